From an optimization exercise on the open Yosys and OpenROAD flow, aimed at small area; shortcuts taken in it are not production practice.
At most, simulation tests tie the RTL to the original design; equivalence was not proved.
Order is by start time. A run may have started before the one above it ended, and the first run may already hold edits.
The series may have gaps, and a smaller design here may also do less where the tests do not look.
Only the layout flow was run in runs 7, 8 and 10 to 14; the RTL was not checked for function there.
The clock cells of runs 16 to 29 come from the design's own scripts or RTL, not from TritonCTS.
No driver is modelled on the clock port, so clock power and skew are understated where the tree is cut down; a real chip needs a root buffer or a tree.
Power figures rest on the tool's default switching activity, not on a simulated workload.

`flow/config.mk`:
```
export PLATFORM = sky130hd
export DESIGN_NAME = white_ball_motion
export DESIGN_NICKNAME = white_ball_motion
export VERILOG_FILES = /design/flow/design.v
export SDC_FILE = /design/flow/constraint.sdc
export NUM_CORES = 4
export LEC_CHECK = 0
export CAP_MARGIN = 20
export CORE_MARGIN = 2
export CORE_UTILIZATION = 40
export SLEW_MARGIN = 20
```
`flow/constraint.sdc`:
```
create_clock -name core_clock -period 10.0 [get_ports {clk}]
set_input_delay 2.0000 -clock core_clock [delete_from_list [all_inputs] [get_ports {clk}]]
set_output_delay 2.0000 -clock core_clock [all_outputs]
set_load 0.01 [all_outputs]
```
`flow/design.v`:
```
`default_nettype none
package ball_pkg;
	function automatic logic [18:0] wb_add18(input logic [17:0] a, input logic [17:0] b, input logic cin);
		logic c;
		c = cin;
		for (int i = 0; i < 18; i++) begin
			wb_add18[i] = a[i] ^ b[i] ^ c;
			c = (a[i] & b[i]) | (c & (a[i] ^ b[i]));
		end
		wb_add18[18] = c;
	endfunction
endpackage
`default_nettype wire
`timescale 1ns/10ps
`default_nettype none
module wb_axis #(
	parameter logic [17:0] START_RAW = 18'd0,
	parameter int          HIGH_EDGE = 0
) (
	input  logic        clk,
	input  logic        resetN,
	input  logic        pocket,
	input  logic        sof,
	input  logic        shot_valid,
	input  logic        slow_gift,
	input  logic        fast_gift,
	input  logic [12:0] shot,
	input  logic        dec,
	output logic [17:0] p_q,
	output logic [15:0] v_q
);
	logic [1:0]  blk_q;
	logic        s;
	logic        at_cushion, bounce;
	logic        stop_v;
	logic        inv, k, cin, oinv;
	logic [15:0] a, r, fr;
	logic [18:0] sum;
	logic [17:0] p_add;
	assign s = v_q[15];
	assign at_cushion = ($signed(p_q) <= $signed(18'(30*64))) || ($signed(p_q) >= $signed(18'(HIGH_EDGE)));
	assign bounce = at_cushion && blk_q == 2'd0 && !pocket && !sof && !shot_valid && !slow_gift && !fast_gift;
	assign stop_v = (v_q[15:3] == 13'd0 && !(v_q[2] && v_q[1:0] != 2'd0)) || (v_q[15:2] == 14'h3fff);
	always_comb begin
		if (sof) begin
			inv = ~s; k = 1'b1; cin = 1'b0;
		end else if (slow_gift) begin
			inv = 1'b0; k = 1'b0; cin = s;
		end else begin
			inv = 1'b1; k = 1'b0; cin = 1'b1;
		end
		a   = v_q ^ {16{inv}};
		sum = ball_pkg::wb_add18({2'b00, a}, {16'd0, k, k}, cin);
		r   = sum[15:0];
		fr  = r ^ {16{~s}};
	end
	assign p_add = ball_pkg::wb_add18(p_q, {{2{s}}, v_q}, 1'b0);
	always_ff @(posedge clk or negedge resetN) begin
		if (!resetN) begin
			p_q   <= START_RAW;
			v_q   <= '0;
			blk_q <= '0;
		end else begin
			if (pocket) begin
				p_q <= START_RAW;
				v_q <= '0;
			end else if (sof) begin
				p_q <= p_add[17:0];
				if (stop_v) v_q <= '0;
				else if (dec) v_q <= fr;
			end else if (shot_valid) begin
				v_q <= {{3{shot[12]}}, shot};
			end else if (slow_gift) begin
				v_q <= {r[15], r[15:1]};
			end else if (fast_gift) begin
				v_q <= {v_q[14:0], 1'b0};
			end else if (bounce) begin
				v_q <= r;
			end
			if (bounce) blk_q <= 2'd1;
			else if (sof && blk_q != 2'd0) blk_q <= blk_q + 2'd1;
		end
	end
endmodule
module white_ball_motion (
	input  logic                     clk,
	input  logic                     resetN,
	input  logic                     start_of_frame,
	input  logic                     hit,
	input  logic                     can_cont,
	input  logic [11-1:0] cursor_x,
	input  logic [11-1:0] cursor_y,
	input  logic [4-1:0] power,
	input  logic                     pocket,
	input  logic                     fast_gift,
	input  logic                     slow_gift,
	output logic signed [12-1:0] pos_x,
	output logic signed [12-1:0] pos_y,
	output logic signed [16-1:0] speed_x,
	output logic signed [16-1:0] speed_y,
	output logic                     moving
);
	logic [17:0] px, py;
	logic [15:0] vx, vy;
	logic        req_level_q, req_q, shot_valid_q;
	logic        req_d;
	logic [12:0] dy_q;
	logic [3:0]  pow_q;
	logic [12:0] shot_x_q, shot_y_q;
	logic [18:0] dx_s, dy_s;
	logic [12:0] m_d;
	logic [3:0]  m_p;
	logic [16:0] row0, row1, row2, row3;
	logic [18:0] acc1, acc2, acc3;
	logic [16:0] prod;
	logic        pos_ovf, neg_ovf;
	logic [12:0] m_sat;
	assign req_d = hit & can_cont & ~req_level_q;
	assign dx_s = ball_pkg::wb_add18({{6{px[17]}}, px[17:6]}, {7'h7f, ~cursor_x}, 1'b1);
	assign dy_s = ball_pkg::wb_add18({{6{py[17]}}, py[17:6]}, {7'h7f, ~cursor_y}, 1'b1);
	assign m_d = req_q ? dy_q : dx_s[12:0];
	assign m_p = req_q ? pow_q : power;
	assign row0 = {{4{m_d[12]}}, m_d} & {17{m_p[0]}};
	assign row1 = {{3{m_d[12]}}, m_d, 1'b0} & {17{m_p[1]}};
	assign row2 = {{2{m_d[12]}}, m_d, 2'b0} & {17{m_p[2]}};
	assign row3 = {m_d[12], m_d, 3'b0} & {17{m_p[3]}};
	assign acc1 = ball_pkg::wb_add18({1'b0, row0}, {1'b0, row1}, 1'b0);
	assign acc2 = ball_pkg::wb_add18({1'b0, acc1[16:0]}, {1'b0, row2}, 1'b0);
	assign acc3 = ball_pkg::wb_add18({1'b0, acc2[16:0]}, {1'b0, row3}, 1'b0);
	assign prod = acc3[16:0];
	assign pos_ovf = !prod[16] && prod[15:12] != 4'd0;
	assign neg_ovf = prod[16] && (prod[15:12] != 4'hf || prod[11:0] == 12'd0);
	assign m_sat   = pos_ovf ? 13'h0fff : neg_ovf ? 13'h1001 : prod[12:0];
	always_ff @(posedge clk or negedge resetN) begin
		if (!resetN) begin
			req_level_q  <= 1'b0;
			req_q        <= 1'b0;
			shot_valid_q <= 1'b0;
		end else begin
			req_level_q  <= hit & can_cont;
			req_q        <= req_d;
			shot_valid_q <= req_q;
		end
	end
	always_ff @(posedge clk) begin
		dy_q     <= dy_s[12:0];
		pow_q    <= power;
		shot_y_q <= m_sat;
		if (req_d) shot_x_q <= m_sat;
	end
	logic        sx, sy;
	logic [14:0] ax, ay;
	logic [18:0] dif;
	logic        d_neg, d_zero, d_m1, d_p1;
	logic        dec_x, dec_y;
	assign sx = speed_x[15];
	assign sy = speed_y[15];
	assign ax = speed_x[14:0] ^ {15{sx}};
	assign ay = speed_y[14:0] ^ {15{sy}};
	assign dif = ball_pkg::wb_add18({3'b000, ax}, {3'b111, ~ay}, 1'b1);
	assign d_neg  = dif[15];
	assign d_zero = dif[15:0] == 16'd0;
	assign d_m1   = dif[15:0] == 16'hffff;
	assign d_p1   = dif[15:0] == 16'd1;
	always_comb begin
		case ({sx, sy})
			2'b10: begin
				dec_x = !d_neg || d_m1;
				dec_y = d_neg;
			end
			2'b01: begin
				dec_x = !d_neg && !d_zero;
				dec_y = d_neg || d_zero || d_p1;
			end
			default: begin
				dec_x = !d_neg;
				dec_y = d_neg || d_zero;
			end
		endcase
	end
	wb_axis #(
		.START_RAW (18'(280 * 64)),
		.HIGH_EDGE ((639 - 62) * 64)
	) u_x (
		.clk (clk), .resetN (resetN), .pocket (pocket), .sof (start_of_frame),
		.shot_valid (shot_valid_q), .slow_gift (slow_gift), .fast_gift (fast_gift),
		.shot (shot_x_q), .dec (dec_x), .p_q (px), .v_q (vx)
	);
	wb_axis #(
		.START_RAW (18'(185 * 64)),
		.HIGH_EDGE ((479 - 62) * 64)
	) u_y (
		.clk (clk), .resetN (resetN), .pocket (pocket), .sof (start_of_frame),
		.shot_valid (shot_valid_q), .slow_gift (slow_gift), .fast_gift (fast_gift),
		.shot (shot_y_q), .dec (dec_y), .p_q (py), .v_q (vy)
	);
	always_ff @(posedge clk or negedge resetN) begin
		if (!resetN) begin
			speed_x <= '0;
			speed_y <= '0;
		end else begin
			speed_x <= vx;
			speed_y <= vy;
		end
	end
	assign pos_x  = px[17:6];
	assign pos_y  = py[17:6];
	assign moving = |{speed_x, speed_y};
endmodule
`default_nettype wire
```
`flow/run.sh`:
```
#!/bin/bash
# synth_recipe.tcl (not shown) runs the flow's synth.tcl, then flattens the netlist and writes it again
# the make line also repeats each setting of config.mk as NAME=value (left out here)
make -C /OpenROAD-flow-scripts/flow DESIGN_CONFIG=/design/flow/config.mk WORK_HOME=/design/flow/orfs CLKGATE_MAP_FILE= SYNTH_SCRIPT=/design/flow/synth_recipe.tcl finish
```
==> run_results.csv, run 1 <==
group,metric,value,unit
status,so_faults,"negative setup slack",
drt,drt_iter0_markers,572,
yosys,synthTopCellsByArea,"dfrtp_1 (22%), fa_1 (20%), xnor2_1 (5.8%)",
layout,regArea,3680,sq um
worst_setup_path,r2r_setup_slack,0.29,ns
yosys,syn_area,11400,sq um
worst_setup_path,slowest_delay,0.53,ns
timing,max_freq,93.5,MHz
timing,min_period,10.69,ns
drt,ant_nets,0,
cts,ctsHoldBuffers,0,
timing,worst-slew-pin-transition,0.991,ns
worst_setup_path,r2r-start,"u_x.p_q[6]",
floorplanning,die_area,29800,sq um
yosys,ys_ff_latch,150,
yosys,synthArstFlopShare,71.3,%
floorplanning,rows,61,
layout,diodes,0,
global_routing,grt_pass1_vias,8505,
cts,ctsRootBufferMaster,"clkbuf_16",
run,cap_violations,0,
timing,relSlewSlack,33.7,%
yosys,synth_edf_count,13,
global_routing,antenna_found_initial,0,
drt,vias,8255,
yosys,synth_warnings,3,
drt,met3_length,1300,um
timing,setup_violations,26,
drt,first_pass_iters,5,
drt,post-route-drc-count,0,
yosys,syn_inst,1113,
timing,hold_viol_final,0,
floorplanning,die_y,173,um
worst_setup_path,endpoint,"shot_x_q[2]",
yosys,syn_avg_cell_area,10.2,sq um
yosys,synthDistinctLibCells,61,
yosys,synth_top_flop_cell,"dfrtp_1",
timing,rsz0062_at_grt,"yes",
worst_setup_path,rr_endpoint,"shot_x_q[2]",
timing,post-route-period-util,107,%
cts,clockBufferDepth,2,
placement,io_buffers,90,
placement,place_congestion,0.878,
yosys,synth_top_area_cell,"dfrtp_1",
layout,nets,1395,
status,status,"finished with violations",
drt,wl,29600,um
cts,path_clk_slew,0.06,ns
worst_setup_path,worst-path-max-fanout,5,
cts,insertion_delay,0.43,ns
worst_setup_path,rr_worst_depth,33,
layout,area_delta_synth_final,20.3,%
cts,htreeDepth,4,
yosys,yosysSeqAreaShare,32.3,%
worst_setup_path,startpoint,"cursor_x[0]",
min_path,hold_path_class,"register to register",
timing,fin_setup_tns,-14.74,ns
global_routing,grt_start_max_net_pins,64,
floorplanning,start_util,40.8,%
drt,wl_per_cell,18.5,um
drt,top_layer_used,"met4",
yosys,syn-num-nets,1300,
global_routing,track_usage,20.5,%
worst_setup_path,endpoint_kind,"register",
floorplanning,core-area,27900,sq um
floorplanning,dieWidth,173,um
worst_setup_path,required,10.18,ns
floorplanning,pin_count,91,
worst_setup_path,path_common_cell,"fa_2",
cts,clkSinkCount,150,
timing,worst_slack,-0.692,ns
global_routing,grt_first_pass_wirelength,47700,um
worst_setup_path,cp.arrival,10.87,ns
worst_setup_path,crit_path_start_kind,"primary input",
yosys,synth_top_area_share,21.8,%
layout,multi_input_area,7050,sq um
cts,cts_buffers,17,
layout,fillCellCount,2624,
drt,wl_met1,13800,um
drt,routed_via_density,5.16,
worst_setup_path,path_class,"primary input to register",
drt,wl_met2,14000,um
cts,cts_tree,"built",
layout,drive_above_1_share,16.9,%
worst_setup_path,crit_slowest_cell,"fa_2",
global_routing,grt_overflow_total,0,
timing,drv_slew,0,
placement,dpl.hpwl,22200,um
timing,fin_skew,0.0110,ns
## kinds of logic (layout without fill, tap and decap cells)
kind of cell,Yosys count,after routing,synth area share [%]
buffers and inverters,225,332,8.49
AO/OA/AOI/OAI,161,162,9.17
multiplexers,93,93,8.52
adder cells (fa/ha/maj),153,153,24.1
XOR/XNOR,103,103,7.92
flip-flops,150,150,32.3
AND/OR/NAND/NOR,228,228,9.46
## stage by stage
stage	instance area (sq um)	setup slack, ns	hold slack, ns	utilization (%)	std cells
final	13700	-0.692	0.442	49.1	1599
after global routing	13700	-0.913	0.463	49.1	1599
after CTS	13600	-0.969	0.446	48.5	1594
after detailed placement	12900	-1.50	0.430	46.0	1552
after global placement	12900	-1.47	0.439	46.0	1552
after floorplan	11600	-0.647	0.389	-	1113
## cell usage after synthesis (all sizes together), types with 4 or more instances
cell type  number
a22o            6
dfrtp          99
mux2           28
inv           149
edfxtp         13
dfxtp          30
a2bb2oi         4
mux2i          65
o22ai          11
nor2           94
nand2b         12
a21oi          48
fa            111
a211oi         14
nand2          56
o211ai          4
xnor2          76
nand4          13
a22oi          13
or2             4
nor3            7
buf            47
nor4           17
dfstp           8
clkbuf         27
o21ai          45
ha             42
xor2           27
nand3           4
## cells in the final DEF, fill, tap and decap left out, types with 26 or more instances in the layout
cell / n
a21oi_1: 35
buf_4: 55
clkdlybuf4s50_1: 86
dfrtp_1: 99
dfxtp_1: 30
fa_1: 83
fa_2: 28
ha_1: 41
inv_1: 141
mux2_2: 26
mux2i_1: 59
nand2_1: 53
nor2_1: 93
o21ai_0: 42
xnor2_1: 74
xor2_1: 27
## what timing repair did
item	CTS	global route
endpoints found under the setup margin	26	26
pin swaps	20	26
gates cloned	1	1
setup buffers	9	4
resized for setup	25	18
## how the worst min path moves through the flow
stage                     startpoint         end  cells after the start  slack, ns
after floorplan           u_x.v_q[1]  speed_x[1]                      0       0.39
after global placement    u_x.v_q[1]  speed_x[1]                      0       0.44
after detailed placement  u_x.v_q[1]  speed_x[1]                      0       0.43
after CTS                 u_x.v_q[1]  speed_x[1]                      0       0.45
after global routing      u_x.v_q[1]  speed_x[1]                      0       0.46
final                     u_x.v_q[1]  speed_x[1]                      0       0.44
## critical path: cells and delay by family
family                   cells  cell delay, ns
AO/OA/AOI/OAI                2            0.32
XOR/XNOR                     2            0.30
adder cells (fa/ha/maj)     19            7.06
buffers and inverters        7            0.50
multiplexers                 1            0.16
AND/OR/NAND/NOR              2            0.49
## area by class of cell
class / count / share of cell area, %
Timing Repair Buffer: 149 / 10.2
Tap cell: 378 / 3.45
Multi-Input combinational cell: 739 / 51.4
Inverter: 151 / 4.14
Sequential cell: 150 / 26.8
Clock inverter: 12 / 0.639
Clock buffer: 20 / 3.34
## flip-flops by register name, summed over array words and instances (netlist names)
register,count
shot_y_q,13
u_y.p_q,18
u_y.blk_q,2
u_x.blk_q,2
shot_valid_q,1
req_q,1
u_x.v_q,16
speed_y,16
dy_q,13
req_level_q,1
speed_x,16
pow_q,4
shot_x_q,13
u_x.p_q,18
u_y.v_q,16
## routing by layer
| metal | vias up | global-route usage, % |
|---|---|---|
| li1 | 3839 | - |
| met1 | 4138 | 28.8 |
| met2 | 245 | 33.3 |
| met3 | 33 | 3.21 |
| met4 | 0 | 5.19 |
| met5 | - | 0 |
Power of run 1 is not shown: the default activity estimate is doubtful for this run.
==> run 2, diff against run 1 <==
--- a/flow/config.mk
+++ b/flow/config.mk
@@ -8,4 +8,5 @@
 export CAP_MARGIN = 20
 export CORE_MARGIN = 2
 export CORE_UTILIZATION = 40
+export CTS_BUF_LIST = sky130_fd_sc_hd__clkbuf_4 sky130_fd_sc_hd__clkbuf_8
 export SLEW_MARGIN = 20
==> run_results.csv, run 2 <==
group,metric,value,unit
status,status,"finished with violations",
status,so_faults,"negative setup slack",
worst_setup_path,rr_worst_depth,33,
drt,ant_nets,0,
worst_setup_path,crit_slowest_cell,"fa_2",
yosys,synth_edf_count,13,
min_path,hold_path_class,"register to register",
worst_setup_path,slowest_delay,0.53,ns
yosys,syn_inst,1113,
placement,dpl.hpwl,22200,um
global_routing,track_usage,20.4,%
layout,nets,1393,
worst_setup_path,path_common_cell,"fa_2",
timing,min_period,10.63,ns
worst_setup_path,worst-path-max-fanout,5,
yosys,ys_ff_latch,150,
global_routing,antenna_found_initial,0,
global_routing,grt.met3_usage,3.10,%
yosys,synth_warnings,3,
floorplanning,pin_count,91,
timing,worst_slack,-0.631,ns
worst_setup_path,worstPathBufferInverterCount,7,
global_routing,grt_start_max_net_pins,64,
yosys,synth_top_area_cell,"dfrtp_1",
drt,post-route-drc-count,0,
floorplanning,start_util,40.8,%
worst_setup_path,endpoint_kind,"register",
layout,top_regs,"u_x.p_q x18, u_y.p_q x18",
layout,diodes,0,
cts,path_clk_slew,0.08,ns
timing,fin_setup_tns,-13.08,ns
drt,wl,29400,um
global_routing,grt_most_used_layer,"met2",
floorplanning,core-area,27900,sq um
cts,insertion_delay,0.47,ns
yosys,syn_avg_cell_area,10.2,sq um
global_routing,grt_overflow_total,0,
global_routing,met1_usage,28.6,%
min_path,holdPathStages,0,
timing,post-route-period-util,106,%
yosys,syn-num-nets,1300,
floorplanning,dieWidth,173,um
timing,max_freq,94.1,MHz
cts,ctsRootBufferMaster,"clkbuf_8",
timing,relSlewSlack,31.8,%
layout,final_cell_mix,"inv_1 (141), dfrtp_1 (99), nor2_1 (93)",
timing,rsz0062_at_grt,"yes",
floorplanning,die_y,173,um
timing,worst-slew-pin-transition,1.02,ns
global_routing,grt_pass1_vias,8507,
worst_setup_path,cp.arrival,10.85,ns
worst_setup_path,crit_path_start_kind,"primary input",
drt,drt_iter0_markers,556,
layout,area_delta_synth_final,18.1,%
run,cap_violations,0,
yosys,synthTopCellsByArea,"dfrtp_1 (22%), fa_1 (20%), xnor2_1 (5.8%)",
timing,fin_skew,0.0166,ns
yosys,yosysMostFrequentCell,"inv_1",
yosys,yosysSeqAreaShare,32.3,%
worst_setup_path,worst-path-stages,33,
cts,cts_tree,"built",
worst_setup_path,path_delay_family,"adder cells",
cts,htreeDepth,4,
cts,clkSinkCount,150,
worst_setup_path,required,10.22,ns
yosys,synth_top_flop_cell,"dfrtp_1",
timing,hold_viol_final,0,
cts,cts_buffers,17,
floorplanning,rows,61,
yosys,synth_top_area_share,21.8,%
layout,fillCellCount,2664,
worst_setup_path,path_class,"primary input to register",
yosys,yosys-top-cells-count,"inv_1 (149), fa_1 (111), dfrtp_1 (99), nor2_1 (94), xnor2_1 (76)",
drt,vias,8159,
global_routing,grt_first_pass_wirelength,47400,um
drt,wl_per_cell,18.4,um
layout,final_common_cell,"inv_1",
drt,first_pass_iters,5,
yosys,synthArstFlopShare,71.3,%
timing,setup_violations,26,
placement,place_congestion,0.878,
yosys,syn_area,11400,sq um
placement,io_buffers,90,
timing,drv_slew,0,
layout,drive_above_1_share,16.8,%
cts,clockBufferDepth,2,
drt,routed_via_density,5.11,
floorplanning,die_area,29800,sq um
global_routing,use_met2,32.6,%
yosys,synthDistinctLibCells,61,
## run 2: cell counts after synthesis
No cell type changed its count.
## run 2: per-stage QoR
step	instance area [sq um]	setup slack (ns)	utilization [%]	hold WS [ns]	cells
2_1_floorplan	11600	-0.647	-	0.389	1113
3_3_place_gp	12900	-1.47	46.0	0.439	1552
4_1_cts	13400	-0.924	47.8	0.451	1594
3_5_place_dp	12900	-1.50	46.0	0.430	1552
5_1_grt	13500	-0.863	48.2	0.469	1597
6_report	13500	-0.631	48.2	0.455	1597
## run 2: area by class of cell
class / instances / area [sq um] / area share (%)
Sequential cell: 150 / 3680 / 27.3
Multi-Input combinational cell: 739 / 7010 / 52.1
Inverter: 151 / 567 / 4.21
Clock inverter: 13 / 118 / 0.874
Timing Repair Buffer: 147 / 1360 / 10.1
Clock buffer: 19 / 249 / 1.85
Tap cell: 378 / 473 / 3.52
## run 2: worst reg2reg max path, delay by kind of cell, from the launching register on
kind,cells,cell delay (ns)
DFF,1,0.44
AOI/OAI and AO/OA,2,0.33
muxes,1,0.16
buffers and inverters,7,0.61
and+or+nand+nor,2,0.49
adders and majority gates,19,7.11
xor gates and xnor gates,2,0.30
## run 2: kinds of logic (layout without fill, tap and decap cells)
family / count (synthesis) / count (layout) / synth area share [%]
adder cells (fa/ha/maj): 153 / 153 / 24.1
multiplexers: 93 / 93 / 8.52
XOR/XNOR: 103 / 103 / 7.92
AO/OA/AOI/OAI: 161 / 162 / 9.17
flip-flops: 150 / 150 / 32.3
AND/OR/NAND/NOR: 228 / 228 / 9.46
buffers and inverters: 225 / 330 / 8.49
## run 2: repair_timing
| item | in CTS | in global routing |
|---|---|---|
| endpoints found under the setup margin | 26 | 26 |
| resized for setup | 23 | 14 |
| hold buffers | 0 | 0 |
| gates cloned | 1 | 0 |
| setup buffers | 9 | 3 |
| pin swaps | 20 | 19 |
## run 2: metal layers
metal  vias up  wire (um)
met2       213      13700
met5         -          0
met4         0        645
met1      4094      13600
met3        32       1360
li1       3820          -
## run 2: final timing paths
kind	endpoint	from	slack, ns
hold / removal	speed_x[1]	u_x.v_q[1]	0.45
setup reg to reg	shot_x_q[5]	u_x.p_q[6]	0.31
hold reg to reg	speed_x[1]	u_x.v_q[1]	0.45
max in group asynchronous	u_x.p_q[1]	resetN	7.25
setup / recovery	shot_x_q[5]	cursor_x[0]	-0.63
min in group asynchronous	u_y.v_q[8]	resetN	1.63
Power of run 2 is not shown: the default activity estimate is doubtful for this run.
==> run 3, diff against run 2 <==
--- a/flow/design.v
+++ b/flow/design.v
@@ -33,8 +33,8 @@
 	logic        s;
 	logic        at_cushion, bounce;
 	logic        stop_v;
-	logic        inv, k, cin, oinv;
-	logic [15:0] a, r, fr;
+	logic        inv;
+	logic [15:0] a, r;
 	logic [18:0] sum;
 	logic [17:0] p_add;
 	assign s = v_q[15];
@@ -42,19 +42,12 @@
 	assign bounce = at_cushion && blk_q == 2'd0 && !pocket && !sof && !shot_valid && !slow_gift && !fast_gift;
 	assign stop_v = (v_q[15:3] == 13'd0 && !(v_q[2] && v_q[1:0] != 2'd0)) || (v_q[15:2] == 14'h3fff);
 	always_comb begin
-		if (sof) begin
-			inv = ~s; k = 1'b1; cin = 1'b0;
-		end else if (slow_gift) begin
-			inv = 1'b0; k = 1'b0; cin = s;
-		end else begin
-			inv = 1'b1; k = 1'b0; cin = 1'b1;
-		end
+		inv = !sof && !slow_gift;
 		a   = v_q ^ {16{inv}};
-		sum = ball_pkg::wb_add18({2'b00, a}, {16'd0, k, k}, cin);
+		sum = ball_pkg::wb_add18({2'b00, a}, {2'b00, {14{sof & ~s}}, sof & s, sof}, inv | (!sof & slow_gift & s));
 		r   = sum[15:0];
-		fr  = r ^ {16{~s}};
-	end
-	assign p_add = ball_pkg::wb_add18(p_q, {{2{s}}, v_q}, 1'b0);
+	end
+	assign p_add = ball_pkg::wb_add18(p_q, {{2{s}}, v_q} & {18{sof}}, 1'b0);
 	always_ff @(posedge clk or negedge resetN) begin
 		if (!resetN) begin
 			p_q   <= START_RAW;
@@ -63,11 +56,14 @@
 		end else begin
 			if (pocket) begin
 				p_q <= START_RAW;
+			end else begin
+				p_q <= p_add[17:0];
+			end
+			if (pocket) begin
 				v_q <= '0;
 			end else if (sof) begin
-				p_q <= p_add[17:0];
 				if (stop_v) v_q <= '0;
-				else if (dec) v_q <= fr;
+				else if (dec) v_q <= r;
 			end else if (shot_valid) begin
 				v_q <= {{3{shot[12]}}, shot};
 			end else if (slow_gift) begin
@@ -104,33 +100,39 @@
 	logic [15:0] vx, vy;
 	logic        req_level_q, req_q, shot_valid_q;
 	logic        req_d;
-	logic [12:0] dy_q;
+	logic [12:0] dx_q, dy_q;
 	logic [3:0]  pow_q;
-	logic [12:0] shot_x_q, shot_y_q;
+	logic [12:0] shot_x_q;
 	logic [18:0] dx_s, dy_s;
 	logic [12:0] m_d;
 	logic [3:0]  m_p;
-	logic [16:0] row0, row1, row2, row3;
+	logic [12:0] row0, row1, row2, row3;
 	logic [18:0] acc1, acc2, acc3;
-	logic [16:0] prod;
-	logic        pos_ovf, neg_ovf;
+	logic [12:0] prod;
+	logic        ovf, pos_ovf, neg_ovf;
 	logic [12:0] m_sat;
 	assign req_d = hit & can_cont & ~req_level_q;
 	assign dx_s = ball_pkg::wb_add18({{6{px[17]}}, px[17:6]}, {7'h7f, ~cursor_x}, 1'b1);
 	assign dy_s = ball_pkg::wb_add18({{6{py[17]}}, py[17:6]}, {7'h7f, ~cursor_y}, 1'b1);
-	assign m_d = req_q ? dy_q : dx_s[12:0];
-	assign m_p = req_q ? pow_q : power;
-	assign row0 = {{4{m_d[12]}}, m_d} & {17{m_p[0]}};
-	assign row1 = {{3{m_d[12]}}, m_d, 1'b0} & {17{m_p[1]}};
-	assign row2 = {{2{m_d[12]}}, m_d, 2'b0} & {17{m_p[2]}};
-	assign row3 = {m_d[12], m_d, 3'b0} & {17{m_p[3]}};
-	assign acc1 = ball_pkg::wb_add18({1'b0, row0}, {1'b0, row1}, 1'b0);
-	assign acc2 = ball_pkg::wb_add18({1'b0, acc1[16:0]}, {1'b0, row2}, 1'b0);
-	assign acc3 = ball_pkg::wb_add18({1'b0, acc2[16:0]}, {1'b0, row3}, 1'b0);
-	assign prod = acc3[16:0];
-	assign pos_ovf = !prod[16] && prod[15:12] != 4'd0;
-	assign neg_ovf = prod[16] && (prod[15:12] != 4'hf || prod[11:0] == 12'd0);
-	assign m_sat   = pos_ovf ? 13'h0fff : neg_ovf ? 13'h1001 : prod[12:0];
+	assign m_d = shot_valid_q ? dy_q : dx_q;
+	assign m_p = pow_q;
+	assign row0 = m_d & {13{m_p[0]}};
+	assign row1 = {m_d[11:0], 1'b0} & {13{m_p[1]}};
+	assign row2 = {m_d[10:0], 2'b0} & {13{m_p[2]}};
+	assign row3 = {m_d[9:0], 3'b0} & {13{m_p[3]}};
+	assign acc1 = ball_pkg::wb_add18({5'd0, row0}, {5'd0, row1}, 1'b0);
+	assign acc2 = ball_pkg::wb_add18({5'd0, acc1[12:0]}, {5'd0, row2}, 1'b0);
+	assign acc3 = ball_pkg::wb_add18({5'd0, acc2[12:0]}, {5'd0, row3}, 1'b0);
+	assign prod = acc3[12:0];
+	assign ovf = (m_p[1] && m_d[12] != m_d[11]) ||
+	             (m_p[2] && m_d[12:10] != {3{m_d[12]}}) ||
+	             (m_p[3] && m_d[12:9] != {4{m_d[12]}}) ||
+	             (row0[12] == row1[12] && acc1[12] != row0[12]) ||
+	             (acc1[12] == row2[12] && acc2[12] != acc1[12]) ||
+	             (acc2[12] == row3[12] && acc3[12] != acc2[12]);
+	assign pos_ovf = !m_d[12] && ovf;
+	assign neg_ovf = m_d[12] && (ovf || prod == 13'h1000);
+	assign m_sat   = pos_ovf ? 13'h0fff : neg_ovf ? 13'h1001 : prod;
 	always_ff @(posedge clk or negedge resetN) begin
 		if (!resetN) begin
 			req_level_q  <= 1'b0;
@@ -143,10 +145,12 @@
 		end
 	end
 	always_ff @(posedge clk) begin
-		dy_q     <= dy_s[12:0];
-		pow_q    <= power;
-		shot_y_q <= m_sat;
-		if (req_d) shot_x_q <= m_sat;
+		dx_q     <= dx_s[12:0];
+		shot_x_q <= m_sat;
+		if (req_d) begin
+			dy_q  <= dy_s[12:0];
+			pow_q <= power;
+		end
 	end
 	logic        sx, sy;
 	logic [14:0] ax, ay;
@@ -192,7 +196,7 @@
 	) u_y (
 		.clk (clk), .resetN (resetN), .pocket (pocket), .sof (start_of_frame),
 		.shot_valid (shot_valid_q), .slow_gift (slow_gift), .fast_gift (fast_gift),
-		.shot (shot_y_q), .dec (dec_y), .p_q (py), .v_q (vy)
+		.shot (m_sat), .dec (dec_y), .p_q (py), .v_q (vy)
 	);
 	always_ff @(posedge clk or negedge resetN) begin
 		if (!resetN) begin
--- a/flow/config.mk
+++ b/flow/config.mk
@@ -8,5 +8,4 @@
 export CAP_MARGIN = 20
 export CORE_MARGIN = 2
 export CORE_UTILIZATION = 40
-export CTS_BUF_LIST = sky130_fd_sc_hd__clkbuf_4 sky130_fd_sc_hd__clkbuf_8
 export SLEW_MARGIN = 20
==> run_results.csv, run 3 <==
group,metric,value,unit
cts,cts_buffers,17,
cts,ctsHoldBuffers,0,
layout,top_regs,"u_x.p_q x18, u_y.p_q x18",
drt,wl_per_cell,18.4,um
layout,finish.utilization,46.5,%
yosys,synth_top_area_share,22.0,%
worst_setup_path,endpoint_kind,"register",
worst_setup_path,worstPathBufferInverterCount,4,
worst_setup_path,path_class,"primary input to register",
cts,cts_tree,"built",
floorplanning,die_y,172,um
yosys,synthTopCellsByArea,"dfrtp_1 (22%), fa_1 (22%), dfxtp_1 (4.6%)",
global_routing,grt_first_pass_wirelength,46700,um
drt,first_pass_iters,5,
cts,clockBufferDepth,2,
yosys,synth_top_flop_cell,"dfrtp_1",
layout,drive_above_1_share,8.62,%
yosys,synthDistinctLibCells,64,
global_routing,antenna_found_initial,0,
cts,post_cts_buffers,0,
placement,dpl.hpwl,21500,um
worst_setup_path,slowest_delay,0.45,ns
timing,min_period,9.23,ns
timing,setup_violations,0,
yosys,synth_top_area_cell,"dfrtp_1",
placement,post-place-cells,1541,
worst_setup_path,path_delay_family,"adder cells",
drt,drt_iter0_markers,747,
timing,drv_slew,0,
yosys,ys_ff_latch,150,
worst_setup_path,startpoint,"slow_gift",
global_routing,track_usage,20.8,%
layout,diodes,0,
global_routing,grt_start_max_net_pins,69,
yosys,synth_warnings,3,
floorplanning,die_area,29400,sq um
drt,wl,29000,um
layout,stdcell_count,1573,
global_routing,grt_overflow_total,0,
yosys,synth_edf_count,17,
yosys,syn_inst,1139,
drt,post-route-drc-count,0,
yosys,yosysSeqAreaShare,33.1,%
placement,place_congestion,0.887,
worst_setup_path,required,10.30,ns
yosys,yosys-top-cells-count,"inv_1 (128), fa_1 (122), nand2_1 (115), dfrtp_1 (99), nor2_1 (70)",
worst_setup_path,r2r-start,"speed_x[15]",
timing,hold_viol_final,0,
floorplanning,rows,61,
min_path,hold_start,"req_q",
drt,ant_nets,0,
layout,final_common_cell,"inv_1",
cts,htreeDepth,4,
timing,post-route-period-util,92.3,%
worst_setup_path,worst-path-max-fanout,68,
cts,insertion_delay,0.43,ns
layout,final_cell_mix,"inv_1 (128), fa_1 (122), nand2_1 (115)",
worst_setup_path,path_common_cell,"fa_1",
cts,post_cts_resized,0,
yosys,syn_area,11200,sq um
yosys,yosysMostFrequentCell,"inv_1",
layout,regArea,3720,sq um
yosys,synthArstFlopShare,71.3,%
placement,io_buffers,90,
drt,routed_via_density,5.22,
timing,worst-slew-pin-transition,1.00,ns
timing,max_freq,108,MHz
drt,vias,8217,
timing,fin_setup_tns,0,ns
timing,hold_slack,0.347,ns
layout,nets,1355,
floorplanning,pin_count,91,
worst_setup_path,cp.arrival,9.53,ns
timing,relSlewSlack,33.3,%
min_path,hold_path_class,"register to register",
floorplanning,core-area,27700,sq um
run,cap_violations,0,
global_routing,grt_pass1_vias,8258,
worst_setup_path,crit_slowest_cell,"fa_1",
floorplanning,start_util,40.6,%
worst_setup_path,crit_path_start_kind,"primary input",
cts,path_clk_slew,0.06,ns
cts,clkSinkCount,150,
cts,ctsRootBufferMaster,"clkbuf_16",
timing,fin_skew,0.0135,ns
status,status,"no timing/DRC/antenna violations",
floorplanning,dieWidth,172,um
layout,multi_input_area,6620,sq um
layout,fillCellCount,2638,
layout,area_delta_synth_final,14.6,%
yosys,syn_avg_cell_area,9.86,sq um
yosys,syn-num-nets,1312,
timing,rsz0062_at_grt,"no",
## run 3: cell types whose count changed after synthesis, moves of 11 or more
cell      delta
mux2_2      -12
and2_1      +19
nor2b_1     +24
nand2_1     +59
xnor2_1     -26
clkbuf_1    +17
fa_1        +11
inv_1       -21
nor2_1      -24
a21oi_1     +13
mux2i_1     -35
ha_1        -25
## run 3: through the flow
stage               setup slack (ns)  area [sq um]
floorplan                      0.275         11200
global placement               0.510         12300
detailed placement             0.384         12300
CTS                            0.838         12900
global route                   0.443         12900
finish                         0.770         12900
## run 3: worst paths after layout
| path | to | cells after the start | slack [ns] |
|---|---|---|---|
| max reg2reg | u_y.v_q[0] | 27 | 1.48 |
| min reg2reg | shot_valid_q | 0 | 0.35 |
| max | u_y.v_q[15] | 27 | 0.77 |
| min in group asynchronous | u_y.p_q[14] | 1 | 1.59 |
| min | shot_valid_q | 0 | 0.35 |
| max in group asynchronous | u_x.p_q[6] | 2 | 7.13 |
## run 3: kinds of logic after synthesis
kind of cell / count (synthesis) / share of synthesized area [%]
simple gates: 348 / 15.4
buf+inv: 212 / 8.08
compound gates: 174 / 9.81
flops: 150 / 33.1
fa+ha+maj: 141 / 23.8
xor+xnor: 68 / 5.45
mux: 46 / 4.30
## run 3: final cells by class
class | instances | share of cell area, %
sequential | 150 | 28.9
clock inverter | 11 | 0.709
tap | 378 | 3.67
timing repair buffer | 107 | 7.91
clock buffer | 21 | 3.65
inverter | 129 | 3.76
multi-input combinational | 777 | 51.4
## run 3: metal layers
layer  vias to the layer above  wire length [um]  track usage, %
met1                      4041             13400            29.6
met4                         0               843            7.48
met2                       314             13000            32.0
met3                        50              1690            3.66
li1                       3812                 -               -
met5                         -                 0               0
## run 3: worst register-to-register path: cells and delay by family (launching register included)
| family | cells | cell delay, ns |
|---|---|---|
| AO/OA/AOI/OAI | 3 | 0.98 |
| buffers and inverters | 4 | 0.52 |
| AND/OR/NAND/NOR | 4 | 0.75 |
| XOR/XNOR | 1 | 0.20 |
| adder cells (fa/ha/maj) | 15 | 5.56 |
| flip-flops | 1 | 0.45 |
Power of run 3 is not shown: the default activity estimate is doubtful for this run.
==> run 4, diff against run 3 <==
--- a/flow/config.mk
+++ b/flow/config.mk
@@ -8,4 +8,5 @@
 export CAP_MARGIN = 20
 export CORE_MARGIN = 2
 export CORE_UTILIZATION = 40
+export CTS_BUF_LIST = sky130_fd_sc_hd__clkbuf_4 sky130_fd_sc_hd__clkbuf_8
 export SLEW_MARGIN = 20
==> run_results.csv, run 4 <==
group,metric,value,unit
yosys,synth_mux_area_share,4.30,%
global_routing,grt_first_pass_wirelength,46800,um
cts,cts_buffers,17,
cts,clockBufferDepth,2,
yosys,synth_top_area_cell,"dfrtp_1",
cts,insertion_delay,0.48,ns
global_routing,track_usage,20.9,%
yosys,synthArstFlopShare,71.3,%
drt,routed_via_density,5.19,
cts,cts_tree,"built",
floorplanning,die_y,172,um
yosys,yosysSeqAreaShare,33.1,%
yosys,syn_inst,1139,
floorplanning,rows,61,
timing,fin_skew,0.0245,ns
worst_setup_path,r2r_setup_slack,1.49,ns
worst_setup_path,path_class,"primary input to register",
run,cap_violations,0,
cts,clkSinkCount,150,
worst_setup_path,rr_worst_depth,27,
global_routing,grt_overflow_total,0,
timing,setup_violations,0,
yosys,synth_xor_area_share,5.45,%
yosys,yosys-top-cells-count,"inv_1 (128), fa_1 (122), nand2_1 (115), dfrtp_1 (99), nor2_1 (70)",
yosys,synth_comb_area_leader,"adder cells",
timing,hold_viol_final,0,
cts,htreeDepth,4,
layout,final_cell_mix,"inv_1 (128), fa_1 (122), nand2_1 (115)",
timing,worst-slew-pin-transition,0.990,ns
floorplanning,die_area,29400,sq um
layout,nets,1355,
min_path,hold_start,"req_q",
min_path,min_to,"shot_valid_q",
yosys,ys_ff_latch,150,
placement,dpl.hpwl,21500,um
layout,drive_above_1_share,8.70,%
timing,min_period,9.19,ns
layout,final_common_cell,"inv_1",
yosys,synth_edf_count,17,
min_path,hold_path_class,"register to register",
drt,drt_iter0_markers,765,
yosys,yosys.area_share.simple,15.4,%
drt,first_pass_iters,5,
layout,diodes,0,
floorplanning,core-area,27700,sq um
drt,post-route-drc-count,0,
yosys,synth_top_flop_cell,"dfrtp_1",
yosys,synth-compound-area-share,9.81,%
yosys,syn_area,11200,sq um
worst_setup_path,crit_path_start_kind,"primary input",
yosys,synth-adder-area-share,23.8,%
cts,post_cts_buffers,0,
floorplanning,pin_count,91,
cts,post_cts_resized,0,
floorplanning,dieWidth,172,um
yosys,synth_warnings,3,
layout,fillCellCount,2669,
drt,wl,28900,um
floorplanning,start_util,40.6,%
global_routing,antenna_found_initial,0,
yosys,synthDistinctLibCells,64,
yosys,syn-num-nets,1312,
drt,ant_nets,0,
yosys,yosysMostFrequentCell,"inv_1",
layout,area_delta_synth_final,13.0,%
timing,post-route-period-util,91.9,%
placement,io_buffers,90,
placement,place_congestion,0.887,
cts,path_clk_slew,0.08,ns
layout,top_regs,"u_x.p_q x18, u_y.p_q x18",
drt,wl_per_cell,18.4,um
timing,max_freq,109,MHz
drt,vias,8158,
global_routing,grt_start_max_net_pins,69,
global_routing,grt_pass1_vias,8233,
cts,ctsRootBufferMaster,"clkbuf_8",
min_path,holdPathStages,0,
worst_setup_path,rr_endpoint,"u_y.v_q[0]",
timing,rsz0062_at_grt,"no",
worst_setup_path,worst-path-max-fanout,68,
worst_setup_path,r2r-start,"speed_x[15]",
cts,ctsHoldBuffers,0,
worst_setup_path,endpoint_kind,"register",
worst_setup_path,required,10.36,ns
yosys,synthTopCellsByArea,"dfrtp_1 (22%), fa_1 (22%), dfxtp_1 (4.6%)",
yosys,syn_avg_cell_area,9.86,sq um
status,status,"no timing/DRC/antenna violations",
timing,relSlewSlack,33.7,%
timing,fin_setup_tns,0,ns
timing,drv_slew,0,
yosys,synth_top_area_share,22.0,%
worst_setup_path,cp.arrival,9.55,ns
## run 4: cell counts after synthesis
No cell type changed its count.
## run 4: per-stage QoR
stage / hold WS (ns) / setup slack (ns) / instances / utilization [%] / cell area (sq um)
final: 0.353 / 0.811 / 1573 / 45.8 / 12700
after global routing: 0.363 / 0.499 / 1573 / 45.8 / 12700
after CTS: 0.353 / 0.888 / 1573 / 45.8 / 12700
after detailed placement: 0.335 / 0.384 / 1541 / 44.4 / 12300
after global placement: 0.334 / 0.510 / 1541 / 44.4 / 12300
after floorplan: 0.331 / 0.275 / 1139 / - / 11200
## run 4: area by class of cell
cell class,instances,area (sq um),share of cell area [%]
clock buffer,21,283,2.23
clock inverter,11,91.3,0.720
inverter,129,484,3.82
multi-input combinational,777,6620,52.2
sequential,150,3720,29.3
tap,378,473,3.73
timing repair buffer,107,1020,8.02
## run 4: logic make-up (layout without fill, tap and decap cells)
logic type,count (synthesis),count (layout)
simple gates,348,348
buf+inv,212,268
compound gates,174,174
flops,150,150
fa+ha+maj,141,141
xor+xnor,68,68
mux,46,46
## run 4: critical path, cell delays in order
cell	delay, ns
buf_2	0.12
buf_12	0.27
nor2b_1	0.20
xnor2_1	0.08
ha_1	0.18
or2_2	0.30
fa_1	0.39
fa_1	0.40
fa_1	0.40
fa_1	0.39
fa_1	0.39
fa_1	0.40
fa_1	0.39
fa_1	0.39
fa_1	0.39
fa_1	0.40
fa_1	0.40
fa_1	0.37
inv_1	0.08
fa_1	0.17
inv_1	0.05
fa_1	0.45
o21ai_0	0.19
a21oi_1	0.09
or4_1	0.40
a31oi_1	0.17
o22ai_1	0.08
## run 4: layer usage
metal  global-route usage [%]  part of all wire, %
met1                     29.5                   47
met2                     32.3                   45
met3                     3.64                  5.2
met4                     7.55                  2.9
met5                        0                    0
## run 4: how the worst max path moves through the flow
stage	slack (ns)	depth (start not counted)	startpoint	to
CTS	0.89	26	slow_gift	u_x.v_q[14]
detailed placement	0.38	26	slow_gift	u_x.v_q[14]
floorplan	0.27	27	slow_gift	u_x.v_q[14]
global placement	0.51	27	slow_gift	u_y.v_q[15]
finish	0.81	27	slow_gift	u_y.v_q[15]
global route	0.50	27	slow_gift	u_y.v_q[15]
Power of run 4 is not shown: the default activity estimate is doubtful for this run.
==> run 5, diff against run 4 <==
--- a/flow/design.v
+++ b/flow/design.v
@@ -100,9 +100,8 @@
 	logic [15:0] vx, vy;
 	logic        req_level_q, req_q, shot_valid_q;
 	logic        req_d;
-	logic [12:0] dx_q, dy_q;
+	logic [12:0] xr_q, dy_q;    
 	logic [3:0]  pow_q;
-	logic [12:0] shot_x_q;
 	logic [18:0] dx_s, dy_s;
 	logic [12:0] m_d;
 	logic [3:0]  m_p;
@@ -114,7 +113,7 @@
 	assign req_d = hit & can_cont & ~req_level_q;
 	assign dx_s = ball_pkg::wb_add18({{6{px[17]}}, px[17:6]}, {7'h7f, ~cursor_x}, 1'b1);
 	assign dy_s = ball_pkg::wb_add18({{6{py[17]}}, py[17:6]}, {7'h7f, ~cursor_y}, 1'b1);
-	assign m_d = shot_valid_q ? dy_q : dx_q;
+	assign m_d = shot_valid_q ? dy_q : xr_q;
 	assign m_p = pow_q;
 	assign row0 = m_d & {13{m_p[0]}};
 	assign row1 = {m_d[11:0], 1'b0} & {13{m_p[1]}};
@@ -145,8 +144,7 @@
 		end
 	end
 	always_ff @(posedge clk) begin
-		dx_q     <= dx_s[12:0];
-		shot_x_q <= m_sat;
+		xr_q <= req_q ? m_sat : dx_s[12:0];
 		if (req_d) begin
 			dy_q  <= dy_s[12:0];
 			pow_q <= power;
@@ -188,7 +186,7 @@
 	) u_x (
 		.clk (clk), .resetN (resetN), .pocket (pocket), .sof (start_of_frame),
 		.shot_valid (shot_valid_q), .slow_gift (slow_gift), .fast_gift (fast_gift),
-		.shot (shot_x_q), .dec (dec_x), .p_q (px), .v_q (vx)
+		.shot (xr_q), .dec (dec_x), .p_q (px), .v_q (vx)
 	);
 	wb_axis #(
 		.START_RAW (18'(185 * 64)),
==> run_results.csv, run 5 <==
group,metric,value,unit
layout,diodes,0,
layout,final_common_cell,"nand2_1",
drt,first_pass_iters,8,
layout,top_regs,"u_x.p_q x18, u_y.p_q x18",
layout,fillCellCount,2673,
run,cap_violations,0,
timing,relSlewSlack,31.3,%
cts,cts_tree,"built",
layout,drive_above_1_share,10.3,%
cts,post_cts_resized,0,
cts,cts_buffers,17,
pwr,leakagePower,0.00532,uW
yosys,syn-num-nets,1271,
global_routing,grt_overflow_total,0,
worst_setup_path,crit_path_start_kind,"primary input",
yosys,synth_top_flop_cell,"dfrtp_1",
min_path,hold_path_class,"register to register",
yosys,synth_top_area_cell,"dfrtp_1",
layout,final_cell_mix,"nand2_1 (128), fa_1 (122), inv_1 (113)",
yosys,syn_avg_cell_area,10.1,sq um
timing,fin_setup_tns,0,ns
global_routing,track_usage,21.6,%
cts,insertion_delay,0.46,ns
layout,stdcell_count,1529,
layout,area_delta_synth_final,13.0,%
cts,ctsRootBufferMaster,"clkbuf_8",
floorplanning,core-area,27600,sq um
global_routing,grt_start_max_net_pins,63,
timing,worst_slack,0.687,ns
timing,max_freq,107,MHz
yosys,synthTopCellsByArea,"dfrtp_1 (22%), fa_1 (22%), edfxtp_1 (4.6%)",
drt,vias,8171,
timing,setup_violations,0,
worst_setup_path,endpoint_kind,"register",
global_routing,grt_pass1_vias,8418,
drt,wl_per_cell,19.3,um
drt,ant_nets,0,
floorplanning,start_util,40.3,%
yosys,synthArstFlopShare,78.1,%
timing,hold_viol_final,0,
timing,post-route-period-util,93.1,%
yosys,syn_inst,1098,
floorplanning,pin_count,91,
timing,min_period,9.31,ns
pwr,power_density,340,nW/um^2
worst_setup_path,cp.arrival,9.68,ns
worst_setup_path,path_class,"primary input to register",
placement,place_congestion,0.878,
yosys,syn_area,11100,sq um
timing,fin_skew,0.0171,ns
global_routing,grt_first_pass_wirelength,47800,um
floorplanning,dieWidth,171,um
drt,post-route-drc-count,0,
timing,drv_slew,0,
status,status,"no timing/DRC/antenna violations",
worst_setup_path,required,10.37,ns
drt,routed_via_density,5.34,
cts,htreeDepth,4,
yosys,ys_ff_latch,137,
floorplanning,rows,61,
floorplanning,die_area,29200,sq um
cts,clockBufferDepth,2,
global_routing,antenna_found_initial,2,
yosys,yosysMostFrequentCell,"nand2_1",
cts,path_clk_slew,0.08,ns
placement,dpl.hpwl,22200,um
layout,nets,1312,
yosys,yosysSeqAreaShare,31.0,%
layout,multi_input_area,6820,sq um
worst_setup_path,worst-path-max-fanout,3,
pwr,ir_drop,0.000170,V
cts,clkSinkCount,137,
floorplanning,die_y,171,um
yosys,synth_warnings,3,
timing,rsz0062_at_grt,"no",
placement,post-place-cells,1498,
placement,dp_slack,0.162,ns
cts,post_cts_buffers,0,
yosys,yosys-top-cells-count,"nand2_1 (128), fa_1 (122), inv_1 (113), dfrtp_1 (99), nor2_1 (55)",
placement,io_buffers,90,
drt,wl,29500,um
cts,ctsHoldBuffers,0,
yosys,synth_edf_count,17,
yosys,synth_top_area_share,22.2,%
timing,worst-slew-pin-transition,1.03,ns
yosys,synthDistinctLibCells,69,
layout,regArea,3460,sq um
drt,drt_iter0_markers,624,
pwr,power.total,4270,uW
==> run 5: cell count changes in the layout (fill, tap and decap cells not counted), moves of 9 or more <==
cell      before  now
nor2_1        70   54
a31oi_2       10    0
nand3_1       14    3
o31ai_1        2   11
inv_1        128  113
dfxtp_1       26   13
nand2_1      115  128
a21oi_1       58   32
xor2_1        17   47
xnor2_1       50   21
o41ai_2        0   10
o221ai_2       0   10
==> run 5: per-layer routing <==
layer  GRT usage (%)  wire [um]  up-vias
li1                -          -     3757
met1            30.5      13500     4076
met2            33.8      13700      282
met3            3.56       1590       52
met4            7.33        757        4
met5               0         28        -
==> run 5: cells by family after synthesis <==
group / share of synthesized area [%]
compound gates: 12.4
xor+xnor: 5.35
fa+ha+maj: 23.9
buf+inv: 7.83
flops: 31.0
mux: 5.18
simple gates: 14.3
==> run 5: worst max-delay path, cell delays in order <==
cell,delay [ns]
buf_2,0.11
nor2b_1,0.13
xnor2_1,0.13
ha_1,0.19
or2_2,0.30
fa_1,0.39
fa_1,0.42
fa_1,0.44
fa_1,0.43
fa_1,0.43
fa_1,0.43
fa_1,0.42
fa_1,0.42
fa_1,0.42
fa_1,0.42
fa_1,0.43
fa_1,0.40
inv_1,0.08
fa_1,0.17
inv_1,0.06
fa_1,0.58
nor2b_1,0.14
a211oi_1,0.06
a2111oi_0,0.42
a21oi_1,0.07
o211ai_1,0.18
==> run 5: final timing paths <==
kind / end / from / slack [ns] / cells after the start
min in group asynchronous: u_x.p_q[3] / resetN / 1.56 / 1
worst max register to register: u_x.v_q[1] / speed_x[15] / 1.36 / 27
worst max-delay path: u_y.v_q[14] / slow_gift / 0.69 / 26
max in group asynchronous: u_y.p_q[2] / resetN / 7.20 / 2
worst min-delay path: speed_y[0] / u_y.v_q[0] / 0.54 / 0
worst min register to register: speed_y[0] / u_y.v_q[0] / 0.54 / 0
==> run 5: final cells by class <==
| cell class | count | area share [%] |
|---|---|---|
| multi-input combinational | 762 | 54.2 |
| sequential | 137 | 27.5 |
| timing repair buffer | 108 | 8.05 |
| tap | 378 | 3.76 |
| inverter | 113 | 3.37 |
| clock buffer | 21 | 2.25 |
| clock inverter | 10 | 0.934 |
==> run 5: where the power goes <==
group / switching, uW / internal (uW)
Combinational: 1490 / 1240
Clock: 227 / 243
Sequential: 302 / 778
==> run 5: per-stage QoR <==
step | util (%) | hold slack [ns] | area (sq um)
5_1_grt | 45.6 | 0.567 | 12600
4_1_cts | 45.6 | 0.536 | 12600
6_report | 45.6 | 0.538 | 12600
3_5_place_dp | 44.1 | 0.510 | 12200
2_1_floorplan | - | 0.352 | 11200
3_3_place_gp | 44.1 | 0.503 | 12200
==> run 6, diff against run 5 <==
--- a/flow/config.mk
+++ b/flow/config.mk
@@ -7,6 +7,6 @@
 export LEC_CHECK = 0
 export CAP_MARGIN = 20
 export CORE_MARGIN = 2
-export CORE_UTILIZATION = 40
+export CORE_UTILIZATION = 70
 export CTS_BUF_LIST = sky130_fd_sc_hd__clkbuf_4 sky130_fd_sc_hd__clkbuf_8
 export SLEW_MARGIN = 20
==> run_results.csv, run 6 <==
group,metric,value,unit
yosys,synth_top_area_share,22.2,%
layout,nets,1312,
global_routing,antenna_found_initial,0,
cts,ctsHoldBuffers,0,
worst_setup_path,crit_slowest_cell,"buf_4",
layout,area_delta_synth_final,11.7,%
layout,drive_above_1_share,10.2,%
timing,hold_viol_final,0,
cts,post_cts_resized,0,
timing,worst-slew-pin-transition,1.06,ns
drt,vias,8404,
timing,post-route-period-util,94.0,%
cts,path_clk_slew,0.08,ns
timing,relSlewSlack,29.2,%
yosys,syn_avg_cell_area,10.1,sq um
drt,post-route-drc-count,0,
cts,clockBufferDepth,2,
min_path,holdPathStages,1,
drt,first_pass_iters,8,
yosys,synth_top_area_cell,"dfrtp_1",
placement,place_congestion,0.897,
yosys,syn-num-nets,1271,
floorplanning,die_y,130,um
timing,rsz0062_at_grt,"no",
status,status,"no timing/DRC/antenna violations",
layout,final_common_cell,"nand2_1",
yosys,synthTopCellsByArea,"dfrtp_1 (22%), fa_1 (22%), edfxtp_1 (4.6%)",
layout,design_area,12400,sq um
global_routing,grt_pass1_vias,8153,
timing,fin_skew,0.0122,ns
yosys,yosysSeqAreaShare,31.0,%
cts,clkSinkCount,137,
worst_setup_path,r2r-start,"speed_x[15]",
worst_setup_path,endpoint_kind,"register",
timing,min_period,9.40,ns
layout,final_cell_mix,"nand2_1 (128), fa_1 (122), inv_1 (113)",
cts,htreeDepth,4,
worst_setup_path,rr_endpoint,"u_x.v_q[15]",
floorplanning,dieWidth,130,um
run,cap_violations,0,
timing,max_freq,106,MHz
worst_setup_path,r2r_setup_slack,1.03,ns
floorplanning,pin_count,91,
min_path,hold_path_class,"register to register",
min_path,min_to,"req_q",
yosys,synth_edf_count,17,
yosys,yosys-top-cells-count,"nand2_1 (128), fa_1 (122), inv_1 (113), dfrtp_1 (99), nor2_1 (55)",
cts,insertion_delay,0.46,ns
timing,fin_setup_tns,0,ns
drt,ant_nets,0,
worst_setup_path,rr_worst_depth,25,
floorplanning,rows,46,
drt,routed_via_density,6.14,
worst_setup_path,path_common_cell,"fa_1",
drt,wl,27700,um
yosys,synthDistinctLibCells,69,
timing,drv_slew,0,
timing,setup_violations,0,
floorplanning,start_util,70.9,%
floorplanning,die_area,16900,sq um
placement,dpl.hpwl,20600,um
layout,diodes,0,
min_path,hold_start,"req_level_q",
yosys,syn_inst,1098,
worst_setup_path,slowest_delay,0.46,ns
worst_setup_path,path_class,"primary input to register",
cts,ctsRootBufferMaster,"clkbuf_8",
global_routing,track_usage,34.7,%
yosys,ys_ff_latch,137,
worst_setup_path,path_delay_family,"adder cells",
worst_setup_path,crit_path_start_kind,"primary input",
worst_setup_path,worstPathBufferInverterCount,4,
cts,cts_buffers,17,
worst_setup_path,required,10.35,ns
worst_setup_path,cp.arrival,9.75,ns
global_routing,grt_start_max_net_pins,68,
yosys,synth_top_flop_cell,"dfrtp_1",
global_routing,grt_first_pass_wirelength,44000,um
layout,fillCellCount,1082,
placement,io_buffers,90,
layout,top_regs,"u_x.p_q x18, u_y.p_q x18",
yosys,syn_area,11100,sq um
worst_setup_path,worst-path-max-fanout,45,
cts,post_cts_buffers,0,
yosys,synth_warnings,3,
yosys,yosysMostFrequentCell,"nand2_1",
floorplanning,core-area,15700,sq um
yosys,synthArstFlopShare,78.1,%
placement,placed_cell_area,12000,sq um
cts,cts_tree,"built",
drt,wl_per_cell,20.3,um
drt,drt_iter0_markers,880,
global_routing,grt_overflow_total,0,
==> run 6: layout make-up <==
type | count | area, sq um | area share [%]
Multi-Input combinational cell | 762 | 6820 | 54.8
Sequential cell | 137 | 3460 | 27.8
Timing Repair Buffer | 108 | 1020 | 8.19
Inverter | 113 | 424 | 3.41
Clock buffer | 21 | 283 | 2.27
Tap cell | 216 | 270 | 2.17
Clock inverter | 11 | 168 | 1.35
==> run 6: kinds of logic after synthesis <==
| group | count (synthesis) | synth area share [%] |
|---|---|---|
| buffers and inverters | 199 | 7.83 |
| AO/OA/AOI/OAI | 178 | 12.4 |
| adder cells (fa/ha/maj) | 140 | 23.9 |
| multiplexers | 54 | 5.18 |
| flip-flops | 137 | 31.0 |
| AND/OR/NAND/NOR | 322 | 14.3 |
| XOR/XNOR | 68 | 5.35 |
==> run 6: metrics by stage <==
stage | util, % | instances | hold slack (ns) | setup WS (ns)
after detailed placement | 76.3 | 1336 | 0.417 | 0.193
final | 79.2 | 1368 | 0.425 | 0.601
after floorplan | - | 1098 | 0.352 | 0.0562
after global placement | 76.3 | 1336 | 0.410 | 0.298
after CTS | 79.2 | 1368 | 0.429 | 0.639
after global routing | 79.2 | 1368 | 0.443 | 0.197
==> run 6: how the worst max path moves through the flow <==
stage                  end  cells after the start           start  slack (ns)
6_report       u_x.v_q[15]                     26       slow_gift        0.60
5_1_grt        u_y.v_q[14]                     26       slow_gift        0.20
4_1_cts        u_y.v_q[14]                     26       slow_gift        0.64
3_5_place_dp   u_y.v_q[14]                     26       slow_gift        0.19
3_3_place_gp   u_x.v_q[15]                     26       slow_gift        0.30
2_1_floorplan  u_y.v_q[14]                     27  start_of_frame        0.06
==> run 6: routing by layer <==
metal	wire length, um	part of all wire, %	GRT usage (%)	up-vias
li1	-	-	-	3740
met1	11400	41	48.1	4166
met2	13400	48	56.0	427
met3	2110	7.6	6.03	71
met4	858	3.1	11.8	0
met5	0	0	0	-
Power of run 6 is not shown: the default activity estimate is doubtful for this run.
==> run 7, diff against run 6 <==
--- a/flow/design.v
+++ b/flow/design.v
@@ -33,18 +33,20 @@
 	logic        s;
 	logic        at_cushion, bounce;
 	logic        stop_v;
-	logic        inv;
+	logic        inv, fric;
 	logic [15:0] a, r;
 	logic [18:0] sum;
 	logic [17:0] p_add;
 	assign s = v_q[15];
+	assign fric = sof & dec;
 	assign at_cushion = ($signed(p_q) <= $signed(18'(30*64))) || ($signed(p_q) >= $signed(18'(HIGH_EDGE)));
 	assign bounce = at_cushion && blk_q == 2'd0 && !pocket && !sof && !shot_valid && !slow_gift && !fast_gift;
 	assign stop_v = (v_q[15:3] == 13'd0 && !(v_q[2] && v_q[1:0] != 2'd0)) || (v_q[15:2] == 14'h3fff);
 	always_comb begin
-		inv = !sof && !slow_gift;
+		inv = bounce;
 		a   = v_q ^ {16{inv}};
-		sum = ball_pkg::wb_add18({2'b00, a}, {2'b00, {14{sof & ~s}}, sof & s, sof}, inv | (!sof & slow_gift & s));
+		sum = ball_pkg::wb_add18({2'b00, a}, {2'b00, {14{fric & ~s}}, fric & s, fric},
+			bounce | (!sof & slow_gift & s));
 		r   = sum[15:0];
 	end
 	assign p_add = ball_pkg::wb_add18(p_q, {{2{s}}, v_q} & {18{sof}}, 1'b0);
@@ -59,18 +61,15 @@
 			end else begin
 				p_q <= p_add[17:0];
 			end
-			if (pocket) begin
+			if (pocket || (sof && stop_v)) begin
 				v_q <= '0;
-			end else if (sof) begin
-				if (stop_v) v_q <= '0;
-				else if (dec) v_q <= r;
-			end else if (shot_valid) begin
+			end else if (!sof && shot_valid) begin
 				v_q <= {{3{shot[12]}}, shot};
-			end else if (slow_gift) begin
+			end else if (!sof && slow_gift) begin
 				v_q <= {r[15], r[15:1]};
-			end else if (fast_gift) begin
+			end else if (!sof && fast_gift) begin
 				v_q <= {v_q[14:0], 1'b0};
-			end else if (bounce) begin
+			end else begin
 				v_q <= r;
 			end
 			if (bounce) blk_q <= 2'd1;
==> flow/flow/run.sh (new file) <==
#!/bin/bash
# Own layout flow: the standard ORFS flow with
#  - an area-oriented ABC script for the combinational mapping (registers
#    are untouched: same synthesis script, same flops and names),
#  - the smallest buffer for the port buffers,
#  - small clock buffers and no CTS dummy loads.
set -euo pipefail
here=$(pwd)
rm -rf "$here/abc_scripts"
cp -r "$FLOW_HOME/scripts" "$here/abc_scripts"
cp "$here/flow/abc_area.script" "$here/abc_scripts/abc_area.script"
bash standard.sh SCRIPTS_DIR="$here/abc_scripts" ABC_AREA=1 synth > "$here/synth.log" 2>&1
bash standard.sh \
  'BUFFER_PORTS_ARGS=-buffer_cell sky130_fd_sc_hd__buf_1' \
  'CTS_ARGS=-sink_clustering_enable -repair_clock_nets -buf_list {sky130_fd_sc_hd__clkbuf_4 sky130_fd_sc_hd__clkbuf_8} -dont_use_dummy_load' \
  finish > "$here/layout.log" 2>&1
==> flow/flow/abc_area.script (new file) <==
strash
&get -n
&deepsyn -T 60
&put
dch -f
map -a
topo
==> flow/standard.sh (new file) <==
#!/bin/bash
# synth_recipe.tcl (not shown) runs the flow's synth.tcl, then flattens the netlist and writes it again
# the make line also repeats each setting of config.mk as NAME=value (left out here)
make -C /OpenROAD-flow-scripts/flow DESIGN_CONFIG=/design/flow/config.mk WORK_HOME=/design/flow/orfs CLKGATE_MAP_FILE= SYNTH_SCRIPT=/design/flow/synth_recipe.tcl "${@:-finish}"
--- a/flow/config.mk
+++ b/flow/config.mk
@@ -7,6 +7,6 @@
 export LEC_CHECK = 0
 export CAP_MARGIN = 20
 export CORE_MARGIN = 2
-export CORE_UTILIZATION = 70
+export CORE_UTILIZATION = 40
 export CTS_BUF_LIST = sky130_fd_sc_hd__clkbuf_4 sky130_fd_sc_hd__clkbuf_8
 export SLEW_MARGIN = 20
removed: flow/run.sh
==> run_results.csv, run 7 <==
group,metric,value,unit
yosys,synthDistinctLibCells,38,
yosys,synth_edf_count,17,
yosys,synthArstFlopShare,78.1,%
status,status,"finished with violations",
yosys,synth_top_area_cell,"dfrtp_1",
worst_setup_path,crit_path_start_kind,"register",
yosys,syn_avg_cell_area,10.0,sq um
yosys,synthTopCellsByArea,"dfrtp_1 (26%), fa_1 (26%), clkinv_1 (7.2%)",
cts,clockBufferDepth,2,
global_routing,track_usage,21.7,%
layout,top_regs,"u_x.p_q x18, u_y.p_q x18",
worst_setup_path,r2r-start,"speed_x[0]",
yosys,yosysSeqAreaShare,35.9,%
yosys,ys_ff_latch,137,
worst_setup_path,path_class,"register to register",
yosys,synth_warnings,3,
min_path,hold_path_class,"register to register",
layout,area_delta_synth_final,14.2,%
floorplanning,rows,56,
cts,ctsHoldBuffers,0,
worst_setup_path,worst-path-max-fanout,2,
status,so_faults,"negative setup slack",
layout,design_area,11000,sq um
global_routing,grt_overflow_total,0,
pwr,power_density,342,nW/um^2
min_path,hold_start,"u_y.v_q[12]",
timing,fin_skew,0.0316,ns
placement,placed_cell_area,10600,sq um
pwr,ir_drop,0.000130,V
placement,io_buffers,90,
cts,htreeDepth,4,
drt,post-route-drc-count,0,
timing,drv_slew,0,
global_routing,antenna_found_initial,0,
placement,place_congestion,0.943,
pwr,p_switching,1800,uW
drt,vias,7338,
pwr,p_int,1970,uW
timing,worst-slew-pin-transition,0.903,ns
worst_setup_path,rr_worst_depth,49,
floorplanning,start_util,41.0,%
layout,nets,1272,
timing,worst_slack,-2.33,ns
layout,final_common_cell,"clkinv_1",
run,cap_violations,0,
drt,wl_per_cell,18.6,um
floorplanning,core-area,23500,sq um
layout,diodes,0,
timing,setup_violations,17,
pwr,power.total,3770,uW
pwr,p_sw_share,47.8,%
drt,wl,26300,um
timing,max_freq,81.1,MHz
timing,rsz0062_at_grt,"yes",
floorplanning,dieWidth,159,um
yosys,synth_top_flop_cell,"dfrtp_1",
worst_setup_path,required,10.31,ns
worst_setup_path,cp.arrival,12.64,ns
layout,final_cell_mix,"clkinv_1 (173), nor2_1 (107), dfrtp_1 (97)",
worst_setup_path,endpoint_kind,"register",
worst_setup_path,crit_slowest_cell,"fa_1",
worst_setup_path,slowest_delay,0.53,ns
pwr,p_comb_share,63.6,%
yosys,synth_top_area_share,25.7,%
floorplanning,pin_count,91,
placement,dpl.hpwl,21100,um
worst_setup_path,r2r_setup_slack,-2.33,ns
cts,clkSinkCount,137,
min_path,min_to,"speed_y[12]",
yosys,yosys-top-cells-count,"clkinv_1 (184), fa_1 (123), nor2_1 (110), dfrtp_1 (99), nand2_1 (86)",
global_routing,grt_start_max_net_pins,73,
pwr,clkPwrFrac,8.9,%
pwr,leakagePower,0.00424,uW
drt,ant_nets,0,
cts,cts_tree,"built",
drt,first_pass_iters,5,
timing,hold_viol_final,0,
layout,drive_above_1_share,15.0,%
yosys,yosysMostFrequentCell,"clkinv_1",
floorplanning,die_y,159,um
pwr,p_seq_share,27.5,%
floorplanning,die_area,25400,sq um
yosys,syn_area,9650,sq um
yosys,syn_inst,962,
global_routing,grt_first_pass_wirelength,42200,um
timing,post-route-period-util,123,%
cts,insertion_delay,0.45,ns
timing,relSlewSlack,39.8,%
min_path,holdPathStages,0,
cts,cts_buffers,17,
timing,min_period,12.33,ns
worst_setup_path,path_common_cell,"fa_2",
drt,drt_iter0_markers,549,
cts,ctsRootBufferMaster,"clkbuf_8",
global_routing,grt_pass1_vias,7514,
drt,routed_via_density,5.18,
layout,finish.utilization,46.8,%
yosys,syn-num-nets,1135,
worst_setup_path,rr_endpoint,"u_y.v_q[14]",
cts,path_clk_slew,0.08,ns
## run 7: layout make-up
class | count | area [sq um]
Sequential cell | 137 | 3460
Clock buffer | 17 | 234
Fill cell | 2331 | 12500
Multi-Input combinational cell | 615 | 5470
Inverter | 184 | 704
Timing Repair Buffer | 144 | 752
Tap cell | 319 | 399
## run 7: power by group through the flow
| stage | clock, uW | sequential, uW | combinational [uW] |
|---|---|---|---|
| CTS | 344 | 1030 | 2370 |
| finish | 335 | 1040 | 2390 |
| global route | 365 | 1050 | 2720 |
| global placement | 0 | 1040 | 2240 |
| detailed placement | 0 | 1040 | 2260 |
| floorplan | 0 | 953 | 1620 |
## run 7: logic make-up (layout without fill, tap and decap cells)
group           after synthesis  count (layout)  synth area share [%]
compound gates              138             138                  9.09
xor+xnor                     62              62                  5.63
fa+ha+maj                   139             139                  27.6
buf+inv                     210             345                  9.18
flops                       137             137                  35.9
mux                           2               2                 0.208
simple gates                274             274                  12.4
## run 7: how the worst max path moves through the flow
stage                      from           to  slack, ns
floorplan           speed_y[15]  u_x.v_q[14]      -2.63
CTS                  speed_x[0]  u_x.v_q[14]      -2.42
detailed placement  speed_x[15]  u_x.v_q[14]      -2.87
global route        speed_y[15]  u_x.v_q[14]      -2.76
global placement    speed_x[15]  u_x.v_q[14]      -2.68
finish               speed_x[0]  u_y.v_q[14]      -2.33
## run 7: timing repair
action | CTS | global route
endpoints found under the hold margin | 0 | 0
endpoints found under the setup margin | 19 | 20
pin swaps | 14 | 13
gates resized for setup | 39 | 3
setup buffers | 3 | 2
## run 7: critical path, delay by kind of cell (launching register included)
kind | cells | cell delay, ns
adder cells (fa/ha/maj) | 30 | 10.00
AND/OR/NAND/NOR | 3 | 0.19
AO/OA/AOI/OAI | 4 | 0.44
XOR/XNOR | 2 | 0.37
flip-flops | 1 | 0.40
buffers and inverters | 10 | 0.80
## run 7: per-stage QoR
step           std cells  setup WS [ns]  TNS (ns)  hold WS [ns]
3_3_place_gp        1394          -2.68    -27.04         0.428
6_report            1416          -2.33    -25.10         0.437
3_5_place_dp        1394          -2.87    -29.66         0.421
5_1_grt             1416          -2.76    -31.97         0.433
4_1_cts             1414          -2.42    -25.51         0.424
2_1_floorplan        962          -2.63    -26.42         0.381
## run 7: per-layer routing
metal / vias to the layer above / GRT usage (%) / wire length (um)
met3: 34 / 3.86 / 2060
li1: 3358 / - / -
met5: - / 0 / 0
met2: 297 / 33.5 / 11800
met1: 3649 / 31.2 / 11800
met4: 0 / 6.94 / 611
==> run 8, diff against run 7 <==
--- a/flow/config.mk
+++ b/flow/config.mk
@@ -9,4 +9,5 @@
 export CORE_MARGIN = 2
 export CORE_UTILIZATION = 40
 export CTS_BUF_LIST = sky130_fd_sc_hd__clkbuf_4 sky130_fd_sc_hd__clkbuf_8
+export GPL_TIMING_DRIVEN = 0
 export SLEW_MARGIN = 20
==> run_results.csv, run 8 <==
group,metric,value,unit
layout,design_area,11000,sq um
cts,htreeDepth,4,
layout,nets,1257,
timing,hold_viol_final,0,
floorplanning,dieWidth,159,um
status,status,"finished with violations",
timing,drv_slew,0,
yosys,synth_edf_count,17,
layout,final_cell_mix,"clkinv_1 (173), nor2_1 (107), dfrtp_1 (97)",
pwr,power_density,337,nW/um^2
worst_setup_path,crit_path_start_kind,"register",
cts,clockBufferDepth,2,
yosys,syn_inst,962,
drt,vias,7244,
drt,ant_nets,0,
yosys,syn_avg_cell_area,10.0,sq um
worst_setup_path,path_common_cell,"fa_2",
drt,post-route-drc-count,0,
pwr,ir_drop,0.000133,V
worst_setup_path,required,10.31,ns
timing,fin_skew,0.0303,ns
cts,insertion_delay,0.46,ns
yosys,synth_top_area_cell,"dfrtp_1",
cts,clkSinkCount,137,
placement,placed_cell_area,10600,sq um
layout,regArea,3470,sq um
floorplanning,rows,56,
run,cap_violations,0,
timing,min_period,12.64,ns
yosys,synth_mux_area_share,0.208,%
cts,path_clk_slew,0.08,ns
drt,routed_via_density,5.17,
yosys,synth_warnings,3,
yosys,yosys-top-cells-count,"clkinv_1 (184), fa_1 (123), nor2_1 (110), dfrtp_1 (99), nand2_1 (86)",
floorplanning,die_y,159,um
layout,multi_input_area,5530,sq um
layout,diodes,0,
drt,wl,25900,um
global_routing,grt_start_max_net_pins,36,
placement,io_buffers,90,
yosys,yosysMostFrequentCell,"clkinv_1",
layout,drive_above_1_share,14.9,%
status,so_faults,"negative setup slack",
floorplanning,pin_count,91,
timing,fin_setup_tns,-28.15,ns
timing,setup_violations,19,
layout,final_common_cell,"clkinv_1",
timing,post-route-period-util,126,%
yosys,synth-adder-area-share,27.6,%
worst_setup_path,endpoint_kind,"register",
cts,ctsRootBufferMaster,"clkbuf_8",
timing,worst-slew-pin-transition,0.974,ns
yosys,synth_xor_area_share,5.63,%
yosys,synthTopCellsByArea,"dfrtp_1 (26%), fa_1 (26%), clkinv_1 (7.2%)",
layout,fillCellCount,2301,
placement,dpl.hpwl,20400,um
drt,first_pass_iters,5,
cts,cts_buffers,17,
layout,area_delta_synth_final,14.3,%
floorplanning,die_area,25400,sq um
min_path,hold_path_class,"register to register",
floorplanning,start_util,41.0,%
timing,worst_slack,-2.64,ns
worst_setup_path,path_class,"register to register",
yosys,synth_top_area_share,25.7,%
drt,drt_iter0_markers,605,
worst_setup_path,slowest_delay,0.51,ns
yosys,synth-compound-area-share,9.09,%
cts,cts_tree,"built",
pwr,leakagePower,0.00419,uW
placement,place_congestion,0.887,
yosys,synth_top_flop_cell,"dfrtp_1",
worst_setup_path,cp.arrival,12.95,ns
yosys,ys_ff_latch,137,
yosys,synthArstFlopShare,78.1,%
yosys,synthDistinctLibCells,38,
global_routing,grt_first_pass_wirelength,41700,um
yosys,syn_area,9650,sq um
yosys,syn-num-nets,1135,
worst_setup_path,crit_slowest_cell,"dfrtp_4",
global_routing,track_usage,21.4,%
yosys,synth_comb_area_leader,"adder cells",
global_routing,antenna_found_initial,0,
worst_setup_path,worst-path-max-fanout,2,
yosys,yosys.area_share.simple,12.4,%
floorplanning,core-area,23500,sq um
layout,top_regs,"u_x.p_q x18, u_y.p_q x18",
layout,finish.utilization,46.8,%
timing,rsz0062_at_grt,"yes",
global_routing,grt_overflow_total,0,
global_routing,grt_pass1_vias,7406,
timing,relSlewSlack,34.9,%
timing,max_freq,79.1,MHz
yosys,yosysSeqAreaShare,35.9,%
drt,wl_per_cell,18.5,um
worst_setup_path,r2r_setup_slack,-2.64,ns
==> run 8: cell count changes in the layout (fill, tap and decap cells not counted), moves of 2 or more <==
cell / before / now
buf_4: 53 / 33
dfrtp_4: 0 / 2
dfrtp_2: 2 / 0
buf_2: 0 / 3
a211oi_1: 6 / 4
buf_12: 0 / 4
a211oi_2: 0 / 2
==> run 8: timing repair <==
item | in CTS | in global routing
endpoints found under the hold margin | 0 | 0
setup buffers | 6 | 0
gates resized for setup | 45 | 8
hold buffers | 0 | 0
setup endpoints to repair | 21 | 21
pin swaps | 20 | 12
==> run 8: power by group <==
group          internal (uW)  leakage (uW)  switching (uW)
Sequential               774       0.00166             271
Combinational            997       0.00241            1340
Clock                    149      0.000122             187
Total                   1920       0.00419            1790
==> run 8: per-stage QoR <==
step / hold slack (ns) / cells / total power, uW / setup slack [ns]
final: 0.472 / 1401 / 3710 / -2.64
after global placement: 0.442 / 1371 / 3170 / -3.52
after global routing: 0.460 / 1401 / 4090 / -2.97
after CTS: 0.456 / 1401 / 3690 / -2.77
after floorplan: 0.381 / 962 / 2580 / -2.63
after detailed placement: 0.453 / 1378 / 3240 / -3.56
==> run 8: area by class of cell <==
class | count | share of cell area (%)
Tap cell | 319 | 3.62
Inverter | 184 | 6.38
Timing Repair Buffer | 103 | 4.51
Sequential cell | 137 | 31.4
Buffer | 26 | 1.77
Multi-Input combinational cell | 615 | 50.2
Clock buffer | 17 | 2.12
==> run 8: cells by family (layout without fill, tap and decap cells) <==
logic type	after synthesis	in the layout
mux	2	2
simple gates	274	274
buf+inv	210	330
xor+xnor	62	62
flops	137	137
fa+ha+maj	139	139
compound gates	138	138
==> run 8: worst paths after layout <==
path / start / end / cells after the start
worst max-delay path: speed_y[15] / u_x.v_q[14] / 46
worst min-delay path: u_y.v_q[12] / speed_y[12] / 0
worst max register to register: speed_y[15] / u_x.v_q[14] / 46
worst min register to register: u_y.v_q[12] / speed_y[12] / 0
max in group asynchronous: resetN / u_y.v_q[10] / 3
min in group asynchronous: resetN / u_y.blk_q[0] / 1
==> run 8: worst max-delay path, delay by kind of cell, from the launching register on <==
| family | cells | cell delay [ns] |
|---|---|---|
| AOI/OAI and AO/OA | 4 | 0.66 |
| xor gates and xnor gates | 2 | 0.35 |
| adders and majority gates | 30 | 10.02 |
| buffers and inverters | 7 | 0.42 |
| DFF | 1 | 0.51 |
| and+or+nand+nor | 3 | 0.50 |
==> run 8: metal layers <==
| metal | track usage, % | vias to the layer above | wire, um |
|---|---|---|---|
| li1 | - | 3329 | - |
| met1 | 31.4 | 3607 | 11700 |
| met3 | 3.91 | 42 | 1660 |
| met2 | 31.8 | 266 | 11700 |
| met5 | 0 | - | 0 |
| met4 | 7.85 | 0 | 833 |
==> run 9, diff against run 8 <==
--- a/flow/design.v
+++ b/flow/design.v
@@ -33,20 +33,18 @@
 	logic        s;
 	logic        at_cushion, bounce;
 	logic        stop_v;
-	logic        inv, fric;
+	logic        inv;
 	logic [15:0] a, r;
 	logic [18:0] sum;
 	logic [17:0] p_add;
 	assign s = v_q[15];
-	assign fric = sof & dec;
 	assign at_cushion = ($signed(p_q) <= $signed(18'(30*64))) || ($signed(p_q) >= $signed(18'(HIGH_EDGE)));
 	assign bounce = at_cushion && blk_q == 2'd0 && !pocket && !sof && !shot_valid && !slow_gift && !fast_gift;
 	assign stop_v = (v_q[15:3] == 13'd0 && !(v_q[2] && v_q[1:0] != 2'd0)) || (v_q[15:2] == 14'h3fff);
 	always_comb begin
-		inv = bounce;
+		inv = !sof && !slow_gift;
 		a   = v_q ^ {16{inv}};
-		sum = ball_pkg::wb_add18({2'b00, a}, {2'b00, {14{fric & ~s}}, fric & s, fric},
-			bounce | (!sof & slow_gift & s));
+		sum = ball_pkg::wb_add18({2'b00, a}, {2'b00, {14{sof & ~s}}, sof & s, sof}, inv | (!sof & slow_gift & s));
 		r   = sum[15:0];
 	end
 	assign p_add = ball_pkg::wb_add18(p_q, {{2{s}}, v_q} & {18{sof}}, 1'b0);
@@ -61,15 +59,18 @@
 			end else begin
 				p_q <= p_add[17:0];
 			end
-			if (pocket || (sof && stop_v)) begin
+			if (pocket) begin
 				v_q <= '0;
-			end else if (!sof && shot_valid) begin
+			end else if (sof) begin
+				if (stop_v) v_q <= '0;
+				else if (dec) v_q <= r;
+			end else if (shot_valid) begin
 				v_q <= {{3{shot[12]}}, shot};
-			end else if (!sof && slow_gift) begin
+			end else if (slow_gift) begin
 				v_q <= {r[15], r[15:1]};
-			end else if (!sof && fast_gift) begin
+			end else if (fast_gift) begin
 				v_q <= {v_q[14:0], 1'b0};
-			end else begin
+			end else if (bounce) begin
 				v_q <= r;
 			end
 			if (bounce) blk_q <= 2'd1;
--- a/flow/config.mk
+++ b/flow/config.mk
@@ -9,5 +9,4 @@
 export CORE_MARGIN = 2
 export CORE_UTILIZATION = 40
 export CTS_BUF_LIST = sky130_fd_sc_hd__clkbuf_4 sky130_fd_sc_hd__clkbuf_8
-export GPL_TIMING_DRIVEN = 0
 export SLEW_MARGIN = 20
==> run_results.csv, run 9 <==
group,metric,value,unit
worst_setup_path,crit_path_start_kind,"primary input",
worst_setup_path,path_class,"primary input to register",
status,status,"no timing/DRC/antenna violations",
run,cap_violations,0,
cts,post_cts_buffers,0,
yosys,synth_warnings,3,
yosys,syn-num-nets,1170,
yosys,synthDistinctLibCells,36,
worst_setup_path,worstPathBufferInverterCount,3,
drt,wl,26600,um
drt,ant_nets,0,
cts,ctsRootBufferMaster,"clkbuf_8",
min_path,hold_start,"u_x.v_q[0]",
timing,hold_viol_final,0,
yosys,ys_ff_latch,137,
global_routing,track_usage,21.6,%
drt,vias,7487,
pwr,ir_drop,0.000162,V
yosys,synth_top_area_share,25.2,%
floorplanning,dieWidth,161,um
global_routing,grt_start_max_net_pins,57,
worst_setup_path,r2r_setup_slack,0.95,ns
timing,fin_setup_tns,0,ns
cts,path_clk_slew,0.07,ns
worst_setup_path,endpoint,"u_y.v_q[15]",
layout,final_common_cell,"clkinv_1",
floorplanning,pin_count,91,
yosys,synth_top_area_cell,"dfrtp_1",
floorplanning,die_y,161,um
timing,min_period,9.24,ns
yosys,syn_inst,997,
layout,nets,1272,
yosys,synth_top_flop_cell,"dfrtp_1",
layout,multi_input_area,5450,sq um
worst_setup_path,worst-path-stages,26,
worst_setup_path,path_common_cell,"fa_1",
global_routing,grt_first_pass_wirelength,42500,um
cts,ctsHoldBuffers,0,
placement,dpl.hpwl,21500,um
worst_setup_path,worst-path-max-fanout,5,
floorplanning,start_util,40.6,%
layout,area_delta_synth_final,9.59,%
yosys,syn_area,9840,sq um
timing,post-route-period-util,92.4,%
global_routing,grt_overflow_total,0,
timing,relSlewSlack,48.8,%
floorplanning,core-area,24200,sq um
layout,top_regs,"u_x.p_q x18, u_y.p_q x18",
floorplanning,die_area,25900,sq um
layout,fillCellCount,2434,
min_path,hold_path_class,"register to register",
timing,worst-slew-pin-transition,0.767,ns
timing,drv_slew,0,
pwr,power_density,330,nW/um^2
floorplanning,rows,57,
placement,place_congestion,0.957,
worst_setup_path,slowest_delay,0.47,ns
cts,cts_tree,"built",
yosys,yosysSeqAreaShare,35.1,%
pwr,leakagePower,0.00424,uW
timing,rsz0062_at_grt,"no",
drt,routed_via_density,5.27,
drt,drt_iter0_markers,478,
layout,diodes,0,
drt,wl_per_cell,18.7,um
layout,finish.utilization,44.5,%
yosys,synthTopCellsByArea,"dfrtp_1 (25%), fa_1 (25%), clkinv_1 (7.7%)",
worst_setup_path,required,10.32,ns
worst_setup_path,crit_slowest_cell,"fa_1",
cts,post_cts_resized,0,
layout,drive_above_1_share,6.29,%
global_routing,antenna_found_initial,0,
yosys,syn_avg_cell_area,9.87,sq um
timing,max_freq,108,MHz
cts,cts_buffers,17,
worst_setup_path,path_delay_family,"adder cells",
cts,htreeDepth,4,
worst_setup_path,rr_worst_depth,31,
drt,post-route-drc-count,0,
timing,fin_skew,0.0303,ns
yosys,yosys-top-cells-count,"clkinv_1 (201), fa_1 (122), nor2_1 (108), nand2_1 (105), dfrtp_1 (99)",
yosys,yosysMostFrequentCell,"clkinv_1",
cts,clkSinkCount,137,
drt,first_pass_iters,7,
worst_setup_path,startpoint,"slow_gift",
worst_setup_path,endpoint_kind,"register",
worst_setup_path,cp.arrival,9.56,ns
yosys,synth_edf_count,17,
cts,clockBufferDepth,2,
global_routing,grt_pass1_vias,7600,
layout,final_cell_mix,"clkinv_1 (201), fa_1 (122), nor2_1 (106)",
layout,regArea,3460,sq um
placement,io_buffers,90,
yosys,synthArstFlopShare,78.1,%
cts,insertion_delay,0.46,ns
worst_setup_path,r2r-start,"speed_y[15]",
timing,setup_violations,0,
worst_setup_path,rr_endpoint,"u_x.v_q[11]",
run 9: cell types whose count changed after synthesis, sizes merged, moves of 7 or more:
cell	previous run	this run
clkinv	184	201
o22ai	26	19
a21oi	23	16
o221ai	0	10
xnor2	25	17
xor2	37	45
nand2	86	105
a221oi	7	20
run 9: kinds of logic after synthesis:
family / after synthesis / synth area share [%]
compound gates: 137 / 9.55
buf+inv: 227 / 9.65
xor+xnor: 62 / 5.52
mux: 3 / 0.305
fa+ha+maj: 139 / 27.0
flops: 137 / 35.1
simple gates: 292 / 12.9
run 9: through the flow:
| step | setup WS, ns | area, sq um | hold WS, ns | total power (uW) | instances |
|---|---|---|---|---|---|
| global route | 0.314 | 10800 | 0.477 | 3900 | 1421 |
| CTS | 0.766 | 10800 | 0.469 | 3580 | 1421 |
| detailed placement | 0.311 | 10600 | 0.452 | 3230 | 1404 |
| global placement | 0.381 | 10600 | 0.449 | 3190 | 1404 |
| floorplan | 0.119 | 9840 | 0.399 | 2540 | 997 |
| finish | 0.760 | 10800 | 0.474 | 3560 | 1421 |
run 9: worst min-delay path by stage:
stage,end,slack [ns],depth (start not counted)
after CTS,speed_x[0],0.47,0
final,speed_x[0],0.47,0
after global routing,speed_y[0],0.48,0
after global placement,speed_x[0],0.45,0
after floorplan,speed_x[0],0.40,0
after detailed placement,speed_y[0],0.45,0
run 9: per-layer routing:
metal | vias up | share of wire, % | GRT usage, %
met2 | 282 | 45 | 33.4
li1 | 3424 | - | -
met4 | 0 | 4.3 | 9.82
met1 | 3729 | 45 | 30.3
met5 | - | 0 | 0
met3 | 52 | 5.2 | 2.92
run 9: where the power goes:
part | internal, uW | switching [uW]
Clock | 150 | 189
Sequential | 775 | 271
Combinational | 873 | 1300
Total | 1800 | 1760
run 9: area by class of cell:
class / instances / area share [%]
clock buffer: 17 / 2.17
inverter: 201 / 7.00
tap: 324 / 3.76
multi-input combinational: 633 / 50.5
sequential: 137 / 32.1
timing repair buffer: 109 / 4.49
run 9: worst register-to-register path, delay by kind of cell, from the launching register on:
family	cells	cell delay [ns]
AND/OR/NAND/NOR	9	1.67
XOR/XNOR	1	0.22
AO/OA/AOI/OAI	2	0.36
flip-flops	1	0.72
buffers and inverters	4	0.34
adder cells (fa/ha/maj)	15	5.61
==> run 10, diff against run 9 <==
--- a/flow/design.v
+++ b/flow/design.v
@@ -33,18 +33,20 @@
 	logic        s;
 	logic        at_cushion, bounce;
 	logic        stop_v;
-	logic        inv;
+	logic        inv, fric;
 	logic [15:0] a, r;
 	logic [18:0] sum;
 	logic [17:0] p_add;
 	assign s = v_q[15];
+	assign fric = sof & dec;
 	assign at_cushion = ($signed(p_q) <= $signed(18'(30*64))) || ($signed(p_q) >= $signed(18'(HIGH_EDGE)));
 	assign bounce = at_cushion && blk_q == 2'd0 && !pocket && !sof && !shot_valid && !slow_gift && !fast_gift;
 	assign stop_v = (v_q[15:3] == 13'd0 && !(v_q[2] && v_q[1:0] != 2'd0)) || (v_q[15:2] == 14'h3fff);
 	always_comb begin
-		inv = !sof && !slow_gift;
+		inv = bounce;
 		a   = v_q ^ {16{inv}};
-		sum = ball_pkg::wb_add18({2'b00, a}, {2'b00, {14{sof & ~s}}, sof & s, sof}, inv | (!sof & slow_gift & s));
+		sum = ball_pkg::wb_add18({2'b00, a}, {2'b00, {14{fric & ~s}}, fric & s, fric},
+			bounce | (!sof & slow_gift & s));
 		r   = sum[15:0];
 	end
 	assign p_add = ball_pkg::wb_add18(p_q, {{2{s}}, v_q} & {18{sof}}, 1'b0);
@@ -59,18 +61,15 @@
 			end else begin
 				p_q <= p_add[17:0];
 			end
-			if (pocket) begin
+			if (pocket || (sof && stop_v)) begin
 				v_q <= '0;
-			end else if (sof) begin
-				if (stop_v) v_q <= '0;
-				else if (dec) v_q <= r;
-			end else if (shot_valid) begin
+			end else if (!sof && shot_valid) begin
 				v_q <= {{3{shot[12]}}, shot};
-			end else if (slow_gift) begin
+			end else if (!sof && slow_gift) begin
 				v_q <= {r[15], r[15:1]};
-			end else if (fast_gift) begin
+			end else if (!sof && fast_gift) begin
 				v_q <= {v_q[14:0], 1'b0};
-			end else if (bounce) begin
+			end else begin
 				v_q <= r;
 			end
 			if (bounce) blk_q <= 2'd1;
@@ -154,11 +153,11 @@
 	logic [14:0] ax, ay;
 	logic [18:0] dif;
 	logic        d_neg, d_zero, d_m1, d_p1;
-	logic        dec_x, dec_y;
-	assign sx = speed_x[15];
-	assign sy = speed_y[15];
-	assign ax = speed_x[14:0] ^ {15{sx}};
-	assign ay = speed_y[14:0] ^ {15{sy}};
+	logic        dec_x, dec_y, dec_x_q, dec_y_q;
+	assign sx = vx[15];
+	assign sy = vy[15];
+	assign ax = vx[14:0] ^ {15{sx}};
+	assign ay = vy[14:0] ^ {15{sy}};
 	assign dif = ball_pkg::wb_add18({3'b000, ax}, {3'b111, ~ay}, 1'b1);
 	assign d_neg  = dif[15];
 	assign d_zero = dif[15:0] == 16'd0;
@@ -186,7 +185,7 @@
 	) u_x (
 		.clk (clk), .resetN (resetN), .pocket (pocket), .sof (start_of_frame),
 		.shot_valid (shot_valid_q), .slow_gift (slow_gift), .fast_gift (fast_gift),
-		.shot (xr_q), .dec (dec_x), .p_q (px), .v_q (vx)
+		.shot (xr_q), .dec (dec_x_q), .p_q (px), .v_q (vx)
 	);
 	wb_axis #(
 		.START_RAW (18'(185 * 64)),
@@ -194,15 +193,19 @@
 	) u_y (
 		.clk (clk), .resetN (resetN), .pocket (pocket), .sof (start_of_frame),
 		.shot_valid (shot_valid_q), .slow_gift (slow_gift), .fast_gift (fast_gift),
-		.shot (m_sat), .dec (dec_y), .p_q (py), .v_q (vy)
+		.shot (m_sat), .dec (dec_y_q), .p_q (py), .v_q (vy)
 	);
 	always_ff @(posedge clk or negedge resetN) begin
 		if (!resetN) begin
 			speed_x <= '0;
 			speed_y <= '0;
+			dec_x_q <= 1'b1;
+			dec_y_q <= 1'b1;
 		end else begin
 			speed_x <= vx;
 			speed_y <= vy;
+			dec_x_q <= dec_x;
+			dec_y_q <= dec_y;
 		end
 	end
 	assign pos_x  = px[17:6];
==> run_results.csv, run 10 <==
group,metric,value,unit
floorplanning,die_area,25500,sq um
run,cap_violations,0,
yosys,synthTopCellsByArea,"dfrtp_1 (26%), fa_1 (25%), clkinv_1 (7.0%)",
cts,cts_tree,"built",
yosys,syn-num-nets,1134,
worst_setup_path,cp.arrival,9.89,ns
yosys,synthDistinctLibCells,37,
placement,io_buffers,90,
layout,finish.utilization,45.1,%
yosys,yosys-top-cells-count,"clkinv_1 (180), fa_1 (123), nor2_1 (103), dfrtp_1 (99), nand2_1 (84)",
worst_setup_path,crit_slowest_cell,"fa_1",
yosys,ys_ff_latch,139,
cts,post_cts_buffers,0,
floorplanning,rows,56,
yosys,synth_edf_count,17,
worst_setup_path,endpoint_kind,"register",
floorplanning,pin_count,91,
cts,cts_buffers,17,
worst_setup_path,required,10.36,ns
drt,routed_via_density,5.20,
drt,wl,26000,um
drt,first_pass_iters,6,
global_routing,grt_start_max_net_pins,75,
timing,worst-slew-pin-transition,1.27,ns
timing,fin_setup_tns,0,ns
drt,wl_per_cell,18.8,um
timing,hold_viol_final,0,
timing,rsz0062_at_grt,"no",
yosys,syn_inst,961,
timing,worst_slack,0.475,ns
worst_setup_path,slowest_delay,0.44,ns
drt,post-route-drc-count,0,
cts,ctsRootBufferMaster,"clkbuf_8",
drt,ant_nets,0,
yosys,synth_warnings,3,
floorplanning,dieWidth,160,um
cts,clkSinkCount,139,
floorplanning,die_y,160,um
timing,post-route-period-util,95.3,%
floorplanning,core-area,23600,sq um
layout,final_common_cell,"clkinv_1",
placement,place_congestion,0.920,
cts,path_clk_slew,0.08,ns
worst_setup_path,worst-path-max-fanout,12,
drt,drt_iter0_markers,485,
global_routing,antenna_found_initial,0,
global_routing,grt_overflow_total,0,
layout,drive_above_1_share,6.13,%
worst_setup_path,crit_path_start_kind,"primary input",
global_routing,grt_pass1_vias,7284,
yosys,synth_top_area_cell,"dfrtp_1",
cts,clockBufferDepth,2,
cts,insertion_delay,0.45,ns
cts,htreeDepth,4,
layout,area_delta_synth_final,9.71,%
placement,dpl.hpwl,20200,um
yosys,yosysMostFrequentCell,"clkinv_1",
timing,relSlewSlack,14.6,%
yosys,synth_top_area_share,25.5,%
min_path,hold_path_class,"register to register",
worst_setup_path,path_class,"primary input to register",
yosys,synth_top_flop_cell,"dfrtp_1",
placement,dp_slack,0.110,ns
floorplanning,start_util,41.1,%
yosys,syn_area,9700,sq um
pwr,power_density,325,nW/um^2
layout,nets,1236,
timing,fin_skew,0.0287,ns
yosys,synthArstFlopShare,78.4,%
layout,top_regs,"u_x.p_q x18, u_y.p_q x18",
global_routing,track_usage,21.5,%
timing,setup_violations,0,
pwr,ir_drop,0.000130,V
status,status,"no timing/DRC/antenna violations",
yosys,syn_avg_cell_area,10.1,sq um
timing,min_period,9.53,ns
worst_setup_path,path_common_cell,"fa_1",
timing,drv_slew,0,
layout,final_cell_mix,"clkinv_1 (180), fa_1 (123), nor2_1 (102)",
yosys,yosysSeqAreaShare,36.2,%
global_routing,grt_first_pass_wirelength,42100,um
pwr,leakagePower,0.00414,uW
timing,max_freq,105,MHz
drt,vias,7178,
[run 10: final cells by class]
type                       instances  area (sq um)
timing repair buffer             107           474
multi-input combinational        618          5350
tap                              319           399
clock buffer                      17           234
sequential                       139          3510
antenna                            1          2.50
fill                            2357         13000
inverter                         180           676
[run 10: repair_timing]
action                                  4_1_cts  5_1_grt
hold buffers                                  0        0
endpoints found under the setup margin        0        1
resized for setup                             0        1
endpoints found under the hold margin         0        0
[run 10: logic make-up (layout without fill, tap and decap cells)]
| family | Yosys count | after routing | synth area share, % |
|---|---|---|---|
| and+or+nand+nor | 282 | 282 | 12.9 |
| buffers and inverters | 204 | 304 | 8.82 |
| adders and majority gates | 139 | 139 | 27.5 |
| DFF | 139 | 139 | 36.2 |
| AOI/OAI and AO/OA | 129 | 129 | 8.45 |
| xor gates and xnor gates | 64 | 64 | 5.78 |
| muxes | 4 | 4 | 0.413 |
| other | 0 | 1 | 0 |
[run 10: worst max-delay path: cells and delay by family]
kind | cells | cell delay (ns)
adder cells (fa/ha/maj) | 14 | 5.36
AND/OR/NAND/NOR | 7 | 0.89
buffers and inverters | 7 | 1.04
AO/OA/AOI/OAI | 2 | 0.22
XOR/XNOR | 2 | 0.37
[run 10: worst paths after layout]
path | startpoint | slack [ns] | end | cells past startpoint
max | start_of_frame | 0.47 | u_y.v_q[15] | 32
min | u_y.v_q[0] | 0.47 | speed_y[0] | 0
max reg2reg | shot_valid_q | 0.60 | u_y.v_q[9] | 25
min reg2reg | u_y.v_q[0] | 0.47 | speed_y[0] | 0
max in group asynchronous | resetN | 7.23 | u_y.p_q[9] | 2
min in group asynchronous | resetN | 1.68 | speed_x[6] | 1
[run 10: where the power goes]
group / switching, uW / internal (uW) / leakage [uW]
sequential: 256 / 787 / 0.00168
combinational: 1250 / 828 / 0.00234
clock: 195 / 150 / 0.000122
[run 10: routing by layer]
layer	part of all wire, %	vias to the layer above	global-route usage [%]
met5	0	-	0
met4	2.2	0	5.95
met3	6.8	39	4.16
met2	46	284	33.7
met1	45	3545	30.6
li1	-	3310	-
[run 10: through the flow]
| stage | cell area (sq um) | hold slack (ns) | instances | power (uW) |
|---|---|---|---|---|
| final | 10600 | 0.470 | 1381 | 3460 |
| after global routing | 10600 | 0.479 | 1380 | 3790 |
| after global placement | 10400 | 0.463 | 1363 | 3090 |
| after CTS | 10600 | 0.460 | 1380 | 3460 |
| after floorplan | 9700 | 0.399 | 961 | 2460 |
| after detailed placement | 10400 | 0.464 | 1363 | 3100 |
==> run 11, diff against run 10 <==
--- a/flow/flow/run.sh
+++ b/flow/flow/run.sh
@@ -12,5 +12,5 @@
 bash standard.sh SCRIPTS_DIR="$here/abc_scripts" ABC_AREA=1 synth > "$here/synth.log" 2>&1
 bash standard.sh \
   'BUFFER_PORTS_ARGS=-buffer_cell sky130_fd_sc_hd__buf_1' \
-  'CTS_ARGS=-sink_clustering_enable -repair_clock_nets -buf_list {sky130_fd_sc_hd__clkbuf_4 sky130_fd_sc_hd__clkbuf_8} -dont_use_dummy_load' \
+  'CTS_ARGS=-sink_clustering_enable -repair_clock_nets -buf_list {sky130_fd_sc_hd__clkbuf_8} -sink_clustering_size 30 -sink_clustering_max_diameter 200 -dont_use_dummy_load' \
   finish > "$here/layout.log" 2>&1
==> run_results.csv, run 11 <==
group,metric,value,unit
status,status,"no timing/DRC/antenna violations",
timing,min_period,9.53,ns
min_path,hold_path_class,"register to register",
floorplanning,pin_count,91,
worst_setup_path,rr_endpoint,"u_y.v_q[9]",
yosys,synthDistinctLibCells,37,
yosys,synthTopCellsByArea,"dfrtp_1 (26%), fa_1 (25%), clkinv_1 (7.0%)",
drt,routed_via_density,5.20,
placement,io_buffers,90,
worst_setup_path,path_class,"primary input to register",
worst_setup_path,cp.arrival,9.89,ns
floorplanning,core-area,23600,sq um
layout,final_cell_mix,"clkinv_1 (180), fa_1 (123), nor2_1 (102)",
layout,final_common_cell,"clkinv_1",
drt,post-route-drc-count,0,
layout,nets,1236,
pwr,power_density,325,nW/um^2
worst_setup_path,endpoint_kind,"register",
yosys,yosys-top-cells-count,"clkinv_1 (180), fa_1 (123), nor2_1 (103), dfrtp_1 (99), nand2_1 (84)",
timing,max_freq,105,MHz
pwr,ir_drop,0.000130,V
cts,clockBufferDepth,2,
global_routing,antenna_found_initial,0,
min_path,hold_start,"u_y.v_q[0]",
yosys,ys_ff_latch,139,
layout,area_delta_synth_final,9.71,%
worst_setup_path,crit_path_start_kind,"primary input",
placement,place_congestion,0.920,
cts,clkSinkCount,139,
layout,top_regs,"u_x.p_q x18, u_y.p_q x18",
worst_setup_path,startpoint,"start_of_frame",
worst_setup_path,required,10.36,ns
drt,wl_per_cell,18.8,um
cts,insertion_delay,0.45,ns
floorplanning,rows,56,
cts,htreeDepth,4,
yosys,synth_top_area_share,25.5,%
yosys,synth_warnings,3,
floorplanning,dieWidth,160,um
floorplanning,die_area,25500,sq um
worst_setup_path,r2r_setup_slack,0.60,ns
yosys,syn_avg_cell_area,10.1,sq um
worst_setup_path,slowest_delay,0.44,ns
cts,cts_buffers,17,
global_routing,grt_pass1_vias,7284,
pwr,leakagePower,0.00414,uW
yosys,syn-num-nets,1134,
cts,path_clk_slew,0.08,ns
yosys,yosysSeqAreaShare,36.2,%
global_routing,track_usage,21.5,%
drt,drt_iter0_markers,485,
placement,dp_slack,0.110,ns
worst_setup_path,r2r-start,"shot_valid_q",
drt,vias,7178,
timing,fin_skew,0.0287,ns
timing,worst_slack,0.475,ns
yosys,syn_inst,961,
timing,setup_violations,0,
min_path,min_to,"speed_y[0]",
drt,wl,26000,um
placement,dpl.hpwl,20200,um
worst_setup_path,crit_slowest_cell,"fa_1",
layout,fillCellCount,2357,
worst_setup_path,worst-path-max-fanout,12,
run,cap_violations,0,
pwr,power.total,3460,uW
drt,first_pass_iters,6,
timing,fin_setup_tns,0,ns
global_routing,grt_overflow_total,0,
yosys,synth_edf_count,17,
timing,post-route-period-util,95.3,%
cts,ctsRootBufferMaster,"clkbuf_8",
timing,drv_slew,0,
min_path,holdPathStages,0,
drt,ant_nets,0,
worst_setup_path,path_common_cell,"fa_1",
yosys,synth_top_flop_cell,"dfrtp_1",
yosys,yosysMostFrequentCell,"clkinv_1",
worst_setup_path,rr_worst_depth,25,
global_routing,grt_first_pass_wirelength,42100,um
cts,cts_tree,"built",
timing,worst-slew-pin-transition,1.27,ns
layout,drive_above_1_share,6.13,%
yosys,synthArstFlopShare,78.4,%
timing,rsz0062_at_grt,"no",
timing,hold_viol_final,0,
timing,relSlewSlack,14.6,%
global_routing,grt_start_max_net_pins,75,
floorplanning,die_y,160,um
yosys,synth_top_area_cell,"dfrtp_1",
yosys,syn_area,9700,sq um
floorplanning,start_util,41.1,%
-- run 11: cell counts after synthesis --
No cell type changed its count.
-- run 11: layout make-up --
cell class	instances	area, sq um	share of cell area [%]
Sequential cell	139	3510	33.0
Multi-Input combinational cell	618	5350	50.2
Inverter	180	676	6.35
Timing Repair Buffer	107	474	4.46
Tap cell	319	399	3.75
Clock buffer	17	234	2.20
Antenna cell	1	2.50	0.0235
-- run 11: worst max-delay path, delay by kind of cell --
family                   cells  cell delay, ns
adder cells (fa/ha/maj)     14            5.36
buffers and inverters        7            1.04
AND/OR/NAND/NOR              7            0.89
XOR/XNOR                     2            0.37
AO/OA/AOI/OAI                2            0.22
-- run 11: through the flow --
step                instance area (sq um)  hold WS, ns  util, %  cells
floorplan                            9700        0.399        -    961
detailed placement                  10400        0.464     44.0   1363
global placement                    10400        0.463     44.0   1363
finish                              10600        0.470     45.1   1381
global route                        10600        0.479     45.1   1380
CTS                                 10600        0.460     45.0   1380
-- run 11: logic make-up after synthesis --
family | Yosys count | share of synthesized area [%]
DFF | 139 | 36.2
adders and majority gates | 139 | 27.5
AOI/OAI and AO/OA | 129 | 8.45
muxes | 4 | 0.413
and+or+nand+nor | 282 | 12.9
buffers and inverters | 204 | 8.82
xor gates and xnor gates | 64 | 5.78
-- run 11: worst max-delay path by stage --
stage	slack, ns	cells past startpoint	endpoint
after floorplan	0.26	30	u_y.v_q[15]
after global placement	0.23	31	u_y.v_q[15]
after detailed placement	0.11	31	u_y.v_q[15]
after CTS	0.56	31	u_y.v_q[15]
after global routing	0.01	32	u_y.v_q[15]
final	0.47	32	u_y.v_q[15]
-- run 11: repair_timing --
| action | 4_1_cts | 5_1_grt |
|---|---|---|
| hold buffers | 0 | 0 |
| endpoints found under the setup margin | 0 | 1 |
| endpoints found under the hold margin | 0 | 0 |
| setup buffers | 0 | 0 |
| resized for setup | 0 | 1 |
-- run 11: layer usage --
layer  track usage (%)  vias up  share of wire, %
met4              5.95        0               2.2
met3              4.16       39               6.8
li1                  -     3310                 -
met5                 0        -                 0
met1              30.6     3545                45
met2              33.7      284                46
-- run 11: report_power, final --
part / internal, uW / total (uW) / switching, uW / leakage, uW
Combinational: 828 / 2070 / 1250 / 0.00234
Sequential: 787 / 1040 / 256 / 0.00168
Clock: 150 / 345 / 195 / 0.000122
==> run 12, diff against run 11 <==
--- a/flow/flow/run.sh
+++ b/flow/flow/run.sh
@@ -12,5 +12,5 @@
 bash standard.sh SCRIPTS_DIR="$here/abc_scripts" ABC_AREA=1 synth > "$here/synth.log" 2>&1
 bash standard.sh \
   'BUFFER_PORTS_ARGS=-buffer_cell sky130_fd_sc_hd__buf_1' \
-  'CTS_ARGS=-sink_clustering_enable -repair_clock_nets -buf_list {sky130_fd_sc_hd__clkbuf_8} -sink_clustering_size 30 -sink_clustering_max_diameter 200 -dont_use_dummy_load' \
+  'CTS_ARGS=-sink_clustering_enable -repair_clock_nets -buf_list {sky130_fd_sc_hd__clkbuf_4 sky130_fd_sc_hd__clkbuf_8} -sink_clustering_size 20 -dont_use_dummy_load' \
   finish > "$here/layout.log" 2>&1
--- a/flow/config.mk
+++ b/flow/config.mk
@@ -9,4 +9,5 @@
 export CORE_MARGIN = 2
 export CORE_UTILIZATION = 40
 export CTS_BUF_LIST = sky130_fd_sc_hd__clkbuf_4 sky130_fd_sc_hd__clkbuf_8
+export GPL_TIMING_DRIVEN = 0
 export SLEW_MARGIN = 20
==> run_results.csv, run 12 <==
group,metric,value,unit
global_routing,antenna_found_initial,0,
yosys,ys_ff_latch,139,
layout,top_regs,"u_x.p_q x18, u_y.p_q x18",
yosys,synth_top_area_cell,"dfrtp_1",
yosys,synth-compound-area-share,8.45,%
worst_setup_path,path_class,"primary input to register",
min_path,hold_start,"u_y.v_q[0]",
worst_setup_path,rr_endpoint,"u_y.v_q[5]",
placement,post-place-cells,1378,
drt,wl,26100,um
yosys,synth_mux_area_share,0.413,%
drt,vias,7251,
worst_setup_path,worst-path-max-fanout,10,
global_routing,grt_pass1_vias,7354,
worst_setup_path,r2r-start,"shot_valid_q",
cts,insertion_delay,0.45,ns
yosys,synthArstFlopShare,78.4,%
global_routing,grt_first_pass_wirelength,41600,um
worst_setup_path,rr_worst_depth,25,
yosys,yosysSeqAreaShare,36.2,%
placement,dp_slack,-1.43,ns
layout,final_common_cell,"clkinv_1",
worst_setup_path,endpoint_kind,"register",
layout,design_area,11000,sq um
timing,fin_setup_tns,0,ns
layout,fillCellCount,2343,
floorplanning,pin_count,91,
timing,fin_skew,0.0256,ns
pwr,power_density,319,nW/um^2
drt,ant_nets,0,
floorplanning,die_area,25500,sq um
layout,nets,1269,
drt,first_pass_iters,5,
layout,diodes,0,
layout,final_cell_mix,"clkinv_1 (179), fa_1 (123), dfrtp_1 (99)",
floorplanning,core-area,23600,sq um
drt,post-route-drc-count,0,
worst_setup_path,path_delay_family,"adder cells",
placement,place_congestion,0.876,
floorplanning,rows,56,
worst_setup_path,cp.arrival,10.03,ns
placement,io_buffers,90,
worst_setup_path,path_common_cell,"fa_1",
yosys,synth_xor_area_share,5.78,%
drt,drt_iter0_markers,459,
pwr,leakagePower,0.00436,uW
yosys,yosys.area_share.simple,12.9,%
yosys,syn-num-nets,1134,
worst_setup_path,crit_slowest_cell,"nor2_1",
cts,ctsRootBufferMaster,"clkbuf_8",
yosys,synth_top_flop_cell,"dfrtp_1",
run,cap_violations,0,
worst_setup_path,required,10.32,ns
min_path,hold_path_class,"register to register",
timing,drv_slew,0,
worst_setup_path,crit_path_start_kind,"primary input",
floorplanning,die_y,160,um
cts,cts_tree,"built",
yosys,synthTopCellsByArea,"dfrtp_1 (26%), fa_1 (25%), clkinv_1 (7.0%)",
worst_setup_path,slowest_delay,0.49,ns
timing,post-route-period-util,97.0,%
timing,worst-slew-pin-transition,1.07,ns
timing,hold_viol_final,0,
timing,setup_violations,0,
yosys,synth-adder-area-share,27.5,%
drt,wl_per_cell,18.4,um
yosys,syn_area,9700,sq um
layout,stdcell_count,1413,
cts,clkSinkCount,139,
timing,rsz0062_at_grt,"no",
worst_setup_path,r2r_setup_slack,0.83,ns
timing,min_period,9.70,ns
cts,path_clk_slew,0.07,ns
floorplanning,start_util,41.1,%
timing,worst_slack,0.298,ns
drt,routed_via_density,5.13,
layout,area_delta_synth_final,13.7,%
yosys,yosys-top-cells-count,"clkinv_1 (180), fa_1 (123), nor2_1 (103), dfrtp_1 (99), nand2_1 (84)",
floorplanning,dieWidth,160,um
yosys,synth_edf_count,17,
yosys,synth_comb_area_leader,"adder cells",
cts,cts_buffers,17,
global_routing,grt_overflow_total,0,
placement,placed_cell_area,10600,sq um
layout,regArea,3510,sq um
yosys,synth_top_area_share,25.5,%
yosys,syn_inst,961,
yosys,syn_avg_cell_area,10.1,sq um
layout,multi_input_area,5390,sq um
worst_setup_path,startpoint,"slow_gift",
global_routing,grt_start_max_net_pins,28,
global_routing,track_usage,21.3,%
worst_setup_path,worst-path-stages,31,
yosys,synth_warnings,3,
cts,htreeDepth,4,
yosys,synthDistinctLibCells,37,
timing,max_freq,103,MHz
cts,clockBufferDepth,2,
pwr,ir_drop,0.000114,V
worst_setup_path,worstPathBufferInverterCount,6,
layout,drive_above_1_share,10.1,%
worst_setup_path,endpoint,"u_y.v_q[15]",
timing,relSlewSlack,28.1,%
yosys,yosysMostFrequentCell,"clkinv_1",
status,status,"no timing/DRC/antenna violations",
placement,dpl.hpwl,20200,um
## run 12: worst register-to-register path, stage by stage, from the launching register on
cell      delay, ns
dfrtp_1        0.63
clkinv_1       0.26
or2_2          0.16
o21ai_0        0.14
clkinv_1       0.13
nand2_1        0.08
fa_1           0.47
fa_1           0.40
fa_1           0.42
fa_1           0.39
fa_1           0.38
fa_1           0.39
fa_1           0.39
fa_1           0.39
fa_1           0.39
fa_1           0.48
fa_1           0.55
clkinv_1       0.08
fa_1           0.44
nor2_1         0.12
clkinv_1       0.08
o21ai_0        0.83
clkinv_1       0.23
nor4_1         0.69
nor2_1         0.21
a221oi_1       0.31
## run 12: metrics by stage
step | hold slack, ns | util [%] | power, uW
3_5_place_dp | 0.439 | 44.9 | 3140
2_1_floorplan | 0.399 | - | 2460
4_1_cts | 0.472 | 46.0 | 3500
3_3_place_gp | 0.442 | 44.2 | 3090
5_1_grt | 0.475 | 46.7 | 3850
6_report | 0.456 | 46.7 | 3520
## run 12: timing repair
| action | in CTS | in global routing |
|---|---|---|
| setup buffers | 0 | 18 |
| gates resized for setup | 9 | 9 |
| hold endpoints to repair | 0 | 0 |
| pin swaps | 0 | 1 |
| endpoints found under the setup margin | 10 | 7 |
| hold buffers | 0 | 0 |
## run 12: layout make-up
| cell class | count | share of cell area (%) |
|---|---|---|
| Multi-Input combinational cell | 618 | 48.9 |
| Sequential cell | 139 | 31.8 |
| Inverter | 180 | 6.13 |
| Timing Repair Buffer | 116 | 5.76 |
| Tap cell | 319 | 3.62 |
| Clock buffer | 17 | 2.12 |
| Buffer | 24 | 1.63 |
## run 12: metal layers
layer | track usage (%) | vias to the layer above | wire length, um
li1 | - | 3373 | -
met1 | 30.3 | 3567 | 11800
met2 | 32.9 | 264 | 12000
met3 | 3.77 | 47 | 1510
met4 | 7.73 | 0 | 705
met5 | 0 | - | 0
## run 12: how the worst min path moves through the flow
stage / endpoint / depth (start not counted) / slack (ns)
after floorplan: speed_y[0] / 0 / 0.40
after global placement: speed_y[0] / 0 / 0.44
after detailed placement: speed_y[0] / 0 / 0.44
after CTS: speed_y[0] / 0 / 0.47
after global routing: speed_y[0] / 0 / 0.48
final: speed_y[0] / 0 / 0.46
## run 12: power breakdown
| part | switching, uW | leakage [uW] | internal (uW) |
|---|---|---|---|
| clock | 194 | 0.000122 | 150 |
| combinational | 1240 | 0.00256 | 875 |
| sequential | 273 | 0.00168 | 787 |
| total | 1700 | 0.00436 | 1810 |
## run 12: cell families after synthesis
kind of cell,Yosys count
DFF,139
adders and majority gates,139
muxes,4
AOI/OAI and AO/OA,129
xor gates and xnor gates,64
and+or+nand+nor,282
buffers and inverters,204
==> run 13, diff against run 12 <==
--- a/flow/flow/run.sh
+++ b/flow/flow/run.sh
@@ -12,5 +12,5 @@
 bash standard.sh SCRIPTS_DIR="$here/abc_scripts" ABC_AREA=1 synth > "$here/synth.log" 2>&1
 bash standard.sh \
   'BUFFER_PORTS_ARGS=-buffer_cell sky130_fd_sc_hd__buf_1' \
-  'CTS_ARGS=-sink_clustering_enable -repair_clock_nets -buf_list {sky130_fd_sc_hd__clkbuf_4 sky130_fd_sc_hd__clkbuf_8} -sink_clustering_size 20 -dont_use_dummy_load' \
+  'CTS_ARGS=-sink_clustering_enable -repair_clock_nets -buf_list {sky130_fd_sc_hd__clkbuf_16} -sink_clustering_size 40 -sink_clustering_max_diameter 300 -dont_use_dummy_load' \
   finish > "$here/layout.log" 2>&1
--- a/flow/config.mk
+++ b/flow/config.mk
@@ -9,5 +9,4 @@
 export CORE_MARGIN = 2
 export CORE_UTILIZATION = 40
 export CTS_BUF_LIST = sky130_fd_sc_hd__clkbuf_4 sky130_fd_sc_hd__clkbuf_8
-export GPL_TIMING_DRIVEN = 0
 export SLEW_MARGIN = 20
==> run_results.csv, run 13 <==
group,metric,value,unit
cts,clkSinkCount,139,
timing,post-route-period-util,94.4,%
worst_setup_path,cp.arrival,9.72,ns
timing,relSlewSlack,18.9,%
drt,post-route-drc-count,0,
drt,first_pass_iters,5,
cts,path_clk_slew,0.06,ns
cts,clockBufferDepth,2,
cts,ctsHoldBuffers,0,
timing,fin_skew,0.0184,ns
global_routing,antenna_found_initial,0,
global_routing,grt_start_max_net_pins,75,
run,cap_violations,0,
pwr,p_comb_share,57.2,%
floorplanning,die_y,160,um
status,status,"no timing/DRC/antenna violations",
drt,ant_nets,0,
placement,dpl.hpwl,20200,um
layout,finish.utilization,45.9,%
drt,drt_iter0_markers,505,
worst_setup_path,slowest_delay,0.44,ns
placement,io_buffers,90,
layout,area_delta_synth_final,11.7,%
worst_setup_path,crit_path_start_kind,"primary input",
cts,post_cts_resized,0,
yosys,synthDistinctLibCells,37,
yosys,syn_avg_cell_area,10.1,sq um
worst_setup_path,crit_slowest_cell,"fa_1",
min_path,hold_path_class,"register to register",
layout,final_cell_mix,"clkinv_1 (180), fa_1 (123), nor2_1 (102)",
floorplanning,rows,56,
layout,diodes,0,
yosys,synth_top_area_share,25.5,%
layout,nets,1236,
drt,routed_via_density,5.22,
timing,min_period,9.44,ns
placement,place_congestion,0.920,
drt,vias,7210,
worst_setup_path,endpoint_kind,"register",
layout,drive_above_1_share,6.22,%
pwr,leakagePower,0.00423,uW
yosys,yosysSeqAreaShare,36.2,%
pwr,ir_drop,0.000128,V
yosys,synthTopCellsByArea,"dfrtp_1 (26%), fa_1 (25%), clkinv_1 (7.0%)",
yosys,synthArstFlopShare,78.4,%
global_routing,grt_overflow_total,0,
yosys,syn_inst,961,
pwr,clkPwrFrac,14.0,%
yosys,ys_ff_latch,139,
drt,wl_per_cell,18.7,um
cts,htreeDepth,4,
yosys,synth_top_flop_cell,"dfrtp_1",
cts,cts_tree,"built",
floorplanning,start_util,41.1,%
timing,hold_viol_final,0,
timing,worst-slew-pin-transition,1.20,ns
yosys,synth_top_area_cell,"dfrtp_1",
floorplanning,dieWidth,160,um
floorplanning,core-area,23600,sq um
timing,fin_setup_tns,0,ns
yosys,syn-num-nets,1134,
yosys,yosys-top-cells-count,"clkinv_1 (180), fa_1 (123), nor2_1 (103), dfrtp_1 (99), nand2_1 (84)",
timing,max_freq,106,MHz
pwr,p_switching,1710,uW
floorplanning,die_area,25500,sq um
pwr,p_int,1910,uW
drt,wl,25900,um
yosys,yosysMostFrequentCell,"clkinv_1",
timing,drv_slew,0,
yosys,synth_edf_count,17,
floorplanning,pin_count,91,
timing,setup_violations,0,
cts,post_cts_buffers,0,
pwr,power_density,334,nW/um^2
cts,cts_buffers,17,
worst_setup_path,worst-path-max-fanout,12,
global_routing,grt_first_pass_wirelength,42200,um
pwr,p_sw_share,47.2,%
worst_setup_path,path_class,"primary input to register",
worst_setup_path,required,10.28,ns
global_routing,grt_pass1_vias,7312,
cts,ctsRootBufferMaster,"clkbuf_16",
global_routing,track_usage,21.6,%
layout,top_regs,"u_x.p_q x18, u_y.p_q x18",
pwr,p_seq_share,28.8,%
timing,hold_slack,0.471,ns
yosys,synth_warnings,3,
yosys,syn_area,9700,sq um
layout,final_common_cell,"clkinv_1",
timing,rsz0062_at_grt,"no",
worst_setup_path,path_common_cell,"fa_1",
cts,insertion_delay,0.42,ns
run 13: stage by stage:
stage	power (uW)	std cells	setup WS, ns	instance area, sq um
6_report	3620	1380	0.556	10800
5_1_grt	3960	1380	0.0968	10800
4_1_cts	3630	1380	0.496	10800
3_5_place_dp	3100	1363	0.110	10400
3_3_place_gp	3090	1363	0.232	10400
2_1_floorplan	2460	961	0.263	9700
run 13: critical path, delay by kind of cell:
family                     cells  cell delay, ns
adders and majority gates     14            5.34
AOI/OAI and AO/OA              2            0.31
xor gates and xnor gates       2            0.32
and+or+nand+nor                7            0.84
buffers and inverters          7            0.91
run 13: cell families (layout without fill, tap and decap cells):
group / count (synthesis) / after routing / share of synthesized area, %
buf+inv: 204 / 304 / 8.82
simple gates: 282 / 282 / 12.9
fa+ha+maj: 139 / 139 / 27.5
flops: 139 / 139 / 36.2
compound gates: 129 / 129 / 8.45
xor+xnor: 64 / 64 / 5.78
mux: 4 / 4 / 0.413
run 13: power groups by stage:
stage / Combinational, uW / Clock [uW] / Sequential (uW)
final: 2070 / 506 / 1040
after global routing: 2350 / 539 / 1070
after CTS: 2070 / 514 / 1040
after detailed placement: 2050 / 0 / 1050
after global placement: 2040 / 0 / 1050
after floorplan: 1490 / 0 / 971
run 13: worst paths after layout:
check | cells past startpoint | slack [ns] | to | start
min in group asynchronous | 1 | 1.71 | speed_x[6] | resetN
setup / recovery | 32 | 0.56 | u_y.v_q[15] | start_of_frame
hold reg to reg | 0 | 0.47 | speed_y[0] | u_y.v_q[0]
hold / removal | 0 | 0.47 | speed_y[0] | u_y.v_q[0]
max in group asynchronous | 2 | 7.20 | u_y.p_q[9] | resetN
setup reg to reg | 25 | 0.66 | u_y.v_q[5] | shot_valid_q
run 13: layer usage:
metal | up-vias | track usage, % | part of all wire, %
li1 | 3315 | - | -
met1 | 3601 | 30.6 | 45
met2 | 258 | 33.5 | 46
met3 | 36 | 4.23 | 6.6
met4 | 0 | 6.90 | 2.4
met5 | - | 0 | 0
run 13: area by class of cell:
| type | instances | area (sq um) |
|---|---|---|
| fillers | 2327 | 12800 |
| multi-input cells | 618 | 5350 |
| flip-flops and latches | 139 | 3510 |
| inverters | 180 | 676 |
| repair buffers | 107 | 475 |
| clock buffers | 17 | 425 |
| well taps | 319 | 399 |
==> run 14, diff against run 13 <==
--- a/flow/flow/run.sh
+++ b/flow/flow/run.sh
@@ -12,5 +12,5 @@
 bash standard.sh SCRIPTS_DIR="$here/abc_scripts" ABC_AREA=1 synth > "$here/synth.log" 2>&1
 bash standard.sh \
   'BUFFER_PORTS_ARGS=-buffer_cell sky130_fd_sc_hd__buf_1' \
-  'CTS_ARGS=-sink_clustering_enable -repair_clock_nets -buf_list {sky130_fd_sc_hd__clkbuf_16} -sink_clustering_size 40 -sink_clustering_max_diameter 300 -dont_use_dummy_load' \
+  'CTS_ARGS=-repair_clock_nets -buf_list {sky130_fd_sc_hd__clkbuf_8 sky130_fd_sc_hd__clkbuf_16} -sink_buffer_max_cap_derate 1.0 -dont_use_dummy_load' \
   finish > "$here/layout.log" 2>&1
==> run_results.csv, run 14 <==
group,metric,value,unit
timing,relSlewSlack,17.5,%
drt,wl_per_cell,18.7,um
layout,fillCellCount,2326,
global_routing,antenna_found_initial,0,
timing,min_period,9.46,ns
yosys,yosysMostFrequentCell,"clkinv_1",
timing,hold_viol_final,0,
yosys,synth_top_area_cell,"dfrtp_1",
timing,worst-slew-pin-transition,1.22,ns
layout,top_regs,"u_x.p_q x18, u_y.p_q x18",
cts,cts_buffers,17,
cts,post_cts_resized,0,
yosys,yosys-top-cells-count,"clkinv_1 (180), fa_1 (123), nor2_1 (103), dfrtp_1 (99), nand2_1 (84)",
min_path,hold_path_class,"register to register",
cts,path_clk_slew,0.06,ns
timing,rsz0062_at_grt,"no",
pwr,p_switching,1710,uW
global_routing,grt_start_max_net_pins,75,
global_routing,grt_overflow_total,0,
layout,stdcell_count,1380,
yosys,synthTopCellsByArea,"dfrtp_1 (26%), fa_1 (25%), clkinv_1 (7.0%)",
floorplanning,die_area,25500,sq um
yosys,synthArstFlopShare,78.4,%
timing,fin_setup_tns,0,ns
placement,placed_cell_area,10400,sq um
drt,drt_iter0_markers,525,
yosys,synthDistinctLibCells,37,
pwr,ir_drop,0.000128,V
worst_setup_path,required,10.39,ns
worst_setup_path,path_class,"primary input to register",
floorplanning,start_util,41.1,%
drt,first_pass_iters,5,
yosys,synth_top_flop_cell,"dfrtp_1",
worst_setup_path,crit_path_start_kind,"primary input",
cts,post_cts_buffers,0,
worst_setup_path,worst-path-max-fanout,24,
drt,vias,7188,
timing,post-route-period-util,94.6,%
timing,drv_slew,0,
worst_setup_path,path_common_cell,"fa_1",
floorplanning,dieWidth,160,um
pwr,p_comb_share,57.4,%
worst_setup_path,crit_slowest_cell,"fa_1",
cts,htreeDepth,4,
floorplanning,core-area,23600,sq um
placement,post-place-cells,1363,
placement,place_congestion,0.920,
yosys,ys_ff_latch,139,
cts,cts_tree,"built",
global_routing,grt_pass1_vias,7313,
yosys,synth_top_area_share,25.5,%
drt,ant_nets,0,
pwr,clkPwrFrac,13.7,%
layout,final_common_cell,"clkinv_1",
worst_setup_path,slowest_delay,0.44,ns
cts,ctsHoldBuffers,0,
yosys,yosysSeqAreaShare,36.2,%
floorplanning,die_y,160,um
layout,design_area,10800,sq um
layout,nets,1236,
floorplanning,rows,56,
status,status,"no timing/DRC/antenna violations",
global_routing,grt_first_pass_wirelength,42200,um
pwr,p_sw_share,47.4,%
timing,fin_skew,0.0187,ns
cts,ctsRootBufferMaster,"clkbuf_8",
cts,clkSinkCount,139,
timing,setup_violations,0,
cts,insertion_delay,0.53,ns
placement,io_buffers,90,
pwr,p_seq_share,28.9,%
pwr,power_density,334,nW/um^2
yosys,syn_inst,961,
yosys,syn-num-nets,1134,
yosys,syn_avg_cell_area,10.1,sq um
run,cap_violations,0,
layout,diodes,0,
yosys,synth_edf_count,17,
drt,routed_via_density,5.21,
layout,final_cell_mix,"clkinv_1 (180), fa_1 (123), nor2_1 (102)",
pwr,leakagePower,0.00422,uW
pwr,p_int,1900,uW
placement,dpl.hpwl,20200,um
global_routing,track_usage,21.6,%
timing,max_freq,106,MHz
worst_setup_path,endpoint_kind,"register",
drt,wl,25900,um
cts,clockBufferDepth,2,
yosys,syn_area,9700,sq um
layout,finish.utilization,45.8,%
yosys,synth_warnings,3,
layout,drive_above_1_share,6.13,%
layout,area_delta_synth_final,11.5,%
worst_setup_path,cp.arrival,9.85,ns
floorplanning,pin_count,91,
drt,post-route-drc-count,0,
-- run 14: cell counts after synthesis --
Identical to the previous run, type by type.
-- run 14: area by class of cell --
| class | instances | area [sq um] | share of cell area (%) |
|---|---|---|---|
| inverters | 180 | 676 | 6.25 |
| multi-input cells | 618 | 5350 | 49.4 |
| clock buffers | 17 | 414 | 3.83 |
| well taps | 319 | 399 | 3.69 |
| flip-flops and latches | 139 | 3510 | 32.5 |
| repair buffers | 107 | 470 | 4.35 |
-- run 14: kinds of logic after synthesis --
kind of cell             share of synthesized area (%)
AND/OR/NAND/NOR                                   12.9
adder cells (fa/ha/maj)                           27.5
AO/OA/AOI/OAI                                     8.45
buffers and inverters                             8.82
flip-flops                                        36.2
XOR/XNOR                                          5.78
multiplexers                                     0.413
-- run 14: worst paths after layout --
path / cells past startpoint / slack [ns] / from / endpoint
max: 31 / 0.54 / start_of_frame / u_y.v_q[15]
min: 0 / 0.47 / u_y.v_q[0] / speed_y[0]
max reg2reg: 25 / 0.66 / shot_valid_q / u_y.v_q[5]
min reg2reg: 0 / 0.47 / u_y.v_q[0] / speed_y[0]
max in group asynchronous: 2 / 7.31 / resetN / u_y.p_q[9]
min in group asynchronous: 1 / 1.60 / resetN / speed_x[6]
-- run 14: worst max-delay path: cells and delay by family --
family,cells,cell delay (ns)
fa+ha+maj,14,5.34
buf+inv,7,1.17
simple gates,6,0.68
xor+xnor,2,0.32
compound gates,2,0.31
-- run 14: power by group through the flow --
| stage | logic, uW | registers, uW | clock network (uW) |
|---|---|---|---|
| 6_report | 2070 | 1040 | 493 |
| 5_1_grt | 2350 | 1070 | 528 |
| 4_1_cts | 2070 | 1040 | 503 |
| 3_5_place_dp | 2050 | 1050 | 0 |
| 3_3_place_gp | 2040 | 1050 | 0 |
| 2_1_floorplan | 1490 | 971 | 0 |
-- run 14: per-layer routing --
layer  part of all wire, %  global-route usage (%)  vias up
li1                      -                       -     3313
met3                   6.9                    4.23       34
met2                    46                    33.5      263
met5                     0                       0        -
met4                   2.3                    7.02        0
met1                    44                    30.6     3578
-- run 14: stage by stage --
step           setup WS, ns  power [uW]  hold WS (ns)
2_1_floorplan         0.263        2460         0.399
3_3_place_gp          0.232        3090         0.463
3_5_place_dp          0.110        3100         0.464
4_1_cts               0.616        3620         0.467
5_1_grt              0.0548        3950         0.486
6_report              0.538        3610         0.472
==> run 15, diff against run 14 <==
--- a/flow/design.v
+++ b/flow/design.v
@@ -33,8 +33,8 @@
 	logic        s;
 	logic        at_cushion, bounce;
 	logic        stop_v;
-	logic        inv, fric;
-	logic [15:0] a, r;
+	logic        fric;
+	logic [15:0] r;
 	logic [18:0] sum;
 	logic [17:0] p_add;
 	assign s = v_q[15];
@@ -43,10 +43,9 @@
 	assign bounce = at_cushion && blk_q == 2'd0 && !pocket && !sof && !shot_valid && !slow_gift && !fast_gift;
 	assign stop_v = (v_q[15:3] == 13'd0 && !(v_q[2] && v_q[1:0] != 2'd0)) || (v_q[15:2] == 14'h3fff);
 	always_comb begin
-		inv = bounce;
-		a   = v_q ^ {16{inv}};
-		sum = ball_pkg::wb_add18({2'b00, a}, {2'b00, {14{fric & ~s}}, fric & s, fric},
-			bounce | (!sof & slow_gift & s));
+		sum = ball_pkg::wb_add18({{2{s}}, v_q},
+			{2'b00, {14{(fric & ~s) | bounce}}, (fric & s) | bounce, fric | bounce},
+			!sof & slow_gift & s);
 		r   = sum[15:0];
 	end
 	assign p_add = ball_pkg::wb_add18(p_q, {{2{s}}, v_q} & {18{sof}}, 1'b0);
@@ -69,6 +68,8 @@
 				v_q <= {r[15], r[15:1]};
 			end else if (!sof && fast_gift) begin
 				v_q <= {v_q[14:0], 1'b0};
+			end else if (bounce) begin
+				v_q <= ~r;
 			end else begin
 				v_q <= r;
 			end
==> flow/flow/run.sh (replaced) <==
#!/bin/bash
# Own layout flow: the standard ORFS flow with
#  - no ABC pass inside yosys synth before the adder extraction, and an
#    area-oriented ABC script for the combinational mapping (registers
#    are untouched: same synthesis script, same flops and names),
#  - the smallest buffer for the port buffers,
#  - small clock buffers and no CTS dummy loads.
set -euo pipefail
here=$(pwd)
rm -rf "$here/abc_scripts"
cp -r "$FLOW_HOME/scripts" "$here/abc_scripts"
cp "$here/flow/abc_area.script" "$here/abc_scripts/abc_area.script"
bash standard.sh SCRIPTS_DIR="$here/abc_scripts" ABC_AREA=1 SYNTH_ARGS=-noabc synth > "$here/synth.log" 2>&1
bash standard.sh \
  'BUFFER_PORTS_ARGS=-buffer_cell sky130_fd_sc_hd__buf_1' \
  'CTS_ARGS=-sink_clustering_enable -repair_clock_nets -buf_list {sky130_fd_sc_hd__clkbuf_4 sky130_fd_sc_hd__clkbuf_8} -dont_use_dummy_load' \
  finish > "$here/layout.log" 2>&1
==> flow/flow/abc_area.script (replaced) <==
strash
&get -n
&deepsyn -T 60
&put
dch -f
amap
topo
==> run_results.csv, run 15 <==
group,metric,value,unit
yosys,yosysSeqAreaShare,37.1,%
timing,relSlewSlack,24.5,%
layout,final_common_cell,"nor2_1",
yosys,synth_warnings,3,
run,cap_violations,0,
cts,post_cts_buffers,0,
timing,setup_violations,0,
cts,clkSinkCount,139,
worst_setup_path,crit_path_start_kind,"primary input",
global_routing,antenna_found_initial,0,
layout,drive_above_1_share,6.18,%
cts,cts_buffers,17,
cts,path_clk_slew,0.06,ns
layout,area_delta_synth_final,10.7,%
layout,final_cell_mix,"nor2_1 (143), fa_1 (123), clkinv_1 (117)",
cts,htreeDepth,4,
worst_setup_path,worst-path-max-fanout,2,
drt,post-route-drc-count,0,
yosys,synth_top_flop_cell,"dfrtp_1",
yosys,synthArstFlopShare,78.4,%
pwr,p_seq_share,32.1,%
worst_setup_path,endpoint_kind,"register",
yosys,synth-compound-area-share,13.7,%
pwr,clkPwrFrac,10.3,%
drt,vias,7430,
pwr,p_switching,1570,uW
floorplanning,die_y,158,um
placement,dp_slack,-0.206,ns
timing,hold_viol_final,0,
floorplanning,pin_count,91,
timing,post-route-period-util,95.1,%
drt,wl_per_cell,19.4,um
yosys,synth_comb_area_leader,"adder cells",
placement,place_congestion,0.878,
yosys,syn-num-nets,1088,
yosys,syn_area,9470,sq um
timing,min_period,9.51,ns
pwr,leakagePower,0.00429,uW
global_routing,track_usage,22.1,%
pwr,power_density,315,nW/um^2
yosys,synth_top_area_cell,"dfrtp_1",
min_path,hold_path_class,"register to register",
worst_setup_path,cp.arrival,9.87,ns
yosys,yosysMostFrequentCell,"nor2_1",
drt,first_pass_iters,5,
floorplanning,dieWidth,158,um
pwr,p_int,1730,uW
timing,max_freq,105,MHz
drt,drt_iter0_markers,592,
pwr,ir_drop,0.000112,V
yosys,synth_mux_area_share,0,%
layout,nets,1198,
yosys,ys_ff_latch,139,
global_routing,grt_start_max_net_pins,61,
cts,cts_tree,"built",
yosys,yosys.area_share.simple,13.9,%
timing,drv_slew,0,
timing,fin_skew,0.0289,ns
cts,clockBufferDepth,2,
floorplanning,rows,56,
yosys,synth-adder-area-share,28.7,%
timing,fin_setup_tns,0,ns
global_routing,grt_first_pass_wirelength,41000,um
yosys,synth_edf_count,17,
drt,routed_via_density,5.55,
yosys,synth_top_area_share,26.2,%
global_routing,grt_overflow_total,0,
timing,rsz0062_at_grt,"no",
drt,ant_nets,0,
drt,wl,26000,um
worst_setup_path,path_class,"primary input to register",
floorplanning,die_area,24900,sq um
yosys,syn_avg_cell_area,10.4,sq um
layout,top_regs,"u_x.p_q x18, u_y.p_q x18",
timing,worst-slew-pin-transition,1.12,ns
yosys,synthTopCellsByArea,"dfrtp_1 (26%), fa_1 (26%), nor2_1 (5.7%)",
layout,diodes,0,
placement,io_buffers,90,
yosys,synth_xor_area_share,0,%
pwr,p_sw_share,47.6,%
placement,dpl.hpwl,20500,um
pwr,p_comb_share,57.6,%
cts,insertion_delay,0.46,ns
yosys,syn_inst,911,
timing,worst_slack,0.487,ns
cts,ctsRootBufferMaster,"clkbuf_8",
status,status,"no timing/DRC/antenna violations",
floorplanning,core-area,23300,sq um
floorplanning,start_util,40.6,%
yosys,synthDistinctLibCells,43,
global_routing,grt_pass1_vias,7289,
yosys,yosys-top-cells-count,"nor2_1 (144), fa_1 (123), clkinv_1 (119), dfrtp_1 (99), o21ai_0 (63)",
worst_setup_path,required,10.36,ns
-- run 15: cell types whose count changed in the layout (fill, tap and decap cells not counted), sizes merged, moves of 29 or more --
cell	delta
clkinv	-62
nor2b	+32
nand2	-62
xnor2	-29
nor2	+41
xor2	-35
-- run 15: power by group through the flow --
stage / Sequential (uW) / Combinational, uW / Clock (uW)
6_report: 1060 / 1900 / 339
5_1_grt: 1080 / 2160 / 373
4_1_cts: 1050 / 1900 / 349
3_5_place_dp: 1060 / 1890 / 0
3_3_place_gp: 1060 / 1850 / 0
2_1_floorplan: 994 / 1360 / 0
-- run 15: repair_timing --
item / in CTS / in global routing
hold buffers: 0 / 0
endpoints found under the setup margin: 0 / 1
resized for setup: 0 / 4
-- run 15: worst paths after layout --
kind                                    from            to  slack [ns]  cells after the start
worst max-delay path               slow_gift   u_x.v_q[14]        0.49                     27
worst min-delay path            u_y.blk_q[0]  u_y.blk_q[0]        0.48                      1
worst max register to register    u_y.p_q[6]   u_y.v_q[15]        0.71                     28
worst min register to register  u_y.blk_q[0]  u_y.blk_q[0]        0.48                      1
max in group asynchronous             resetN   u_y.v_q[10]        7.08                      2
min in group asynchronous             resetN    u_x.p_q[8]        1.63                      1
-- run 15: kinds of logic after synthesis --
| kind of cell | Yosys count |
|---|---|
| compound gates | 209 |
| fa+ha+maj | 143 |
| buf+inv | 143 |
| flops | 139 |
| simple gates | 277 |
-- run 15: stage by stage --
step	instances	area (sq um)	hold WS, ns	util, %	power (uW)
2_1_floorplan	911	9470	0.419	-	2350
3_3_place_gp	1321	10200	0.459	43.9	2910
3_5_place_dp	1321	10200	0.468	43.9	2950
4_1_cts	1338	10500	0.477	44.9	3310
5_1_grt	1338	10500	0.504	44.9	3620
6_report	1338	10500	0.476	44.9	3300
-- run 15: routing by layer --
| metal | vias to the layer above | GRT usage [%] | wire [um] |
|---|---|---|---|
| met5 | - | 0 | 0 |
| met1 | 3710 | 30.5 | 11200 |
| met4 | 0 | 5.32 | 442 |
| met2 | 325 | 34.9 | 12100 |
| li1 | 3359 | - | - |
| met3 | 36 | 5.97 | 2230 |
-- run 15: layout make-up --
type	count	area [sq um]
repair buffers	115	532
multi-input cells	629	5350
fillers	2304	12900
clock buffers	17	234
well taps	319	399
flip-flops and latches	139	3510
inverters	119	452
-- run 15: critical path, cell delays in order --
cell and delay, ns:
buf_1 0.17, nor3_1 0.09, nand3_1 0.12, nor3b_2 0.07, a21oi_2 0.14, inv_2 0.07, fa_1 0.46, fa_1 0.44
fa_1 0.43, fa_1 0.42, fa_1 0.43, fa_1 0.42, fa_1 0.43, fa_1 0.42, fa_1 0.42, fa_1 0.42
fa_1 0.42, fa_1 0.42, fa_1 0.42, fa_1 0.43, fa_1 0.42, o21ai_1 0.18, or2_0 0.13, o2111ai_1 0.09
o211ai_1 0.16, nor2_1 0.08, a41oi_1 0.17
==> run 16, diff against run 15 <==
==> flow/flow/run.sh (replaced) <==
#!/bin/bash
# Own layout flow: the standard ORFS flow with
#  - no ABC pass inside yosys synth before the adder extraction, and an
#    area-oriented ABC script for the combinational mapping (registers
#    are untouched: same synthesis script, same flops and names),
#  - the smallest buffer for the port buffers,
#  - a small hand-built clock tree (flow/mytree.tcl): one root buffer and
#    eight leaf buffers, balanced by construction.
set -euo pipefail
here=$(pwd)
rm -rf "$here/abc_scripts"
cp -r "$FLOW_HOME/scripts" "$here/abc_scripts"
cp "$here/flow/abc_area.script" "$here/abc_scripts/abc_area.script"
bash standard.sh SCRIPTS_DIR="$here/abc_scripts" ABC_AREA=1 SYNTH_ARGS=-noabc synth > "$here/synth.log" 2>&1
bash standard.sh \
  'BUFFER_PORTS_ARGS=-buffer_cell sky130_fd_sc_hd__buf_1' \
  "PRE_CTS_TCL=$here/flow/mytree.tcl" \
  finish > "$here/layout.log" 2>&1
==> flow/flow/mytree.tcl (new file) <==
# Used as PRE_CTS_TCL by run.sh.
# Manual clock tree: one root buffer driving 2^WB_CLK_LEVELS leaf buffers,
# each leaf driving the flops of one region (median splits, x then y).
proc wb_build_clock_tree {wb_levels wb_leaf wb_root} {
  set block [ord::get_db_block]
  set db [ord::get_db]
  set clknet [[$block findBTerm clk] getNet]
  set sinks {}
  foreach it [$clknet getITerms] {
    set inst [$it getInst]
    set loc [$inst getLocation]
    lappend sinks [list $it [lindex $loc 0] [lindex $loc 1]]
  }
  set n [llength $sinks]
  # split at the median, alternating x and y, WB_CLK_LEVELS times
  set groups [list $sinks]
  for {set l 0} {$l < $wb_levels} {incr l} {
    set idx [expr {$l % 2 == 0 ? 1 : 2}]
    set next {}
    foreach g $groups {
      set s [lsort -integer -index $idx $g]
      set h [expr {[llength $s] / 2}]
      lappend next [lrange $s 0 [expr {$h - 1}]] [lrange $s $h end]
    }
    set groups $next
  }
  set leafm [$db findMaster $wb_leaf]
  set rootm [$db findMaster $wb_root]
  set root [odb::dbInst_create $block $rootm "wb_clk_root"]
  set rootnet [odb::dbNet_create $block "wb_clk_root_net"]
  $rootnet setSigType CLOCK
  [$root findITerm A] connect $clknet
  [$root findITerm X] connect $rootnet
  set sx 0; set sy 0
  set i 0
  foreach g $groups {
    set leaf [odb::dbInst_create $block $leafm "wb_clk_leaf_$i"]
    set net [odb::dbNet_create $block "wb_clk_leaf_net_$i"]
    $net setSigType CLOCK
    [$leaf findITerm A] connect $rootnet
    [$leaf findITerm X] connect $net
    set gx 0; set gy 0
    foreach s $g {
      set it [lindex $s 0]
      $it disconnect
      $it connect $net
      incr gx [lindex $s 1]; incr gy [lindex $s 2]
    }
    set gx [expr {$gx / [llength $g]}]; set gy [expr {$gy / [llength $g]}]
    $leaf setLocation $gx $gy
    $leaf setPlacementStatus PLACED
    incr sx $gx; incr sy $gy
    incr i
  }
  $root setLocation [expr {$sx / $i}] [expr {$sy / $i}]
  $root setPlacementStatus PLACED
  puts "wb clock tree: $n sinks, $i leaves"
}

# upsize each leaf buffer whose output slew, estimated from the placement,
# is above max_slew (ns)
proc wb_upsize_slow_leaves {big max_slew} {
  set db [ord::get_db]
  set block [ord::get_db_block]
  set bigm [$db findMaster $big]
  set_propagated_clock [all_clocks]
  estimate_parasitics -placement
  foreach inst [$block getInsts] {
    if {![string match "wb_clk_leaf_*" [$inst getName]]} { continue }
    set s [get_property [get_pins [$inst getName]/X] slew_max_rise]
    if {$s > $max_slew} {
      $inst swapMaster $bigm
      puts "wb clock tree: [$inst getName] slew $s, upsized to $big"
    }
  }
}
wb_build_clock_tree 3 sky130_fd_sc_hd__clkbuf_8 sky130_fd_sc_hd__clkbuf_8
wb_upsize_slow_leaves sky130_fd_sc_hd__clkbuf_16 0.112

# the tree is built: the flow's clock_tree_synthesis call only marks the
# clock as propagated, as clock_tree_synthesis itself does
rename clock_tree_synthesis wb_unused_clock_tree_synthesis
proc clock_tree_synthesis {args} {
  set_propagated_clock [all_clocks]
}
==> run_results.csv, run 16 <==
group,metric,value,unit
pwr,power_density,314,nW/um^2
drt,post-route-drc-count,0,
cts,post_cts_resized,0,
drt,drt_iter0_markers,538,
yosys,synth_top_area_cell,"dfrtp_1",
cts,post_cts_buffers,0,
cts,ctsHoldBuffers,0,
worst_setup_path,worst-path-max-fanout,2,
floorplanning,pin_count,91,
floorplanning,die_y,158,um
timing,min_period,9.48,ns
global_routing,grt_first_pass_wirelength,41000,um
yosys,syn_inst,911,
worst_setup_path,r2r-start,"u_y.p_q[6]",
yosys,synth_top_flop_cell,"dfrtp_1",
timing,relSlewSlack,22.9,%
floorplanning,rows,56,
yosys,yosysSeqAreaShare,37.1,%
floorplanning,core-area,23300,sq um
worst_setup_path,r2r_setup_slack,0.68,ns
worst_setup_path,crit_path_start_kind,"primary input",
timing,fin_setup_tns,0,ns
layout,final_cell_mix,"nor2_1 (143), fa_1 (123), clkinv_1 (117)",
min_path,hold_path_class,"register to register",
layout,top_regs,"u_x.p_q x18, u_y.p_q x18",
placement,place_congestion,0.878,
cts,path_clk_slew,0.11,ns
yosys,yosys-top-cells-count,"nor2_1 (144), fa_1 (123), clkinv_1 (119), dfrtp_1 (99), o21ai_0 (63)",
timing,worst-slew-pin-transition,1.14,ns
timing,setup_violations,0,
worst_setup_path,rr_endpoint,"u_y.v_q[15]",
worst_setup_path,required,10.39,ns
yosys,yosysMostFrequentCell,"nor2_1",
timing,post-route-period-util,94.8,%
floorplanning,dieWidth,158,um
global_routing,track_usage,21.4,%
pwr,ir_drop,0.000122,V
min_path,min_to,"u_x.v_q[10]",
floorplanning,die_area,24900,sq um
layout,stdcell_count,1330,
placement,post-place-cells,1321,
yosys,syn_area,9470,sq um
yosys,ys_ff_latch,139,
yosys,synth_edf_count,17,
layout,fillCellCount,2309,
drt,vias,7410,
worst_setup_path,rr_worst_depth,28,
timing,drv_slew,0,
status,status,"no timing/DRC/antenna violations",
min_path,hold_start,"xr_q[10]",
global_routing,antenna_found_initial,0,
worst_setup_path,cp.arrival,9.87,ns
timing,fin_skew,0.0270,ns
min_path,holdPathStages,2,
layout,area_delta_synth_final,10.1,%
pwr,leakagePower,0.00426,uW
yosys,synthArstFlopShare,78.4,%
layout,nets,1190,
global_routing,grt_overflow_total,0,
cts,insertion_delay,0.47,ns
timing,hold_viol_final,0,
layout,finish.utilization,44.7,%
yosys,synthTopCellsByArea,"dfrtp_1 (26%), fa_1 (26%), nor2_1 (5.7%)",
layout,diodes,0,
layout,drive_above_1_share,5.44,%
pwr,power.total,3270,uW
placement,dpl.hpwl,20500,um
placement,io_buffers,90,
drt,ant_nets,0,
yosys,syn-num-nets,1088,
timing,max_freq,105,MHz
drt,wl,26000,um
drt,first_pass_iters,6,
yosys,syn_avg_cell_area,10.4,sq um
yosys,synth_warnings,3,
drt,routed_via_density,5.57,
yosys,synth_top_area_share,26.2,%
global_routing,grt_pass1_vias,7195,
floorplanning,start_util,40.6,%
run,cap_violations,0,
worst_setup_path,path_class,"primary input to register",
worst_setup_path,endpoint_kind,"register",
yosys,synthDistinctLibCells,43,
global_routing,grt_start_max_net_pins,61,
drt,wl_per_cell,19.6,um
layout,final_common_cell,"nor2_1",
timing,rsz0062_at_grt,"no",
==> run 16: cell types whose count changed in the layout (fill, tap and decap cells not counted), sizes merged <==
| cell | previous run | this run |
|---|---|---|
| clkbuf | 20 | 12 |
==> run 16: area by class of cell <==
class                   instances  area [sq um]  share of cell area (%)
well taps                     319           399                    3.83
inverters                     119           452                    4.33
flip-flops and latches        139          3510                    33.7
plain buffers                   9           180                    1.73
repair buffers                115           532                    5.10
multi-input cells             629          5350                    51.3
==> run 16: metrics by stage <==
step | instance area (sq um) | worst slack [ns] | hold slack (ns)
after CTS | 10400 | 0.275 | 0.478
final | 10400 | 0.516 | 0.476
after floorplan | 9470 | 0.0192 | 0.419
after global placement | 10200 | -0.0803 | 0.459
after global routing | 10400 | 0.0790 | 0.486
after detailed placement | 10200 | -0.206 | 0.468
==> run 16: critical path, stage by stage <==
cell and delay, ns:
buf_1 0.18, nor3_1 0.08, nand3_1 0.12, nor3b_2 0.07, a21oi_2 0.14, inv_2 0.07
fa_1 0.46, fa_1 0.45, fa_1 0.43, fa_1 0.42, fa_1 0.43, fa_1 0.42
fa_1 0.43, fa_1 0.42, fa_1 0.42, fa_1 0.42, fa_1 0.42, fa_1 0.42
fa_1 0.42, fa_1 0.43, fa_1 0.42, o21ai_1 0.18, or2_0 0.13, o2111ai_1 0.09
o211ai_1 0.16, nor2_1 0.07, a41oi_1 0.17
==> run 16: power by group <==
part | switching, uW | internal [uW] | total (uW) | leakage (uW)
sequential | 265 | 792 | 1060 | 0.00168
clock | 186 | 124 | 311 | 0.0000904
combinational | 1120 | 785 | 1900 | 0.00249
total | 1570 | 1700 | 3270 | 0.00426
==> run 16: worst max-delay path by stage <==
stage / startpoint / endpoint / cells past startpoint
global route: slow_gift / u_x.v_q[14] / 27
CTS: start_of_frame / u_x.v_q[14] / 27
global placement: start_of_frame / u_x.v_q[14] / 27
floorplan: start_of_frame / u_x.v_q[14] / 26
finish: slow_gift / u_x.v_q[14] / 27
detailed placement: start_of_frame / u_x.v_q[14] / 27
==> run 16: logic make-up (layout without fill, tap and decap cells) <==
logic type                 count (synthesis)  count (layout)  synth area share [%]
AOI/OAI and AO/OA                        209             209                  13.7
adders and majority gates                143             143                  28.7
buffers and inverters                    143             243                  6.62
DFF                                      139             139                  37.1
and+or+nand+nor                          277             277                  13.9
==> run 16: layer usage <==
metal / global-route usage (%) / wire [um] / vias up
li1: - / - / 3340
met1: 30.6 / 11200 / 3729
met2: 35.1 / 12200 / 308
met3: 3.48 / 2250 / 33
met4: 3.16 / 444 / 0
met5: 0 / 0 / -
==> run 17, diff against run 16 <==
--- a/flow/config.mk
+++ b/flow/config.mk
@@ -5,8 +5,8 @@
 export SDC_FILE = /design/flow/constraint.sdc
 export NUM_CORES = 4
 export LEC_CHECK = 0
-export CAP_MARGIN = 20
+export CAP_MARGIN = 0
 export CORE_MARGIN = 2
 export CORE_UTILIZATION = 40
 export CTS_BUF_LIST = sky130_fd_sc_hd__clkbuf_4 sky130_fd_sc_hd__clkbuf_8
-export SLEW_MARGIN = 20
+export SLEW_MARGIN = 0
==> run_results.csv, run 17 <==
group,metric,value,unit
worst_setup_path,endpoint_kind,"register",
yosys,ys_ff_latch,139,
global_routing,track_usage,21.4,%
pwr,clkPwrFrac,9.5,%
pwr,p_sw_share,48.0,%
yosys,syn-num-nets,1088,
floorplanning,start_util,40.6,%
timing,fin_setup_tns,0,ns
drt,wl_met2,12200,um
floorplanning,pin_count,91,
pwr,p_switching,1570,uW
drt,top_layer_used,"met4",
min_path,holdPathStages,2,
yosys,synthDistinctLibCells,43,
layout,regArea,3510,sq um
min_path,hold_path_class,"register to register",
yosys,synthArstFlopShare,78.4,%
timing,relSlewSlack,22.9,%
layout,nets,1190,
drt,ant_nets,0,
drt,wl_per_cell,19.6,um
layout,area_delta_synth_final,10.1,%
worst_setup_path,worst-path-max-fanout,2,
layout,top_regs,"u_x.p_q x18, u_y.p_q x18",
yosys,yosys-top-cells-count,"nor2_1 (144), fa_1 (123), clkinv_1 (119), dfrtp_1 (99), o21ai_0 (63)",
timing,min_period,9.48,ns
global_routing,grt_overflow_total,0,
pwr,leakagePower,0.00426,uW
status,status,"no timing/DRC/antenna violations",
pwr,power.total,3270,uW
worst_setup_path,required,10.39,ns
timing,rsz0062_at_grt,"no",
placement,dpl.hpwl,20500,um
yosys,synth_top_area_share,26.2,%
drt,drt_iter0_markers,538,
placement,io_buffers,90,
floorplanning,die_y,158,um
layout,final_common_cell,"nor2_1",
floorplanning,die_area,24900,sq um
pwr,power_density,314,nW/um^2
global_routing,grt_start_max_net_pins,61,
drt,first_pass_iters,6,
worst_setup_path,cp.arrival,9.87,ns
floorplanning,core-area,23300,sq um
worst_setup_path,rr_worst_depth,28,
yosys,yosysSeqAreaShare,37.1,%
pwr,ir_drop,0.000122,V
timing,setup_violations,0,
timing,worst-slew-pin-transition,1.14,ns
floorplanning,dieWidth,158,um
pwr,p_seq_share,32.3,%
yosys,syn_area,9470,sq um
pwr,p_comb_share,58.2,%
floorplanning,rows,56,
worst_setup_path,crit_path_start_kind,"primary input",
yosys,syn_inst,911,
drt,routed_via_density,5.57,
layout,final_cell_mix,"nor2_1 (143), fa_1 (123), clkinv_1 (117)",
global_routing,grt_pass1_vias,7195,
yosys,synth_edf_count,17,
layout,fillCellCount,2309,
cts,insertion_delay,0.47,ns
worst_setup_path,path_class,"primary input to register",
layout,diodes,0,
timing,post-route-period-util,94.8,%
global_routing,antenna_found_initial,0,
global_routing,grt_first_pass_wirelength,41000,um
layout,multi_input_area,5350,sq um
yosys,synth_top_area_cell,"dfrtp_1",
placement,place_congestion,0.878,
yosys,synth_top_flop_cell,"dfrtp_1",
layout,drive_above_1_share,5.44,%
pwr,p_int,1700,uW
yosys,syn_avg_cell_area,10.4,sq um
drt,post-route-drc-count,0,
timing,fin_skew,0.0270,ns
yosys,synthTopCellsByArea,"dfrtp_1 (26%), fa_1 (26%), nor2_1 (5.7%)",
cts,path_clk_slew,0.11,ns
drt,wl_met1,11200,um
yosys,yosysMostFrequentCell,"nor2_1",
yosys,synth_warnings,3,
drt,met3_length,2250,um
cts,ctsHoldBuffers,0,
drt,vias,7410,
timing,hold_viol_final,0,
run,cap_violations,0,
layout,finish.utilization,44.7,%
drt,wl,26000,um
timing,max_freq,105,MHz
timing,drv_slew,0,
==> run 17: critical path, stage by stage <==
cell and delay [ns]:
buf_1 0.18, nor3_1 0.08, nand3_1 0.12, nor3b_2 0.07
a21oi_2 0.14, inv_2 0.07, fa_1 0.46, fa_1 0.45
fa_1 0.43, fa_1 0.42, fa_1 0.43, fa_1 0.42
fa_1 0.43, fa_1 0.42, fa_1 0.42, fa_1 0.42
fa_1 0.42, fa_1 0.42, fa_1 0.42, fa_1 0.43
fa_1 0.42, o21ai_1 0.18, or2_0 0.13, o2111ai_1 0.09
o211ai_1 0.16, nor2_1 0.07, a41oi_1 0.17
==> run 17: cell families (layout without fill, tap and decap cells) <==
family                   Yosys count  in the layout  share of synthesized area, %
AO/OA/AOI/OAI                    209            209                          13.7
adder cells (fa/ha/maj)          143            143                          28.7
buffers and inverters            143            243                          6.62
flip-flops                       139            139                          37.1
AND/OR/NAND/NOR                  277            277                          13.9
==> run 17: repair_timing <==
item	in CTS	in global routing
gates resized for setup	0	4
setup endpoints to repair	0	1
setup buffers	0	0
==> run 17: final timing paths <==
path	end	start	slack, ns
worst max-delay path	u_x.v_q[14]	slow_gift	0.52
worst min-delay path	u_x.v_q[10]	xr_q[10]	0.48
worst max register to register	u_y.v_q[15]	u_y.p_q[6]	0.68
worst min register to register	u_x.v_q[10]	xr_q[10]	0.48
max in group asynchronous	u_y.p_q[8]	resetN	7.09
min in group asynchronous	u_x.p_q[8]	resetN	1.61
==> run 17: power by group through the flow <==
stage          clock network, uW  registers [uW]  logic, uW
2_1_floorplan                  0             994       1360
3_3_place_gp                   0            1060       1850
3_5_place_dp                   0            1060       1890
4_1_cts                      316            1050       1900
5_1_grt                      336            1080       2160
6_report                     311            1060       1900
==> run 17: area by class of cell <==
class,instances,share of cell area [%]
Multi-Input combinational cell,629,51.3
Sequential cell,139,33.7
Timing Repair Buffer,115,5.10
Inverter,119,4.33
Tap cell,319,3.83
Buffer,9,1.73
==> run 17: per-layer routing <==
metal	GRT usage, %	vias to the layer above
met5	0	-
met4	3.16	0
met3	3.48	33
met2	35.1	308
met1	30.6	3729
li1	-	3340
==> run 17: per-stage QoR <==
| stage | instance area (sq um) | hold WS (ns) | cells | setup slack [ns] |
|---|---|---|---|---|
| floorplan | 9470 | 0.419 | 911 | 0.0192 |
| global placement | 10200 | 0.459 | 1321 | -0.0803 |
| detailed placement | 10200 | 0.468 | 1321 | -0.206 |
| CTS | 10400 | 0.478 | 1330 | 0.275 |
| global route | 10400 | 0.486 | 1330 | 0.0790 |
| finish | 10400 | 0.476 | 1330 | 0.516 |
==> run 18, diff against run 17 <==
--- a/flow/design.v
+++ b/flow/design.v
@@ -48,6 +48,15 @@
 			!sof & slow_gift & s);
 		r   = sum[15:0];
 	end
+	logic sel_r, sel_nr, sel_h, sel_f, sel_s;
+	logic [15:0] v_next;
+	assign sel_s  = !pocket && !sof && shot_valid;
+	assign sel_h  = !pocket && !sof && !shot_valid && slow_gift;
+	assign sel_f  = !pocket && !sof && !shot_valid && !slow_gift && fast_gift;
+	assign sel_nr = bounce;
+	assign sel_r  = !pocket && (sof ? !stop_v : (!shot_valid && !slow_gift && !fast_gift && !bounce));
+	assign v_next = ({16{sel_r}} & r) | ({16{sel_nr}} & ~r) | ({16{sel_h}} & {r[15], r[15:1]}) |
+	                ({16{sel_f}} & {v_q[14:0], 1'b0}) | ({16{sel_s}} & {{3{shot[12]}}, shot});
 	assign p_add = ball_pkg::wb_add18(p_q, {{2{s}}, v_q} & {18{sof}}, 1'b0);
 	always_ff @(posedge clk or negedge resetN) begin
 		if (!resetN) begin
@@ -60,19 +69,7 @@
 			end else begin
 				p_q <= p_add[17:0];
 			end
-			if (pocket || (sof && stop_v)) begin
-				v_q <= '0;
-			end else if (!sof && shot_valid) begin
-				v_q <= {{3{shot[12]}}, shot};
-			end else if (!sof && slow_gift) begin
-				v_q <= {r[15], r[15:1]};
-			end else if (!sof && fast_gift) begin
-				v_q <= {v_q[14:0], 1'b0};
-			end else if (bounce) begin
-				v_q <= ~r;
-			end else begin
-				v_q <= r;
-			end
+			v_q <= v_next;
 			if (bounce) blk_q <= 2'd1;
 			else if (sof && blk_q != 2'd0) blk_q <= blk_q + 2'd1;
 		end
@@ -131,7 +128,7 @@
 	             (acc2[12] == row3[12] && acc3[12] != acc2[12]);
 	assign pos_ovf = !m_d[12] && ovf;
 	assign neg_ovf = m_d[12] && (ovf || prod == 13'h1000);
-	assign m_sat   = pos_ovf ? 13'h0fff : neg_ovf ? 13'h1001 : prod;
+	assign m_sat   = (pos_ovf || neg_ovf) ? {neg_ovf, {11{pos_ovf}}, 1'b1} : prod;
 	always_ff @(posedge clk or negedge resetN) begin
 		if (!resetN) begin
 			req_level_q  <= 1'b0;
--- a/flow/config.mk
+++ b/flow/config.mk
@@ -9,4 +9,5 @@
 export CORE_MARGIN = 2
 export CORE_UTILIZATION = 40
 export CTS_BUF_LIST = sky130_fd_sc_hd__clkbuf_4 sky130_fd_sc_hd__clkbuf_8
+export GPL_TIMING_DRIVEN = 0
 export SLEW_MARGIN = 0
==> run_results.csv, run 18 <==
group,metric,value,unit
status,status,"no timing/DRC/antenna violations",
pwr,clkPwrFrac,8.6,%
yosys,synth_edf_count,17,
global_routing,antenna_found_initial,0,
pwr,power_density,313,nW/um^2
layout,drive_above_1_share,7.29,%
timing,worst-slew-pin-transition,1.08,ns
yosys,synth-adder-area-share,29.5,%
placement,place_congestion,0.950,
timing,max_freq,103,MHz
floorplanning,start_util,40.6,%
floorplanning,die_area,24200,sq um
yosys,yosysSeqAreaShare,38.2,%
drt,first_pass_iters,7,
timing,fin_skew,0.0262,ns
yosys,synth_top_area_share,26.9,%
yosys,synth_top_area_cell,"dfrtp_1",
layout,final_cell_mix,"fa_1 (122), clkinv_1 (116), nor2_1 (111)",
cts,insertion_delay,0.44,ns
drt,vias,7076,
yosys,yosys.area_share.simple,12.6,%
yosys,syn_avg_cell_area,10.9,sq um
pwr,ir_drop,0.000128,V
min_path,min_to,"u_x.blk_q[0]",
yosys,synth_warnings,3,
timing,setup_violations,0,
cts,path_clk_slew,0.10,ns
cts,ctsHoldBuffers,0,
floorplanning,pin_count,91,
yosys,syn-num-nets,1024,
worst_setup_path,required,10.27,ns
timing,post-route-period-util,97.4,%
layout,nets,1139,
timing,relSlewSlack,27.5,%
drt,wl_per_cell,20.5,um
drt,drt_iter0_markers,748,
placement,dpl.hpwl,20600,um
worst_setup_path,cp.arrival,10.01,ns
drt,routed_via_density,5.68,
worst_setup_path,r2r_setup_slack,0.85,ns
yosys,synthArstFlopShare,78.4,%
yosys,ys_ff_latch,139,
drt,wl_met1,11600,um
yosys,yosysMostFrequentCell,"fa_1",
worst_setup_path,path_class,"primary input to register",
min_path,hold_start,"u_x.blk_q[0]",
drt,wl,25600,um
worst_setup_path,rr_worst_depth,25,
pwr,p_comb_share,58.7,%
global_routing,track_usage,21.6,%
placement,io_buffers,90,
drt,wl_met2,11200,um
layout,top_regs,"u_x.p_q x18, u_y.p_q x18",
worst_setup_path,endpoint_kind,"register",
yosys,synth_comb_area_leader,"adder cells",
timing,drv_slew,0,
global_routing,grt_start_max_net_pins,40,
worst_setup_path,crit_path_start_kind,"primary input",
global_routing,grt_overflow_total,0,
yosys,synth-compound-area-share,12.9,%
layout,area_delta_synth_final,11.8,%
worst_setup_path,r2r-start,"shot_valid_q",
global_routing,grt_pass1_vias,6830,
min_path,hold_path_class,"register to register",
global_routing,grt_first_pass_wirelength,40100,um
floorplanning,die_y,156,um
yosys,synth_top_flop_cell,"dfrtp_1",
timing,hold_slack,0.484,ns
timing,hold_viol_final,0,
yosys,synth_xor_area_share,0,%
floorplanning,rows,55,
yosys,syn_inst,847,
yosys,synth_mux_area_share,0,%
drt,ant_nets,0,
yosys,yosys-top-cells-count,"fa_1 (123), clkinv_1 (119), nor2_1 (113), dfrtp_1 (99), o22ai_1 (57)",
pwr,p_int,1680,uW
yosys,synthTopCellsByArea,"dfrtp_1 (27%), fa_1 (27%), edfxtp_1 (5.5%)",
floorplanning,core-area,22600,sq um
drt,met3_length,1750,um
pwr,p_sw_share,47.9,%
pwr,leakagePower,0.00426,uW
pwr,p_switching,1540,uW
run,cap_violations,0,
worst_setup_path,rr_endpoint,"u_y.v_q[6]",
floorplanning,dieWidth,156,um
min_path,holdPathStages,1,
layout,final_common_cell,"fa_1",
drt,top_layer_used,"met4",
yosys,synthDistinctLibCells,40,
layout,finish.utilization,45.4,%
pwr,p_seq_share,32.7,%
drt,post-route-drc-count,0,
worst_setup_path,worst-path-max-fanout,9,
yosys,syn_area,9200,sq um
timing,min_period,9.74,ns
layout,diodes,0,
run 18: cell count changes after synthesis, sizes merged, moves of 4 or more:
| cell | delta |
|---|---|
| o21ai | -28 |
| nor2 | -31 |
| or4 | -6 |
| a221oi | +10 |
| a21oi | -23 |
| a222oi | +12 |
| nor3 | +4 |
| nor2b | -5 |
| o21a | -4 |
| nand4 | -4 |
| nand2 | +14 |
run 18: power groups by stage:
| stage | Clock (uW) | Combinational, uW | Sequential [uW] |
|---|---|---|---|
| final | 275 | 1890 | 1050 |
| after global routing | 303 | 2150 | 1080 |
| after global placement | 0 | 1820 | 1060 |
| after floorplan | 0 | 1350 | 964 |
| after CTS | 283 | 1870 | 1050 |
| after detailed placement | 0 | 1850 | 1060 |
run 18: cell families (layout without fill, tap and decap cells):
logic type,after synthesis,in the layout
simple gates,248,248
compound gates,174,174
fa+ha+maj,143,143
buf+inv,143,256
flops,139,139
run 18: per-stage QoR:
stage | area [sq um] | power, uW | setup slack, ns | instances | TNS (ns)
3_5_place_dp | 10000 | 2920 | -1.10 | 1228 | -6.12
5_1_grt | 10300 | 3530 | -0.0160 | 1245 | -0.0160
6_report | 10300 | 3220 | 0.259 | 1245 | 0
4_1_cts | 10200 | 3210 | 0.0377 | 1237 | 0
2_1_floorplan | 9200 | 2320 | 0.271 | 847 | 0
3_3_place_gp | 9890 | 2880 | -1.71 | 1222 | -12.70
run 18: layer usage:
layer  up-vias  track usage, %
met4         0            7.21
li1       3179               -
met5         -               0
met3        42            2.11
met1      3535            33.0
met2       320            32.3
run 18: area by class of cell:
class / count / area, sq um
well taps: 285 / 357
plain buffers: 33 / 327
multi-input cells: 565 / 5100
repair buffers: 104 / 533
fillers: 2158 / 12400
inverters: 119 / 457
flip-flops and latches: 139 / 3510
run 18: repair_timing:
item | 4_1_cts | 5_1_grt
setup endpoints to repair | 6 | 5
hold endpoints to repair | 0 | 0
pin swaps | 0 | 5
gates resized for setup | 6 | 14
setup buffers | 0 | 8
run 18: how the worst max path moves through the flow:
| stage | from | endpoint | depth (start not counted) | slack, ns |
|---|---|---|---|---|
| 3_3_place_gp | pocket | u_x.v_q[15] | 25 | -1.71 |
| 4_1_cts | pocket | u_x.v_q[15] | 25 | 0.04 |
| 6_report | start_of_frame | u_y.v_q[13] | 25 | 0.26 |
| 2_1_floorplan | slow_gift | u_x.v_q[15] | 23 | 0.27 |
| 3_5_place_dp | pocket | u_x.v_q[15] | 25 | -1.10 |
| 5_1_grt | start_of_frame | u_y.v_q[13] | 25 | -0.02 |
run 18: critical path: stages:
cell and delay, ns:
clkbuf_4 0.21, nor3_1 0.09, clkinv_1 0.10, a21oi_1 0.11, nand2_1 0.19, nor2_4 0.11, inv_4 0.10, nand2_1 0.08
fa_1 0.45, fa_1 0.43, fa_1 0.43, fa_1 0.43, fa_1 0.42, fa_1 0.42, fa_1 0.42, fa_1 0.43
fa_1 0.43, fa_1 0.43, fa_2 0.37, fa_1 0.42, fa_1 0.43, fa_1 0.42, fa_1 0.50, a222oi_1 0.38
o211ai_1 0.20
==> run 19, diff against run 18 <==
--- a/flow/config.mk
+++ b/flow/config.mk
@@ -5,9 +5,8 @@
 export SDC_FILE = /design/flow/constraint.sdc
 export NUM_CORES = 4
 export LEC_CHECK = 0
-export CAP_MARGIN = 0
+export CAP_MARGIN = 20
 export CORE_MARGIN = 2
 export CORE_UTILIZATION = 40
 export CTS_BUF_LIST = sky130_fd_sc_hd__clkbuf_4 sky130_fd_sc_hd__clkbuf_8
-export GPL_TIMING_DRIVEN = 0
-export SLEW_MARGIN = 0
+export SLEW_MARGIN = 20
==> run_results.csv, run 19 <==
group,metric,value,unit
status,status,"no timing/DRC/antenna violations",
yosys,ys_ff_latch,139,
yosys,syn_area,9200,sq um
worst_setup_path,path_delay_family,"adder cells",
worst_setup_path,r2r-start,"shot_valid_q",
yosys,synth_warnings,3,
worst_setup_path,worstPathBufferInverterCount,3,
timing,drv_slew,0,
yosys,syn_inst,847,
pwr,leakagePower,0.00415,uW
drt,first_pass_iters,6,
worst_setup_path,worst-path-max-fanout,3,
worst_setup_path,startpoint,"start_of_frame",
min_path,hold_path_class,"register to register",
cts,ctsHoldBuffers,0,
floorplanning,dieWidth,156,um
floorplanning,die_y,156,um
worst_setup_path,slowest_delay,0.58,ns
layout,fillCellCount,2187,
worst_setup_path,crit_slowest_cell,"fa_1",
cts,post_cts_buffers,0,
yosys,synthDistinctLibCells,40,
yosys,yosysSeqAreaShare,38.2,%
floorplanning,die_area,24200,sq um
global_routing,grt_pass1_vias,6941,
placement,io_buffers,90,
floorplanning,rows,55,
worst_setup_path,path_class,"primary input to register",
pwr,ir_drop,0.000129,V
layout,final_common_cell,"fa_1",
pwr,power_density,320,nW/um^2
layout,area_delta_synth_final,9.18,%
drt,vias,6981,
drt,wl,26700,um
run,cap_violations,0,
floorplanning,start_util,40.6,%
yosys,synthArstFlopShare,78.4,%
yosys,yosysMostFrequentCell,"fa_1",
timing,fin_skew,0.0251,ns
worst_setup_path,endpoint_kind,"register",
yosys,yosys-top-cells-count,"fa_1 (123), clkinv_1 (119), nor2_1 (113), dfrtp_1 (99), o22ai_1 (57)",
timing,min_period,9.62,ns
layout,nets,1122,
global_routing,antenna_found_initial,1,
timing,max_freq,104,MHz
timing,hold_viol_final,0,
worst_setup_path,required,10.30,ns
timing,rsz0062_at_grt,"no",
timing,fin_setup_tns,0,ns
timing,setup_violations,0,
global_routing,grt_first_pass_wirelength,41500,um
placement,dpl.hpwl,21300,um
placement,place_congestion,0.977,
yosys,syn-num-nets,1024,
layout,finish.utilization,44.4,%
drt,post-route-drc-count,0,
yosys,synth_top_area_cell,"dfrtp_1",
drt,wl_per_cell,21.7,um
timing,relSlewSlack,27.2,%
timing,hold_slack,0.487,ns
yosys,synth_top_flop_cell,"dfrtp_1",
drt,routed_via_density,5.68,
placement,dp_slack,0.0385,ns
layout,final_cell_mix,"fa_1 (123), clkinv_1 (119), nor2_1 (112)",
worst_setup_path,path_common_cell,"fa_1",
worst_setup_path,cp.arrival,9.92,ns
cts,path_clk_slew,0.09,ns
min_path,hold_start,"u_y.blk_q[0]",
global_routing,grt_overflow_total,0,
yosys,syn_avg_cell_area,10.9,sq um
worst_setup_path,crit_path_start_kind,"primary input",
global_routing,track_usage,22.5,%
timing,worst-slew-pin-transition,1.09,ns
yosys,synth_edf_count,17,
layout,top_regs,"u_x.p_q x18, u_y.p_q x18",
timing,worst_slack,0.384,ns
floorplanning,core-area,22600,sq um
cts,post_cts_resized,0,
layout,drive_above_1_share,4.67,%
floorplanning,pin_count,91,
pwr,power.total,3210,uW
drt,ant_nets,0,
cts,insertion_delay,0.45,ns
yosys,synth_top_area_share,26.9,%
yosys,synthTopCellsByArea,"dfrtp_1 (27%), fa_1 (27%), edfxtp_1 (5.5%)",
global_routing,grt_start_max_net_pins,71,
timing,post-route-period-util,96.2,%
drt,drt_iter0_markers,678,
-- run 19: final timing paths --
check	endpoint	slack [ns]	cells after the start
min in group asynchronous	u_x.p_q[2]	1.55	1
worst min register to register	u_y.blk_q[0]	0.49	1
worst min-delay path	u_y.blk_q[0]	0.49	1
max in group asynchronous	u_y.v_q[13]	7.09	2
worst max-delay path	u_y.v_q[14]	0.38	26
worst max register to register	u_y.v_q[0]	0.92	26
-- run 19: final cells by class --
type / instances / area, sq um / share of cell area [%]
antenna: 1 / 2.50 / 0.0249
buffer: 9 / 158 / 1.57
inverter: 119 / 447 / 4.45
multi-input combinational: 565 / 5070 / 50.5
sequential: 139 / 3510 / 35.0
tap: 285 / 357 / 3.55
timing repair buffer: 111 / 500 / 4.98
-- run 19: worst register-to-register path, delay by kind of cell (launching register included) --
family                     cells  cell delay, ns
DFF                            1            0.66
and+or+nand+nor                5            1.08
adders and majority gates     13            4.99
AOI/OAI and AO/OA              6            1.53
buffers and inverters          2            0.69
-- run 19: per-layer routing --
metal,part of all wire (%),GRT usage [%],vias to the layer above
met1,45,34.2,3468
met2,44,33.9,341
li1,-,-,3136
met4,2.7,5.07,0
met5,0,0,-
met3,8.2,3.58,36
-- run 19: cells by family (layout without fill, tap and decap cells) --
family	count (synthesis)	count (layout)	share of synthesized area (%)
and+or+nand+nor	248	248	12.6
AOI/OAI and AO/OA	174	174	12.9
adders and majority gates	143	143	29.5
buffers and inverters	143	239	6.81
DFF	139	139	38.2
other	0	1	0
-- run 19: per-stage QoR --
step / area [sq um] / std cells
after floorplan: 9200 / 847
after global placement: 9880 / 1219
after detailed placement: 9880 / 1219
after CTS: 10000 / 1228
after global routing: 10000 / 1229
final: 10000 / 1229
-- run 19: power breakdown --
group	internal [uW]	leakage [uW]	total (uW)	switching (uW)
Sequential	780	0.00170	1050	270
Clock	107	0.0000801	289	182
Combinational	767	0.00237	1870	1110
==> run 20, diff against run 19 <==
--- a/flow/flow/run.sh
+++ b/flow/flow/run.sh
@@ -15,4 +15,5 @@
 bash standard.sh \
   'BUFFER_PORTS_ARGS=-buffer_cell sky130_fd_sc_hd__buf_1' \
   "PRE_CTS_TCL=$here/flow/mytree.tcl" \
+  GPL_KEEP_OVERFLOW=0 \
   finish > "$here/layout.log" 2>&1
==> run_results.csv, run 20 <==
group,metric,value,unit
status,status,"no timing/DRC/antenna violations",
yosys,synthArstFlopShare,78.4,%
yosys,yosysSeqAreaShare,38.2,%
timing,worst-slew-pin-transition,0.950,ns
global_routing,grt_pass1_vias,6868,
layout,drive_above_1_share,4.29,%
layout,area_delta_synth_final,9.33,%
floorplanning,core-area,22600,sq um
placement,dp_slack,-0.968,ns
cts,path_clk_slew,0.09,ns
worst_setup_path,slowest_delay,0.44,ns
yosys,synth_top_area_cell,"dfrtp_1",
yosys,synth_top_area_share,26.9,%
layout,fillCellCount,2128,
timing,hold_slack,0.474,ns
yosys,synth_top_flop_cell,"dfrtp_1",
worst_setup_path,endpoint_kind,"register",
floorplanning,pin_count,91,
worst_setup_path,path_common_cell,"fa_1",
worst_setup_path,crit_path_start_kind,"primary input",
worst_setup_path,cp.arrival,9.94,ns
placement,dpl.hpwl,21300,um
yosys,synthTopCellsByArea,"dfrtp_1 (27%), fa_1 (27%), edfxtp_1 (5.5%)",
worst_setup_path,crit_slowest_cell,"fa_1",
yosys,yosysMostFrequentCell,"fa_1",
layout,final_common_cell,"fa_1",
global_routing,antenna_found_initial,0,
timing,fin_skew,0.0280,ns
cts,ctsHoldBuffers,0,
min_path,hold_path_class,"register to register",
yosys,syn-num-nets,1024,
yosys,syn_inst,847,
placement,place_congestion,0.919,
timing,min_period,9.61,ns
floorplanning,die_area,24200,sq um
cts,insertion_delay,0.45,ns
drt,vias,7050,
global_routing,grt_start_max_net_pins,39,
drt,first_pass_iters,7,
drt,post-route-drc-count,0,
global_routing,grt_overflow_total,0,
drt,ant_nets,0,
run,cap_violations,0,
layout,final_cell_mix,"fa_1 (123), clkinv_1 (117), nor2_1 (111)",
timing,relSlewSlack,36.0,%
pwr,ir_drop,0.000111,V
yosys,synth_warnings,3,
floorplanning,die_y,156,um
timing,drv_slew,0,
yosys,yosys-top-cells-count,"fa_1 (123), clkinv_1 (119), nor2_1 (113), dfrtp_1 (99), o22ai_1 (57)",
worst_setup_path,worst-path-max-fanout,38,
timing,post-route-period-util,96.1,%
drt,drt_iter0_markers,733,
worst_setup_path,path_class,"primary input to register",
layout,regArea,3510,sq um
timing,rsz0062_at_grt,"no",
drt,wl_per_cell,21.8,um
worst_setup_path,required,10.33,ns
layout,multi_input_area,5090,sq um
yosys,syn_area,9200,sq um
timing,hold_viol_final,0,
timing,max_freq,104,MHz
pwr,leakagePower,0.00412,uW
global_routing,grt_first_pass_wirelength,41000,um
pwr,power_density,320,nW/um^2
placement,io_buffers,90,
drt,routed_via_density,5.79,
floorplanning,start_util,40.6,%
yosys,synth_edf_count,17,
drt,wl,26600,um
layout,nets,1111,
timing,setup_violations,0,
floorplanning,rows,55,
layout,top_regs,"u_x.p_q x18, u_y.p_q x18",
timing,worst_slack,0.393,ns
yosys,ys_ff_latch,139,
yosys,synthDistinctLibCells,40,
global_routing,track_usage,22.2,%
layout,diodes,0,
floorplanning,dieWidth,156,um
yosys,syn_avg_cell_area,10.9,sq um
## run 20: layer usage
layer,wire (um),global-route usage [%],vias up,part of all wire (%)
li1,-,-,3104,-
met5,0,0,-,0
met4,505,3.19,0,1.9
met2,12200,34.7,379,46
met3,2430,3.56,31,9.1
met1,11500,33.5,3536,43
## run 20: logic make-up after synthesis
group / synth area share, %
AO/OA/AOI/OAI: 12.9
adder cells (fa/ha/maj): 29.5
buffers and inverters: 6.81
flip-flops: 38.2
AND/OR/NAND/NOR: 12.6
## run 20: critical path, delay by kind of cell
kind	cells	cell delay, ns
compound gates	5	0.59
fa+ha+maj	15	6.40
buf+inv	3	0.35
simple gates	6	0.55
## run 20: final timing paths
path	cells past startpoint	endpoint	from	slack [ns]
setup / recovery	29	u_y.v_q[15]	pocket	0.39
hold / removal	1	u_x.blk_q[0]	u_x.blk_q[0]	0.47
setup reg to reg	25	u_y.v_q[0]	shot_valid_q	0.69
hold reg to reg	1	u_x.blk_q[0]	u_x.blk_q[0]	0.47
max in group asynchronous	3	u_x.v_q[2]	resetN	7.57
min in group asynchronous	1	u_y.p_q[4]	resetN	1.59
## run 20: power by group
group	switching, uW	internal (uW)
Sequential	279	780
Combinational	1100	758
Clock	184	116
Total	1560	1650
## run 20: final cells by class
cell class	count	share of cell area, %
buffer	9	1.68
inverter	119	4.48
multi-input combinational	565	50.6
sequential	139	34.9
tap	285	3.55
timing repair buffer	100	4.76
## run 20: stage by stage
stage / instance area [sq um] / TNS (ns) / utilization [%] / cells / power (uW)
3_5_place_dp: 9830 / -5.15 / 43.4 / 1205 / 2900
5_1_grt: 10100 / 0 / 44.4 / 1217 / 3520
2_1_floorplan: 9200 / 0 / - / 847 / 2320
4_1_cts: 10000 / 0 / 44.2 / 1214 / 3220
6_report: 10100 / 0 / 44.4 / 1217 / 3220
3_3_place_gp: 9710 / -11.28 / 42.9 / 1198 / 2880
## run 20: what timing repair did
item                                   in CTS  in global routing
resized for setup                           4                 10
endpoints found under the hold margin       0                  0
setup endpoints to repair                   6                  5
setup buffers                               0                  3
==> run 21, diff against run 20 <==
--- a/flow/design.v
+++ b/flow/design.v
@@ -147,36 +147,17 @@
 			pow_q <= power;
 		end
 	end
-	logic        sx, sy;
-	logic [14:0] ax, ay;
-	logic [18:0] dif;
-	logic        d_neg, d_zero, d_m1, d_p1;
+	logic        sx, same;
+	logic [18:0] t;
+	logic        t_neg, t_zero;
 	logic        dec_x, dec_y, dec_x_q, dec_y_q;
-	assign sx = vx[15];
-	assign sy = vy[15];
-	assign ax = vx[14:0] ^ {15{sx}};
-	assign ay = vy[14:0] ^ {15{sy}};
-	assign dif = ball_pkg::wb_add18({3'b000, ax}, {3'b111, ~ay}, 1'b1);
-	assign d_neg  = dif[15];
-	assign d_zero = dif[15:0] == 16'd0;
-	assign d_m1   = dif[15:0] == 16'hffff;
-	assign d_p1   = dif[15:0] == 16'd1;
-	always_comb begin
-		case ({sx, sy})
-			2'b10: begin
-				dec_x = !d_neg || d_m1;
-				dec_y = d_neg;
-			end
-			2'b01: begin
-				dec_x = !d_neg && !d_zero;
-				dec_y = d_neg || d_zero || d_p1;
-			end
-			default: begin
-				dec_x = !d_neg;
-				dec_y = d_neg || d_zero;
-			end
-		endcase
-	end
+	assign sx     = vx[15];
+	assign same   = vx[15] ~^ vy[15];
+	assign t      = ball_pkg::wb_add18({3'b000, vx[14:0]}, {3'b000, vy[14:0] ^ {15{same}}}, same);
+	assign t_neg  = !t[15];
+	assign t_zero = t[15] && t[14:0] == 15'd0;
+	assign dec_x  = sx ? (t_neg || t_zero) : !t_neg;
+	assign dec_y  = sx ? !t_neg : (t_neg || t_zero);
 	wb_axis #(
 		.START_RAW (18'(280 * 64)),
 		.HIGH_EDGE ((639 - 62) * 64)
--- a/flow/flow/run.sh
+++ b/flow/flow/run.sh
@@ -15,5 +15,4 @@
 bash standard.sh \
   'BUFFER_PORTS_ARGS=-buffer_cell sky130_fd_sc_hd__buf_1' \
   "PRE_CTS_TCL=$here/flow/mytree.tcl" \
-  GPL_KEEP_OVERFLOW=0 \
   finish > "$here/layout.log" 2>&1
==> run_results.csv, run 21 <==
group,metric,value,unit
status,status,"no timing/DRC/antenna violations",
global_routing,grt_first_pass_wirelength,38400,um
pwr,power_density,299,nW/um^2
layout,area_delta_synth_final,9.33,%
timing,setup_violations,0,
yosys,synth-compound-area-share,12.1,%
cts,post_cts_buffers,0,
global_routing,grt_start_max_net_pins,58,
min_path,holdPathStages,1,
placement,place_congestion,0.905,
floorplanning,dieWidth,154,um
layout,final_cell_mix,"clkinv_1 (124), fa_1 (124), nor2_1 (114)",
timing,min_period,9.64,ns
worst_setup_path,worst-path-max-fanout,2,
yosys,synthArstFlopShare,78.4,%
yosys,yosysSeqAreaShare,38.8,%
worst_setup_path,slowest_delay,0.44,ns
worst_setup_path,required,10.32,ns
worst_setup_path,worstPathBufferInverterCount,4,
yosys,synth_top_area_share,27.4,%
yosys,synth_top_area_cell,"fa_1",
timing,max_freq,104,MHz
timing,fin_skew,0.0245,ns
yosys,syn_inst,813,
yosys,yosys.area_share.simple,12.4,%
timing,relSlewSlack,25.1,%
cts,insertion_delay,0.45,ns
floorplanning,core-area,22400,sq um
drt,drt_iter0_markers,654,
cts,path_clk_slew,0.11,ns
drt,ant_nets,0,
worst_setup_path,endpoint_kind,"register",
drt,wl,23700,um
worst_setup_path,worst-path-stages,26,
layout,drive_above_1_share,5.16,%
yosys,yosysMostFrequentCell,"clkinv_1",
drt,post-route-drc-count,0,
yosys,syn-num-nets,986,
yosys,synth_top_flop_cell,"dfrtp_1",
floorplanning,start_util,40.4,%
floorplanning,rows,55,
yosys,synthDistinctLibCells,39,
layout,fillCellCount,2170,
placement,dpl.hpwl,18900,um
worst_setup_path,path_class,"primary input to register",
yosys,syn_avg_cell_area,11.1,sq um
yosys,synth_edf_count,17,
yosys,synth-adder-area-share,29.5,%
worst_setup_path,crit_slowest_cell,"fa_1",
placement,placed_cell_area,9750,sq um
floorplanning,die_area,23900,sq um
worst_setup_path,rr_worst_depth,26,
pwr,leakagePower,0.00411,uW
drt,wl_per_cell,19.9,um
pwr,ir_drop,0.000116,V
drt,routed_via_density,5.54,
yosys,synth_warnings,3,
cts,post_cts_resized,0,
timing,post-route-period-util,96.4,%
global_routing,track_usage,20.5,%
layout,top_regs,"u_x.p_q x18, u_y.p_q x18",
min_path,hold_path_class,"register to register",
worst_setup_path,path_common_cell,"fa_1",
layout,design_area,9900,sq um
yosys,ys_ff_latch,139,
worst_setup_path,path_delay_family,"adder cells",
timing,hold_viol_final,0,
worst_setup_path,cp.arrival,9.97,ns
yosys,synth_mux_area_share,0,%
floorplanning,pin_count,91,
yosys,yosys-top-cells-count,"clkinv_1 (126), fa_1 (124), nor2_1 (114), dfrtp_1 (99), o22ai_1 (47)",
layout,diodes,0,
layout,nets,1085,
timing,rsz0062_at_grt,"no",
global_routing,grt_pass1_vias,6647,
timing,drv_slew,0,
run,cap_violations,0,
drt,vias,6615,
global_routing,antenna_found_initial,0,
worst_setup_path,crit_path_start_kind,"primary input",
yosys,synthTopCellsByArea,"fa_1 (27%), dfrtp_1 (27%), edfxtp_1 (5.6%)",
yosys,synth_comb_area_leader,"adder cells",
floorplanning,die_y,154,um
yosys,synth_xor_area_share,0,%
pwr,power.total,2960,uW
drt,first_pass_iters,5,
yosys,syn_area,9050,sq um
cts,ctsHoldBuffers,0,
timing,worst-slew-pin-transition,1.12,ns
placement,io_buffers,90,
global_routing,grt_overflow_total,0,
==> run 21: cell types whose count changed in the layout (fill, tap and decap cells not counted), sizes merged, moves of 5 or more <==
cell,change
nand2,-20
o21ai,-14
buf,+11
o22ai,-10
clkinv,+9
a222oi,+8
o221ai,+8
a221oi,-7
nor2b,+6
ha,-5
==> run 21: final cells by class <==
type / count / area (sq um) / area share [%]
multi-input cells: 524 / 4900 / 49.5
flip-flops and latches: 139 / 3510 / 35.5
repair buffers: 112 / 508 / 5.13
inverters: 126 / 479 / 4.84
well taps: 285 / 357 / 3.60
plain buffers: 9 / 146 / 1.48
==> run 21: kinds of logic after synthesis <==
family / after synthesis
buffers and inverters: 150
AND/OR/NAND/NOR: 234
AO/OA/AOI/OAI: 151
adder cells (fa/ha/maj): 139
flip-flops: 139
==> run 21: worst paths after layout <==
path	from	endpoint	slack, ns
setup reg to reg	u_y.p_q[9]	u_y.v_q[14]	0.57
hold reg to reg	u_y.blk_q[0]	u_y.blk_q[0]	0.49
hold / removal	u_y.blk_q[0]	u_y.blk_q[0]	0.49
max in group asynchronous	resetN	speed_y[0]	7.14
setup / recovery	start_of_frame	u_y.v_q[14]	0.36
min in group asynchronous	resetN	speed_x[0]	1.64
==> run 21: power by group <==
part | internal, uW | total, uW | switching, uW
combinational | 664 | 1650 | 985
sequential | 778 | 1030 | 253
clock | 98.8 | 279 | 180
total | 1540 | 2960 | 1420
==> run 21: routing by layer <==
metal | routed length [um] | up-vias | GRT usage, %
met5 | 0 | - | 0
met4 | 401 | 0 | 3.13
met3 | 1970 | 26 | 3.56
met2 | 10900 | 258 | 32.9
met1 | 10500 | 3333 | 30.1
li1 | - | 2998 | -
==> run 21: worst reg2reg max path: stages (launching register included) <==
cell	delay (ns)
dfstp_2	0.60
clkinv_1	0.12
nor4_1	0.33
a21boi_0	0.24
o41ai_1	0.08
o21ai_0	0.43
nor2_1	0.11
a21o_1	0.21
fa_1	0.44
fa_1	0.43
fa_1	0.42
fa_1	0.43
fa_1	0.42
fa_1	0.42
fa_1	0.42
fa_1	0.43
fa_1	0.42
fa_1	0.42
fa_1	0.43
fa_1	0.42
fa_1	0.43
fa_1	0.42
fa_1	0.44
a21oi_1	0.23
clkinv_1	0.11
a222oi_1	0.32
o21ai_0	0.14
==> run 21: per-stage QoR <==
step / util, % / hold slack [ns] / TNS (ns) / std cells / setup WS [ns]
2_1_floorplan: - / 0.419 / 0 / 813 / 0.0716
3_5_place_dp: 43.5 / 0.478 / -0.206 / 1186 / -0.103
5_1_grt: 44.1 / 0.498 / 0 / 1195 / 0.00908
3_3_place_gp: 43.5 / 0.469 / -0.0134 / 1186 / -0.0134
4_1_cts: 44.1 / 0.486 / 0 / 1195 / 0.371
6_report: 44.1 / 0.487 / 0 / 1195 / 0.355
==> run 22, diff against run 21 <==
--- a/flow/design.v
+++ b/flow/design.v
@@ -97,7 +97,7 @@
 	logic [15:0] vx, vy;
 	logic        req_level_q, req_q, shot_valid_q;
 	logic        req_d;
-	logic [12:0] xr_q, dy_q;    
+	logic [12:0] xr_q, mr_q;    
 	logic [3:0]  pow_q;
 	logic [18:0] dx_s, dy_s;
 	logic [12:0] m_d;
@@ -110,7 +110,7 @@
 	assign req_d = hit & can_cont & ~req_level_q;
 	assign dx_s = ball_pkg::wb_add18({{6{px[17]}}, px[17:6]}, {7'h7f, ~cursor_x}, 1'b1);
 	assign dy_s = ball_pkg::wb_add18({{6{py[17]}}, py[17:6]}, {7'h7f, ~cursor_y}, 1'b1);
-	assign m_d = shot_valid_q ? dy_q : xr_q;
+	assign m_d = mr_q;
 	assign m_p = pow_q;
 	assign row0 = m_d & {13{m_p[0]}};
 	assign row1 = {m_d[11:0], 1'b0} & {13{m_p[1]}};
@@ -142,10 +142,8 @@
 	end
 	always_ff @(posedge clk) begin
 		xr_q <= req_q ? m_sat : dx_s[12:0];
-		if (req_d) begin
-			dy_q  <= dy_s[12:0];
-			pow_q <= power;
-		end
+		mr_q <= req_q ? xr_q : dy_s[12:0];
+		if (req_d) pow_q <= power;
 	end
 	logic        sx, same;
 	logic [18:0] t;
@@ -164,7 +162,7 @@
 	) u_x (
 		.clk (clk), .resetN (resetN), .pocket (pocket), .sof (start_of_frame),
 		.shot_valid (shot_valid_q), .slow_gift (slow_gift), .fast_gift (fast_gift),
-		.shot (xr_q), .dec (dec_x_q), .p_q (px), .v_q (vx)
+		.shot (m_sat), .dec (dec_x_q), .p_q (px), .v_q (vx)
 	);
 	wb_axis #(
 		.START_RAW (18'(185 * 64)),
@@ -172,7 +170,7 @@
 	) u_y (
 		.clk (clk), .resetN (resetN), .pocket (pocket), .sof (start_of_frame),
 		.shot_valid (shot_valid_q), .slow_gift (slow_gift), .fast_gift (fast_gift),
-		.shot (m_sat), .dec (dec_y_q), .p_q (py), .v_q (vy)
+		.shot (xr_q), .dec (dec_y_q), .p_q (py), .v_q (vy)
 	);
 	always_ff @(posedge clk or negedge resetN) begin
 		if (!resetN) begin
==> run_results.csv, run 22 <==
group,metric,value,unit
cts,insertion_delay,0.45,ns
layout,final_cell_mix,"fa_1 (124), clkinv_1 (116), nor2_1 (110)",
yosys,yosysSeqAreaShare,37.9,%
drt,wl,24200,um
cts,path_clk_slew,0.11,ns
yosys,synthDistinctLibCells,40,
global_routing,track_usage,20.7,%
pwr,p_comb_share,54.9,%
global_routing,grt_pass1_vias,6791,
pwr,leakagePower,0.00411,uW
drt,routed_via_density,5.57,
drt,post-route-drc-count,0,
timing,hold_viol_final,0,
pwr,power_density,299,nW/um^2
floorplanning,start_util,40.8,%
timing,rsz0062_at_grt,"no",
floorplanning,dieWidth,153,um
timing,post-route-period-util,95.4,%
pwr,p_switching,1380,uW
layout,design_area,9760,sq um
status,status,"no timing/DRC/antenna violations",
floorplanning,core-area,21800,sq um
yosys,ys_ff_latch,139,
worst_setup_path,path_class,"primary input to register",
timing,worst-slew-pin-transition,0.781,ns
yosys,syn_area,8910,sq um
worst_setup_path,worst-path-max-fanout,3,
timing,min_period,9.54,ns
timing,drv_slew,0,
yosys,syn-num-nets,990,
worst_setup_path,crit_path_start_kind,"primary input",
yosys,synthTopCellsByArea,"fa_1 (28%), dfrtp_1 (28%), dfxtp_1 (5.8%)",
yosys,synthArstFlopShare,78.4,%
layout,stdcell_count,1192,
layout,diodes,0,
pwr,power.total,2920,uW
placement,io_buffers,90,
global_routing,antenna_found_initial,0,
yosys,yosysMostFrequentCell,"fa_1",
layout,top_regs,"u_x.p_q x18, u_y.p_q x18",
drt,drt_iter0_markers,765,
min_path,hold_path_class,"register to register",
drt,first_pass_iters,9,
run,cap_violations,0,
cts,post_cts_buffers,0,
pwr,ir_drop,0.000104,V
placement,place_congestion,0.918,
yosys,synth_edf_count,4,
worst_setup_path,cp.arrival,9.84,ns
timing,relSlewSlack,47.9,%
placement,dpl.hpwl,18900,um
placement,post-place-cells,1183,
pwr,p_seq_share,34.8,%
yosys,synth_top_area_share,27.8,%
timing,setup_violations,0,
yosys,yosys-top-cells-count,"fa_1 (124), clkinv_1 (116), nor2_1 (110), dfrtp_1 (99), o22ai_1 (39)",
timing,max_freq,105,MHz
timing,fin_skew,0.0238,ns
global_routing,grt_overflow_total,0,
floorplanning,pin_count,91,
pwr,p_int,1530,uW
global_routing,grt_start_max_net_pins,83,
yosys,synth_warnings,3,
layout,drive_above_1_share,4.71,%
worst_setup_path,endpoint_kind,"register",
placement,placed_cell_area,9580,sq um
floorplanning,die_y,153,um
timing,fin_setup_tns,0,ns
drt,vias,6638,
worst_setup_path,required,10.30,ns
layout,nets,1087,
pwr,p_sw_share,47.4,%
yosys,synth_top_flop_cell,"dfrtp_1",
yosys,syn_inst,817,
layout,area_delta_synth_final,9.45,%
yosys,synth_top_area_cell,"fa_1",
floorplanning,die_area,23500,sq um
layout,final_common_cell,"fa_1",
yosys,syn_avg_cell_area,10.9,sq um
drt,ant_nets,0,
floorplanning,rows,54,
drt,wl_per_cell,20.3,um
pwr,clkPwrFrac,10.3,%
global_routing,grt_first_pass_wirelength,38800,um
==> run 22: cell types whose count changed in the layout (fill, tap and decap cells not counted), sizes merged, moves of 7 or more <==
cell / change
o22ai: -8
clkinv: -10
nand2: +21
edfxtp: -13
dfxtp: +13
o21ai: +7
==> run 22: worst max-delay path, cell delays in order <==
cell	delay, ns
clkbuf_2	0.12
or3_1	0.13
or2_0	0.13
nor2_1	0.08
clkinv_1	0.07
nor2_1	0.06
clkinv_1	0.07
o21ai_0	0.11
fa_1	0.48
fa_1	0.43
fa_1	0.45
fa_1	0.43
fa_1	0.43
fa_1	0.42
fa_1	0.42
fa_1	0.43
fa_1	0.43
fa_1	0.42
fa_1	0.43
fa_1	0.43
fa_1	0.42
fa_1	0.43
fa_1	0.56
nor2_1	0.06
a2111oi_1	0.25
o21ai_0	0.14
==> run 22: area by class of cell <==
class / count / area [sq um]
flip-flops and latches: 139 / 3380
repair buffers: 110 / 497
well taps: 280 / 350
fillers: 2080 / 12100
plain buffers: 9 / 169
inverters: 116 / 435
multi-input cells: 538 / 4920
==> run 22: repair_timing <==
action | CTS | global route
gates resized for setup | 0 | 3
hold buffers | 0 | 0
setup endpoints to repair | 0 | 2
==> run 22: path summary, 6_finish.rpt <==
path | from | endpoint | slack (ns) | depth (start not counted)
min reg2reg | u_x.blk_q[0] | u_x.blk_q[0] | 0.48 | 1
max reg2reg | u_y.p_q[9] | u_y.v_q[14] | 0.67 | 26
min in group asynchronous | resetN | u_x.p_q[12] | 1.51 | 1
max | pocket | u_y.v_q[14] | 0.46 | 26
min | u_x.blk_q[0] | u_x.blk_q[0] | 0.48 | 1
max in group asynchronous | resetN | u_y.p_q[16] | 7.35 | 2
==> run 22: power groups by stage <==
stage,Combinational [uW],Clock [uW],Sequential [uW]
after CTS,1590,306,1010
after floorplan,1100,0,944
final,1600,299,1020
after global routing,1820,325,1040
after global placement,1550,0,1030
after detailed placement,1570,0,1020
==> run 22: metrics by stage <==
stage          worst slack [ns]  utilization (%)  hold slack, ns
6_report                  0.456             44.7           0.483
5_1_grt                  0.0639             44.7           0.504
4_1_cts                   0.272             44.7           0.485
3_5_place_dp             -0.174             43.9           0.471
3_3_place_gp            -0.0336             43.9           0.466
2_1_floorplan            0.0208                -           0.421
==> run 22: kinds of logic (layout without fill, tap and decap cells) <==
family,after synthesis,after routing,synth area share [%]
fa+ha+maj,139,139,30.0
simple gates,246,246,13.0
buf+inv,140,235,6.91
flops,139,139,37.9
compound gates,153,153,12.2
==> run 22: layer usage <==
metal / GRT usage [%] / wire (um) / vias to the layer above
met5: 0 / 0 / -
met4: 3.92 / 584 / 0
met3: 3.15 / 1930 / 42
met2: 32.3 / 10900 / 294
met1: 31.2 / 10800 / 3318
li1: - / - / 2984
==> run 23, diff against run 22 <==
--- a/flow/config.mk
+++ b/flow/config.mk
@@ -7,6 +7,7 @@
 export LEC_CHECK = 0
 export CAP_MARGIN = 20
 export CORE_MARGIN = 2
-export CORE_UTILIZATION = 40
+export CORE_UTILIZATION = 60
 export CTS_BUF_LIST = sky130_fd_sc_hd__clkbuf_4 sky130_fd_sc_hd__clkbuf_8
+export PLACE_DENSITY = 0.75
 export SLEW_MARGIN = 20
==> run_results.csv, run 23 <==
group,metric,value,unit
status,status,"no timing/DRC/antenna violations",
worst_setup_path,cp.arrival,9.94,ns
timing,rsz0062_at_grt,"no",
pwr,ir_drop,0.000167,V
placement,post-place-cells,1086,
yosys,synthTopCellsByArea,"fa_1 (28%), dfrtp_1 (28%), dfxtp_1 (5.8%)",
placement,io_buffers,90,
global_routing,grt_pass1_vias,7059,
min_path,hold_path_class,"register to register",
timing,post-route-period-util,96.6,%
floorplanning,die_area,15800,sq um
drt,ant_nets,0,
floorplanning,die_y,126,um
layout,finish.utilization,66.2,%
timing,max_freq,104,MHz
yosys,synthDistinctLibCells,40,
yosys,yosys-top-cells-count,"fa_1 (124), clkinv_1 (116), nor2_1 (110), dfrtp_1 (99), o22ai_1 (39)",
yosys,synth_top_area_share,27.8,%
timing,min_period,9.66,ns
worst_setup_path,worst-path-max-fanout,3,
global_routing,antenna_found_initial,0,
global_routing,grt_overflow_total,0,
worst_setup_path,r2r_setup_slack,0.45,ns
yosys,yosysSeqAreaShare,37.9,%
drt,first_pass_iters,5,
yosys,synth_top_flop_cell,"dfrtp_1",
timing,relSlewSlack,46.0,%
worst_setup_path,slowest_delay,0.56,ns
layout,nets,1086,
global_routing,grt_start_max_net_pins,59,
yosys,syn_area,8910,sq um
worst_setup_path,endpoint_kind,"register",
layout,top_regs,"u_x.p_q x18, u_y.p_q x18",
layout,drive_above_1_share,4.94,%
timing,setup_violations,0,
global_routing,track_usage,31.3,%
floorplanning,core-area,14500,sq um
worst_setup_path,path_class,"primary input to register",
drt,drt_iter0_markers,800,
worst_setup_path,required,10.28,ns
worst_setup_path,crit_path_start_kind,"primary input",
run,cap_violations,0,
yosys,synthArstFlopShare,78.4,%
placement,dp_slack,-0.275,ns
floorplanning,dieWidth,126,um
cts,ctsHoldBuffers,0,
pwr,power_density,304,nW/um^2
global_routing,grt_first_pass_wirelength,39100,um
worst_setup_path,crit_slowest_cell,"fa_1",
drt,wl,23900,um
floorplanning,rows,44,
layout,stdcell_count,1096,
drt,wl_met2,11400,um
cts,post_cts_buffers,0,
cts,path_clk_slew,0.10,ns
pwr,power.total,2930,uW
timing,drv_slew,0,
timing,hold_viol_final,0,
cts,insertion_delay,0.44,ns
yosys,yosysMostFrequentCell,"fa_1",
yosys,ys_ff_latch,139,
drt,top_layer_used,"met4",
layout,final_cell_mix,"fa_1 (123), clkinv_1 (116), nor2_1 (110)",
timing,worst-slew-pin-transition,0.810,ns
timing,hold_slack,0.477,ns
placement,dpl.hpwl,18500,um
drt,vias,6834,
drt,met3_length,2070,um
worst_setup_path,path_common_cell,"fa_1",
yosys,synth_warnings,3,
timing,worst_slack,0.341,ns
floorplanning,pin_count,91,
timing,fin_skew,0.0253,ns
yosys,synth_edf_count,4,
drt,wl_per_cell,21.8,um
layout,final_common_cell,"fa_1",
yosys,syn-num-nets,990,
yosys,syn_inst,817,
worst_setup_path,worstPathBufferInverterCount,3,
yosys,syn_avg_cell_area,10.9,sq um
drt,routed_via_density,6.24,
yosys,synth_top_area_cell,"fa_1",
drt,post-route-drc-count,0,
floorplanning,start_util,61.3,%
pwr,leakagePower,0.00410,uW
placement,place_congestion,0.942,
worst_setup_path,path_delay_family,"adder cells",
drt,wl_met1,9890,um
layout,area_delta_synth_final,7.99,%
==> run 23: cell counts after synthesis <==
Identical to the previous run, type by type.
==> run 23: what timing repair did <==
| item | CTS | global route |
|---|---|---|
| hold endpoints to repair | 0 | 0 |
| endpoints found under the setup margin | 0 | 2 |
| resized for setup | 0 | 7 |
==> run 23: cell families (layout without fill, tap and decap cells) <==
kind of cell | count (synthesis) | count (layout) | share of synthesized area, %
and+or+nand+nor | 246 | 246 | 13.0
AOI/OAI and AO/OA | 153 | 153 | 12.2
buffers and inverters | 140 | 234 | 6.91
adders and majority gates | 139 | 139 | 30.0
DFF | 139 | 139 | 37.9
other | 0 | 1 | 0
==> run 23: cell type report <==
type / count / area, sq um
Fill cell: 1174 / 4910
Multi-Input combinational cell: 538 / 4930
Inverter: 116 / 435
Timing Repair Buffer: 109 / 487
Tap cell: 184 / 230
Buffer: 9 / 158
Sequential cell: 139 / 3380
Antenna cell: 1 / 2.50
==> run 23: worst reg2reg max path, delay by kind of cell (launching register included) <==
kind | cells | cell delay [ns]
adder cells (fa/ha/maj) | 15 | 6.58
flip-flops | 1 | 0.60
AO/OA/AOI/OAI | 6 | 1.41
buffers and inverters | 2 | 0.19
AND/OR/NAND/NOR | 3 | 0.62
==> run 23: power by group <==
group | total (uW) | internal, uW | switching, uW
combinational | 1620 | 660 | 961
clock | 285 | 107 | 177
sequential | 1020 | 763 | 256
total | 2930 | 1530 | 1390
==> run 23: through the flow <==
step           setup TNS [ns]  cell area [sq um]
3_5_place_dp           -0.457               9450
5_1_grt                     0               9620
2_1_floorplan               0               8910
6_report                    0               9630
4_1_cts                     0               9610
3_3_place_gp          -0.0147               9450
==> run 23: routing by layer <==
metal  vias up  global-route usage (%)
met2       382                    49.3
met3        54                    4.42
met5         -                       0
met4         0                    7.50
met1      3411                    47.1
li1       2987                       -
==> run 23: path summary, 6_finish.rpt <==
path,end,start,cells after the start
worst max-delay path,u_y.v_q[14],pocket,26
worst min-delay path,mr_q[12],xr_q[12],2
worst max register to register,u_y.v_q[14],u_y.p_q[9],26
worst min register to register,mr_q[12],xr_q[12],2
max in group asynchronous,req_q,resetN,2
min in group asynchronous,u_y.p_q[5],resetN,1
==> run 24, diff against run 23 <==
--- a/flow/config.mk
+++ b/flow/config.mk
@@ -7,7 +7,7 @@
 export LEC_CHECK = 0
 export CAP_MARGIN = 20
 export CORE_MARGIN = 2
-export CORE_UTILIZATION = 60
+export CORE_UTILIZATION = 40
 export CTS_BUF_LIST = sky130_fd_sc_hd__clkbuf_4 sky130_fd_sc_hd__clkbuf_8
-export PLACE_DENSITY = 0.75
+export PLACE_DENSITY = 0.8
 export SLEW_MARGIN = 20
==> run_results.csv, run 24 <==
group,metric,value,unit
yosys,syn-num-nets,990,
layout,nets,1086,
layout,top_regs,"u_x.p_q x18, u_y.p_q x18",
timing,relSlewSlack,45.9,%
worst_setup_path,path_class,"primary input to register",
pwr,power_density,299,nW/um^2
worst_setup_path,cp.arrival,9.89,ns
yosys,ys_ff_latch,139,
cts,path_clk_slew,0.11,ns
global_routing,track_usage,20.5,%
yosys,synth_top_flop_cell,"dfrtp_1",
yosys,synthArstFlopShare,78.4,%
floorplanning,start_util,40.8,%
min_path,holdPathStages,2,
floorplanning,die_y,153,um
worst_setup_path,startpoint,"pocket",
cts,insertion_delay,0.44,ns
timing,max_freq,104,MHz
pwr,ir_drop,0.0000913,V
placement,dp_slack,-0.0818,ns
layout,final_common_cell,"fa_1",
worst_setup_path,r2r_setup_slack,0.80,ns
layout,area_delta_synth_final,9.29,%
timing,fin_skew,0.0226,ns
floorplanning,rows,54,
yosys,synthTopCellsByArea,"fa_1 (28%), dfrtp_1 (28%), dfxtp_1 (5.8%)",
timing,worst-slew-pin-transition,0.801,ns
cts,ctsHoldBuffers,0,
yosys,yosysMostFrequentCell,"fa_1",
drt,routed_via_density,5.67,
layout,fillCellCount,2071,
yosys,synth_edf_count,4,
global_routing,grt_first_pass_wirelength,38300,um
timing,rsz0062_at_grt,"no",
yosys,synth_warnings,3,
layout,diodes,0,
timing,min_period,9.59,ns
global_routing,grt_overflow_total,0,
status,status,"no timing/DRC/antenna violations",
worst_setup_path,endpoint,"u_y.v_q[14]",
drt,ant_nets,0,
floorplanning,pin_count,91,
timing,setup_violations,0,
floorplanning,core-area,21800,sq um
worst_setup_path,rr_worst_depth,26,
worst_setup_path,crit_path_start_kind,"primary input",
yosys,syn_inst,817,
layout,multi_input_area,4920,sq um
run,cap_violations,0,
timing,post-route-period-util,95.9,%
yosys,synthDistinctLibCells,40,
yosys,yosysSeqAreaShare,37.9,%
drt,post-route-drc-count,0,
cts,post_cts_resized,0,
pwr,leakagePower,0.00410,uW
placement,place_congestion,0.999,
yosys,synth_top_area_cell,"fa_1",
drt,wl,24100,um
yosys,syn_avg_cell_area,10.9,sq um
yosys,yosys-top-cells-count,"fa_1 (124), clkinv_1 (116), nor2_1 (110), dfrtp_1 (99), o22ai_1 (39)",
worst_setup_path,worst-path-max-fanout,3,
worst_setup_path,r2r-start,"u_y.p_q[9]",
global_routing,grt_start_max_net_pins,65,
cts,post_cts_buffers,0,
drt,wl_per_cell,20.2,um
placement,io_buffers,90,
layout,drive_above_1_share,4.39,%
drt,first_pass_iters,8,
global_routing,antenna_found_initial,1,
floorplanning,die_area,23500,sq um
layout,final_cell_mix,"fa_1 (124), clkinv_1 (116), nor2_1 (110)",
placement,dpl.hpwl,18900,um
timing,worst_slack,0.406,ns
timing,fin_setup_tns,0,ns
floorplanning,dieWidth,153,um
global_routing,grt_pass1_vias,6867,
timing,drv_slew,0,
min_path,hold_path_class,"register to register",
worst_setup_path,required,10.30,ns
worst_setup_path,rr_endpoint,"u_y.v_q[14]",
layout,regArea,3380,sq um
worst_setup_path,endpoint_kind,"register",
timing,hold_viol_final,0,
yosys,syn_area,8910,sq um
drt,drt_iter0_markers,717,
yosys,synth_top_area_share,27.8,%
drt,vias,6753,
[run 24: cell counts after synthesis]
Identical to the previous run, type by type.
[run 24: cells by family after synthesis]
logic type,after synthesis,synth area share (%)
and+or+nand+nor,246,13.0
adders and majority gates,139,30.0
buffers and inverters,140,6.91
AOI/OAI and AO/OA,153,12.2
DFF,139,37.9
[run 24: area by class of cell]
cell class	instances	share of cell area (%)
multi-input combinational	538	50.5
sequential	139	34.7
timing repair buffer	109	5.10
inverter	116	4.47
buffer	9	1.62
tap	280	3.60
[run 24: layer usage]
| layer | up-vias | track usage [%] | wire [um] |
|---|---|---|---|
| li1 | 2988 | - | - |
| met2 | 351 | 32.4 | 11000 |
| met1 | 3358 | 30.0 | 10300 |
| met3 | 54 | 2.95 | 2070 |
| met4 | 2 | 4.76 | 648 |
| met5 | - | 0 | 13 |
[run 24: power breakdown]
part           switching (uW)  total [uW]  leakage (uW)  internal (uW)
logic                     959        1620       0.00233            657
clock network             178         286     0.0000801            108
registers                 248        1010       0.00169            763
[run 24: worst min-delay path by stage]
stage	from	endpoint	slack, ns
floorplan	u_y.v_q[15]	speed_y[15]	0.42
global placement	xr_q[12]	mr_q[12]	0.45
CTS	xr_q[12]	mr_q[12]	0.48
detailed placement	xr_q[0]	mr_q[0]	0.45
global route	xr_q[12]	mr_q[12]	0.49
finish	xr_q[12]	mr_q[12]	0.48
[run 24: critical path, stage by stage]
cell and delay, ns:
buf_1 0.13, or3_1 0.20, or2_0 0.17, nor2_1 0.07, clkinv_1 0.07, nor2_1 0.05
clkinv_1 0.08, o21ai_0 0.11, fa_1 0.46, fa_1 0.43, fa_1 0.43, fa_1 0.43
fa_1 0.43, fa_1 0.43, fa_1 0.42, fa_1 0.42, fa_1 0.42, fa_1 0.42
fa_1 0.42, fa_1 0.42, fa_1 0.43, fa_1 0.42, fa_1 0.55, nor2_1 0.05
a2111oi_0 0.25, o21ai_0 0.15
[run 24: stage by stage]
stage / total power, uW / util [%] / std cells / cell area (sq um) / hold WS [ns]
after floorplan: 2050 / - / 817 / 8910 / 0.421
final: 2910 / 44.6 / 1191 / 9740 / 0.477
after global placement: 2540 / 43.9 / 1182 / 9580 / 0.454
after detailed placement: 2600 / 43.9 / 1182 / 9580 / 0.450
after global routing: 3160 / 44.6 / 1191 / 9740 / 0.494
after CTS: 2900 / 44.6 / 1191 / 9740 / 0.480
==> run 25, diff against run 24 <==
--- a/flow/flow/run.sh
+++ b/flow/flow/run.sh
@@ -15,4 +15,5 @@
 bash standard.sh \
   'BUFFER_PORTS_ARGS=-buffer_cell sky130_fd_sc_hd__buf_1' \
   "PRE_CTS_TCL=$here/flow/mytree.tcl" \
+  "PRE_GLOBAL_PLACE_TCL=$here/flow/gpl_hook.tcl" \
   finish > "$here/layout.log" 2>&1
==> flow/flow/gpl_hook.tcl (new file) <==
# Used as PRE_GLOBAL_PLACE_TCL by run.sh: the timing-driven placement's
# buffering uses the small buffers only.
set_dont_use [get_lib_cells {sky130_fd_sc_hd__buf_4 sky130_fd_sc_hd__buf_6 sky130_fd_sc_hd__buf_8 sky130_fd_sc_hd__buf_12 sky130_fd_sc_hd__buf_16}]
==> run_results.csv, run 25 <==
group,metric,value,unit
yosys,yosysSeqAreaShare,37.9,%
worst_setup_path,worst-path-stages,26,
timing,post-route-period-util,95.3,%
placement,place_congestion,0.965,
drt,ant_nets,0,
layout,fillCellCount,2037,
yosys,synth_warnings,3,
yosys,syn_inst,817,
timing,rsz0062_at_grt,"no",
yosys,yosysMostFrequentCell,"fa_1",
worst_setup_path,path_delay_family,"adder cells",
worst_setup_path,slowest_delay,0.58,ns
layout,finish.utilization,44.8,%
cts,insertion_delay,0.43,ns
floorplanning,core-area,21800,sq um
floorplanning,die_y,153,um
yosys,synth-adder-area-share,30.0,%
yosys,syn_avg_cell_area,10.9,sq um
global_routing,antenna_found_initial,0,
drt,wl,24100,um
layout,final_cell_mix,"fa_1 (124), clkinv_1 (116), nor2_1 (109)",
layout,multi_input_area,4930,sq um
pwr,power_density,296,nW/um^2
placement,placed_cell_area,9620,sq um
worst_setup_path,worstPathBufferInverterCount,3,
timing,drv_slew,0,
layout,nets,1088,
layout,top_regs,"u_x.p_q x18, u_y.p_q x18",
global_routing,grt_start_max_net_pins,62,
yosys,yosys-top-cells-count,"fa_1 (124), clkinv_1 (116), nor2_1 (110), dfrtp_1 (99), o22ai_1 (39)",
yosys,synth_comb_area_leader,"adder cells",
drt,first_pass_iters,8,
global_routing,grt.met3_usage,3.20,%
global_routing,met1_usage,29.6,%
yosys,synth_top_area_cell,"fa_1",
worst_setup_path,cp.arrival,9.84,ns
global_routing,grt_overflow_total,0,
layout,drive_above_1_share,3.29,%
drt,drt_iter0_markers,868,
yosys,synthArstFlopShare,78.4,%
worst_setup_path,r2r_setup_slack,0.63,ns
worst_setup_path,r2r-start,"u_x.v_q[15]",
status,status,"no timing/DRC/antenna violations",
cts,path_clk_slew,0.11,ns
worst_setup_path,crit_slowest_cell,"fa_1",
timing,min_period,9.53,ns
min_path,hold_path_class,"register to register",
global_routing,grt_most_used_layer,"met2",
yosys,ys_ff_latch,139,
yosys,synthDistinctLibCells,40,
worst_setup_path,required,10.31,ns
yosys,syn_area,8910,sq um
drt,post-route-drc-count,0,
worst_setup_path,rr_worst_depth,23,
yosys,synth_mux_area_share,0,%
yosys,synth-compound-area-share,12.2,%
worst_setup_path,startpoint,"pocket",
yosys,synth_edf_count,4,
floorplanning,dieWidth,153,um
yosys,syn-num-nets,990,
layout,diodes,0,
timing,worst-slew-pin-transition,1.00,ns
worst_setup_path,path_class,"primary input to register",
layout,design_area,9780,sq um
worst_setup_path,endpoint_kind,"register",
yosys,synth_xor_area_share,0,%
placement,io_buffers,90,
layout,area_delta_synth_final,9.69,%
global_routing,grt_pass1_vias,6948,
floorplanning,start_util,40.8,%
cts,ctsHoldBuffers,0,
yosys,synthTopCellsByArea,"fa_1 (28%), dfrtp_1 (28%), dfxtp_1 (5.8%)",
timing,fin_skew,0.0232,ns
worst_setup_path,crit_path_start_kind,"primary input",
layout,regArea,3380,sq um
drt,wl_per_cell,20.2,um
worst_setup_path,endpoint,"u_y.v_q[14]",
pwr,ir_drop,0.000120,V
global_routing,grt_first_pass_wirelength,38300,um
placement,dpl.hpwl,19000,um
layout,final_common_cell,"fa_1",
drt,routed_via_density,5.73,
run,cap_violations,0,
global_routing,use_met2,32.2,%
drt,vias,6832,
timing,relSlewSlack,33.2,%
worst_setup_path,rr_endpoint,"dec_x_q",
pwr,leakagePower,0.00414,uW
worst_setup_path,path_common_cell,"fa_1",
yosys,synth_top_flop_cell,"dfrtp_1",
floorplanning,die_area,23500,sq um
timing,setup_violations,0,
global_routing,track_usage,20.5,%
floorplanning,rows,54,
timing,hold_viol_final,0,
yosys,yosys.area_share.simple,13.0,%
timing,max_freq,105,MHz
worst_setup_path,worst-path-max-fanout,3,
floorplanning,pin_count,91,
yosys,synth_top_area_share,27.8,%
[run 25: cell count changes in the layout (fill, tap and decap cells not counted), sizes merged]
cell and change:
buf -16, bufbuf +1, clkdlybuf4s18 +2, dlygate4sd1 +15
[run 25: worst min path at each step]
stage / from / end / slack (ns) / cells after the start
after global routing: xr_q[12] / mr_q[12] / 0.47 / 2
final: xr_q[12] / mr_q[12] / 0.45 / 2
after floorplan: u_y.v_q[15] / speed_y[15] / 0.42 / 0
after global placement: xr_q[1] / mr_q[1] / 0.46 / 2
after detailed placement: xr_q[12] / mr_q[12] / 0.46 / 2
after CTS: xr_q[12] / mr_q[12] / 0.45 / 2
[run 25: area by class of cell]
class / instances / share of cell area, %
plain buffers: 9 / 1.50
inverters: 116 / 4.45
multi-input cells: 538 / 50.4
flip-flops and latches: 139 / 34.6
well taps: 280 / 3.58
repair buffers: 111 / 5.45
[run 25: per-stage QoR]
stage                     instances  setup WS (ns)  TNS [ns]  hold slack, ns  total power, uW
final                          1193          0.471         0           0.449             2890
after global routing           1193         0.0489         0           0.471             3160
after CTS                      1192          0.315         0           0.447             2870
after detailed placement       1183         -0.122    -0.144           0.460             2590
after global placement         1183       -0.00542  -0.00542           0.456             2530
after floorplan                 817         0.0208         0           0.421             2050
[run 25: kinds of logic after synthesis]
kind of cell    Yosys count
buf+inv                 140
simple gates            246
fa+ha+maj               139
compound gates          153
flops                   139
[run 25: per-layer routing]
| layer | share of wire, % | routed length (um) |
|---|---|---|
| met5 | 0 | 0 |
| met4 | 4.0 | 960 |
| met3 | 8.4 | 2030 |
| met2 | 45 | 10900 |
| met1 | 42 | 10200 |
[run 25: power by group]
group | internal [uW] | total, uW | switching [uW]
clock | 98.9 | 275 | 177
sequential | 763 | 1010 | 251
combinational | 652 | 1600 | 952
[run 25: worst register-to-register path, delay by kind of cell (launching register included)]
kind                     cells  cell delay, ns
AND/OR/NAND/NOR              3            1.00
adder cells (fa/ha/maj)     15            6.47
AO/OA/AOI/OAI                2            0.46
buffers and inverters        3            0.89
flip-flops                   1            0.50
[run 25: timing repair]
| item | CTS | global route |
|---|---|---|
| endpoints found under the hold margin | 0 | 0 |
| resized for setup | 0 | 3 |
| setup endpoints to repair | 0 | 1 |
| setup buffers | 0 | 0 |
==> run 26, diff against run 25 <==
--- a/flow/design.v
+++ b/flow/design.v
@@ -97,8 +97,8 @@
 	logic [15:0] vx, vy;
 	logic        req_level_q, req_q, shot_valid_q;
 	logic        req_d;
-	logic [12:0] xr_q, mr_q;    
-	logic [3:0]  pow_q;
+	logic [12:0] xr_q, mr_n_q;  
+	logic [3:0]  pow_n_q;       
 	logic [18:0] dx_s, dy_s;
 	logic [12:0] m_d;
 	logic [3:0]  m_p;
@@ -110,8 +110,8 @@
 	assign req_d = hit & can_cont & ~req_level_q;
 	assign dx_s = ball_pkg::wb_add18({{6{px[17]}}, px[17:6]}, {7'h7f, ~cursor_x}, 1'b1);
 	assign dy_s = ball_pkg::wb_add18({{6{py[17]}}, py[17:6]}, {7'h7f, ~cursor_y}, 1'b1);
-	assign m_d = mr_q;
-	assign m_p = pow_q;
+	assign m_d = ~mr_n_q;
+	assign m_p = ~pow_n_q;
 	assign row0 = m_d & {13{m_p[0]}};
 	assign row1 = {m_d[11:0], 1'b0} & {13{m_p[1]}};
 	assign row2 = {m_d[10:0], 2'b0} & {13{m_p[2]}};
@@ -142,8 +142,8 @@
 	end
 	always_ff @(posedge clk) begin
 		xr_q <= req_q ? m_sat : dx_s[12:0];
-		mr_q <= req_q ? xr_q : dy_s[12:0];
-		if (req_d) pow_q <= power;
+		mr_n_q <= ~(req_q ? xr_q : dy_s[12:0]);
+		if (req_d) pow_n_q <= ~power;
 	end
 	logic        sx, same;
 	logic [18:0] t;
--- a/flow/flow/run.sh
+++ b/flow/flow/run.sh
@@ -15,5 +15,4 @@
 bash standard.sh \
   'BUFFER_PORTS_ARGS=-buffer_cell sky130_fd_sc_hd__buf_1' \
   "PRE_CTS_TCL=$here/flow/mytree.tcl" \
-  "PRE_GLOBAL_PLACE_TCL=$here/flow/gpl_hook.tcl" \
   finish > "$here/layout.log" 2>&1
==> flow/flow/abc_area.script (replaced) <==
strash
&get -n
&deepsyn -T 60
&put
dch -f
amap
topo
stime -c
buffer -c
upsize -c
dnsize -c
removed: flow/flow/gpl_hook.tcl
==> run_results.csv, run 26 <==
group,metric,value,unit
status,status,"no timing/DRC/antenna violations",
global_routing,track_usage,21.1,%
cts,post_cts_buffers,0,
drt,vias,6870,
layout,diodes,0,
layout,final_common_cell,"fa_1",
drt,drt_iter0_markers,861,
drt,wl,25100,um
yosys,synth_top_area_share,27.2,%
global_routing,antenna_found_initial,0,
drt,ant_nets,0,
pwr,ir_drop,0.000163,V
timing,hold_viol_final,0,
global_routing,grt_pass1_vias,6888,
layout,finish.utilization,43.8,%
yosys,syn-num-nets,1015,
floorplanning,die_area,24000,sq um
layout,stdcell_count,1193,
layout,fillCellCount,2056,
pwr,power.total,3320,uW
yosys,synth_edf_count,4,
yosys,synthDistinctLibCells,54,
floorplanning,pin_count,91,
timing,min_period,9.64,ns
timing,drv_slew,0,
worst_setup_path,crit_slowest_cell,"fa_1",
placement,post-place-cells,1184,
worst_setup_path,worst-path-max-fanout,2,
yosys,synth_top_area_cell,"fa_1",
floorplanning,start_util,40.6,%
pwr,leakagePower,0.00436,uW
yosys,yosysMostFrequentCell,"fa_1",
floorplanning,die_y,155,um
layout,nets,1083,
yosys,synthArstFlopShare,78.4,%
worst_setup_path,endpoint_kind,"register",
placement,place_congestion,0.993,
timing,worst-slew-pin-transition,0.814,ns
layout,drive_above_1_share,8.81,%
global_routing,grt_overflow_total,0,
yosys,synth_warnings,3,
layout,final_cell_mix,"fa_1 (123), nor2_1 (106), inv_1 (104)",
timing,max_freq,104,MHz
yosys,syn_inst,842,
placement,io_buffers,90,
drt,post-route-drc-count,0,
floorplanning,dieWidth,155,um
min_path,hold_path_class,"register to register",
layout,design_area,9860,sq um
timing,fin_skew,0.0249,ns
worst_setup_path,path_class,"primary input to register",
yosys,syn_avg_cell_area,10.8,sq um
yosys,syn_area,9130,sq um
cts,insertion_delay,0.43,ns
drt,routed_via_density,5.76,
timing,post-route-period-util,96.4,%
drt,first_pass_iters,7,
timing,setup_violations,0,
worst_setup_path,cp.arrival,9.92,ns
worst_setup_path,slowest_delay,0.53,ns
layout,top_regs,"u_x.p_q x18, u_y.p_q x18",
worst_setup_path,worstPathBufferInverterCount,5,
cts,path_clk_slew,0.10,ns
global_routing,grt_first_pass_wirelength,39600,um
yosys,ys_ff_latch,139,
yosys,yosysSeqAreaShare,37.0,%
yosys,synthTopCellsByArea,"fa_1 (27%), dfrtp_1 (27%), dfxtp_1 (5.7%)",
timing,fin_setup_tns,0,ns
placement,dpl.hpwl,20000,um
layout,area_delta_synth_final,7.99,%
floorplanning,core-area,22500,sq um
yosys,synth_top_flop_cell,"dfrtp_1",
pwr,power_density,337,nW/um^2
run,cap_violations,0,
timing,relSlewSlack,45.4,%
worst_setup_path,path_common_cell,"fa_1",
floorplanning,rows,55,
global_routing,grt_start_max_net_pins,63,
worst_setup_path,required,10.28,ns
worst_setup_path,path_delay_family,"adder cells",
cts,ctsHoldBuffers,0,
cts,post_cts_resized,0,
worst_setup_path,crit_path_start_kind,"primary input",
drt,wl_per_cell,21.0,um
yosys,yosys-top-cells-count,"fa_1 (124), nor2_1 (106), inv_1 (104), dfrtp_1 (99), o22ai_1 (38)",
placement,placed_cell_area,9690,sq um
-- run 26: final timing paths --
check	endpoint	startpoint	slack [ns]	cells after the start
worst max-delay path	u_x.v_q[14]	pocket	0.36	27
min in group asynchronous	speed_x[14]	resetN	1.62	1
worst min register to register	u_x.blk_q[0]	u_x.blk_q[0]	0.48	1
max in group asynchronous	u_x.p_q[12]	resetN	7.11	2
worst max register to register	u_y.v_q[14]	u_y.p_q[9]	0.70	27
worst min-delay path	u_x.blk_q[0]	u_x.blk_q[0]	0.48	1
-- run 26: metrics by stage --
stage	hold WS, ns	setup WS (ns)
after CTS	0.483	0.374
after detailed placement	0.469	-0.0812
after global placement	0.443	0.118
after global routing	0.516	-0.00736
final	0.483	0.358
after floorplan	0.410	0.168
-- run 26: logic make-up after synthesis --
group | count (synthesis) | synth area share (%)
compound gates | 159 | 13.2
flops | 139 | 37.0
simple gates | 238 | 12.6
fa+ha+maj | 139 | 29.3
buf+inv | 167 | 7.95
-- run 26: final cells by class --
cell class | count | area, sq um | share of cell area (%)
flip-flops and latches | 139 | 3380 | 34.3
inverters | 113 | 424 | 4.30
multi-input cells | 536 | 5040 | 51.1
plain buffers | 9 | 158 | 1.60
well taps | 285 | 357 | 3.62
repair buffers | 111 | 499 | 5.07
-- run 26: power breakdown --
| part | switching, uW | leakage [uW] | internal (uW) |
|---|---|---|---|
| Clock | 173 | 0.0000801 | 107 |
| Combinational | 1150 | 0.00260 | 778 |
| Sequential | 317 | 0.00168 | 797 |
| Total | 1640 | 0.00436 | 1680 |
-- run 26: layer usage --
metal	wire, um	global-route usage [%]	part of all wire (%)
met5	0	0	0
met2	11000	31.5	44
met1	10300	30.9	41
met3	2920	5.43	12
met4	842	5.20	3.4
==> run 27, diff against run 26 <==
==> flow/flow/abc_area.script (replaced) <==
strash
&get -n
&deepsyn -T 60
&put
dch -f
amap
topo
--- a/flow/config.mk
+++ b/flow/config.mk
@@ -9,5 +9,4 @@
 export CORE_MARGIN = 2
 export CORE_UTILIZATION = 40
 export CTS_BUF_LIST = sky130_fd_sc_hd__clkbuf_4 sky130_fd_sc_hd__clkbuf_8
-export PLACE_DENSITY = 0.8
 export SLEW_MARGIN = 20
==> run_results.csv, run 27 <==
group,metric,value,unit
global_routing,grt_first_pass_wirelength,38600,um
pwr,leakagePower,0.00407,uW
yosys,synth_top_area_share,27.9,%
timing,relSlewSlack,25.2,%
pwr,clkPwrFrac,9.0,%
pwr,ir_drop,0.000148,V
floorplanning,start_util,40.8,%
floorplanning,die_area,23500,sq um
drt,drt_iter0_markers,567,
timing,setup_violations,0,
pwr,p_switching,1590,uW
yosys,synthArstFlopShare,78.4,%
yosys,yosysSeqAreaShare,38.0,%
global_routing,grt_pass1_vias,6764,
yosys,yosys-top-cells-count,"fa_1 (124), clkinv_1 (113), nor2_1 (109), dfrtp_1 (99), o22ai_1 (39)",
drt,vias,6606,
cts,path_clk_slew,0.11,ns
layout,fillCellCount,2108,
pwr,power_density,336,nW/um^2
timing,post-route-period-util,96.3,%
drt,routed_via_density,5.57,
pwr,p_seq_share,34.4,%
pwr,p_int,1690,uW
worst_setup_path,r2r-start,"u_y.p_q[9]",
timing,fin_skew,0.0269,ns
cts,post_cts_buffers,0,
pwr,p_comb_share,56.6,%
drt,first_pass_iters,6,
yosys,synth_top_area_cell,"fa_1",
yosys,syn_avg_cell_area,11.0,sq um
layout,final_cell_mix,"fa_1 (119), clkinv_1 (111), nor2_1 (109)",
worst_setup_path,crit_path_start_kind,"primary input",
worst_setup_path,startpoint,"pocket",
yosys,synthDistinctLibCells,38,
yosys,yosysMostFrequentCell,"fa_1",
placement,post-place-cells,1177,
timing,max_freq,104,MHz
yosys,synth_edf_count,4,
worst_setup_path,rr_worst_depth,27,
timing,hold_viol_final,0,
global_routing,antenna_found_initial,0,
yosys,syn-num-nets,985,
cts,ctsHoldBuffers,0,
layout,finish.utilization,44.7,%
global_routing,grt_start_max_net_pins,73,
layout,diodes,0,
yosys,synth_warnings,3,
worst_setup_path,crit_slowest_cell,"fa_2",
global_routing,track_usage,20.8,%
floorplanning,dieWidth,153,um
yosys,ys_ff_latch,139,
placement,io_buffers,90,
worst_setup_path,worst-path-max-fanout,2,
worst_setup_path,rr_endpoint,"u_y.v_q[14]",
worst_setup_path,endpoint_kind,"register",
placement,dp_slack,-0.262,ns
worst_setup_path,slowest_delay,0.43,ns
yosys,syn_area,8900,sq um
floorplanning,pin_count,91,
pwr,p_sw_share,48.4,%
placement,dpl.hpwl,18900,um
floorplanning,rows,54,
run,cap_violations,0,
layout,top_regs,"u_x.p_q x18, u_y.p_q x18",
worst_setup_path,endpoint,"u_y.v_q[14]",
layout,area_delta_synth_final,9.66,%
placement,place_congestion,0.910,
timing,rsz0062_at_grt,"no",
timing,fin_setup_tns,0,ns
drt,wl,24100,um
worst_setup_path,cp.arrival,9.96,ns
worst_setup_path,path_class,"primary input to register",
yosys,synthTopCellsByArea,"fa_1 (28%), dfrtp_1 (28%), dfxtp_1 (5.8%)",
layout,final_common_cell,"fa_1",
status,status,"no timing/DRC/antenna violations",
floorplanning,die_y,153,um
floorplanning,core-area,21800,sq um
drt,wl_per_cell,20.3,um
layout,stdcell_count,1186,
worst_setup_path,required,10.33,ns
global_routing,grt_overflow_total,0,
timing,min_period,9.63,ns
layout,nets,1081,
yosys,synth_top_flop_cell,"dfrtp_1",
drt,post-route-drc-count,0,
timing,worst-slew-pin-transition,1.12,ns
cts,insertion_delay,0.45,ns
worst_setup_path,path_common_cell,"fa_1",
min_path,hold_path_class,"register to register",
yosys,syn_inst,812,
timing,worst_slack,0.368,ns
layout,drive_above_1_share,5.63,%
worst_setup_path,r2r_setup_slack,0.68,ns
drt,ant_nets,0,
timing,drv_slew,0,
[run 27: cell types whose count changed after synthesis, sizes merged]
cell    delta
clkinv   +111
inv      -111
clkbuf    -27
buf        -3
[run 27: worst min-delay path by stage]
stage / endpoint / from / slack [ns] / cells after the start
6_report: mr_n_q[6] / xr_q[6] / 0.47 / 1
5_1_grt: mr_n_q[6] / xr_q[6] / 0.50 / 1
4_1_cts: mr_n_q[6] / xr_q[6] / 0.49 / 1
3_5_place_dp: mr_n_q[6] / xr_q[6] / 0.46 / 1
3_3_place_gp: mr_n_q[6] / xr_q[6] / 0.46 / 1
2_1_floorplan: mr_n_q[10] / xr_q[10] / 0.41 / 1
[run 27: through the flow]
step / total power (uW) / area, sq um / hold slack [ns]
after floorplan: 2330 / 8900 / 0.410
after global placement: 2940 / 9570 / 0.456
after detailed placement: 2970 / 9570 / 0.463
after CTS: 3290 / 9730 / 0.486
after global routing: 3610 / 9760 / 0.496
final: 3280 / 9760 / 0.472
[run 27: layout make-up]
| type | count | area, sq um | share of cell area (%) |
|---|---|---|---|
| well taps | 280 | 350 | 3.59 |
| flip-flops and latches | 139 | 3380 | 34.6 |
| repair buffers | 109 | 485 | 4.97 |
| inverters | 113 | 427 | 4.37 |
| multi-input cells | 536 | 4950 | 50.7 |
| plain buffers | 9 | 169 | 1.73 |
[run 27: worst max-delay path: cells and delay by family]
kind | cells | cell delay, ns
AOI/OAI and AO/OA | 4 | 0.77
and+or+nand+nor | 4 | 0.40
buffers and inverters | 4 | 0.40
adders and majority gates | 15 | 6.37
[run 27: repair_timing]
| action | in CTS | in global routing |
|---|---|---|
| setup endpoints to repair | 0 | 5 |
| resized for setup | 0 | 9 |
| hold endpoints to repair | 0 | 0 |
[run 27: layer usage]
metal | share of wire (%) | global-route usage, %
met3 | 7.8 | 3.49
met1 | 44 | 30.5
met5 | 0 | 0
met4 | 2.3 | 3.75
met2 | 46 | 33.1
[run 27: power groups by stage]
stage | Clock [uW] | Sequential, uW | Combinational [uW]
after CTS | 304 | 1120 | 1860
after global routing | 322 | 1160 | 2130
after detailed placement | 0 | 1130 | 1840
after global placement | 0 | 1140 | 1800
final | 296 | 1130 | 1860
after floorplan | 0 | 1010 | 1320
[run 27: cells by family (layout without fill, tap and decap cells)]
group | after synthesis | after routing | share of synthesized area (%)
AO/OA/AOI/OAI | 159 | 159 | 12.6
flip-flops | 139 | 139 | 38.0
adder cells (fa/ha/maj) | 139 | 139 | 30.0
AND/OR/NAND/NOR | 238 | 238 | 12.7
buffers and inverters | 137 | 231 | 6.79
==> run 28, diff against run 27 <==
--- a/flow/config.mk
+++ b/flow/config.mk
@@ -9,4 +9,5 @@
 export CORE_MARGIN = 2
 export CORE_UTILIZATION = 40
 export CTS_BUF_LIST = sky130_fd_sc_hd__clkbuf_4 sky130_fd_sc_hd__clkbuf_8
+export PLACE_DENSITY = 0.8
 export SLEW_MARGIN = 20
==> run_results.csv, run 28 <==
group,metric,value,unit
worst_setup_path,worst-path-max-fanout,2,
global_routing,track_usage,20.1,%
layout,fillCellCount,2046,
drt,routed_via_density,5.72,
drt,first_pass_iters,7,
placement,dp_slack,-0.378,ns
pwr,ir_drop,0.000145,V
global_routing,grt_start_max_net_pins,77,
timing,drv_slew,0,
yosys,synth_edf_count,4,
timing,setup_violations,0,
worst_setup_path,cp.arrival,9.96,ns
timing,fin_skew,0.0219,ns
floorplanning,pin_count,91,
timing,post-route-period-util,96.6,%
layout,stdcell_count,1188,
worst_setup_path,endpoint_kind,"register",
worst_setup_path,rr_endpoint,"u_y.v_q[14]",
layout,area_delta_synth_final,9.38,%
pwr,p_switching,1560,uW
pwr,leakagePower,0.00407,uW
min_path,hold_path_class,"register to register",
min_path,hold_start,"xr_q[0]",
pwr,clkPwrFrac,8.4,%
worst_setup_path,r2r_setup_slack,0.62,ns
yosys,yosysMostFrequentCell,"fa_1",
yosys,synth_warnings,3,
yosys,synthDistinctLibCells,38,
yosys,syn_avg_cell_area,11.0,sq um
run,cap_violations,0,
cts,path_clk_slew,0.11,ns
worst_setup_path,rr_worst_depth,27,
yosys,synthTopCellsByArea,"fa_1 (28%), dfrtp_1 (28%), dfxtp_1 (5.8%)",
timing,hold_viol_final,0,
layout,final_cell_mix,"fa_1 (122), clkinv_1 (111), nor2_1 (109)",
global_routing,antenna_found_initial,1,
global_routing,grt_overflow_total,0,
yosys,syn_area,8900,sq um
drt,post-route-drc-count,0,
pwr,power.total,3230,uW
cts,insertion_delay,0.43,ns
min_path,holdPathStages,1,
placement,io_buffers,90,
timing,worst_slack,0.339,ns
pwr,p_int,1670,uW
worst_setup_path,path_common_cell,"fa_1",
yosys,synth_top_area_share,27.9,%
drt,drt_iter0_markers,779,
yosys,yosys-top-cells-count,"fa_1 (124), clkinv_1 (113), nor2_1 (109), dfrtp_1 (99), o22ai_1 (39)",
worst_setup_path,r2r-start,"u_y.p_q[9]",
yosys,synth_top_area_cell,"fa_1",
timing,rsz0062_at_grt,"no",
yosys,ys_ff_latch,139,
layout,nets,1083,
floorplanning,core-area,21800,sq um
pwr,p_seq_share,34.7,%
drt,ant_nets,0,
placement,place_congestion,0.952,
timing,relSlewSlack,26.6,%
cts,post_cts_buffers,0,
worst_setup_path,slowest_delay,0.45,ns
global_routing,grt_first_pass_wirelength,37800,um
yosys,synthArstFlopShare,78.4,%
layout,final_common_cell,"fa_1",
layout,drive_above_1_share,5.40,%
pwr,p_sw_share,48.4,%
timing,max_freq,104,MHz
floorplanning,dieWidth,153,um
yosys,syn-num-nets,985,
floorplanning,die_area,23500,sq um
status,status,"no timing/DRC/antenna violations",
timing,worst-slew-pin-transition,1.10,ns
yosys,synth_top_flop_cell,"dfrtp_1",
worst_setup_path,required,10.30,ns
global_routing,grt_pass1_vias,6859,
drt,wl,23400,um
pwr,power_density,332,nW/um^2
worst_setup_path,crit_slowest_cell,"fa_1",
drt,vias,6793,
timing,fin_setup_tns,0,ns
placement,dpl.hpwl,18600,um
worst_setup_path,crit_path_start_kind,"primary input",
min_path,min_to,"mr_n_q[0]",
yosys,yosysSeqAreaShare,38.0,%
drt,wl_per_cell,19.7,um
yosys,syn_inst,812,
placement,post-place-cells,1179,
floorplanning,die_y,153,um
worst_setup_path,path_class,"primary input to register",
pwr,p_comb_share,56.9,%
layout,diodes,0,
layout,top_regs,"u_x.p_q x18, u_y.p_q x18",
floorplanning,start_util,40.8,%
timing,min_period,9.66,ns
floorplanning,rows,54,
timing,hold_slack,0.458,ns
==> run 28: power groups by stage <==
| stage | logic, uW | registers (uW) | clock network, uW |
|---|---|---|---|
| 2_1_floorplan | 1320 | 1010 | 0 |
| 3_3_place_gp | 1760 | 1120 | 0 |
| 3_5_place_dp | 1820 | 1120 | 0 |
| 5_1_grt | 2110 | 1150 | 293 |
| 6_report | 1840 | 1120 | 271 |
| 4_1_cts | 1840 | 1110 | 275 |
==> run 28: timing repair <==
item	4_1_cts	5_1_grt
hold buffers	0	0
endpoints found under the setup margin	0	5
resized for setup	0	7
==> run 28: through the flow <==
stage	utilization [%]	cell area, sq um
floorplan	-	8900
global placement	43.9	9580
detailed placement	43.9	9580
CTS	44.6	9730
global route	44.6	9740
finish	44.6	9740
==> run 28: kinds of logic after synthesis <==
logic type / share of synthesized area (%)
fa+ha+maj: 30.0
buf+inv: 6.79
simple gates: 12.7
flops: 38.0
compound gates: 12.6
==> run 28: area by class of cell <==
| class | count | area [sq um] | area share (%) |
|---|---|---|---|
| repair buffers | 111 | 500 | 5.14 |
| multi-input cells | 536 | 4930 | 50.6 |
| well taps | 280 | 350 | 3.60 |
| flip-flops and latches | 139 | 3380 | 34.7 |
| plain buffers | 9 | 146 | 1.50 |
| inverters | 113 | 427 | 4.38 |
==> run 28: per-layer routing <==
metal  track usage [%]  share of wire (%)
met3              4.25                 11
met5                 0              0.064
met4              4.10                2.6
met2              31.2                 45
met1              29.4                 42
==> run 28: critical path: cells and delay by family <==
kind / cells / cell delay, ns
AO/OA/AOI/OAI: 4 / 0.73
adder cells (fa/ha/maj): 15 / 6.44
AND/OR/NAND/NOR: 4 / 0.38
buffers and inverters: 4 / 0.40
==> run 28: how the worst max path moves through the flow <==
stage | start | to | depth (start not counted)
finish | pocket | u_y.v_q[14] | 27
global route | pocket | u_y.v_q[14] | 27
CTS | pocket | u_y.v_q[14] | 27
detailed placement | pocket | u_y.v_q[14] | 27
global placement | pocket | u_y.v_q[14] | 27
floorplan | pocket | u_y.v_q[14] | 26
==> run 29, diff against run 28 <==
--- a/flow/design.v
+++ b/flow/design.v
@@ -108,8 +108,8 @@
 	logic        ovf, pos_ovf, neg_ovf;
 	logic [12:0] m_sat;
 	assign req_d = hit & can_cont & ~req_level_q;
-	assign dx_s = ball_pkg::wb_add18({{6{px[17]}}, px[17:6]}, {7'h7f, ~cursor_x}, 1'b1);
-	assign dy_s = ball_pkg::wb_add18({{6{py[17]}}, py[17:6]}, {7'h7f, ~cursor_y}, 1'b1);
+	assign dx_s = ~ball_pkg::wb_add18(~{{6{px[17]}}, px[17:6]}, {7'h00, cursor_x}, 1'b0);
+	assign dy_s = ~ball_pkg::wb_add18(~{{6{py[17]}}, py[17:6]}, {7'h00, cursor_y}, 1'b0);
 	assign m_d = ~mr_n_q;
 	assign m_p = ~pow_n_q;
 	assign row0 = m_d & {13{m_p[0]}};
==> run_results.csv, run 29 <==
group,metric,value,unit
yosys,syn_area,8860,sq um
status,status,"no timing/DRC/antenna violations",
timing,fin_skew,0.0283,ns
global_routing,grt_first_pass_wirelength,39000,um
worst_setup_path,endpoint_kind,"register",
layout,top_regs,"u_x.p_q x18, u_y.p_q x18",
yosys,synthTopCellsByArea,"fa_1 (28%), dfrtp_1 (28%), dfxtp_1 (5.9%)",
worst_setup_path,path_common_cell,"fa_1",
timing,rsz0062_at_grt,"no",
placement,place_congestion,0.988,
floorplanning,die_area,23400,sq um
drt,vias,6775,
yosys,syn-num-nets,982,
run,cap_violations,0,
yosys,synthDistinctLibCells,41,
timing,drv_slew,0,
drt,wl_per_cell,20.0,um
yosys,ys_ff_latch,139,
timing,setup_violations,0,
timing,hold_viol_final,0,
worst_setup_path,path_delay_family,"adder cells",
worst_setup_path,cp.arrival,9.87,ns
layout,nets,1081,
worst_setup_path,crit_slowest_cell,"fa_1",
worst_setup_path,worst-path-max-fanout,2,
floorplanning,core-area,21800,sq um
layout,stdcell_count,1190,
yosys,synth_xor_area_share,0,%
yosys,synth-adder-area-share,29.6,%
yosys,yosysSeqAreaShare,38.2,%
drt,post-route-drc-count,0,
placement,dpl.hpwl,18900,um
layout,design_area,9720,sq um
floorplanning,pin_count,91,
placement,post-place-cells,1181,
worst_setup_path,crit_path_start_kind,"primary input",
min_path,hold_path_class,"register to register",
yosys,synth_warnings,3,
timing,worst-slew-pin-transition,0.876,ns
drt,ant_nets,0,
yosys,yosysMostFrequentCell,"fa_1",
floorplanning,die_y,153,um
pwr,power_density,319,nW/um^2
timing,fin_setup_tns,0,ns
floorplanning,rows,54,
layout,area_delta_synth_final,9.74,%
worst_setup_path,slowest_delay,0.46,ns
yosys,synth_mux_area_share,0,%
layout,final_common_cell,"fa_1",
timing,max_freq,105,MHz
global_routing,grt_start_max_net_pins,66,
yosys,syn_inst,813,
timing,relSlewSlack,40.8,%
floorplanning,start_util,40.7,%
placement,placed_cell_area,9550,sq um
drt,first_pass_iters,7,
worst_setup_path,worstPathBufferInverterCount,5,
global_routing,grt_pass1_vias,6896,
cts,path_clk_slew,0.10,ns
drt,drt_iter0_markers,588,
yosys,synth_top_flop_cell,"dfrtp_1",
pwr,ir_drop,0.000154,V
yosys,synthArstFlopShare,78.4,%
layout,drive_above_1_share,5.38,%
timing,min_period,9.57,ns
cts,insertion_delay,0.45,ns
drt,wl,23800,um
layout,diodes,0,
yosys,synth-compound-area-share,12.3,%
yosys,synth_top_area_share,28.0,%
global_routing,antenna_found_initial,0,
yosys,syn_avg_cell_area,10.9,sq um
drt,routed_via_density,5.69,
yosys,synth_comb_area_leader,"adder cells",
floorplanning,dieWidth,153,um
yosys,yosys-top-cells-count,"fa_1 (124), nor2_1 (112), clkinv_1 (106), dfrtp_1 (99), o22ai_1 (41)",
pwr,power.total,3100,uW
worst_setup_path,required,10.30,ns
global_routing,grt_overflow_total,0,
yosys,synth_top_area_cell,"fa_1",
layout,final_cell_mix,"fa_1 (123), nor2_1 (112), clkinv_1 (104)",
pwr,leakagePower,0.00413,uW
worst_setup_path,path_class,"primary input to register",
timing,post-route-period-util,95.7,%
placement,io_buffers,90,
yosys,synth_edf_count,4,
yosys,yosys.area_share.simple,13.4,%
global_routing,track_usage,20.9,%
[run 29: what timing repair did]
item,in CTS,in global routing
setup buffers,0,0
gates resized for setup,0,5
setup endpoints to repair,0,5
hold buffers,0,0
[run 29: power breakdown]
group	internal [uW]	switching, uW
combinational	719	1000
sequential	784	297
clock	116	184
total	1620	1480
[run 29: cell families after synthesis]
family	count (synthesis)
simple gates	252
fa+ha+maj	135
compound gates	157
flops	139
buf+inv	130
[run 29: final timing paths]
check,from,end,slack (ns),cells after the start
min in group asynchronous,resetN,speed_y[10],1.58,1
max,start_of_frame,u_x.v_q[15],0.43,29
min,xr_q[1],mr_n_q[1],0.46,1
min reg2reg,xr_q[1],mr_n_q[1],0.46,1
max reg2reg,u_x.p_q[8],u_x.v_q[15],0.55,28
max in group asynchronous,resetN,u_x.v_q[9],7.13,2
[run 29: stage by stage]
step           util [%]  hold slack, ns  setup slack, ns
6_report           44.7           0.462            0.431
5_1_grt            44.7           0.474           0.0430
4_1_cts            44.7           0.459            0.239
3_5_place_dp       43.9           0.449           -0.244
3_3_place_gp       43.9           0.434          -0.0583
2_1_floorplan         -           0.410            0.125
[run 29: cell type report]
cell class	instances	area [sq um]
Fill cell	2043	12000
Inverter	106	403
Multi-Input combinational cell	544	4910
Timing Repair Buffer	112	509
Buffer	9	169
Tap cell	280	350
Sequential cell	139	3380
[run 29: layer usage]
metal  vias to the layer above  global-route usage (%)  wire length (um)
li1                       2994                       -                 -
met1                      3370                    30.5             10000
met2                       351                    32.4             10800
met3                        60                    4.17              2220
met4                         0                    5.38               826
met5                         -                       0                 0

## afterwards: timing with drivers on the ports
No port has a modelled driver above. Below, the same layouts with a new extraction and two added sets of constraints. Step 1: set_driving_cell puts a clkbuf_16 on clk and a buf_2 on each other input, an assumption about the parent block. Step 2 adds t to the input delays and takes it off the output delays; t is the mean of the earliest and latest rising clock arrival at the registers after step 1. Input paths then give back, and output paths get back, about the clock's delay inside the block. Three values: no drivers, after step 1, after step 2; two values: the first two.
run | shift t [ns] | setup WS [ns] | clock arrival spread, ns | worst data-port slew with drivers (ns) | pins driven straight from the clock port
run 1 | 0.477 | -0.692 / -0.685 / -1.162 | 0.012 / 0.012 | 0.05 | 1
run 2 | 0.504 | -0.631 / -0.630 / -1.133 | 0.017 / 0.017 | 0.05 | 1
run 3 | 0.466 | 0.770 / 0.760 / 0.294 | 0.013 / 0.014 | 0.06 | 1
run 4 | 0.513 | 0.811 / 0.797 / 0.284 | 0.025 / 0.024 | 0.06 | 1
run 5 | 0.495 | 0.687 / 0.676 / 0.181 | 0.017 / 0.017 | 0.07 | 1
run 6 | 0.497 | 0.601 / 0.618 / 0.121 | 0.012 / 0.012 | 0.06 | 1
run 7 | 0.477 | -2.325 / -2.325 / -2.325 | 0.031 / 0.032 | 0.04 | 1
run 8 | 0.478 | -2.642 / -2.642 / -2.642 | 0.030 / 0.030 | 0.03 | 1
run 9 | 0.483 | 0.760 / 0.730 / 0.247 | 0.031 / 0.030 | 0.07 | 1
run 10 | 0.482 | 0.475 / 0.490 / 0.008 | 0.031 / 0.031 | 0.04 | 1
run 11 | 0.482 | 0.475 / 0.490 / 0.008 | 0.031 / 0.031 | 0.04 | 1
run 12 | 0.482 | 0.298 / 0.316 / -0.166 | 0.029 / 0.030 | 0.05 | 1
run 13 | 0.457 | 0.556 / 0.574 / 0.117 | 0.022 / 0.022 | 0.04 | 1
run 14 | 0.568 | 0.538 / 0.553 / -0.014 | 0.021 / 0.021 | 0.04 | 1
run 15 | 0.486 | 0.487 / 0.498 / 0.012 | 0.029 / 0.029 | 0.04 | 1
run 16 | 0.497 | 0.516 / 0.533 / 0.036 | 0.028 / 0.028 | 0.04 | 1
run 17 | 0.497 | 0.516 / 0.533 / 0.036 | 0.028 / 0.028 | 0.04 | 1
run 18 | 0.470 | 0.259 / 0.229 / -0.241 | 0.026 / 0.027 | 0.08 | 1
run 19 | 0.474 | 0.384 / 0.401 / -0.072 | 0.025 / 0.025 | 0.09 | 1
run 20 | 0.482 | 0.393 / 0.372 / -0.110 | 0.028 / 0.028 | 0.08 | 1
run 21 | 0.472 | 0.355 / 0.371 / -0.101 | 0.024 / 0.025 | 0.04 | 1
run 22 | 0.473 | 0.456 / 0.471 / -0.002 | 0.024 / 0.024 | 0.03 | 1
run 23 | 0.463 | 0.341 / 0.350 / -0.112 | 0.026 / 0.025 | 0.04 | 1
run 24 | 0.463 | 0.406 / 0.413 / -0.050 | 0.022 / 0.022 | 0.04 | 1
run 25 | 0.460 | 0.471 / 0.479 / 0.019 | 0.026 / 0.026 | 0.05 | 1
run 26 | 0.456 | 0.358 / 0.375 / -0.081 | 0.024 / 0.025 | 0.04 | 1
run 27 | 0.479 | 0.368 / 0.381 / -0.097 | 0.027 / 0.027 | 0.04 | 1
run 28 | 0.461 | 0.339 / 0.357 / -0.104 | 0.024 / 0.024 | 0.07 | 1
run 29 | 0.477 | 0.431 / 0.446 / -0.031 | 0.030 / 0.031 | 0.03 | 1
With both steps, setup timing fails in 13 of these runs, where it was met with ideal ports. The setup slack of run 14, which loses most, moves by +0.015 ns with the drivers and by -0.552 ns with both steps.
